What follows belongs to an exercise in optimizing a design on an open flow for small area; a production flow would make more cautious choices.
RTL that was checked went through simulation tests only; none was proved equivalent to the original.
The runs stand in the order in which they began. Some may have run side by side, so a run need not build on the results above it, and the first need not be the original design.
Not every run is shown, and edits may drop behaviour that the tests do not exercise.
The RTL of runs 3 to 8 was laid out without a check of its function.
No activity file was given, so power comes from the tool's default toggle rates.

File: run.sh
#!/bin/bash
# synth_recipe.tcl (not shown) runs the flow's synth.tcl, then flattens the netlist and writes it again
# the make line also repeats each setting of config.mk as NAME=value (left out here)
make -C /OpenROAD-flow-scripts/flow DESIGN_CONFIG=/design/flow/config.mk WORK_HOME=/design/flow/orfs CLKGATE_MAP_FILE= SYNTH_SCRIPT=/design/flow/synth_recipe.tcl finish
File: config.mk
export PLATFORM = sky130hd
export DESIGN_NAME = multi_delimiter_record_splitter_top
export DESIGN_NICKNAME = multi_delimiter_record_splitter_top
export VERILOG_FILES = /design/flow/design.v
export SDC_FILE = /design/flow/constraint.sdc
export NUM_CORES = 4
export LEC_CHECK = 0
export CAP_MARGIN = 20
export CORE_MARGIN = 2
export CORE_UTILIZATION = 40
export SLEW_MARGIN = 20
File: constraint.sdc
create_clock -name core_clock -period 20.0 [get_ports {clk}]
set_input_delay 4.0000 -clock core_clock [delete_from_list [all_inputs] [get_ports {clk}]]
set_output_delay 4.0000 -clock core_clock [all_outputs]
set_load 0.01 [all_outputs]
File: design.v
package mdrs_pkg;
	localparam int NUM_SEPARATORS = 4;
	localparam int MAX_SEP_LEN    = 8;
	localparam int NUM_SEP_REGS   = 4;
	localparam int SEP_W          = 64;
	localparam int LEN_W          = 4;
	localparam int LENS_W         = 16;
	localparam int IDX_W          = 2;
	localparam int CFG_IDX_W      = 3;
	localparam int FILL_W         = $clog2(MAX_SEP_LEN + 1);
	localparam int POS_W          = (MAX_SEP_LEN > 1) ? $clog2(MAX_SEP_LEN) : 1;
	localparam int SUM_W          = LEN_W + 1;
	localparam logic [7:0] CH_UPPER_A = 8'h41;
	localparam logic [7:0] CH_UPPER_Z = 8'h5A;
	localparam logic [7:0] CH_LOWER_A = 8'h61;
	localparam logic [7:0] CH_LOWER_Z = 8'h7A;
	localparam logic [7:0] CASE_OFS   = 8'h20;
	localparam logic [SEP_W-1:0]  RST_SEP_0     = 64'd10;
	localparam logic [SEP_W-1:0]  RST_SEP_1     = 64'd2573;
	localparam logic [SEP_W-1:0]  RST_SEP_2     = 64'd0;
	localparam logic [SEP_W-1:0]  RST_SEP_3     = 64'd0;
	localparam logic [LENS_W-1:0] RST_LENGTHS   = 16'd33;
	localparam logic              RST_CASE      = 1'b1;
	localparam logic              RST_ESC_EN    = 1'b0;
	localparam logic [7:0]        RST_ESC_BYTE  = 8'd92;
	typedef enum logic [CFG_IDX_W-1:0] {
		REG_SEP_0    = 3'd0,
		REG_SEP_1    = 3'd1,
		REG_SEP_2    = 3'd2,
		REG_SEP_3    = 3'd3,
		REG_LENGTHS  = 3'd4,
		REG_CASE     = 3'd5,
		REG_ESC_EN   = 3'd6,
		REG_ESC_BYTE = 3'd7
	} cfg_reg_t;
	typedef struct packed {
		logic [NUM_SEP_REGS-1:0][SEP_W-1:0] sep;
		logic [LENS_W-1:0]                  lengths;
		logic                               case_sensitive;
		logic                               escape_enable;
		logic [7:0]                         escape_byte;
	} cfg_t;
	typedef struct packed {
		logic                              load;
		logic [MAX_SEP_LEN-1:0][7:0]       hist;
		logic [POS_W-1:0]                  pos;
		logic [FILL_W-1:0]                 cnt;
		logic                              term;
		logic                              matched;
		logic [IDX_W-1:0]                  idx;
	} drain_ld_t;
	function automatic logic bytes_equal(input logic [7:0] d, input logic [7:0] s, input logic cs);
		logic hit;
		begin
		hit = (d == s);
		if (!cs && s >= CH_UPPER_A && s <= CH_UPPER_Z) begin
			hit = hit || (d == s + CASE_OFS);
		end
		if (!cs && s >= CH_LOWER_A && s <= CH_LOWER_Z) begin
			hit = hit || (d == s - CASE_OFS);
		end
		bytes_equal = hit;
		end
	endfunction
endpackage
module mdrs_cfg (
	input  logic        clk,
	input  logic        arst_n,
	input  logic                 wr_valid,
	output logic                 wr_ready,
	input  logic [mdrs_pkg::CFG_IDX_W-1:0] wr_index,
	input  logic [mdrs_pkg::SEP_W-1:0] wr_data,
	output mdrs_pkg::cfg_t               regs
);
	mdrs_pkg::cfg_t cfg_q;
	assign wr_ready = 1'b1;
	assign regs     = cfg_q;
	always_ff @(posedge clk or negedge arst_n) begin
		if (!arst_n) begin
			cfg_q.sep[0]          <= mdrs_pkg::RST_SEP_0;
			cfg_q.sep[1]          <= mdrs_pkg::RST_SEP_1;
			cfg_q.sep[2]          <= mdrs_pkg::RST_SEP_2;
			cfg_q.sep[3]          <= mdrs_pkg::RST_SEP_3;
			cfg_q.lengths         <= mdrs_pkg::RST_LENGTHS;
			cfg_q.case_sensitive  <= mdrs_pkg::RST_CASE;
			cfg_q.escape_enable   <= mdrs_pkg::RST_ESC_EN;
			cfg_q.escape_byte     <= mdrs_pkg::RST_ESC_BYTE;
		end else if (wr_valid && wr_ready) begin
			case (wr_index)
				mdrs_pkg::REG_SEP_0:    cfg_q.sep[0]         <= wr_data;
				mdrs_pkg::REG_SEP_1:    cfg_q.sep[1]         <= wr_data;
				mdrs_pkg::REG_SEP_2:    cfg_q.sep[2]         <= wr_data;
				mdrs_pkg::REG_SEP_3:    cfg_q.sep[3]         <= wr_data;
				mdrs_pkg::REG_LENGTHS:  cfg_q.lengths        <= wr_data[mdrs_pkg::LENS_W-1:0];
				mdrs_pkg::REG_CASE:     cfg_q.case_sensitive <= wr_data[0];
				mdrs_pkg::REG_ESC_EN:   cfg_q.escape_enable  <= wr_data[0];
				mdrs_pkg::REG_ESC_BYTE: cfg_q.escape_byte    <= wr_data[7:0];
				default: begin
				end
			endcase
		end
	end
endmodule
module mdrs_core (
	input  logic        clk,
	input  logic        arst_n,
	input  logic        in_valid,
	output logic        in_ready,
	input  logic [7:0]  in_data_byte,
	input  logic        in_end_of_input,
	input  mdrs_pkg::cfg_t      regs,
	input  logic        drain_free,
	output mdrs_pkg::drain_ld_t   dl
);
	logic                        valid_s1;
	logic [7:0]                  byte_s1;
	logic                        eoi_s1;
	logic [mdrs_pkg::MAX_SEP_LEN-1:0][7:0] hist_q;
	logic [mdrs_pkg::FILL_W-1:0]           fill_q;
	logic [mdrs_pkg::FILL_W-1:0]           run_q;
	logic                        esc_q;
	logic [mdrs_pkg::MAX_SEP_LEN-1:0][7:0] hist_n;
	logic [mdrs_pkg::MAX_SEP_LEN-1:0][7:0] hist_d;
	logic [mdrs_pkg::FILL_W-1:0]           fill_d;
	logic [mdrs_pkg::FILL_W-1:0]           run_d;
	logic                        esc_d;
	logic                        step_fire;
	logic                        full;
	logic [mdrs_pkg::FILL_W-1:0]           fill_push;
	logic [mdrs_pkg::FILL_W-1:0]           run_push;
	logic [mdrs_pkg::FILL_W-1:0]           fill_m1;
	logic [mdrs_pkg::NUM_SEPARATORS-1:0][mdrs_pkg::LEN_W-1:0] len;
	logic [mdrs_pkg::NUM_SEPARATORS-1:0]   hit;
	logic [mdrs_pkg::LEN_W-1:0]            best_len;
	logic [mdrs_pkg::IDX_W-1:0]            best_k;
	logic [mdrs_pkg::SUM_W-1:0]            n_match;
	logic                        is_escape;
	assign step_fire   = valid_s1 && drain_free;
	assign in_ready = !valid_s1 || step_fire;
	always_ff @(posedge clk or negedge arst_n) begin
		if (!arst_n) begin
			valid_s1 <= 1'b0;
		end else if (in_valid && in_ready) begin
			valid_s1 <= 1'b1;
		end else if (step_fire) begin
			valid_s1 <= 1'b0;
		end
	end
	always_ff @(posedge clk) begin
		if (in_valid && in_ready) begin
			byte_s1 <= in_data_byte;
			eoi_s1  <= in_end_of_input;
		end
	end
	assign full      = (fill_q == mdrs_pkg::FILL_W'(mdrs_pkg::MAX_SEP_LEN));
	assign fill_push = full ? fill_q : fill_q + mdrs_pkg::FILL_W'(1);
	assign run_push  = (run_q == mdrs_pkg::FILL_W'(mdrs_pkg::MAX_SEP_LEN)) ? run_q : run_q + mdrs_pkg::FILL_W'(1);
	assign fill_m1   = fill_q - mdrs_pkg::FILL_W'(1);
	assign is_escape = regs.escape_enable && (byte_s1 == regs.escape_byte);
	always_comb begin
		hist_n[0] = byte_s1;
		for (int j = 1; j < mdrs_pkg::MAX_SEP_LEN; j++) begin
			hist_n[j] = hist_q[j-1];
		end
	end
	always_comb begin
		for (int k = 0; k < mdrs_pkg::NUM_SEPARATORS; k++) begin
			len[k] = regs.lengths[mdrs_pkg::LEN_W*k +: mdrs_pkg::LEN_W];
			hit[k] = (len[k] != '0) && (len[k] <= mdrs_pkg::LEN_W'(mdrs_pkg::MAX_SEP_LEN)) &&
				(len[k] <= mdrs_pkg::LEN_W'(run_push)) && (len[k] <= mdrs_pkg::LEN_W'(fill_push));
			for (int j = 0; j < mdrs_pkg::MAX_SEP_LEN; j++) begin
				if (mdrs_pkg::LEN_W'(j) < len[k] && !mdrs_pkg::bytes_equal(hist_n[j],
						8'(regs.sep[k] >> (8 * (int'(len[k]) - j - 1))),
						regs.case_sensitive)) begin
					hit[k] = 1'b0;
				end
			end
		end
	end
	always_comb begin
		best_len = '0;
		best_k   = '0;
		for (int k = 0; k < mdrs_pkg::NUM_SEPARATORS; k++) begin
			if (hit[k] && len[k] > best_len) begin
				best_len = len[k];
				best_k   = mdrs_pkg::IDX_W'(k);
			end
		end
	end
	assign n_match = mdrs_pkg::SUM_W'(fill_q) + mdrs_pkg::SUM_W'(1) - mdrs_pkg::SUM_W'(best_len);
	always_comb begin
		hist_d     = hist_q;
		fill_d     = fill_q;
		run_d      = run_q;
		esc_d      = esc_q;
		dl.load    = step_fire;
		dl.hist    = hist_q;
		dl.pos     = fill_m1[mdrs_pkg::POS_W-1:0];
		dl.cnt     = '0;
		dl.term    = 1'b0;
		dl.matched = 1'b0;
		dl.idx     = '0;
		if (eoi_s1) begin
			dl.cnt  = fill_q;
			dl.term = 1'b1;
			fill_d  = '0;
			run_d   = '0;
			esc_d   = 1'b0;
		end else if (esc_q) begin
			hist_d = hist_n;
			fill_d = fill_push;
			run_d  = '0;
			esc_d  = 1'b0;
			dl.cnt = full ? mdrs_pkg::FILL_W'(1) : '0;
		end else if (is_escape) begin
			esc_d = 1'b1;
		end else if (best_len != '0) begin
			dl.cnt     = n_match[mdrs_pkg::FILL_W-1:0];
			dl.term    = 1'b1;
			dl.matched = 1'b1;
			dl.idx     = best_k;
			fill_d     = '0;
			run_d      = '0;
		end else begin
			hist_d = hist_n;
			fill_d = fill_push;
			run_d  = run_push;
			dl.cnt = full ? mdrs_pkg::FILL_W'(1) : '0;
		end
	end
	always_ff @(posedge clk or negedge arst_n) begin
		if (!arst_n) begin
			fill_q <= '0;
			run_q  <= '0;
			esc_q  <= 1'b0;
		end else if (step_fire) begin
			fill_q <= fill_d;
			run_q  <= run_d;
			esc_q  <= esc_d;
		end
	end
	always_ff @(posedge clk) begin
		if (step_fire) begin
			hist_q <= hist_d;
		end
	end
endmodule
module mdrs_emit (
	input  logic        clk,
	input  logic        arst_n,
	input  mdrs_pkg::drain_ld_t   dl,
	output logic        drain_free,
	output logic             res_valid,
	input  logic             res_ready,
	output logic [7:0]       res_out_byte,
	output logic             res_is_data,
	output logic             res_matched,
	output logic [mdrs_pkg::IDX_W-1:0] res_separator_index,
	output logic             res_last
);
	logic [mdrs_pkg::MAX_SEP_LEN-1:0][7:0] d_hist_q;
	logic [mdrs_pkg::POS_W-1:0]            d_pos_q;
	logic [mdrs_pkg::FILL_W-1:0]           d_cnt_q;
	logic                        d_term_q;
	logic                        d_matched_q;
	logic [mdrs_pkg::IDX_W-1:0]            d_idx_q;
	logic                        o_valid_q;
	logic [7:0]                  o_byte_q;
	logic                        o_is_data_q;
	logic                        o_matched_q;
	logic [mdrs_pkg::IDX_W-1:0]            o_idx_q;
	logic                        o_last_q;
	logic                        pend;
	logic                        o_free;
	logic                        mv;
	logic                        mv_data;
	logic                        mv_last;
	assign pend       = (d_cnt_q != '0) || d_term_q;
	assign o_free     = !o_valid_q || res_ready;
	assign mv         = pend && o_free;
	assign mv_data    = (d_cnt_q != '0);
	assign mv_last    = mv_data ? (d_cnt_q == mdrs_pkg::FILL_W'(1) && !d_term_q) : 1'b1;
	assign drain_free = !pend || (mv && mv_last);
	always_ff @(posedge clk or negedge arst_n) begin
		if (!arst_n) begin
			d_cnt_q   <= '0;
			d_term_q  <= 1'b0;
			d_pos_q   <= '0;
			o_valid_q <= 1'b0;
		end else begin
			if (dl.load) begin
				d_cnt_q  <= dl.cnt;
				d_term_q <= dl.term;
				d_pos_q  <= dl.pos;
			end else if (mv) begin
				if (mv_data) begin
					d_cnt_q <= d_cnt_q - mdrs_pkg::FILL_W'(1);
					d_pos_q <= d_pos_q - mdrs_pkg::POS_W'(1);
				end else begin
					d_term_q <= 1'b0;
				end
			end
			if (mv) begin
				o_valid_q <= 1'b1;
			end else if (res_ready) begin
				o_valid_q <= 1'b0;
			end
		end
	end
	always_ff @(posedge clk) begin
		if (dl.load) begin
			d_hist_q    <= dl.hist;
			d_matched_q <= dl.matched;
			d_idx_q     <= dl.idx;
		end
		if (mv) begin
			o_byte_q    <= mv_data ? d_hist_q[d_pos_q] : 8'd0;
			o_is_data_q <= mv_data;
			o_matched_q <= mv_data ? 1'b0 : d_matched_q;
			o_idx_q     <= mv_data ? '0 : d_idx_q;
			o_last_q    <= mv_last;
		end
	end
	assign res_valid           = o_valid_q;
	assign res_out_byte        = o_byte_q;
	assign res_is_data         = o_is_data_q;
	assign res_matched         = o_matched_q;
	assign res_separator_index = o_idx_q;
	assign res_last            = o_last_q;
endmodule
module multi_delimiter_record_splitter_top (
	input  logic                 clk,
	input  logic                 arst_n,
	input  logic                 data_in_valid,
	output logic                 data_in_ready,
	input  logic [7:0]           data_in_data_byte,
	input  logic                 data_in_end_of_input,
	output logic                 data_out_valid,
	input  logic                 data_out_ready,
	output logic [7:0]           data_out_out_byte,
	output logic                 data_out_is_data,
	output logic                 data_out_matched,
	output logic [mdrs_pkg::IDX_W-1:0] data_out_separator_index,
	output logic                 data_out_last,
	input  logic                 cfg_valid,
	output logic                 cfg_ready,
	input  logic [mdrs_pkg::CFG_IDX_W-1:0] cfg_index,
	input  logic [mdrs_pkg::SEP_W-1:0] cfg_data
);
	mdrs_pkg::cfg_t      regs;
	mdrs_pkg::drain_ld_t dl;
	logic      drain_free;
	mdrs_cfg u_cfg (
		.clk      (clk),
		.arst_n   (arst_n),
		.wr_valid (cfg_valid),
		.wr_ready (cfg_ready),
		.wr_index (cfg_index),
		.wr_data  (cfg_data),
		.regs     (regs)
	);
	mdrs_core u_core (
		.clk             (clk),
		.arst_n          (arst_n),
		.in_valid        (data_in_valid),
		.in_ready        (data_in_ready),
		.in_data_byte    (data_in_data_byte),
		.in_end_of_input (data_in_end_of_input),
		.regs            (regs),
		.drain_free      (drain_free),
		.dl              (dl)
	);
	mdrs_emit u_emit (
		.clk                 (clk),
		.arst_n              (arst_n),
		.dl                  (dl),
		.drain_free          (drain_free),
		.res_valid           (data_out_valid),
		.res_ready           (data_out_ready),
		.res_out_byte        (data_out_out_byte),
		.res_is_data         (data_out_is_data),
		.res_matched         (data_out_matched),
		.res_separator_index (data_out_separator_index),
		.res_last            (data_out_last)
	);
endmodule
==> results of run 1 <==
## routing by layer
| layer | global-route usage (%) | part of all wire, % | up-vias |
|---|---|---|---|
| met4 | 18.4 | 7.1 | 0 |
| met2 | 44.5 | 40 | 2871 |
| met5 | 0 | 0 | - |
| met3 | 8.50 | 12 | 563 |
| li1 | - | - | 19554 |
| met1 | 43.7 | 40 | 22699 |
## worst register-to-register path: cells and delay by family (launching register included)
kind	cells	cell delay, ns
AND/OR/NAND/NOR	26	8.13
AO/OA/AOI/OAI	14	3.07
adder cells (fa/ha/maj)	7	2.36
buffers and inverters	4	1.62
multiplexers	3	0.96
flip-flops	1	0.70
XOR/XNOR	1	0.29
## registers in the layout, summed over array words and instances (netlist names)
signal / cells
u_emit.d_term_q: 1
u_emit.d_cnt_q: 4
u_emit.o_last_q: 1
u_emit.o_matched_q: 1
u_core.hist_q: 64
u_emit.o_byte_q: 8
u_core.eoi_s1: 1
u_core.valid_s1: 1
u_core.run_q: 4
u_emit.d_idx_q: 2
u_emit.d_matched_q: 1
u_emit.o_valid_q: 1
u_core.esc_q: 1
u_emit.d_hist_q: 64
u_emit.o_idx_q: 2
u_core.byte_s1: 8
u_emit.d_pos_q: 3
u_cfg.cfg_q: 282
u_core.fill_q: 4
u_emit.o_is_data_q: 1
## layout by cell type, fill, tap and decap left out, drive strengths merged, types with 131 or more instances in the layout
cell | synthesis | final
nand2 | 415 | 415
mux2 | 370 | 370
ha | 358 | 358
mux4 | 298 | 298
dfrtp | 287 | 287
mux2i | 237 | 237
nor2 | 222 | 222
xnor2 | 222 | 222
inv | 201 | 207
nand3 | 205 | 205
o21ai | 177 | 177
edfxtp | 153 | 153
a21oi | 135 | 135
xor2 | 131 | 131
## cell type report
cell class / instances / area, sq um
Antenna cell: 13 / 32.5
Clock buffer: 61 / 1410
Clock inverter: 37 / 523
Fill cell: 11949 / 70500
Inverter: 203 / 762
Multi-Input combinational cell: 4126 / 36400
Sequential cell: 454 / 12200
Tap cell: 1650 / 2060
Timing Repair Buffer: 220 / 1910
## path summary, 6_finish.rpt
kind / endpoint / slack, ns / cells past startpoint
min in group asynchronous: u_cfg.cfg_q[28] / 3.34 / 1
max in group asynchronous: u_cfg.cfg_q[22] / 15.09 / 2
max: u_core.hist_q[58] / 2.44 / 55
min reg2reg: u_emit.d_hist_q[61] / 0.41 / 0
min: u_emit.d_hist_q[61] / 0.41 / 0
max reg2reg: u_core.hist_q[58] / 2.44 / 55
## cell families after synthesis
family	share of synthesized area, %
buffers and inverters	4.57
AOI/OAI and AO/OA	12.8
and+or+nand+nor	16.6
other	0.00740
xor gates and xnor gates	6.85
muxes	26.2
adders and majority gates	9.04
DFF	24.0
## stage by stage
stage / power, mW / cells / hold WS, ns
floorplan: 4.65 / 5121 / 0.400
global placement: 6.02 / 6652 / 0.400
detailed placement: 6.08 / 6652 / 0.405
CTS: 7.19 / 6750 / 0.401
global route: 7.71 / 6755 / 0.425
finish: 7.35 / 6764 / 0.405
## report_power, final
part,leakage [nW],internal [mW],switching (mW)
Combinational,14.8,1.87,2.87
Sequential,5.00,1.17,0.341
Clock,0.934,0.641,0.462
==> metrics.yaml, run 1 <==
place:
  postPlaceCellArea_sq_um: 53200
  dpl_worst_slack_ns: 1.98
  gp_congestion: 1.05
  dp.final_hpwl_microns: 162000
  port_buffers: 95
timing:
  rsz0062_at_grt: "no"
  finalCritPeriodShare_pct: 87.8
  slew_violations: 0
  setup_tns_ns: 0
  fmax_mhz: 57.0
  max_slew_margin_pct: 8.32
  fin_crit_ns: 17.56
  skew_ns: 0.0643
  layout_setup_ws_ns: 2.44
  hold_viol: 0
  worst_pin_slew_ns: 1.37
  finalSetupViolCount: 0
critical_path:
  arrival_ns: 17.84
  worst_path_max_delay_cell: "or4b_1"
  worstSetupPathType: "reg -> reg"
  crit_family: "simple AND/OR/NAND/NOR gates"
  worst-path-max-fanout: 40
  timing.rr.start: "u_cfg.cfg_q[11]"
  start_kind: "register"
  cp-end-kind: "register"
  cp-startpoint: "u_cfg.cfg_q[11]"
  cpPeakStageDelay_ns: 0.80
  required_ns: 20.28
  worst-path-buf-inv: 4
  cp_common_cell: "ha_1"
yosys:
  synth-edff-count: 153
  yosysWarnings: 3
  synth_nets: 5565
  yosysTopAreaCell: "dfrtp_1"
  synth_most_common_cell: "nand2_1"
  ys_ff_latch: 454
  syn_inst: 5121
  yosys-top-cells-area: "dfrtp_1, mux4_2, edfxtp_1"
  ys.flop_type: "dfrtp_1"
  synth_common_cells: "nand2_1, ha_1, mux2_2"
  async_reset_ff_share_pct: 66.3
  synth.top_cell.area_share_pct: 14.2
  synth_area_per_cell_sq_um: 9.90
  yosysSeqAreaShare_pct: 24.0
  synth_cell_type_count: 122
  syn_area_sq_um: 50700
grt:
  grt_pass1_wl_microns: 301000
  grt_max_degree: 138
  grt_overflow: 0
  antenna_found_initial: 16
  grt_usage_pct: 31.8
  grt_pass1_vias: 41092
detailed_routing:
  first_pass_iters: 7
  drt_iter0_drc: 6769
  finalWirelength_microns: 212000
  antenna_left: 0
  wl_per_cell_microns: 31.3
  num_vias: 45687
  viasPerCell: 6.75
  drc: 0
clocking:
  tritoncts: "done"
  clk_path_buf_depth: 3
  insertion_delay_ns: 0.70
  post_cts_buffers: 0
  cts_resized: 0
  cts.clk_slew.worst_paths_ns: 0.07
  clock_sinks: 454
  htreeDepth: 2
  clk_root_buffer_cell: "clkbuf_16"
  cts_hold_buf: 0
  cts_buffers: 54
cells_and_area:
  post-route-util_pct: 43.9
  final_area_sq_um: 55200
  syn_to_final_growth_pct: 9.00
  final_layout_size_suffix_gt1_share_pct: 19.6
  layout.nets: 5503
floorplanning:
  initial_utilization_pct: 40.3
  num_io_pins: 97
  coreArea_sq_um: 126000
  rows: 130
  die_x_microns: 360
  die_height_microns: 360
  dieArea_sq_um: 130000
pwr:
  p_leak_nw: 20.7
  powerDensity_nw_per_um2: 133
  vdd_drop_max_mv: 0.0832
status:
  outcome: "no timing/DRC/antenna violations"
flow_run:
  drv_cap: 0
hold_path:
  min_path_type: "reg -> reg"
  min-delay-start: "u_core.hist_q[61]"
==> inputs of run 2 (changes only) <==
==> design.v (replaced) <==
module multi_delimiter_record_splitter_top (
	input  logic        clk,
	input  logic        arst_n,
	input  logic        data_in_valid,
	output logic        data_in_ready,
	input  logic [7:0]  data_in_data_byte,
	input  logic        data_in_end_of_input,
	output logic        data_out_valid,
	input  logic        data_out_ready,
	output logic [7:0]  data_out_out_byte,
	output logic        data_out_is_data,
	output logic        data_out_matched,
	output logic [1:0]  data_out_separator_index,
	output logic        data_out_last,
	input  logic        cfg_valid,
	output logic        cfg_ready,
	input  logic [2:0]  cfg_index,
	input  logic [63:0] cfg_data
);
	logic [3:0][7:0][7:0] ring;     
	logic [3:0][2:0]      idx;      
	logic [3:0]           dflt;     
	logic [3:0]           len_en;   
	logic [3:0][2:0]      len_m;    
	logic                 cs;
	logic                 esc_en;
	logic [7:0]           esc_b;
	assign cfg_ready = 1'b1;
	always_ff @(posedge clk) begin
		for (int k = 0; k < 4; k++) begin
			if (cfg_valid && cfg_index == 3'(k)) begin
				ring[k] <= cfg_data;
			end else begin
				for (int s = 1; s < 8; s++) ring[k][s] <= ring[k][s-1];
				ring[k][0] <= ring[k][7];
			end
		end
	end
	always_ff @(posedge clk or negedge arst_n) begin
		if (!arst_n) begin
			idx    <= '0;
			dflt   <= 4'hF;
			len_en <= 4'b0011;
			len_m  <= {3'd0, 3'd0, 3'd1, 3'd0};
			cs     <= 1'b1;
			esc_en <= 1'b0;
			esc_b  <= 8'h5C;
		end else begin
			for (int k = 0; k < 4; k++) begin
				if (cfg_valid && cfg_index == 3'(k)) begin
					idx[k]  <= 3'd0;
					dflt[k] <= 1'b0;
				end else begin
					idx[k] <= idx[k] - 3'd1;
				end
			end
			if (cfg_valid) begin
				case (cfg_index)
					3'd4: begin
						for (int k = 0; k < 4; k++) begin
							len_en[k] <= (cfg_data[4*k +: 4] != 4'd0) && (cfg_data[4*k +: 4] <= 4'd8);
							len_m[k]  <= cfg_data[4*k +: 3] - 3'd1;
						end
					end
					3'd5: cs     <= cfg_data[0];
					3'd6: esc_en <= cfg_data[0];
					3'd7: esc_b  <= cfg_data[7:0];
					default: ;
				endcase
			end
		end
	end
	localparam logic [1:0] S_IDLE = 2'd0, S_PASS = 2'd1, S_INS = 2'd2, S_EMIT = 2'd3;
	logic [1:0]      st;
	logic [3:0]      pc;
	logic [3:0]      fill;
	logic [2:0]      h;         
	logic            zq;        
	logic            esc_q;
	logic            em_m;      
	logic [3:0]      act;
	logic [3:0]      hit;
	logic [3:0][7:0] pm;        
	logic [7:0][7:0] win;       
	logic            o_valid;
	logic            o_term;
	logic [7:0]      o_byte;
	logic [7:0] c;
	logic       ci;
	logic [3:0] proc_k;
	logic [3:0] nd;
	logic [3:0] nhit;
	assign c  = data_in_data_byte;
	assign ci = !cs && c[7:6] == 2'b01 && c[4:0] != 5'd0 && c[4:0] <= 5'd26;
	always_comb begin
		for (int k = 0; k < 4; k++) begin
			logic [7:0] sb;
			logic [7:0] x;
			logic       eq;
			logic       pred;
			sb = ring[k][0];
			if (dflt[k]) begin
				case (k)
					0: sb = (idx[k] == 3'd0) ? 8'h0A : 8'h00;
					1: sb = (idx[k] == 3'd0) ? 8'h0D : (idx[k] == 3'd1) ? 8'h0A : 8'h00;
					default: sb = 8'h00;
				endcase
			end
			x = c ^ sb;
			eq = (x[7:6] == 2'b00) && (x[4:0] == 5'd0) && (!x[5] || ci);
			proc_k[k] = (st == S_PASS) && ((idx[k] == 3'd7 && !pc[3]) || act[k]);
			pred = (idx[k] == 3'd0) || (pm[k][7] && !zq);
			nd[k] = pred && eq;
			nhit[k] = proc_k[k] && len_en[k] && (idx[k] == len_m[k]) && nd[k];
		end
	end
	always_ff @(posedge clk) begin
		for (int k = 0; k < 4; k++) begin
			pm[k][0] <= pm[k][7];
			pm[k][1] <= proc_k[k] ? nd[k] : pm[k][0];
			for (int s = 2; s < 8; s++) pm[k][s] <= pm[k][s-1];
		end
	end
	logic       selA, selB, selF;
	logic [2:0] mA, mB, mb;
	logic [1:0] kb;
	assign selA = hit[1] && (!hit[0] || len_m[1] > len_m[0]);
	assign mA   = selA ? len_m[1] : len_m[0];
	assign selB = hit[3] && (!hit[2] || len_m[3] > len_m[2]);
	assign mB   = selB ? len_m[3] : len_m[2];
	assign selF = (hit[2] || hit[3]) && (!(hit[0] || hit[1]) || mB > mA);
	assign mb   = selF ? mB : mA;
	assign kb   = selF ? {1'b1, selB} : {1'b0, selA};
	logic is_esc;
	logic o_free;
	logic aligned;      
	logic ins_ok;
	logic take;
	logic ins;
	logic pop;
	logic term;
	logic [2:0] thr;
	assign is_esc  = esc_en && (c == esc_b);
	assign o_free  = !o_valid || data_out_ready;
	assign aligned = (h + fill[2:0]) == 3'd0;
	assign ins_ok  = (fill == 4'd0) || (h == 3'd0);
	assign thr     = em_m ? mb : 3'd0;
	always_comb begin
		take = 1'b0;
		ins  = 1'b0;
		pop  = 1'b0;
		term = 1'b0;
		case (st)
			S_IDLE: take = data_in_valid && !o_valid && (data_in_end_of_input || (!esc_q && is_esc));
			S_PASS: take = (pc == 4'd15) && (hit != 4'd0);
			S_INS: begin
				ins  = ins_ok;
				take = ins_ok;
			end
			default: begin
				if (fill > {1'b0, thr}) pop = o_free && aligned;
				else term = o_free;
			end
		endcase
	end
	assign data_in_ready = take;
	always_ff @(posedge clk) begin
		for (int s = 1; s < 8; s++) win[s] <= win[s-1];
		win[0] <= ins ? c : win[7];
	end
	always_ff @(posedge clk or negedge arst_n) begin
		if (!arst_n) begin
			st    <= S_IDLE;
			pc    <= '0;
			fill  <= '0;
			h     <= '0;
			zq    <= 1'b1;
			esc_q <= 1'b0;
			em_m  <= 1'b0;
			act   <= '0;
			hit   <= '0;
			o_valid <= 1'b0;
			o_term  <= 1'b0;
		end else begin
			h   <= ins ? 3'd0 : h + 3'd1;
			act <= proc_k & {idx[3] != 3'd0, idx[2] != 3'd0, idx[1] != 3'd0, idx[0] != 3'd0};
			pc  <= (st == S_PASS) ? pc + 4'd1 : 4'd0;
			if (st == S_PASS) hit <= hit | nhit;
			else if (st == S_IDLE && data_in_valid && !o_valid) hit <= '0;
			if (o_free) o_valid <= 1'b0;
			case (st)
				S_IDLE: begin
					if (data_in_valid && !o_valid) begin
						if (data_in_end_of_input) begin
							st    <= S_EMIT;
							em_m  <= 1'b0;
							zq    <= 1'b1;
						end else if (esc_q) begin
							st <= S_INS;
						end else if (is_esc) begin
							esc_q <= 1'b1;
						end else begin
							st <= S_PASS;
						end
					end
				end
				S_PASS: begin
					if (pc == 4'd15) begin
						if (hit != 4'd0) begin
							st   <= S_EMIT;
							em_m <= 1'b1;
							zq   <= 1'b1;
						end else begin
							st <= S_INS;
						end
					end
				end
				S_INS: begin
					if (ins_ok) begin
						st    <= S_IDLE;
						zq    <= esc_q;
						esc_q <= 1'b0;
						if (fill == 4'd8) begin
							o_valid <= 1'b1;
							o_term  <= 1'b0;
						end else begin
							fill <= fill + 4'd1;
						end
					end
				end
				default: begin
					if (pop) begin
						fill    <= fill - 4'd1;
						o_valid <= 1'b1;
						o_term  <= 1'b0;
					end else if (term) begin
						fill    <= 4'd0;
						o_valid <= 1'b1;
						o_term  <= 1'b1;
						esc_q   <= 1'b0;
						st      <= S_IDLE;
					end
				end
			endcase
		end
	end
	always_ff @(posedge clk) begin
		if (pop || (ins && fill == 4'd8)) o_byte <= win[7];
		else if (term) o_byte <= 8'h00;
	end
	assign data_out_valid           = o_valid;
	assign data_out_out_byte        = o_byte;
	assign data_out_is_data         = !o_term;
	assign data_out_matched         = o_term && em_m;
	assign data_out_separator_index = (o_term && em_m) ? kb : 2'd0;
	assign data_out_last            = o_term || (st != S_EMIT);
endmodule
==> metrics.yaml, run 2 <==
status:
  outcome: "no timing/DRC/antenna violations"
cells_and_area:
  final_area_sq_um: 18100  # -67%
  fill_cells: 3452  # -71%
  syn_to_final_growth_pct: 17.6
  largest_register_ffs: 256  # -9.2%
  layout.nets: 1568  # -72%
  final_common_cell: "dfxtp_1"
  largest_register: "ring"
  final_cell_mix: "dfxtp_1, nand2_1, mux2_2"
  top_regs: "ring x256, win x64, pm x32"
  final_layout_size_suffix_gt1_share_pct: 19.5  # -0.18 points
  fin_cells: 1992  # -71%
yosys:
  synth.top_cell.area_share_pct: 45.9  # +32 points
  yosysTopAreaCell: "dfxtp_1"
  syn_area_sq_um: 15400  # -70%
  yosysSeqAreaShare_pct: 58.6  # +35 points
  yosys-top-cells-area: "dfxtp_1, mux2_2, dfrtp_1"
  ys_ff_latch: 428  # -5.7%
  async_reset_ff_share_pct: 15.9  # -50 points
  synth_most_common_cell: "dfxtp_1"
  ys.flop_type: "dfxtp_1"
  syn_inst: 1366  # -73%
  synth-edff-count: 8  # -95%
  synth_common_cells: "dfxtp_1, nand2_1, mux2_2"
  synth_nets: 1483  # -73%
  synth_area_per_cell_sq_um: 11.2  # +14%
  yosysWarnings: 1  # -2
  synth_cell_type_count: 65  # -47%
critical_path:
  crit_family: "buffers and inverters"
  worst-path-max-fanout: 14  # -65%
  cp-end-kind: "output port"
  crit_chain: "clkdlybuf4s50_1 > xor2_1 > nor4_1 > nand4_1 > nor2_1 > o21ai_0 > o311ai_0 > clkdlybuf4s50_1"
  arrival_ns: 6.67  # -11.17 ns
  worst_path_max_delay_cell: "clkdlybuf4s50_1"
  cp_common_cell: "clkdlybuf4s50_1"
  start_kind: "input port"
  worst-path-buf-inv: 2  # -2
  worstSetupPathType: "in -> out"
  required_ns: 16.00  # -4.28 ns
  cpPeakStageDelay_ns: 0.71  # -0.09 ns
place:
  gp_congestion: 0.855  # -19%
  port_buffers: 95  # unchanged
  dp.final_hpwl_microns: 23400  # -86%
  dp.cells: 1918  # -71%
  postPlaceCellArea_sq_um: 16700  # -69%
clocking:
  clk_root_buffer_cell: "clkbuf_16"
  post_cts_buffers: 0  # unchanged
  cts_buffers: 42  # -22%
  cts_hold_buf: 0  # unchanged
  insertion_delay_ns: 0.54  # -0.16 ns
  cts_resized: 0  # unchanged
  cts.clk_slew.worst_paths_ns: 0.06  # about the same
  clock_sinks: 428  # -5.7%
  clk_path_buf_depth: 3  # unchanged
  htreeDepth: 2  # unchanged
  tritoncts: "done"
timing:
  fmax_mhz: 93.7  # +65%
  holdWs_ns: 0.318  # -0.0872 ns
  rsz0062_at_grt: "no"
  finalSetupViolCount: 0  # unchanged
  slew_violations: 0  # unchanged
  setup_tns_ns: 0  # unchanged
  worst_pin_slew_ns: 1.07  # -0.303 ns
  max_slew_margin_pct: 28.6  # +20 points
  fin_crit_ns: 10.67  # -6.88 ns
  hold_viol: 0  # unchanged
  skew_ns: 0.0238  # -0.0405 ns
  finalCritPeriodShare_pct: 53.4  # -34 points
grt:
  antenna_found_initial: 1  # -15
  grt_usage_pct: 17.5  # -14 points
  grt_max_degree: 74  # -46%
  grt_pass1_vias: 9377  # -77%
  grt_overflow: 0  # unchanged
  grt_pass1_wl_microns: 53900  # -82%
pwr:
  p_switching_uw: 646  # -82%
  p_int_mw: 1.72  # -53%
  p_sw_share_pct: 27.3  # -23 points
  power_frac_comb_pct: 18.1  # -46 points
  power_frac_seq_pct: 50.0  # +29 points
  power.share.clock_pct: 31.9  # +17 points
  powerDensity_nw_per_um2: 131  # -1.6%
  vdd_drop_max_mv: 0.0577  # -31%
  p_leak_nw: 7.55  # -64%
floorplanning:
  coreArea_sq_um: 37800  # -70%
  die_x_microns: 200  # -44%
  rows: 71  # -45%
  dieArea_sq_um: 40000  # -69%
  initial_utilization_pct: 40.7  # +0.39 points
  die_height_microns: 200  # -44%
  num_io_pins: 97  # unchanged
detailed_routing:
  viasPerCell: 4.78  # -29%
  first_pass_iters: 4  # -3
  finalWirelength_microns: 34300  # -84%
  drc: 0  # unchanged
  drt_iter0_drc: 426  # -94%
  wl_per_cell_microns: 17.2  # -45%
  num_vias: 9519  # -79%
  antenna_left: 0  # unchanged
hold_path:
  min_path_type: "reg -> reg"
flow_run:
  drv_cap: 0  # unchanged
## run 2: through the flow
step | total power, mW | utilization, % | setup slack, ns
after global placement | 1.62 | 44.3 | 9.37
after floorplan | 1.48 | - | 10.89
after CTS | 2.39 | 47.9 | 9.34
after detailed placement | 1.63 | 44.3 | 9.35
final | 2.37 | 47.9 | 9.33
after global routing | 2.50 | 47.9 | 9.16
## run 2: cell families (layout without fill, tap and decap cells)
group	Yosys count	after routing	share of synthesized area, %
other	1	2	0.0244
AOI/OAI and AO/OA	129	129	5.24
and+or+nand+nor	412	412	12.2
DFF	428	428	58.6
muxes	204	204	14.9
xor gates and xnor gates	59	59	3.36
adders and majority gates	36	36	2.98
buffers and inverters	97	211	2.72
## run 2: final timing paths
check	cells past startpoint	to	slack, ns	startpoint
max	8	data_in_ready	9.33	data_in_data_byte[2]
max in group asynchronous	2	esc_b[0]	15.73	arst_n
max reg2reg	17	fill[1]	14.75	len_m[3]
min	0	pm[4]	0.32	pm[3]
min reg2reg	0	pm[4]	0.32	pm[3]
min in group asynchronous	2	h[1]	3.64	arst_n
## run 2: final cells by class
| cell class | instances | area, sq um | area share (%) |
|---|---|---|---|
| inverter | 37 | 139 | 0.768 |
| sequential | 428 | 9000 | 49.8 |
| clock inverter | 9 | 76.3 | 0.422 |
| timing repair buffer | 101 | 991 | 5.48 |
| multi-input combinational | 841 | 5970 | 33.1 |
| clock buffer | 64 | 1250 | 6.90 |
| antenna | 1 | 2.50 | 0.0138 |
| tap | 511 | 639 | 3.54 |
## run 2: power groups by stage
stage / Sequential (mW) / Combinational (mW) / Clock (mW)
global placement: 1.20 / 0.421 / 0
finish: 1.18 / 0.428 / 0.756
detailed placement: 1.20 / 0.428 / 0
floorplan: 1.16 / 0.320 / 0
global route: 1.21 / 0.484 / 0.810
CTS: 1.19 / 0.432 / 0.775
## run 2: metal layers
layer / vias up / wire length (microns) / global-route usage (%)
met2: 175 / 15500 / 27.3
li1: 4748 / - / -
met3: 53 / 1240 / 2.99
met1: 4543 / 16700 / 24.7
met5: - / 0 / 0
met4: 0 / 907 / 5.60
==> inputs of run 3 (changes only) <==
--- a/design.v
+++ b/design.v
@@ -30,8 +30,8 @@
 		for (int k = 0; k < 4; k++) begin
 			if (cfg_valid && cfg_index == 3'(k)) begin
-				ring[k] <= cfg_data;
+				ring[k] <= cfg_data ^ 64'hFF00_FF00_FF00_FF00;
 			end else begin
-				for (int s = 1; s < 8; s++) ring[k][s] <= ring[k][s-1];
-				ring[k][0] <= ring[k][7];
+				for (int s = 1; s < 8; s++) ring[k][s] <= ~ring[k][s-1];
+				ring[k][0] <= ~ring[k][7];
 			end
 		end
@@ -52,5 +52,5 @@
 					dflt[k] <= 1'b0;
 				end else begin
-					idx[k] <= idx[k] - 3'd1;
+					idx[k] <= {idx[k][2] ^ ~(idx[k][1] | idx[k][0]), ~(idx[k][1] ^ idx[k][0]), ~idx[k][0]};
 				end
 			end
@@ -73,5 +73,5 @@
 	localparam logic [1:0] S_IDLE = 2'd0, S_PASS = 2'd1, S_INS = 2'd2, S_EMIT = 2'd3;
 	logic [1:0]      st;
-	logic [3:0]      pc;
+	logic            pf;        
 	logic [3:0]      fill;
 	logic [2:0]      h;         
@@ -93,21 +93,23 @@
 	assign c  = data_in_data_byte;
 	assign ci = !cs && c[7:6] == 2'b01 && c[4:0] != 5'd0 && c[4:0] <= 5'd26;
+	logic c00, c0a, c0d;
+	assign c00 = (c == 8'h00);
+	assign c0a = (c == 8'h0A);
+	assign c0d = (c == 8'h0D);
 	always_comb begin
 		for (int k = 0; k < 4; k++) begin
-			logic [7:0] sb;
 			logic [7:0] x;
 			logic       eq;
 			logic       pred;
-			sb = ring[k][0];
+			x = c ^ ring[k][0];
+			eq = (x[7:6] == 2'b00) && (x[4:0] == 5'd0) && (!x[5] || ci);
 			if (dflt[k]) begin
 				case (k)
-					0: sb = (idx[k] == 3'd0) ? 8'h0A : 8'h00;
-					1: sb = (idx[k] == 3'd0) ? 8'h0D : (idx[k] == 3'd1) ? 8'h0A : 8'h00;
-					default: sb = 8'h00;
+					0: eq = (idx[k] == 3'd0) ? c0a : c00;
+					1: eq = (idx[k] == 3'd0) ? c0d : (idx[k] == 3'd1) ? c0a : c00;
+					default: eq = c00;
 				endcase
 			end
-			x = c ^ sb;
-			eq = (x[7:6] == 2'b00) && (x[4:0] == 5'd0) && (!x[5] || ci);
-			proc_k[k] = (st == S_PASS) && ((idx[k] == 3'd7 && !pc[3]) || act[k]);
+			proc_k[k] = (st == S_PASS) && ((idx[k] == 3'd7 && !pf) || act[k]);
 			pred = (idx[k] == 3'd0) || (pm[k][7] && !zq);
 			nd[k] = pred && eq;
@@ -153,5 +155,5 @@
 		case (st)
 			S_IDLE: take = data_in_valid && !o_valid && (data_in_end_of_input || (!esc_q && is_esc));
-			S_PASS: take = (pc == 4'd15) && (hit != 4'd0);
+			S_PASS: take = pf && (h == 3'd7) && (hit != 4'd0);
 			S_INS: begin
 				ins  = ins_ok;
@@ -172,20 +174,13 @@
 		if (!arst_n) begin
 			st    <= S_IDLE;
-			pc    <= '0;
+			pf    <= 1'b0;
 			fill  <= '0;
 			h     <= '0;
 			zq    <= 1'b1;
 			esc_q <= 1'b0;
-			em_m  <= 1'b0;
-			act   <= '0;
-			hit   <= '0;
 			o_valid <= 1'b0;
-			o_term  <= 1'b0;
 		end else begin
-			h   <= ins ? 3'd0 : h + 3'd1;
-			act <= proc_k & {idx[3] != 3'd0, idx[2] != 3'd0, idx[1] != 3'd0, idx[0] != 3'd0};
-			pc  <= (st == S_PASS) ? pc + 4'd1 : 4'd0;
-			if (st == S_PASS) hit <= hit | nhit;
-			else if (st == S_IDLE && data_in_valid && !o_valid) hit <= '0;
+			h   <= ins ? 3'd0 : {h[2] ^ (h[1] & h[0]), h[1] ^ h[0], ~h[0]};
+			if (st == S_PASS && h == 3'd7) pf <= !pf;
 			if (o_free) o_valid <= 1'b0;
 			case (st)
@@ -194,5 +189,4 @@
 						if (data_in_end_of_input) begin
 							st    <= S_EMIT;
-							em_m  <= 1'b0;
 							zq    <= 1'b1;
 						end else if (esc_q) begin
@@ -200,5 +194,5 @@
 						end else if (is_esc) begin
 							esc_q <= 1'b1;
-						end else begin
+						end else if (h == 3'd7) begin
 							st <= S_PASS;
 						end
@@ -206,8 +200,7 @@
 				end
 				S_PASS: begin
-					if (pc == 4'd15) begin
+					if (pf && h == 3'd7) begin
 						if (hit != 4'd0) begin
 							st   <= S_EMIT;
-							em_m <= 1'b1;
 							zq   <= 1'b1;
 						end else begin
@@ -223,5 +216,4 @@
 						if (fill == 4'd8) begin
 							o_valid <= 1'b1;
-							o_term  <= 1'b0;
 						end else begin
 							fill <= fill + 4'd1;
@@ -233,9 +225,7 @@
 						fill    <= fill - 4'd1;
 						o_valid <= 1'b1;
-						o_term  <= 1'b0;
 					end else if (term) begin
 						fill    <= 4'd0;
 						o_valid <= 1'b1;
-						o_term  <= 1'b1;
 						esc_q   <= 1'b0;
 						st      <= S_IDLE;
@@ -246,6 +236,15 @@
 	end
 	always_ff @(posedge clk) begin
+		act <= proc_k & {idx[3] != 3'd0, idx[2] != 3'd0, idx[1] != 3'd0, idx[0] != 3'd0};
+		if (st == S_PASS) hit <= hit | nhit;
+		else if (st == S_IDLE && data_in_valid && !o_valid) hit <= '0;
+	end
+	always_ff @(posedge clk) begin
 		if (pop || (ins && fill == 4'd8)) o_byte <= win[7];
 		else if (term) o_byte <= 8'h00;
+		if (pop || ins) o_term <= 1'b0;
+		else if (term) o_term <= 1'b1;
+		if (st == S_IDLE && data_in_valid && !o_valid && data_in_end_of_input) em_m <= 1'b0;
+		else if (st == S_PASS && pf && h == 3'd7 && hit != 4'd0) em_m <= 1'b1;
 	end
 	assign data_out_valid           = o_valid;
--- a/config.mk
+++ b/config.mk
@@ -8,4 +8,5 @@
 export CAP_MARGIN = 20
 export CORE_MARGIN = 2
-export CORE_UTILIZATION = 40
+export CORE_UTILIZATION = 70
+export CTS_BUF_LIST = sky130_fd_sc_hd__clkbuf_4
 export SLEW_MARGIN = 20
==> metrics.yaml, run 3 <==
detailed_routing:
  num_vias: 10086  # +6.0%
  antenna_left: 0  # unchanged
  viasPerCell: 5.51  # +15%
  first_pass_iters: 5  # +1
  drc: 0  # unchanged
  wl_per_cell_microns: 18.1  # +4.8%
  drt_iter0_drc: 577  # +35%
  finalWirelength_microns: 33100  # -3.6%
critical_path:
  worst_path_max_delay_cell: "clkdlybuf4s50_1"
  cp-end-kind: "output port"
  cp.depth: 7  # -1
  start_kind: "input port"
  reg2reg_depth: 16  # -1
  crit_chain: "clkdlybuf4s50_1 > xor2_1 > nor4_1 > nand4_1 > o21ba_2 > o21ai_0 > clkdlybuf4s50_1"
  cp-endpoint: "data_in_ready"
  cp-startpoint: "data_in_data_byte[1]"
  timing.rr.start: "len_m[1]"
  worstSetupPathType: "in -> out"
  cp_common_cell: "clkdlybuf4s50_1"
  worst-path-buf-inv: 2  # unchanged
  rr_endpoint: "o_byte[4]"
  crit_family: "buffers and inverters"
  rrSetupSlack_ns: 14.28  # -0.47 ns
  required_ns: 16.00  # about the same
  arrival_ns: 6.63  # -0.04 ns
  worst-path-max-fanout: 13  # -1
  cpPeakStageDelay_ns: 0.81  # +0.10 ns
yosys:
  async_reset_ff_share_pct: 12.9  # -2.9 points
  syn_inst: 1344  # -1.6%
  synth_common_cells: "dfxtp_1, nor2_1, a21oi_1"
  synth_compound_area_share_pct: 9.90  # +4.7 points
  synth_mux_area_share_pct: 9.15  # -5.7 points
  synth-edff-count: 12  # +4
  synthAdderAreaFrac_pct: 3.13  # +0.15 points
  synth-simple-area-share_pct: 10.2  # -1.9 points
  synth_cell_type_count: 67  # +3.1%
  syn_area_sq_um: 14600  # -4.9%
  synth_comb_area_leader: "simple AND/OR/NAND/NOR gates"
  synth_most_common_cell: "dfxtp_1"
  ys_ff_latch: 425  # -0.70%
  synth.top_cell.area_share_pct: 49.0  # +3.2 points
  synth_area_per_cell_sq_um: 10.9  # -3.3%
  synth_nets: 1461  # -1.5%
  synth-xor-area-share_pct: 3.81  # +0.45 points
  yosysWarnings: 1  # unchanged
  yosys-top-cells-area: "dfxtp_1, mux2i_1, dfrtp_1"
  yosysSeqAreaShare_pct: 61.0  # +2.4 points
  ys.flop_type: "dfxtp_1"
  yosysTopAreaCell: "dfxtp_1"
clocking:
  clock_sinks: 425  # -0.70%
  insertion_delay_ns: 0.72  # +0.18 ns
  tritoncts: "done"
  clk_root_buffer_cell: "clkbuf_4"
  cts_buffers: 98  # +130%
  post_cts_buffers: 0  # unchanged
  cts.clk_slew.worst_paths_ns: 0.07  # about the same
  cts_resized: 0  # unchanged
  cts_hold_buf: 0  # unchanged
  htreeDepth: 3  # +1
  clk_path_buf_depth: 3  # unchanged
timing:
  fmax_mhz: 94.1  # +0.45%
  skew_ns: 0.0306  # +0.00679 ns
  hold_viol: 0  # unchanged
  slew_violations: 0  # unchanged
  worst_pin_slew_ns: 1.01  # -0.0602 ns
  finalSetupViolCount: 0  # unchanged
  setup_tns_ns: 0  # unchanged
  max_slew_margin_pct: 32.8  # +4.2 points
  finalCritPeriodShare_pct: 53.1  # -0.24 points
  fin_crit_ns: 10.63  # -0.0477 ns
  rsz0062_at_grt: "no"
grt:
  grt_pass1_wl_microns: 52500  # -2.6%
  antenna_found_initial: 2  # +1
  grt_overflow: 0  # unchanged
  grt_usage_pct: 30.7  # +13 points
  grt_max_degree: 84  # +14%
  grt_pass1_vias: 10307  # +9.9%
cells_and_area:
  layout.nets: 1600  # +2.0%
  final_layout_size_suffix_gt1_share_pct: 13.1  # -6.3 points
  top_regs: "ring x256, win x64, pm x32"
  final_common_cell: "dfxtp_1"
  final_cell_mix: "dfxtp_1, nor2_1, a21oi_1"
  fill_cells: 1185  # -66%
  largest_register_ffs: 256  # unchanged
  post-route-util_pct: 83.7  # +36 points
  syn_to_final_growth_pct: 16.6
  final_area_sq_um: 17000  # -5.7%
  largest_register: "ring"
pwr:
  vdd_drop_max_mv: 0.0960  # +66%
  p_leak_nw: 7.76  # +2.8%
  powerDensity_nw_per_um2: 139  # +6.2%
floorplanning:
  rows: 52  # -27%
  dieArea_sq_um: 22100  # -45%
  die_height_microns: 149  # -26%
  initial_utilization_pct: 71.8  # +31 points
  coreArea_sq_um: 20400  # -46%
  num_io_pins: 97  # unchanged
  die_x_microns: 149  # -26%
place:
  gp_congestion: 0.890  # +4.2%
  dp.final_hpwl_microns: 21900  # -6.5%
  port_buffers: 95  # unchanged
  postPlaceCellArea_sq_um: 15700  # -6.0%
flow_run:
  drv_cap: 0  # unchanged
hold_path:
  min_path_type: "reg -> reg"
status:
  outcome: "no timing/DRC/antenna violations"
[run 3: changes by cell type in the layout (fill, tap and decap cells not counted), moves of 14 or more]
| cell | change |
|---|---|
| a21oi_1 | +137 |
| nand2_1 | -199 |
| clkbuf_4 | +148 |
| nor2_1 | +120 |
| clkbuf_16 | -44 |
| clkinv_1 | +22 |
| mux2i_1 | +112 |
| mux2_2 | -184 |
| xor2_1 | +14 |
[run 3: worst min-delay path by stage]
stage / end / depth (start not counted) / start
after CTS: win[15] / 0 / win[7]
after detailed placement: pm[11] / 0 / pm[10]
after global routing: win[54] / 0 / win[46]
after global placement: win[8] / 0 / win[0]
final: win[15] / 0 / win[7]
after floorplan: pm[10] / 0 / pm[9]
[run 3: report_power, final]
group | leakage, nW | total [mW] | internal [mW] | switching, mW
Combinational | 3.23 | 0.465 | 0.216 | 0.249
Sequential | 3.77 | 1.21 | 1.09 | 0.128
Clock | 0.763 | 0.693 | 0.366 | 0.327
Total | 7.76 | 2.37 | 1.67 | 0.704
[run 3: cell families (layout without fill, tap and decap cells)]
| family | count (synthesis) | in the layout |
|---|---|---|
| other | 1 | 2 |
| muxes | 132 | 132 |
| buffers and inverters | 105 | 321 |
| AOI/OAI and AO/OA | 253 | 253 |
| DFF | 425 | 425 |
| and+or+nand+nor | 330 | 330 |
| xor gates and xnor gates | 62 | 62 |
| adders and majority gates | 36 | 36 |
[run 3: area by class of cell]
class	count	area [sq um]	area share (%)
Sequential cell	425	8920	52.3
Multi-Input combinational cell	814	5340	31.3
Timing Repair Buffer	101	991	5.81
Tap cell	270	338	1.98
Clock inverter	29	184	1.08
Clock buffer	148	1110	6.52
Antenna cell	1	2.50	0.0147
Inverter	43	161	0.947
[run 3: metrics by stage]
| stage | instances | setup slack [ns] | power [mW] | hold WS [ns] |
|---|---|---|---|---|
| 2_1_floorplan | 1344 | 10.70 | 1.50 | 0.310 |
| 3_3_place_gp | 1653 | 9.45 | 1.66 | 0.310 |
| 3_5_place_dp | 1653 | 9.43 | 1.68 | 0.312 |
| 4_1_cts | 1830 | 9.43 | 2.38 | 0.289 |
| 5_1_grt | 1831 | 9.34 | 2.50 | 0.297 |
| 6_report | 1831 | 9.37 | 2.37 | 0.303 |
[run 3: metal layers]
layer	global-route usage [%]	part of all wire (%)
met3	7.12	5.5
met5	0	0
met2	51.2	48
met4	14.8	4.3
met1	37.8	42
[run 3: worst register-to-register path, stage by stage (launching register included)]
cell       delay, ns
dfrtp_1         0.42
inv_1           0.07
ha_1            0.30
nor2b_1         0.13
o311ai_0        0.50
a21o_1          0.27
mux2_2          0.37
inv_1           0.06
ha_1            0.22
o21ai_0         0.28
a2bb2oi_1       0.35
a211oi_1        0.09
a221o_1         0.35
ha_1            0.32
a2111oi_2       0.76
o21ai_0         0.43
nand2b_1        0.45
==> inputs of run 4 (changes only) <==
--- a/config.mk
+++ b/config.mk
@@ -9,4 +9,4 @@
 export CORE_MARGIN = 2
 export CORE_UTILIZATION = 70
-export CTS_BUF_LIST = sky130_fd_sc_hd__clkbuf_4
+export CTS_BUF_LIST = sky130_fd_sc_hd__clkbuf_2
 export SLEW_MARGIN = 20
==> metrics.yaml, run 4 <==
status:
  outcome: "no timing/DRC/antenna violations"
clocking:
  clk_path_buf_depth: 3  # unchanged
  clk_root_buffer_cell: "clkbuf_2"
  cts_hold_buf: 0  # unchanged
  insertion_delay_ns: 0.90  # +0.18 ns
  post_cts_buffers: 0  # unchanged
  cts_resized: 0  # unchanged
  cts.clk_slew.worst_paths_ns: 0.12  # +0.05 ns
  cts_buffers: 96  # -2.0%
  clock_sinks: 425  # unchanged
  htreeDepth: 3  # unchanged
  tritoncts: "done"
timing:
  fin_crit_ns: 10.61  # -0.0129 ns
  hold_viol: 0  # unchanged
  max_slew_margin_pct: 33.6  # +0.84 points
  finalCritPeriodShare_pct: 53.1  # -0.064 points
  skew_ns: 0.0767  # +0.0461 ns
  layout_setup_ws_ns: 9.39  # +0.0129 ns
  finalSetupViolCount: 0  # unchanged
  rsz0062_at_grt: "no"
  worst_pin_slew_ns: 0.996  # -0.0126 ns
  setup_tns_ns: 0  # unchanged
  slew_violations: 0  # unchanged
  fmax_mhz: 94.2  # +0.12%
place:
  postPlaceCellArea_sq_um: 15700  # unchanged
  dpl_worst_slack_ns: 9.43  # unchanged
  port_buffers: 95  # unchanged
  gp_congestion: 0.890  # unchanged
  dp.final_hpwl_microns: 21900  # unchanged
detailed_routing:
  finalWirelength_microns: 32000  # -3.3%
  antenna_left: 0  # unchanged
  drt_iter0_drc: 601  # +4.2%
  num_vias: 9978  # -1.1%
  drc: 0  # unchanged
  wl_per_cell_microns: 17.6  # -2.8%
  viasPerCell: 5.48  # -0.58%
  first_pass_iters: 6  # +1
yosys:
  yosysSeqAreaShare_pct: 61.0  # unchanged
  synth-edff-count: 12  # unchanged
  yosysTopAreaCell: "dfxtp_1"
  syn_area_sq_um: 14600  # unchanged
  ys_ff_latch: 425  # unchanged
  synth_cell_type_count: 67  # unchanged
  async_reset_ff_share_pct: 12.9  # unchanged
  syn_inst: 1344  # unchanged
  synth_area_per_cell_sq_um: 10.9  # unchanged
  ys.flop_type: "dfxtp_1"
  synth_most_common_cell: "dfxtp_1"
  synth_nets: 1461  # unchanged
  synth_common_cells: "dfxtp_1, nor2_1, a21oi_1"
  synth.top_cell.area_share_pct: 49.0  # unchanged
  yosys-top-cells-area: "dfxtp_1, mux2i_1, dfrtp_1"
  yosysWarnings: 1  # unchanged
pwr:
  p_leak_nw: 7.66  # -1.3%
  p_switching_uw: 686  # -2.5%
  total_power_mw: 2.19  # -7.6%
  power_frac_seq_pct: 55.2  # +4.1 points
  power.share.clock_pct: 23.8  # -5.4 points
  powerDensity_nw_per_um2: 132  # -5.2%
  vdd_drop_max_mv: 0.0797  # -17%
  power_frac_comb_pct: 21.0  # +1.4 points
  p_sw_share_pct: 31.3  # +1.7 points
  p_int_mw: 1.50  # -9.8%
critical_path:
  worst_path_max_delay_cell: "clkdlybuf4s50_1"
  crit_chain: "clkdlybuf4s50_1 > xor2_1 > nor4_1 > nand4_1 > o21ba_2 > o21ai_0 > clkdlybuf4s50_1"
  rrSetupSlack_ns: 14.30  # +0.02 ns
  required_ns: 16.00  # about the same
  arrival_ns: 6.61  # -0.02 ns
  worst-path-max-fanout: 13  # unchanged
  cp-end-kind: "output port"
  start_kind: "input port"
  worstSetupPathType: "in -> out"
  cpPeakStageDelay_ns: 0.79  # -0.02 ns
  rr_endpoint: "o_byte[4]"
  reg2reg_depth: 16  # unchanged
  timing.rr.start: "len_m[1]"
  cp_common_cell: "clkdlybuf4s50_1"
grt:
  grt_max_degree: 84  # unchanged
  antenna_found_initial: 1  # -1
  grt_pass1_wl_microns: 51300  # -2.3%
  grt_usage_pct: 29.8  # -0.86 points
  grt_pass1_vias: 10092  # -2.1%
  grt_overflow: 0  # unchanged
cells_and_area:
  top_regs: "ring x256, win x64, pm x32"
  final_area_sq_um: 16600  # -2.6%
  final_cell_mix: "dfxtp_1, nor2_1, a21oi_1"
  final_common_cell: "dfxtp_1"
  final_layout_size_suffix_gt1_share_pct: 13.0  # -0.18 points
  layout.nets: 1598  # -0.13%
  syn_to_final_growth_pct: 13.6
  largest_register: "ring"
  largest_register_ffs: 256  # unchanged
floorplanning:
  die_x_microns: 149  # unchanged
  coreArea_sq_um: 20400  # unchanged
  rows: 52  # unchanged
  initial_utilization_pct: 71.8  # unchanged
  dieArea_sq_um: 22100  # unchanged
  num_io_pins: 97  # unchanged
  die_height_microns: 149  # unchanged
flow_run:
  drv_cap: 0  # unchanged
hold_path:
  min-delay-start: "win[7]"
  min_path_type: "reg -> reg"
  holdPathStages: 0  # unchanged
  hold_end: "win[15]"
## run 4: cell counts after synthesis
No cell type changed its count.
## run 4: through the flow
stage / util (%) / hold slack [ns] / instances
floorplan: - / 0.310 / 1344
global placement: 77.3 / 0.310 / 1653
detailed placement: 77.3 / 0.312 / 1653
CTS: 81.5 / 0.255 / 1821
global route: 81.5 / 0.284 / 1822
finish: 81.5 / 0.250 / 1822
## run 4: how the worst max path moves through the flow
stage,start,end,slack [ns],depth (start not counted)
CTS,data_in_data_byte[1],data_in_ready,9.43,7
detailed placement,data_in_data_byte[1],data_in_ready,9.43,7
global placement,data_in_data_byte[1],data_in_ready,9.45,7
floorplan,data_in_data_byte[1],data_in_ready,10.70,6
finish,data_in_data_byte[1],data_in_ready,9.39,7
global route,data_in_data_byte[3],data_in_ready,9.34,7
## run 4: routing by layer
metal	up-vias	global-route usage, %	wire length, microns
li1	4902	-	-
met1	4708	38.2	13900
met2	290	48.8	15200
met3	78	6.60	1570
met4	0	13.5	1330
met5	-	0	0
## run 4: cell families after synthesis
family          after synthesis  share of synthesized area, %
compound gates              253                          9.90
xor+xnor                     62                          3.81
fa+ha+maj                    36                          3.13
buf+inv                     105                          2.72
flops                       425                          61.0
mux                         132                          9.15
other cells                   1                        0.0257
simple gates                330                          10.2
## run 4: area by class of cell
type	instances	area, sq um
Fill cell	1274	3760
Antenna cell	1	2.50
Inverter	43	161
Tap cell	270	338
Sequential cell	425	8920
Clock buffer	144	721
Multi-Input combinational cell	814	5340
Clock inverter	24	133
Timing Repair Buffer	101	991
## run 4: power by group through the flow
stage | combinational (mW) | clock, mW | sequential (mW)
2_1_floorplan | 0.326 | 0 | 1.17
4_1_cts | 0.461 | 0.533 | 1.21
5_1_grt | 0.517 | 0.578 | 1.23
6_report | 0.461 | 0.521 | 1.21
3_3_place_gp | 0.439 | 0 | 1.22
3_5_place_dp | 0.457 | 0 | 1.22
## run 4: critical path, delay by kind of cell
kind	cells	cell delay, ns
and+or+nand+nor	2	0.53
xor gates and xnor gates	1	0.29
AOI/OAI and AO/OA	2	0.43
buffers and inverters	2	1.35
==> inputs of run 5 (changes only) <==
==> flow/run.sh (new file) <==
#!/bin/bash
# Own layout flow: the standard flow (standard.sh, standard synthesis
# unchanged) with the smallest buffer on the ports and a clock tree built
# without dummy loads. Every tool's output goes to standard.log here, and ORFS
# keeps per-step logs under orfs/logs.
export BUFFER_PORTS_ARGS="-buffer_cell sky130_fd_sc_hd__buf_1"
export CTS_ARGS="-sink_clustering_enable -repair_clock_nets -dont_use_dummy_load -buf_list sky130_fd_sc_hd__clkbuf_2"
bash standard.sh > standard.log 2>&1
==> standard.sh (new file) <==
#!/bin/bash
# synth_recipe.tcl (not shown) runs the flow's synth.tcl, then flattens the netlist and writes it again
# the make line also repeats each setting of config.mk as NAME=value (left out here)
make -C /OpenROAD-flow-scripts/flow DESIGN_CONFIG=/design/flow/config.mk WORK_HOME=/design/flow/orfs CLKGATE_MAP_FILE= SYNTH_SCRIPT=/design/flow/synth_recipe.tcl "${@:-finish}"
--- a/config.mk
+++ b/config.mk
@@ -9,4 +9,3 @@
 export CORE_MARGIN = 2
 export CORE_UTILIZATION = 70
-export CTS_BUF_LIST = sky130_fd_sc_hd__clkbuf_2
 export SLEW_MARGIN = 20
removed: run.sh
==> metrics.yaml, run 5 <==
yosys:
  yosysSeqAreaShare_pct: 61.0  # unchanged
  synth_cell_type_count: 67  # unchanged
  syn_inst: 1344  # unchanged
  ys.flop_type: "dfxtp_1"
  synth_nets: 1461  # unchanged
  yosysTopAreaCell: "dfxtp_1"
  yosysWarnings: 1  # unchanged
  syn_area_sq_um: 14600  # unchanged
  synth_common_cells: "dfxtp_1, nor2_1, a21oi_1"
  synth_most_common_cell: "dfxtp_1"
  synth-edff-count: 12  # unchanged
  async_reset_ff_share_pct: 12.9  # unchanged
  synth_area_per_cell_sq_um: 10.9  # unchanged
  synth.top_cell.area_share_pct: 49.0  # unchanged
  yosys-top-cells-area: "dfxtp_1, mux2i_1, dfrtp_1"
  ys_ff_latch: 425  # unchanged
critical_path:
  start_kind: "input port"
  rr_endpoint: "o_byte[7]"
  worst-path-buf-inv: 2  # unchanged
  rrSetupSlack_ns: 14.29  # about the same
  required_ns: 16.00  # about the same
  worstSetupPathType: "in -> out"
  crit_chain: "buf_1 > xor2_1 > nor4_1 > nand4_1 > o21ba_2 > o21ai_0 > buf_1"
  arrival_ns: 5.97  # -0.64 ns
  cp-startpoint: "data_in_data_byte[1]"
  cp-end-kind: "output port"
  cp.depth: 7  # unchanged
  reg2reg_depth: 16  # unchanged
  worst-path-max-fanout: 13  # unchanged
  cpPeakStageDelay_ns: 0.58  # -0.21 ns
  worst_path_max_delay_cell: "buf_1"
  cp-endpoint: "data_in_ready"
  cp_common_cell: "buf_1"
  timing.rr.start: "len_m[1]"
  crit_family: "buffers and inverters"
clocking:
  clk_path_buf_depth: 3  # unchanged
  cts_buffers: 95  # -1.0%
  clk_root_buffer_cell: "clkbuf_2"
  post_cts_buffers: 0  # unchanged
  htreeDepth: 3  # unchanged
  tritoncts: "done"
  cts_hold_buf: 0  # unchanged
  insertion_delay_ns: 0.91  # about the same
  cts.clk_slew.worst_paths_ns: 0.10  # -0.02 ns
  cts_resized: 0  # unchanged
  clock_sinks: 425  # unchanged
place:
  postPlaceCellArea_sq_um: 15200  # -3.7%
  dpl_worst_slack_ns: 10.01  # +0.583 ns
  dp.final_hpwl_microns: 21800  # -0.57%
  port_buffers: 95  # unchanged
  gp_congestion: 0.861  # -3.2%
timing:
  setup_tns_ns: 0  # unchanged
  slew_violations: 0  # unchanged
  worst_pin_slew_ns: 0.969  # -0.0265 ns
  holdWs_ns: 0.284  # +0.0343 ns
  rsz0062_at_grt: "no"
  finalCritPeriodShare_pct: 49.8  # -3.2 points
  finalSetupViolCount: 0  # unchanged
  skew_ns: 0.145  # +0.0685 ns
  max_slew_margin_pct: 35.2  # +1.6 points
  fin_crit_ns: 9.97  # -0.645 ns
  layout_setup_ws_ns: 10.03  # +0.645 ns
  hold_viol: 0  # unchanged
  fmax_mhz: 100  # +6.5%
cells_and_area:
  syn_to_final_growth_pct: 6.97
  final_area_sq_um: 15600  # -5.8%
  final_layout_size_suffix_gt1_share_pct: 9.74  # -3.2 points
  post-route-util_pct: 76.8  # -4.7 points
  largest_register_ffs: 256  # unchanged
  final_cell_mix: "dfxtp_1, nor2_1, a21oi_1"
  final_common_cell: "dfxtp_1"
  largest_register: "ring"
  layout.nets: 1597  # -0.063%
  top_regs: "ring x256, win x64, pm x32"
detailed_routing:
  num_vias: 9863  # -1.2%
  viasPerCell: 5.63  # +2.9%
  antenna_left: 0  # unchanged
  drt_iter0_drc: 476  # -21%
  finalWirelength_microns: 31600  # -1.1%
  drc: 0  # unchanged
  first_pass_iters: 5  # -1
  wl_per_cell_microns: 18.1  # +2.9%
pwr:
  powerDensity_nw_per_um2: 131  # -1.1%
  p_leak_nw: 7.13  # -6.9%
  vdd_drop_max_mv: 0.0755  # -5.2%
floorplanning:
  num_io_pins: 97  # unchanged
  die_x_microns: 149  # unchanged
  die_height_microns: 149  # unchanged
  initial_utilization_pct: 71.8  # unchanged
  dieArea_sq_um: 22100  # unchanged
  rows: 52  # unchanged
  coreArea_sq_um: 20400  # unchanged
grt:
  grt_usage_pct: 29.5  # -0.28 points
  met1_usage_pct: 38.0  # -0.18 points
  grt_overflow: 0  # unchanged
  use_met3_pct: 6.23  # -0.37 points
  grt_pass1_vias: 9951  # -1.4%
  grt_pass1_wl_microns: 50800  # -1.0%
  met2_usage_pct: 48.6  # -0.19 points
  grt_max_degree: 82  # -2.4%
  antenna_found_initial: 2  # +1
  grt-busiest-layer: "met2"
hold_path:
  min_path_type: "reg -> reg"
status:
  outcome: "no timing/DRC/antenna violations"
flow_run:
  drv_cap: 0  # unchanged
-- run 5: cell families (layout without fill, tap and decap cells) --
kind of cell / after synthesis / in the layout / share of synthesized area (%)
mux: 132 / 132 / 9.15
flops: 425 / 425 / 61.0
xor+xnor: 62 / 62 / 3.81
other cells: 1 / 4 / 0.0257
fa+ha+maj: 36 / 36 / 3.13
simple gates: 330 / 330 / 10.2
buf+inv: 105 / 239 / 2.72
compound gates: 253 / 253 / 9.90
-- run 5: worst reg2reg max path, stage by stage (launching register included) --
cell and delay, ns:
dfrtp_1 0.42, inv_1 0.06, ha_1 0.30, nor2b_1 0.13
o311ai_0 0.56, a21o_1 0.28, mux2_2 0.37, inv_1 0.06
ha_1 0.23, o21ai_0 0.33, a2bb2oi_1 0.39, a211oi_1 0.09
a221o_1 0.32, ha_1 0.31, a2111oi_2 0.75, o21ai_0 0.45
nand2b_1 0.43
-- run 5: power breakdown --
group	leakage, nW	internal, mW	switching, mW	total, mW
clock	0.395	0.123	0.277	0.401
combinational	2.97	0.190	0.243	0.432
sequential	3.77	1.08	0.124	1.21
-- run 5: worst min-delay path by stage --
stage / to / start / slack, ns / cells after the start
2_1_floorplan: pm[10] / pm[9] / 0.31 / 0
6_report: win[34] / win[26] / 0.28 / 0
3_3_place_gp: win[24] / win[16] / 0.31 / 0
3_5_place_dp: pm[26] / pm[25] / 0.31 / 0
4_1_cts: win[34] / win[26] / 0.28 / 0
5_1_grt: win[34] / win[26] / 0.26 / 0
-- run 5: cell type report --
type / count / area (sq um)
inverter: 43 / 161
multi-input combinational: 814 / 5330
fill: 1440 / 4730
timing repair buffer: 101 / 403
sequential: 425 / 8920
tap: 270 / 338
clock buffer: 95 / 475
antenna: 3 / 7.51
-- run 5: metal layers --
metal / up-vias / part of all wire [%]
li1: 4827 / -
met1: 4671 / 44
met2: 286 / 48
met3: 79 / 5.1
met4: 0 / 3.3
met5: - / 0
-- run 5: per-stage QoR --
stage               total power, mW  instances
floorplan                      1.50       1344
global placement               1.63       1653
detailed placement             1.65       1653
CTS                            2.05       1748
global route                   2.16       1750
finish                         2.04       1751
==> inputs of run 6 (changes only) <==
--- a/flow/run.sh
+++ b/flow/run.sh
@@ -5,4 +5,4 @@
 # keeps per-step logs under orfs/logs.
 export BUFFER_PORTS_ARGS="-buffer_cell sky130_fd_sc_hd__buf_1"
-export CTS_ARGS="-sink_clustering_enable -repair_clock_nets -dont_use_dummy_load -buf_list sky130_fd_sc_hd__clkbuf_2"
+export CTS_ARGS="-sink_clustering_enable -repair_clock_nets -dont_use_dummy_load -buf_list sky130_fd_sc_hd__clkbuf_4"
 bash standard.sh > standard.log 2>&1
==> metrics.yaml, run 6 <==
status:
  outcome: "no timing/DRC/antenna violations"
yosys:
  synth_cell_type_count: 67  # unchanged
  async_reset_ff_share_pct: 12.9  # unchanged
  synth_mux_area_share_pct: 9.15  # unchanged
  syn_area_sq_um: 14600  # unchanged
  synth_area_per_cell_sq_um: 10.9  # unchanged
  synthAdderAreaFrac_pct: 3.13  # unchanged
  synth_nets: 1461  # unchanged
  synth_compound_area_share_pct: 9.90  # unchanged
  ys_ff_latch: 425  # unchanged
  synth_comb_area_leader: "simple AND/OR/NAND/NOR gates"
  synth_common_cells: "dfxtp_1, nor2_1, a21oi_1"
  synth_most_common_cell: "dfxtp_1"
  synth-simple-area-share_pct: 10.2  # unchanged
  yosysTopAreaCell: "dfxtp_1"
  syn_inst: 1344  # unchanged
  synth.top_cell.area_share_pct: 49.0  # unchanged
  yosysWarnings: 1  # unchanged
  synth-xor-area-share_pct: 3.81  # unchanged
  yosys-top-cells-area: "dfxtp_1, mux2i_1, dfrtp_1"
  ys.flop_type: "dfxtp_1"
  yosysSeqAreaShare_pct: 61.0  # unchanged
  synth-edff-count: 12  # unchanged
detailed_routing:
  viasPerCell: 5.65  # +0.32%
  wl_per_cell_microns: 18.3  # +1.3%
  first_pass_iters: 5  # unchanged
  antenna_left: 0  # unchanged
  drc: 0  # unchanged
  drt_iter0_drc: 493  # +3.6%
  finalWirelength_microns: 32100  # +1.4%
  num_vias: 9906  # +0.44%
timing:
  hold_viol: 0  # unchanged
  rsz0062_at_grt: "no"
  finalSetupViolCount: 0  # unchanged
  fin_crit_ns: 9.95  # -0.0154 ns
  skew_ns: 0.0808  # -0.0645 ns
  setup_tns_ns: 0  # unchanged
  worst_pin_slew_ns: 0.983  # +0.0134 ns
  slew_violations: 0  # unchanged
  max_slew_margin_pct: 34.5  # -0.71 points
  fmax_mhz: 100  # +0.15%
  finalCritPeriodShare_pct: 49.8  # -0.077 points
grt:
  grt_pass1_vias: 10000  # +0.49%
  grt_max_degree: 82  # unchanged
  grt_usage_pct: 29.8  # +0.32 points
  grt_overflow: 0  # unchanged
  grt_pass1_wl_microns: 51200  # +0.83%
  antenna_found_initial: 2  # unchanged
cells_and_area:
  final_area_sq_um: 15900  # +1.6%
  final_layout_size_suffix_gt1_share_pct: 9.93  # +0.18 points
  largest_register_ffs: 256  # unchanged
  layout.nets: 1600  # +0.19%
  final_cell_mix: "dfxtp_1, nor2_1, a21oi_1"
  top_regs: "ring x256, win x64, pm x32"
  final_common_cell: "dfxtp_1"
  syn_to_final_growth_pct: 8.73
  largest_register: "ring"
place:
  dp.final_hpwl_microns: 21800  # unchanged
  port_buffers: 95  # unchanged
  gp_congestion: 0.861  # unchanged
  postPlaceCellArea_sq_um: 15200  # unchanged
clocking:
  clk_root_buffer_cell: "clkbuf_4"
  tritoncts: "done"
  cts_hold_buf: 0  # unchanged
  cts_resized: 0  # unchanged
  cts_buffers: 98  # +3.2%
  insertion_delay_ns: 0.71  # -0.20 ns
  clk_path_buf_depth: 3  # unchanged
  htreeDepth: 3  # unchanged
  cts.clk_slew.worst_paths_ns: 0.07  # -0.03 ns
  post_cts_buffers: 0  # unchanged
  clock_sinks: 425  # unchanged
flow_run:
  drv_cap: 0  # unchanged
hold_path:
  min_path_type: "reg -> reg"
floorplanning:
  die_height_microns: 149  # unchanged
  initial_utilization_pct: 71.8  # unchanged
  dieArea_sq_um: 22100  # unchanged
  coreArea_sq_um: 20400  # unchanged
  num_io_pins: 97  # unchanged
  die_x_microns: 149  # unchanged
  rows: 52  # unchanged
pwr:
  vdd_drop_max_mv: 0.0807  # +6.8%
  powerDensity_nw_per_um2: 135  # +3.4%
  p_leak_nw: 7.19  # +0.79%
critical_path:
  worstSetupPathType: "in -> out"
  start_kind: "input port"
  worst-path-max-fanout: 13  # unchanged
  arrival_ns: 5.95  # -0.02 ns
  required_ns: 16.00  # about the same
  cp-end-kind: "output port"
[run 6: cell types whose count changed in the layout (fill, tap and decap cells not counted), sizes merged]
| cell | change |
|---|---|
| diode | -1 |
| clkbuf | +3 |
[run 6: kinds of logic (layout without fill, tap and decap cells)]
logic type,Yosys count,in the layout
other,1,3
buffers and inverters,105,242
muxes,132,132
AOI/OAI and AO/OA,253,253
adders and majority gates,36,36
DFF,425,425
xor gates and xnor gates,62,62
and+or+nand+nor,330,330
[run 6: worst max-delay path, cell delays in order]
cell     delay, ns
buf_1         0.58
xor2_1        0.13
nor4_1        0.30
nand4_1       0.27
o21ba_2       0.29
o21ai_0       0.19
buf_1         0.18
[run 6: routing by layer]
metal	wire length [microns]	vias to the layer above	GRT usage [%]	share of wire [%]
met3	1460	70	5.77	4.5
met2	15500	300	49.2	48
met4	1040	0	14.4	3.2
met1	14000	4700	38.1	44
li1	-	4836	-	-
met5	0	-	0	0
[run 6: per-stage QoR]
stage                     total power [mW]  cells  hold slack, ns  setup slack, ns  utilization (%)
after global placement                1.63   1653           0.310            10.18             74.4
after global routing                  2.27   1753           0.282             9.92             78.1
after CTS                             2.16   1751           0.272            10.01             78.0
after floorplan                       1.50   1344           0.310            10.70                -
after detailed placement              1.65   1653           0.312            10.01             74.4
final                                 2.14   1753           0.271            10.05             78.1
[run 6: cell type report]
type                            instances  area (sq um)
Sequential cell                       425          8920
Multi-Input combinational cell        814          5330
Fill cell                            1380          4470
Clock buffer                           98           736
Timing Repair Buffer                  101           403
Tap cell                              270           338
Inverter                               43           161
Antenna cell                            2          5.00
[run 6: report_power, final]
group	internal (mW)	switching (mW)	total [mW]
clock network	0.222	0.280	0.502
logic	0.190	0.242	0.432
registers	1.09	0.125	1.21
total	1.50	0.647	2.14
[run 6: worst paths after layout]
kind / from / end / slack (ns) / cells after the start
max: data_in_data_byte[1] / data_in_ready / 10.05 / 7
max in group asynchronous: arst_n / idx[4] / 15.99 / 2
max reg2reg: len_m[1] / o_byte[0] / 14.24 / 16
min reg2reg: win[26] / win[34] / 0.27 / 0
min in group asynchronous: arst_n / st[0] / 3.46 / 2
min: win[26] / win[34] / 0.27 / 0
==> inputs of run 7 (changes only) <==
--- a/design.v
+++ b/design.v
@@ -27,14 +27,29 @@
 	logic [7:0]           esc_b;
 	assign cfg_ready = 1'b1;
-	always_ff @(posedge clk) begin
+	logic [3:0]            we_k;
+	logic [3:0]            we_n;
+	logic [7:0][7:0]       wr_b;      
+	logic [3:0][7:0][7:0]  ring_d;
+	always_comb begin
 		for (int k = 0; k < 4; k++) begin
-			if (cfg_valid && cfg_index == 3'(k)) begin
-				ring[k] <= cfg_data ^ 64'hFF00_FF00_FF00_FF00;
-			end else begin
-				for (int s = 1; s < 8; s++) ring[k][s] <= ~ring[k][s-1];
-				ring[k][0] <= ~ring[k][7];
-			end
-		end
-	end
+			we_k[k] = cfg_valid && cfg_index == 3'(k);
+			we_n[k] = !we_k[k];
+		end
+		for (int s = 0; s < 8; s++) wr_b[s] = s[0] ? cfg_data[8*s +: 8] : ~cfg_data[8*s +: 8];
+	end
+	for (genvar k = 0; k < 4; k++) begin : g_ring
+		for (genvar s = 0; s < 8; s++) begin : g_slot
+			for (genvar b = 0; b < 8; b++) begin : g_bit
+				mdrs_ring_step u_step (
+					.we   (we_k[k]),
+					.we_n (we_n[k]),
+					.d    (wr_b[s][b]),
+					.q    (ring[k][(s + 7) % 8][b]),
+					.y    (ring_d[k][s][b])
+				);
+			end
+		end
+	end
+	always_ff @(posedge clk) ring <= ring_d;
 	always_ff @(posedge clk or negedge arst_n) begin
 		if (!arst_n) begin
@@ -255,2 +270,11 @@
 	assign data_out_last            = o_term || (st != S_EMIT);
 endmodule
+module mdrs_ring_step (
+	input  logic       we,
+	input  logic       we_n,
+	input  logic d,
+	input  logic q,
+	output logic y
+);
+	assign y = ~((we_n | d) & (we | q));
+endmodule
--- a/flow/run.sh
+++ b/flow/run.sh
@@ -5,4 +5,4 @@
 # keeps per-step logs under orfs/logs.
 export BUFFER_PORTS_ARGS="-buffer_cell sky130_fd_sc_hd__buf_1"
-export CTS_ARGS="-sink_clustering_enable -repair_clock_nets -dont_use_dummy_load -buf_list sky130_fd_sc_hd__clkbuf_4"
+export CTS_ARGS="-sink_clustering_enable -repair_clock_nets -dont_use_dummy_load -buf_list sky130_fd_sc_hd__clkbuf_8 -sink_clustering_size 20 -sink_clustering_max_diameter 40"
 bash standard.sh > standard.log 2>&1
--- a/config.mk
+++ b/config.mk
@@ -10,2 +10,4 @@
 export CORE_UTILIZATION = 70
 export SLEW_MARGIN = 20
+export SYNTH_HIERARCHICAL = 1
+export SYNTH_MINIMUM_KEEP_SIZE = 0
==> metrics.yaml, run 7 <==
status:
  outcome: "no timing/DRC/antenna violations"
critical_path:
  worst-path-max-fanout: 9  # -4
  required_ns: 16.00  # about the same
  worstSetupPathType: "in -> out"
  arrival_ns: 5.75  # -0.20 ns
  start_kind: "input port"
  cp-end-kind: "output port"
timing:
  worst_pin_slew_ns: 0.899  # -0.0840 ns
  rsz0062_at_grt: "no"
  fin_crit_ns: 9.75  # -0.203 ns
  hold_viol: 0  # unchanged
  skew_ns: 0.0684  # -0.0124 ns
  slew_violations: 0  # unchanged
  finalSetupViolCount: 0  # unchanged
  finalCritPeriodShare_pct: 48.7  # -1.0 points
  max_slew_margin_pct: 39.8  # +5.3 points
  fmax_mhz: 103  # +2.1%
  setup_tns_ns: 0  # unchanged
grt:
  grt_pass1_wl_microns: 51700  # +0.93%
  grt_max_degree: 69  # -16%
  grt_overflow: 0  # unchanged
  grt_pass1_vias: 9806  # -1.9%
  antenna_found_initial: 0  # -2
  grt_usage_pct: 30.4  # +0.56 points
clocking:
  tritoncts: "done"
  cts_buffers: 38  # -61%
  post_cts_buffers: 0  # unchanged
  insertion_delay_ns: 0.55  # -0.16 ns
  clk_root_buffer_cell: "clkbuf_8"
  cts.clk_slew.worst_paths_ns: 0.09  # +0.02 ns
  clk_path_buf_depth: 3  # unchanged
  htreeDepth: 2  # -1
  clock_sinks: 425  # unchanged
  cts_hold_buf: 0  # unchanged
  cts_resized: 0  # unchanged
yosys:
  synth.top_cell.area_share_pct: 51.0  # +2.0 points
  yosys-top-cells-area: "dfxtp_1, o22ai_1, dfrtp_1"
  synth_most_common_cell: "dfxtp_1"
  syn_area_sq_um: 14000  # -3.9%
  synth_common_cells: "dfxtp_1, o22ai_1, inv_1"
  synth_cell_type_count: 70  # +4.5%
  synth-edff-count: 12  # unchanged
  yosysWarnings: 7  # +6
  synth_area_per_cell_sq_um: 11.5  # +5.4%
  yosysTopAreaCell: "dfxtp_1"
  ys_ff_latch: 425  # unchanged
  synth_nets: 1342  # -8.1%
  ys.flop_type: "dfxtp_1"
  async_reset_ff_share_pct: 12.9  # unchanged
  yosysSeqAreaShare_pct: 63.5  # +2.5 points
  syn_inst: 1225  # -8.9%
cells_and_area:
  largest_register: "ring"
  final_cell_mix: "dfxtp_1, o22ai_1, buf_1"
  layout.nets: 1464  # -8.5%
  largest_register_ffs: 256  # unchanged
  n_antenna_cell: 0  # -2
  syn_to_final_growth_pct: 8.22
  final_layout_size_suffix_gt1_share_pct: 7.06  # -2.9 points
  final_common_cell: "dfxtp_1"
  top_regs: "ring x256, win x64, pm x32"
detailed_routing:
  drt_iter0_drc: 693  # +41%
  wl_per_cell_microns: 19.8  # +8.2%
  antenna_left: 0  # unchanged
  viasPerCell: 6.19  # +9.6%
  drc: 0  # unchanged
  first_pass_iters: 5  # unchanged
  num_vias: 9973  # +0.68%
  finalWirelength_microns: 31900  # -0.59%
place:
  port_buffers: 95  # unchanged
  dp.final_hpwl_microns: 21100  # -2.9%
  gp_congestion: 0.921  # +7.0%
floorplanning:
  coreArea_sq_um: 19600  # -3.8%
  die_x_microns: 146  # -1.9%
  rows: 51  # -1.9%
  die_height_microns: 146  # -1.9%
  dieArea_sq_um: 21200  # -3.8%
  initial_utilization_pct: 71.7  # -0.087 points
  num_io_pins: 97  # unchanged
pwr:
  total_power_mw: 2.08  # -2.9%
  p_leak_nw: 6.10  # -15%
  powerDensity_nw_per_um2: 137  # +1.5%
  vdd_drop_max_mv: 0.0911  # +13%
flow_run:
  drv_cap: 0  # unchanged
hold_path:
  min_path_type: "reg -> reg"
[run 7: worst paths after layout]
kind,from,endpoint,slack (ns),cells after the start
min in group asynchronous,arst_n,idx[9],3.60,2
min,pm[12],pm[13],0.29,0
max in group asynchronous,arst_n,o_valid,15.88,2
max reg2reg,len_m[7],o_byte[1],14.46,16
min reg2reg,pm[12],pm[13],0.29,0
max,data_in_data_byte[4],data_in_ready,10.25,7
[run 7: final cells by class]
cell class              instances  area, sq um
multi-input cells             702         4720
inverters                      76          285
fillers                      1349         4390
clock buffers                  38          523
flip-flops and latches        425         8920
well taps                     265          332
repair buffers                104          425
[run 7: stage by stage]
| step | setup slack, ns | area [sq um] | utilization [%] | hold slack (ns) | std cells |
|---|---|---|---|---|---|
| CTS | 10.32 | 15200 | 77.6 | 0.295 | 1610 |
| global placement | 10.34 | 14700 | 74.9 | 0.310 | 1572 |
| global route | 10.20 | 15200 | 77.6 | 0.306 | 1610 |
| detailed placement | 10.31 | 14700 | 74.9 | 0.312 | 1572 |
| floorplan | 9.70 | 14000 | - | 0.310 | 1225 |
| finish | 10.25 | 15200 | 77.6 | 0.295 | 1610 |
[run 7: Yosys stat by module, one instance, submodules excluded]
module | flops+latches | area (sq um) | times used
mdrs_ring_step | 0 | 6.26 | 256
multi_delimiter_record_splitter_top | 425 | 12400 | 1
[run 7: kinds of logic after synthesis]
logic type | Yosys count | synth area share (%)
AOI/OAI and AO/OA | 383 | 17.6
other | 1 | 0.0267
adders and majority gates | 36 | 3.26
xor gates and xnor gates | 59 | 3.79
DFF | 425 | 63.5
and+or+nand+nor | 215 | 8.05
buffers and inverters | 98 | 3.10
muxes | 8 | 0.641
[run 7: critical path, cell delays in order]
cell and delay, ns:
buf_1 0.58, xnor2_1 0.20, nand4_1 0.15, nor4_1 0.42
o21ai_0 0.14, nand2_1 0.09, buf_1 0.15
[run 7: where the power goes]
group	internal, mW	switching, mW	total (mW)
registers	1.08	0.124	1.21
logic	0.201	0.257	0.458
clock network	0.170	0.246	0.416
[run 7: routing by layer]
| layer | track usage, % | up-vias | wire, microns |
|---|---|---|---|
| met4 | 10.9 | 0 | 1070 |
| met1 | 41.1 | 4839 | 13800 |
| met3 | 4.98 | 74 | 1790 |
| met5 | 0 | - | 0 |
| li1 | - | 4723 | - |
| met2 | 50.1 | 337 | 15200 |
==> inputs of run 8 (changes only) <==
--- a/flow/run.sh
+++ b/flow/run.sh
@@ -5,4 +5,4 @@
 # keeps per-step logs under orfs/logs.
 export BUFFER_PORTS_ARGS="-buffer_cell sky130_fd_sc_hd__buf_1"
-export CTS_ARGS="-sink_clustering_enable -repair_clock_nets -dont_use_dummy_load -buf_list sky130_fd_sc_hd__clkbuf_8 -sink_clustering_size 20 -sink_clustering_max_diameter 40"
+export CTS_ARGS="-sink_clustering_enable -repair_clock_nets -dont_use_dummy_load -buf_list sky130_fd_sc_hd__clkbuf_4 -sink_clustering_size 12 -sink_clustering_max_diameter 40"
 bash standard.sh > standard.log 2>&1
==> metrics.yaml, run 8 <==
critical_path:
  arrival_ns: 5.67  # -0.08 ns
  cp-end-kind: "output port"
  worst_path_max_delay_cell: "buf_1"
  start_kind: "input port"
  rrSetupSlack_ns: 14.38  # -0.08 ns
  required_ns: 16.00  # about the same
  worst-path-max-fanout: 13  # +4
  worstSetupPathType: "in -> out"
  crit_chain: "buf_1 > xnor2_1 > nand2_1 > nor4_1 > o21ai_0 > nand2_1 > buf_1"
  cpPeakStageDelay_ns: 0.55  # -0.03 ns
place:
  port_buffers: 95  # unchanged
  dp.final_hpwl_microns: 21100  # unchanged
  gp_congestion: 0.921  # unchanged
cells_and_area:
  final_layout_size_suffix_gt1_share_pct: 7.54  # +0.48 points
  layout.nets: 1471  # +0.48%
  largest_register: "ring"
  syn_to_final_growth_pct: 6.92
  final_common_cell: "dfxtp_1"
  fill_cells: 1396  # +3.5%
  largest_register_ffs: 256  # unchanged
  final_cell_mix: "dfxtp_1, o22ai_1, buf_1"
  top_regs: "ring x256, win x64, pm x32"
yosys:
  syn_area_sq_um: 14000  # unchanged
  ys_ff_latch: 425  # unchanged
  synth_most_common_cell: "dfxtp_1"
  synth-edff-count: 12  # unchanged
  yosysWarnings: 7  # unchanged
  yosysTopAreaCell: "dfxtp_1"
  synth_area_per_cell_sq_um: 11.5  # unchanged
  ys.flop_type: "dfxtp_1"
  synth_cell_type_count: 70  # unchanged
  synth_nets: 1342  # unchanged
  synth.top_cell.area_share_pct: 51.0  # unchanged
  synth_common_cells: "dfxtp_1, o22ai_1, inv_1"
  yosys-top-cells-area: "dfxtp_1, o22ai_1, dfrtp_1"
  syn_inst: 1225  # unchanged
  yosysSeqAreaShare_pct: 63.5  # unchanged
  async_reset_ff_share_pct: 12.9  # unchanged
clocking:
  post_cts_buffers: 0  # unchanged
  htreeDepth: 2  # unchanged
  cts.clk_slew.worst_paths_ns: 0.11  # +0.02 ns
  clk_root_buffer_cell: "clkbuf_4"
  insertion_delay_ns: 0.69  # +0.14 ns
  cts_resized: 0  # unchanged
  clock_sinks: 425  # unchanged
  cts_hold_buf: 0  # unchanged
  cts_buffers: 45  # +18%
  tritoncts: "done"
  clk_path_buf_depth: 3  # unchanged
detailed_routing:
  first_pass_iters: 5  # unchanged
  finalWirelength_microns: 31500  # -1.2%
  num_vias: 9910  # -0.63%
  wl_per_cell_microns: 19.5  # -1.7%
  viasPerCell: 6.12  # -1.1%
  drc: 0  # unchanged
  antenna_left: 0  # unchanged
  drt_iter0_drc: 620  # -11%
timing:
  worst_pin_slew_ns: 0.903  # +0.00419 ns
  holdWs_ns: 0.300  # +0.00466 ns
  fmax_mhz: 103  # +0.83%
  max_slew_margin_pct: 39.5  # -0.28 points
  hold_viol: 0  # unchanged
  fin_crit_ns: 9.67  # -0.0805 ns
  finalCritPeriodShare_pct: 48.3  # -0.40 points
  slew_violations: 0  # unchanged
  setup_tns_ns: 0  # unchanged
  rsz0062_at_grt: "no"
  skew_ns: 0.109  # +0.0405 ns
  finalSetupViolCount: 0  # unchanged
pwr:
  powerDensity_nw_per_um2: 134  # -2.4%
  p_leak_nw: 6.03  # -1.1%
  vdd_drop_max_mv: 0.0866  # -5.0%
floorplanning:
  die_x_microns: 146  # unchanged
  initial_utilization_pct: 71.7  # unchanged
  die_height_microns: 146  # unchanged
  rows: 51  # unchanged
  coreArea_sq_um: 19600  # unchanged
  num_io_pins: 97  # unchanged
  dieArea_sq_um: 21200  # unchanged
grt:
  grt_pass1_wl_microns: 51500  # -0.35%
  grt_pass1_vias: 9775  # -0.32%
  antenna_found_initial: 1  # +1
  grt_overflow: 0  # unchanged
  grt_max_degree: 69  # unchanged
  grt_usage_pct: 30.3  # -0.15 points
hold_path:
  min_path_type: "reg -> reg"
flow_run:
  drv_cap: 0  # unchanged
status:
  outcome: "no timing/DRC/antenna violations"
==> run 8: logic make-up (layout without fill, tap and decap cells) <==
group                    Yosys count  after routing  share of synthesized area [%]
AND/OR/NAND/NOR                  215            215                           8.05
multiplexers                       8              8                          0.641
other                              1              2                         0.0267
AO/OA/AOI/OAI                    383            383                           17.6
XOR/XNOR                          59             59                           3.79
buffers and inverters             98            225                           3.10
flip-flops                       425            425                           63.5
adder cells (fa/ha/maj)           36             36                           3.26
==> run 8: final timing paths <==
path                                       from  cells past startpoint       endpoint
hold / removal                           pm[12]                      0         pm[13]
min in group asynchronous                arst_n                      2       len_m[5]
setup reg to reg                       len_m[7]                     16      o_byte[1]
max in group asynchronous                arst_n                      2        o_valid
setup / recovery           data_in_data_byte[1]                      7  data_in_ready
hold reg to reg                          pm[12]                      0         pm[13]
==> run 8: critical path: cells and delay by family <==
| kind | cells | cell delay, ns |
|---|---|---|
| XOR/XNOR | 1 | 0.20 |
| AND/OR/NAND/NOR | 3 | 0.62 |
| AO/OA/AOI/OAI | 1 | 0.14 |
| buffers and inverters | 2 | 0.70 |
==> run 8: final cells by class <==
type                            instances  area (sq um)  share of cell area [%]
Sequential cell                       425          8920                    59.4
Multi-Input combinational cell        702          4720                    31.4
Timing Repair Buffer                  104           425                    2.83
Clock buffer                           45           338                    2.25
Tap cell                              265           332                    2.21
Inverter                               76           285                    1.90
Antenna cell                            1          2.50                  0.0167
==> run 8: metrics by stage <==
step	area, sq um	util (%)	instances	setup WS, ns	power, mW
6_report	15000	76.7	1618	10.33	2.01
5_1_grt	15000	76.7	1618	10.20	2.13
4_1_cts	15000	76.6	1617	10.32	2.01
3_5_place_dp	14700	74.9	1572	10.31	1.68
3_3_place_gp	14700	74.9	1572	10.34	1.65
2_1_floorplan	14000	-	1225	9.70	1.53
==> run 8: power breakdown <==
| part | internal (mW) | total, mW | switching [mW] |
|---|---|---|---|
| registers | 1.08 | 1.21 | 0.124 |
| logic | 0.201 | 0.457 | 0.256 |
| clock network | 0.104 | 0.344 | 0.240 |
==> run 8: Yosys stat by module (local to each module, per instance) <==
module	flip-flops and latches	cells	times used	area (sq um)
multi_delimiter_record_splitter_top	425	969	1	12400
mdrs_ring_step	0	1	256	6.26
==> run 8: per-layer routing <==
| metal | track usage [%] | wire length [microns] | up-vias |
|---|---|---|---|
| met5 | 0 | 0 | - |
| met4 | 10.7 | 950 | 0 |
| met3 | 4.70 | 1780 | 72 |
| met2 | 49.5 | 15100 | 327 |
| met1 | 41.5 | 13700 | 4753 |
| li1 | - | - | 4758 |
==> inputs of run 9 (changes only) <==
--- a/design.v
+++ b/design.v
@@ -19,8 +19,7 @@
 );
 	logic [3:0][7:0][7:0] ring;     
-	logic [3:0][2:0]      idx;      
+	logic [3:0][2:0]      idx1;     
 	logic [3:0]           dflt;     
-	logic [3:0]           len_en;   
-	logic [3:0][2:0]      len_m;    
+	logic [3:0][3:0]      len;      
 	logic                 cs;
 	logic                 esc_en;
@@ -45,5 +44,5 @@
 					.we_n (we_n[k]),
 					.d    (wr_b[s][b]),
-					.q    (ring[k][(s + 7) % 8][b]),
+					.q    (ring[k][(s + 1) % 8][b]),
 					.y    (ring_d[k][s][b])
 				);
@@ -54,8 +53,7 @@
 	always_ff @(posedge clk or negedge arst_n) begin
 		if (!arst_n) begin
-			idx    <= '0;
+			idx1   <= {4{3'd1}};
 			dflt   <= 4'hF;
-			len_en <= 4'b0011;
-			len_m  <= {3'd0, 3'd0, 3'd1, 3'd0};
+			len    <= 16'h0021;
 			cs     <= 1'b1;
 			esc_en <= 1'b0;
@@ -64,18 +62,13 @@
 			for (int k = 0; k < 4; k++) begin
 				if (cfg_valid && cfg_index == 3'(k)) begin
-					idx[k]  <= 3'd0;
+					idx1[k] <= 3'd1;
 					dflt[k] <= 1'b0;
 				end else begin
-					idx[k] <= {idx[k][2] ^ ~(idx[k][1] | idx[k][0]), ~(idx[k][1] ^ idx[k][0]), ~idx[k][0]};
+					idx1[k] <= {idx1[k][2] ^ (idx1[k][1] & idx1[k][0]), idx1[k][1] ^ idx1[k][0], ~idx1[k][0]};
 				end
 			end
 			if (cfg_valid) begin
 				case (cfg_index)
-					3'd4: begin
-						for (int k = 0; k < 4; k++) begin
-							len_en[k] <= (cfg_data[4*k +: 4] != 4'd0) && (cfg_data[4*k +: 4] <= 4'd8);
-							len_m[k]  <= cfg_data[4*k +: 3] - 3'd1;
-						end
-					end
+					3'd4: len    <= cfg_data[15:0];
 					3'd5: cs     <= cfg_data[0];
 					3'd6: esc_en <= cfg_data[0];
@@ -88,11 +81,9 @@
 	localparam logic [1:0] S_IDLE = 2'd0, S_PASS = 2'd1, S_INS = 2'd2, S_EMIT = 2'd3;
 	logic [1:0]      st;
-	logic            pf;        
 	logic [3:0]      fill;
 	logic [2:0]      h;         
 	logic            zq;        
 	logic            esc_q;
-	logic            em_m;      
-	logic [3:0]      act;
+	logic [3:0]      carry;
 	logic [3:0]      hit;
 	logic [3:0][7:0] pm;        
@@ -103,5 +94,5 @@
 	logic [7:0] c;
 	logic       ci;
-	logic [3:0] proc_k;
+	logic       proc;
 	logic [3:0] nd;
 	logic [3:0] nhit;
@@ -112,4 +103,5 @@
 	assign c0a = (c == 8'h0A);
 	assign c0d = (c == 8'h0D);
+	assign proc = (st == S_PASS);
 	always_comb begin
 		for (int k = 0; k < 4; k++) begin
@@ -117,36 +109,35 @@
 			logic       eq;
 			logic       pred;
+			logic       en;
 			x = c ^ ring[k][0];
 			eq = (x[7:6] == 2'b00) && (x[4:0] == 5'd0) && (!x[5] || ci);
 			if (dflt[k]) begin
 				case (k)
-					0: eq = (idx[k] == 3'd0) ? c0a : c00;
-					1: eq = (idx[k] == 3'd0) ? c0d : (idx[k] == 3'd1) ? c0a : c00;
+					0: eq = (idx1[k] == 3'd1) ? c0a : c00;
+					1: eq = (idx1[k] == 3'd1) ? c0d : (idx1[k] == 3'd2) ? c0a : c00;
 					default: eq = c00;
 				endcase
 			end
-			proc_k[k] = (st == S_PASS) && ((idx[k] == 3'd7 && !pf) || act[k]);
-			pred = (idx[k] == 3'd0) || (pm[k][7] && !zq);
+			en = len[k][3] ? (len[k][2:0] == 3'd0) : (len[k][2:0] != 3'd0);
+			pred = (idx1[k] == 3'd1) || (carry[k] && !zq);
 			nd[k] = pred && eq;
-			nhit[k] = proc_k[k] && len_en[k] && (idx[k] == len_m[k]) && nd[k];
+			nhit[k] = proc && en && (idx1[k] == len[k][2:0]) && nd[k];
 		end
 	end
 	always_ff @(posedge clk) begin
 		for (int k = 0; k < 4; k++) begin
-			pm[k][0] <= pm[k][7];
-			pm[k][1] <= proc_k[k] ? nd[k] : pm[k][0];
-			for (int s = 2; s < 8; s++) pm[k][s] <= pm[k][s-1];
-		end
-	end
-	logic       selA, selB, selF;
-	logic [2:0] mA, mB, mb;
+			for (int s = 0; s < 7; s++) pm[k][s] <= pm[k][s+1];
+			pm[k][7] <= proc ? nd[k] : pm[k][0];
+			carry[k] <= pm[k][0];
+		end
+	end
+	logic [3:0] keep;
 	logic [1:0] kb;
-	assign selA = hit[1] && (!hit[0] || len_m[1] > len_m[0]);
-	assign mA   = selA ? len_m[1] : len_m[0];
-	assign selB = hit[3] && (!hit[2] || len_m[3] > len_m[2]);
-	assign mB   = selB ? len_m[3] : len_m[2];
-	assign selF = (hit[2] || hit[3]) && (!(hit[0] || hit[1]) || mB > mA);
-	assign mb   = selF ? mB : mA;
-	assign kb   = selF ? {1'b1, selB} : {1'b0, selA};
+	logic [2:0] fill1;
+	assign fill1 = fill[2:0] + 3'd1;
+	always_comb begin
+		for (int k = 0; k < 4; k++) keep[k] = hit[k] && !fill[3] && (len[k][2:0] == fill1);
+	end
+	assign kb = hit[0] ? 2'd0 : hit[1] ? 2'd1 : hit[2] ? 2'd2 : hit[3] ? 2'd3 : 2'd0;
 	logic is_esc;
 	logic o_free;
@@ -157,10 +148,8 @@
 	logic pop;
 	logic term;
-	logic [2:0] thr;
 	assign is_esc  = esc_en && (c == esc_b);
 	assign o_free  = !o_valid || data_out_ready;
 	assign aligned = (h + fill[2:0]) == 3'd0;
 	assign ins_ok  = (fill == 4'd0) || (h == 3'd0);
-	assign thr     = em_m ? mb : 3'd0;
 	always_comb begin
 		take = 1'b0;
@@ -170,5 +159,5 @@
 		case (st)
 			S_IDLE: take = data_in_valid && !o_valid && (data_in_end_of_input || (!esc_q && is_esc));
-			S_PASS: take = pf && (h == 3'd7) && (hit != 4'd0);
+			S_PASS: take = (h == 3'd7) && ((hit | nhit) != 4'd0);
 			S_INS: begin
 				ins  = ins_ok;
@@ -176,5 +165,5 @@
 			end
 			default: begin
-				if (fill > {1'b0, thr}) pop = o_free && aligned;
+				if (fill != 4'd0 && keep == 4'd0) pop = o_free && aligned;
 				else term = o_free;
 			end
@@ -189,5 +178,4 @@
 		if (!arst_n) begin
 			st    <= S_IDLE;
-			pf    <= 1'b0;
 			fill  <= '0;
 			h     <= '0;
@@ -197,5 +185,4 @@
 		end else begin
 			h   <= ins ? 3'd0 : {h[2] ^ (h[1] & h[0]), h[1] ^ h[0], ~h[0]};
-			if (st == S_PASS && h == 3'd7) pf <= !pf;
 			if (o_free) o_valid <= 1'b0;
 			case (st)
@@ -215,6 +202,6 @@
 				end
 				S_PASS: begin
-					if (pf && h == 3'd7) begin
-						if (hit != 4'd0) begin
+					if (h == 3'd7) begin
+						if ((hit | nhit) != 4'd0) begin
 							st   <= S_EMIT;
 							zq   <= 1'b1;
@@ -251,7 +238,7 @@
 	end
 	always_ff @(posedge clk) begin
-		act <= proc_k & {idx[3] != 3'd0, idx[2] != 3'd0, idx[1] != 3'd0, idx[0] != 3'd0};
 		if (st == S_PASS) hit <= hit | nhit;
 		else if (st == S_IDLE && data_in_valid && !o_valid) hit <= '0;
+		else if (term) hit <= keep;
 	end
 	always_ff @(posedge clk) begin
@@ -260,12 +247,10 @@
 		if (pop || ins) o_term <= 1'b0;
 		else if (term) o_term <= 1'b1;
-		if (st == S_IDLE && data_in_valid && !o_valid && data_in_end_of_input) em_m <= 1'b0;
-		else if (st == S_PASS && pf && h == 3'd7 && hit != 4'd0) em_m <= 1'b1;
 	end
 	assign data_out_valid           = o_valid;
 	assign data_out_out_byte        = o_byte;
 	assign data_out_is_data         = !o_term;
-	assign data_out_matched         = o_term && em_m;
-	assign data_out_separator_index = (o_term && em_m) ? kb : 2'd0;
+	assign data_out_matched         = o_term && (hit != 4'd0);
+	assign data_out_separator_index = o_term ? kb : 2'd0;
 	assign data_out_last            = o_term || (st != S_EMIT);
 endmodule
==> metrics.yaml, run 9 <==
floorplanning:
  coreArea_sq_um: 18700  # -4.5%
  initial_utilization_pct: 71.2  # -0.50 points
  num_io_pins: 97  # unchanged
  dieArea_sq_um: 20100  # -5.0%
  die_height_microns: 142  # -2.6%
  die_x_microns: 142  # -2.6%
  rows: 50  # -2.0%
yosys:
  synth_area_per_cell_sq_um: 12.1  # +5.4%
  synth_common_cells: "dfxtp_1, o22ai_1, inv_1"
  yosysTopAreaCell: "dfxtp_1"
  syn_inst: 1102  # -10%
  synth_cell_type_count: 63  # -10%
  yosysSeqAreaShare_pct: 66.7  # +3.2 points
  yosys-top-cells-area: "dfxtp_1, o22ai_1, dfrtp_1"
  yosysWarnings: 7  # unchanged
  synth_nets: 1199  # -11%
  ys_ff_latch: 423  # -0.47%
  synth.top_cell.area_share_pct: 53.7  # +2.6 points
  synth-edff-count: 12  # unchanged
  syn_area_sq_um: 13300  # -5.2%
  synth_most_common_cell: "dfxtp_1"
  ys.flop_type: "dfxtp_1"
  async_reset_ff_share_pct: 12.8  # -0.18 points
place:
  port_buffers: 95  # unchanged
  dp.final_hpwl_microns: 19600  # -7.1%
  gp_congestion: 0.912  # -1.0%
  dpl_worst_slack_ns: 9.58  # -0.730 ns
detailed_routing:
  drc: 0  # unchanged
  finalWirelength_microns: 29700  # -5.7%
  num_vias: 9037  # -8.8%
  first_pass_iters: 7  # +2
  drt_iter0_drc: 586  # -5.5%
  wl_per_cell_microns: 20.3  # +4.0%
  antenna_left: 0  # unchanged
  viasPerCell: 6.16  # +0.58%
clocking:
  cts_resized: 0  # unchanged
  cts_hold_buf: 0  # unchanged
  htreeDepth: 2  # unchanged
  insertion_delay_ns: 0.68  # about the same
  clk_root_buffer_cell: "clkbuf_4"
  clk_path_buf_depth: 3  # unchanged
  cts_buffers: 44  # -2.2%
  tritoncts: "done"
  cts.clk_slew.worst_paths_ns: 0.11  # about the same
  post_cts_buffers: 0  # unchanged
  clock_sinks: 423  # -0.47%
pwr:
  powerDensity_nw_per_um2: 134  # +0.24%
  p_leak_nw: 5.76  # -4.5%
  vdd_drop_max_mv: 0.0855  # -1.3%
critical_path:
  worst-path-max-fanout: 13  # unchanged
  crit_chain: "buf_1 > nor4_1 > nor2b_1 > nor2_1 > o311a_1 > a41oi_1 > and4b_1 > o211ai_1 > buf_1"
  cp_common_cell: "buf_1"
  worstSetupPathType: "in -> out"
  start_kind: "input port"
  cp-end-kind: "output port"
  required_ns: 16.00  # about the same
  cpPeakStageDelay_ns: 0.53  # -0.02 ns
  arrival_ns: 6.49  # +0.82 ns
  worst_path_max_delay_cell: "nor4_1"
grt:
  grt_pass1_wl_microns: 47000  # -8.8%
  grt_pass1_vias: 8708  # -11%
  grt_overflow: 0  # unchanged
  grt_usage_pct: 29.9  # -0.33 points
  antenna_found_initial: 4  # +3
  grt_max_degree: 68  # -1.4%
cells_and_area:
  final_common_cell: "dfxtp_1"
  top_regs: "ring x256, win x64, pm x32"
  ff_latch_area_sq_um: 8880  # -0.46%
  final_layout_size_suffix_gt1_share_pct: 9.19  # +1.6 points
  final_cell_mix: "dfxtp_1, o22ai_1, buf_1"
  syn_to_final_growth_pct: 7.39
  fill_cells: 1242  # -11%
  multi_input_area_sq_um: 4170  # -12%
  layout.nets: 1329  # -9.7%
  largest_register_ffs: 256  # unchanged
  largest_register: "ring"
timing:
  layout_setup_ws_ns: 9.51  # -0.826 ns
  setup_tns_ns: 0  # unchanged
  rsz0062_at_grt: "no"
  slew_violations: 0  # unchanged
  finalSetupViolCount: 0  # unchanged
  max_slew_margin_pct: 39.6  # +0.083 points
  finalCritPeriodShare_pct: 52.5  # +4.1 points
  hold_viol: 0  # unchanged
  worst_pin_slew_ns: 0.896  # -0.00650 ns
  skew_ns: 0.129  # +0.0198 ns
  fmax_mhz: 95.3  # -7.9%
  fin_crit_ns: 10.49  # +0.826 ns
status:
  outcome: "no timing/DRC/antenna violations"
flow_run:
  drv_cap: 0  # unchanged
hold_path:
  min_path_type: "reg -> reg"
[run 9: changes by cell type in the layout (fill, tap and decap cells not counted), sizes merged, moves of 6 or more]
| cell | delta |
|---|---|
| inv | -24 |
| ha | -20 |
| nand2 | -19 |
| o21ai | -17 |
| mux2 | +16 |
| xor2 | +12 |
| nor3 | -11 |
| a21oi | -9 |
| nor2 | -9 |
| a31oi | -6 |
| nand3 | -6 |
| nand4 | -6 |
| nor2b | -6 |
[run 9: layer usage]
metal  vias to the layer above  part of all wire (%)  wire length (microns)  global-route usage (%)
met4                         2                   3.0                    890                    10.1
met1                      4358                    44                  13100                    41.8
met3                        66                   6.7                   1980                    6.19
li1                       4312                     -                      -                       -
met2                       299                    46                  13800                    47.3
met5                         -                 0.044                     13                       0
[run 9: power by group]
part           switching [mW]  total [mW]  internal, mW
clock                   0.236       0.338         0.102
combinational           0.192       0.370         0.178
sequential              0.126        1.21          1.08
[run 9: per-stage QoR]
step | cells | utilization [%] | instance area, sq um | hold WS (ns) | power (mW)
finish | 1467 | 76.5 | 14300 | 0.287 | 1.92
detailed placement | 1420 | 74.7 | 14000 | 0.312 | 1.59
global placement | 1420 | 74.7 | 14000 | 0.309 | 1.57
floorplan | 1102 | - | 13300 | 0.310 | 1.46
global route | 1466 | 76.5 | 14300 | 0.273 | 2.02
CTS | 1464 | 76.4 | 14300 | 0.285 | 1.92
[run 9: final timing paths]
check | slack, ns | end | cells past startpoint | startpoint
setup / recovery | 9.51 | data_in_ready | 9 | data_in_data_byte[1]
hold / removal | 0.29 | pm[9] | 0 | pm[10]
setup reg to reg | 16.68 | o_byte[3] | 7 | fill[0]
hold reg to reg | 0.29 | pm[9] | 0 | pm[10]
max in group asynchronous | 15.98 | idx1[7] | 2 | arst_n
min in group asynchronous | 3.47 | len[12] | 2 | arst_n
[run 9: modules after synthesis (local to each module, per instance)]
module	cells inside	copies in the design	cell area [sq um]	flops+latches
mdrs_ring_step	1	256	6.26	0
multi_delimiter_record_splitter_top	846	1	11700	423
[run 9: logic make-up after synthesis]
group / synth area share (%)
AND/OR/NAND/NOR: 6.28
multiplexers: 2.10
buffers and inverters: 2.16
flip-flops: 66.7
XOR/XNOR: 5.02
other: 0.0282
AO/OA/AOI/OAI: 16.2
adder cells (fa/ha/maj): 1.56
[run 9: area by class of cell]
class / instances / share of cell area [%]
diodes: 3 / 0.0525
clock buffers: 44 / 2.31
inverters: 52 / 1.36
multi-input cells: 606 / 29.1
flip-flops and latches: 423 / 62.1
well taps: 234 / 2.05
repair buffers: 105 / 3.03
[run 9: worst max-delay path: cells and delay by family]
kind / cells / cell delay, ns
buf+inv: 2 / 0.47
simple gates: 4 / 1.21
compound gates: 3 / 0.80
==> inputs of run 10 (changes only) <==
--- a/flow/run.sh
+++ b/flow/run.sh
@@ -5,4 +5,4 @@
 # keeps per-step logs under orfs/logs.
 export BUFFER_PORTS_ARGS="-buffer_cell sky130_fd_sc_hd__buf_1"
-export CTS_ARGS="-sink_clustering_enable -repair_clock_nets -dont_use_dummy_load -buf_list sky130_fd_sc_hd__clkbuf_4 -sink_clustering_size 12 -sink_clustering_max_diameter 40"
+export CTS_ARGS="-sink_clustering_enable -repair_clock_nets -dont_use_dummy_load -buf_list sky130_fd_sc_hd__clkbuf_4 -sink_clustering_size 10 -sink_clustering_max_diameter 30"
 bash standard.sh > standard.log 2>&1
==> metrics.yaml, run 10 <==
status:
  outcome: "no timing/DRC/antenna violations"
cells_and_area:
  final_layout_size_suffix_gt1_share_pct: 10.3  # +1.1 points
  final_common_cell: "dfxtp_1"
  fin_cells: 1482  # +1.0%
  top_regs: "ring x256, win x64, pm x32"
  largest_register_ffs: 256  # unchanged
  fill_cells: 1238  # -0.32%
  post-route-util_pct: 77.1  # +0.60 points
  layout.nets: 1344  # +1.1%
  final_cell_mix: "dfxtp_1, o22ai_1, buf_1"
  largest_register: "ring"
  syn_to_final_growth_pct: 8.24
critical_path:
  cp-end-kind: "output port"
  worst-path-max-fanout: 13  # unchanged
  start_kind: "input port"
  worst_path_max_delay_cell: "nor4_1"
  timing.rr.start: "fill[0]"
  crit_chain: "buf_1 > nor4_1 > nor2b_1 > nor2_1 > o311a_1 > a41oi_1 > and4b_1 > o211ai_1 > buf_1"
  cp_common_cell: "buf_1"
  rr_endpoint: "o_byte[0]"
  arrival_ns: 6.52  # +0.03 ns
  cp-startpoint: "data_in_data_byte[1]"
  reg2reg_depth: 7  # unchanged
  required_ns: 16.00  # about the same
  cp-endpoint: "data_in_ready"
  worstSetupPathType: "in -> out"
  cpPeakStageDelay_ns: 0.54  # about the same
  rrSetupSlack_ns: 16.69  # about the same
yosys:
  synth_most_common_cell: "dfxtp_1"
  synth_nets: 1199  # unchanged
  ys.flop_type: "dfxtp_1"
  synth.top_cell.area_share_pct: 53.7  # unchanged
  yosysSeqAreaShare_pct: 66.7  # unchanged
  ys_ff_latch: 423  # unchanged
  synth_common_cells: "dfxtp_1, o22ai_1, inv_1"
  async_reset_ff_share_pct: 12.8  # unchanged
  synth-edff-count: 12  # unchanged
  yosysWarnings: 7  # unchanged
  yosysTopAreaCell: "dfxtp_1"
  syn_inst: 1102  # unchanged
  syn_area_sq_um: 13300  # unchanged
  yosys-top-cells-area: "dfxtp_1, o22ai_1, dfrtp_1"
  synth_cell_type_count: 63  # unchanged
  synth_area_per_cell_sq_um: 12.1  # unchanged
detailed_routing:
  wl_per_cell_microns: 20.3  # +0.26%
  antenna_left: 0  # unchanged
  viasPerCell: 6.13  # -0.48%
  drc: 0  # unchanged
  num_vias: 9086  # +0.54%
  drt_iter0_drc: 672  # +15%
  first_pass_iters: 5  # -2
  finalWirelength_microns: 30100  # +1.3%
pwr:
  powerDensity_nw_per_um2: 136  # +1.5%
  vdd_drop_max_mv: 0.0743  # -13%
  p_leak_nw: 5.83  # +1.2%
timing:
  max_slew_margin_pct: 40.8  # +1.2 points
  worst_pin_slew_ns: 0.878  # -0.0180 ns
  finalCritPeriodShare_pct: 52.6  # +0.12 points
  setup_tns_ns: 0  # unchanged
  hold_viol: 0  # unchanged
  fmax_mhz: 95.1  # -0.23%
  slew_violations: 0  # unchanged
  holdWs_ns: 0.270  # -0.0170 ns
  layout_setup_ws_ns: 9.48  # -0.0245 ns
  skew_ns: 0.0870  # -0.0417 ns
  finalSetupViolCount: 0  # unchanged
  fin_crit_ns: 10.52  # +0.0245 ns
  rsz0062_at_grt: "no"
clocking:
  clock_sinks: 423  # unchanged
  htreeDepth: 2  # unchanged
  tritoncts: "done"
  clk_path_buf_depth: 3  # unchanged
  cts_buffers: 59  # +34%
  cts_hold_buf: 0  # unchanged
  post_cts_buffers: 0  # unchanged
  cts.clk_slew.worst_paths_ns: 0.09  # -0.02 ns
  cts_resized: 0  # unchanged
  insertion_delay_ns: 0.71  # +0.03 ns
  clk_root_buffer_cell: "clkbuf_4"
place:
  gp_congestion: 0.912  # unchanged
  dp.cells: 1420  # unchanged
  port_buffers: 95  # unchanged
  dpl_worst_slack_ns: 9.58  # unchanged
  dp.final_hpwl_microns: 19600  # unchanged
floorplanning:
  dieArea_sq_um: 20100  # unchanged
  num_io_pins: 97  # unchanged
  rows: 50  # unchanged
  die_x_microns: 142  # unchanged
  die_height_microns: 142  # unchanged
  coreArea_sq_um: 18700  # unchanged
  initial_utilization_pct: 71.2  # unchanged
grt:
  grt_pass1_wl_microns: 47400  # +0.88%
  grt_usage_pct: 30.2  # +0.31 points
  grt_max_degree: 68  # unchanged
  grt_overflow: 0  # unchanged
  grt_pass1_vias: 8880  # +2.0%
  antenna_found_initial: 3  # -1
flow_run:
  drv_cap: 0  # unchanged
hold_path:
  min_path_type: "reg -> reg"
  min-delay-start: "pm[7]"
[run 10: layout make-up]
class                           instances  area [sq um]  share of cell area, %
Inverter                               52           195                   1.35
Multi-Input combinational cell        606          4170                   28.9
Sequential cell                       423          8880                   61.6
Timing Repair Buffer                  105           433                   3.00
Tap cell                              234           293                   2.03
Antenna cell                            3          7.51                 0.0521
Clock buffer                           59           443                   3.07
[run 10: per-module statistics from Yosys (local to each module, per instance)]
| module | cells inside | cell area, sq um | flip-flops and latches |
|---|---|---|---|
| mdrs_ring_step | 1 | 6.26 | 0 |
| multi_delimiter_record_splitter_top | 846 | 11700 | 423 |
[run 10: worst max-delay path, delay by kind of cell]
kind,cells,cell delay [ns]
buffers and inverters,2,0.48
and+or+nand+nor,4,1.23
AOI/OAI and AO/OA,3,0.81
[run 10: cells by family after synthesis]
| logic type | share of synthesized area (%) |
|---|---|
| muxes | 2.10 |
| AOI/OAI and AO/OA | 16.2 |
| other | 0.0282 |
| DFF | 66.7 |
| xor gates and xnor gates | 5.02 |
| buffers and inverters | 2.16 |
| and+or+nand+nor | 6.28 |
| adders and majority gates | 1.56 |
[run 10: metal layers]
layer | vias up | global-route usage [%] | share of wire, % | wire length [microns]
met2 | 308 | 47.2 | 46 | 13800
met3 | 70 | 6.36 | 6.1 | 1830
met4 | 2 | 12.4 | 3.2 | 975
met1 | 4372 | 41.5 | 45 | 13500
li1 | 4334 | - | - | -
met5 | - | 1.50 | 0.13 | 40
[run 10: power breakdown]
part | internal [mW] | total, mW | switching [mW]
clock network | 0.135 | 0.380 | 0.246
registers | 1.08 | 1.21 | 0.126
logic | 0.178 | 0.371 | 0.193
[run 10: how the worst min path moves through the flow]
stage | end | slack (ns) | cells past startpoint
after floorplan | pm[0] | 0.31 | 0
after global placement | win[20] | 0.31 | 0
after detailed placement | pm[4] | 0.31 | 0
after CTS | pm[6] | 0.27 | 0
after global routing | pm[6] | 0.29 | 0
final | pm[6] | 0.27 | 0
[run 10: metrics by stage]
step / power, mW / area, sq um
final: 1.96 / 14400
after floorplan: 1.46 / 13300
after CTS: 1.97 / 14400
after detailed placement: 1.59 / 14000
after global placement: 1.57 / 14000
after global routing: 2.07 / 14400
==> inputs of run 11 (changes only) <==
==> flow/run.sh (replaced) <==
#!/bin/bash
# Own layout flow:
#  1. the standard synthesis, unchanged (standard.sh synth);
#  2. an area-oriented re-mapping of its combinational cells with Yosys/ABC
#     (flow/resyn.ys.in, flow/resyn.abc); every register instance is kept
#     with its name and cell type;
#  3. the standard ORFS layout steps (standard.sh), with the smallest buffer
#     on the ports and a clock tree built without dummy loads.
# Each tool's full output goes to its own log file in this folder.
set -euo pipefail
export BUFFER_PORTS_ARGS="-buffer_cell sky130_fd_sc_hd__buf_1"
export CTS_ARGS="-sink_clustering_enable -repair_clock_nets -dont_use_dummy_load -buf_list sky130_fd_sc_hd__clkbuf_4 -sink_clustering_size 10 -sink_clustering_max_diameter 30"

bash standard.sh synth > synth.log 2>&1

R=orfs/results/${FLOW_PLATFORM}/multi_delimiter_record_splitter_top/base
L=orfs/logs/${FLOW_PLATFORM}/multi_delimiter_record_splitter_top/base
LIB=${FLOW_HOME}/platforms/${FLOW_PLATFORM}/lib/sky130_fd_sc_hd__tt_025C_1v80.lib
DU=$(grep -o -- "-dont_use sky130_fd_sc_hd__[A-Za-z0-9_]*" "$L/1_2_yosys.log" | sort -u | tr '\n' ' ')
YS=${YOSYS_EXE:-$(command -v yosys || echo "${FLOW_HOME}/../tools/install/yosys/bin/yosys")}

cp "$R/1_2_yosys.v" "$R/1_2_yosys_std.v"
sed -e "s#@LIB@#${LIB}#g" -e "s#@DU@#${DU}#" -e "s#@IN@#${R}/1_2_yosys_std.v#" \
    -e "s#@OUT@#${R}/1_2_yosys.v#" -e "s#@TOP@#${FLOW_TOP}#" -e "s#@ABC@#flow/resyn.abc#" \
    flow/resyn.ys.in > resyn.ys
"$YS" -l resyn.log -s resyn.ys > /dev/null 2>&1
rm -f "$R/1_synth.odb" "$R/1_synth.sdc"

bash standard.sh > standard.log 2>&1
==> flow/resyn.abc (new file) <==
strash
dc2
dch -f
amap
topo
stime -c
==> flow/resyn.ys.in (new file) <==
# Area-oriented re-mapping of the combinational cells of the standard
# synthesis netlist. Register cells, the ring-step o22ai cells and tie cells
# stay as they are (blackboxes); every other cell is read as its liberty
# function and mapped again by ABC.
read_liberty -ignore_miss_func @LIB@
blackbox sky130_fd_sc_hd__df* sky130_fd_sc_hd__edf* sky130_fd_sc_hd__o22ai_1 sky130_fd_sc_hd__conb_1
read_verilog @IN@
hierarchy -top @TOP@
flatten
techmap
opt -fast
abc -liberty @LIB@ @DU@ -script @ABC@ -D 20000
opt_clean -purge
hilomap -singleton -hicell sky130_fd_sc_hd__conb_1 HI -locell sky130_fd_sc_hd__conb_1 LO
opt_clean -purge
stat -liberty @LIB@
write_verilog -noattr -nohex -nodec @OUT@
==> metrics.yaml, run 11 <==
detailed_routing:
  num_vias: 9996  # +10%
  finalWirelength_microns: 31200  # +3.7%
  drt_iter0_drc: 800  # +19%
  first_pass_iters: 5  # unchanged
  wl_per_cell_microns: 20.2  # -0.43%
  antenna_left: 0  # unchanged
  viasPerCell: 6.47  # +5.6%
  drc: 0  # unchanged
cells_and_area:
  syn_to_final_growth_pct: 9.15
  final_layout_size_suffix_gt1_share_pct: 7.08  # -3.2 points
  final_cell_mix: "dfxtp_1, o22ai_1, clkinv_1"
  top_regs: "ring x256, win x64, pm x32"
  post-route-util_pct: 78.0  # +0.92 points
  layout.nets: 1396  # +3.9%
  largest_register: "ring"
  final_common_cell: "dfxtp_1"
  largest_register_ffs: 256  # unchanged
grt:
  antenna_found_initial: 1  # -2
  grt_pass1_wl_microns: 49600  # +4.7%
  met2_usage_pct: 51.7  # +4.5 points
  grt_pass1_vias: 9472  # +6.7%
  grt-busiest-layer: "met2"
  grt_usage_pct: 32.1  # +1.9 points
  grt_max_degree: 69  # +1.5%
  use_met3_pct: 5.44  # -0.92 points
  grt_overflow: 0  # unchanged
  met1_usage_pct: 43.9  # +2.4 points
critical_path:
  timing.rr.start: "fill[0]"
  reg2reg_depth: 12  # +5
  cp-end-kind: "output port"
  arrival_ns: 7.46  # +0.94 ns
  rr_endpoint: "o_byte[0]"
  worstSetupPathType: "in -> out"
  start_kind: "input port"
  required_ns: 16.00  # about the same
  worst-path-max-fanout: 12  # -1
  rrSetupSlack_ns: 16.00  # -0.69 ns
timing:
  slew_violations: 0  # unchanged
  fmax_mhz: 87.3  # -8.2%
  rsz0062_at_grt: "no"
  worst_pin_slew_ns: 0.896  # +0.0176 ns
  max_slew_margin_pct: 40.0  # -0.88 points
  hold_viol: 0  # unchanged
  holdWs_ns: 0.309  # +0.0394 ns
  finalSetupViolCount: 0  # unchanged
  skew_ns: 0.0623  # -0.0247 ns
  fin_crit_ns: 11.46  # +0.938 ns
  setup_tns_ns: 0  # unchanged
  finalCritPeriodShare_pct: 57.3  # +4.7 points
  layout_setup_ws_ns: 8.54  # -0.938 ns
pwr:
  power_frac_seq_pct: 62.6  # +0.9 points
  power.share.clock_pct: 18.8  # -0.6 points
  p_leak_nw: 5.27  # -9.6%
  power_frac_comb_pct: 18.6  # -0.3 points
  p_int_mw: 1.38  # -0.83%
  vdd_drop_max_mv: 0.103  # +39%
  p_sw_share_pct: 29.9  # +1.1 points
  p_switching_uw: 591  # +4.5%
  powerDensity_nw_per_um2: 141  # +3.6%
place:
  dpl_worst_slack_ns: 8.60  # -0.981 ns
  dp.final_hpwl_microns: 20200  # +3.0%
  gp_congestion: 0.919  # +0.71%
  port_buffers: 95  # unchanged
yosys:
  yosysWarnings: 7  # unchanged
  syn_area_sq_um: 12800  # -3.6%
  synth_nets: 1233  # +2.8%
  syn_inst: 1152  # +4.5%
  synth_area_per_cell_sq_um: 11.1  # -7.8%
hold_path:
  holdPathStages: 0  # unchanged
  min-delay-start: "pm[12]"
  hold_end: "pm[11]"
  min_path_type: "reg -> reg"
floorplanning:
  die_height_microns: 139  # -1.8%
  initial_utilization_pct: 71.4  # +0.25 points
  coreArea_sq_um: 18000  # -4.0%
  die_x_microns: 139  # -1.8%
  num_io_pins: 97  # unchanged
  rows: 49  # -2.0%
  dieArea_sq_um: 19400  # -3.5%
status:
  outcome: "no timing/DRC/antenna violations"
clocking:
  clk_path_buf_depth: 3  # unchanged
  htreeDepth: 2  # unchanged
  cts_hold_buf: 0  # unchanged
  cts.clk_slew.worst_paths_ns: 0.09  # about the same
  insertion_delay_ns: 0.69  # -0.02 ns
  post_cts_buffers: 0  # unchanged
  cts_resized: 0  # unchanged
  tritoncts: "done"
  clk_root_buffer_cell: "clkbuf_4"
  cts_buffers: 56  # -5.1%
  clock_sinks: 423  # unchanged
flow_run:
  drv_cap: 0  # unchanged
[run 11: power by group through the flow]
| stage | combinational, mW | clock [mW] | sequential, mW |
|---|---|---|---|
| finish | 0.367 | 0.371 | 1.24 |
| global route | 0.406 | 0.410 | 1.26 |
| CTS | 0.359 | 0.379 | 1.24 |
| detailed placement | 0.357 | 0 | 1.25 |
| global placement | 0.345 | 0 | 1.24 |
| floorplan | 0.250 | 0 | 1.21 |
[run 11: area by class of cell]
cell class / count / area [sq um]
antenna: 2 / 5.00
timing repair buffer: 105 / 433
clock buffer: 56 / 420
sequential: 423 / 8880
tap: 229 / 287
fill: 1198 / 3950
multi-input combinational: 600 / 3500
inverter: 129 / 484
[run 11: critical path, stage by stage]
cell and delay (ns):
buf_1 0.21, clkinv_1 0.41, nand2_1 0.21, nor2_1 0.09
a211oi_1 0.47, nor2_1 0.10, a2111oi_0 0.40, a21oi_1 0.15
or4_1 0.46, o41ai_1 0.39, nor4_1 0.18, o211ai_1 0.21
buf_1 0.17
[run 11: metal layers]
layer | routed length [microns] | part of all wire [%]
met5 | 0 | 0
met4 | 1110 | 3.6
met3 | 2560 | 8.2
met2 | 14800 | 47
met1 | 12700 | 41
[run 11: how the worst max path moves through the flow]
stage                              start       endpoint  slack [ns]  depth (start not counted)
CTS                 data_in_data_byte[1]  data_in_ready        8.57                         13
global placement    data_in_data_byte[1]  data_in_ready        8.71                         13
floorplan                   cfg_index[2]      ring[128]        9.16                          4
finish              data_in_data_byte[1]  data_in_ready        8.54                         13
detailed placement  data_in_data_byte[1]  data_in_ready        8.60                         13
global route        data_in_data_byte[1]  data_in_ready        8.02                         13
[run 11: metrics by stage]
step	area, sq um	power [mW]	std cells
2_1_floorplan	12800	1.46	1152
3_3_place_gp	13600	1.59	1486
3_5_place_dp	13600	1.61	1486
4_1_cts	14000	1.98	1542
5_1_grt	14000	2.08	1544
6_report	14000	1.97	1544
==> inputs of run 12 (changes only) <==
--- a/config.mk
+++ b/config.mk
@@ -6,8 +6,8 @@
 export NUM_CORES = 4
 export LEC_CHECK = 0
-export CAP_MARGIN = 20
+export CAP_MARGIN = 5
 export CORE_MARGIN = 2
 export CORE_UTILIZATION = 70
-export SLEW_MARGIN = 20
+export SLEW_MARGIN = 5
 export SYNTH_HIERARCHICAL = 1
 export SYNTH_MINIMUM_KEEP_SIZE = 0
==> metrics.yaml, run 12 <==
critical_path:
  arrival_ns: 7.59  # +0.13 ns
  cp-end-kind: "output port"
  required_ns: 16.00  # about the same
  start_kind: "input port"
  crit_chain: "buf_1 > clkinv_1 > nand2_1 > nor2_1 > a211oi_1 > nor2_1 > a2111oi_0 > a21oi_1 > or4_1 > o41ai_1 > nor4_1 > o211ai_1 > buf_1"
  cpPeakStageDelay_ns: 0.47  # about the same
  crit_family: "compound AO/OA/AOI/OAI gates"
  worst-path-buf-inv: 3  # unchanged
  worst_path_max_delay_cell: "a211oi_1"
  worstSetupPathType: "in -> out"
  worst-path-max-fanout: 12  # unchanged
yosys:
  yosysWarnings: 7  # unchanged
  syn_inst: 1152  # unchanged
  synth_nets: 1233  # unchanged
  syn_area_sq_um: 12800  # unchanged
  synth_area_per_cell_sq_um: 11.1  # unchanged
cells_and_area:
  syn_to_final_growth_pct: 9.11  # about the same
  top_regs: "ring x256, win x64, pm x32"
  layout.nets: 1396  # unchanged
  final_layout_size_suffix_gt1_share_pct: 7.01  # -0.076 points
  fin_cells: 1544  # unchanged
  largest_register: "ring"
  final_area_sq_um: 14000  # about the same
  final_cell_mix: "dfxtp_1, o22ai_1, clkinv_1"
  final_common_cell: "dfxtp_1"
  largest_register_ffs: 256  # unchanged
timing:
  fin_crit_ns: 11.59  # +0.132 ns
  finalCritPeriodShare_pct: 57.9  # +0.66 points
  slew_violations: 0  # unchanged
  max_slew_margin_pct: 18.0  # -22 points
  setup_tns_ns: 0  # unchanged
  hold_viol: 0  # unchanged
  worst_pin_slew_ns: 1.22  # +0.324 ns
  holdWs_ns: 0.300  # -0.00905 ns
  skew_ns: 0.0610  # -0.00124 ns
  rsz0062_at_grt: "no"
  fmax_mhz: 86.3  # -1.1%
  finalSetupViolCount: 0  # unchanged
floorplanning:
  die_x_microns: 139  # unchanged
  coreArea_sq_um: 18000  # unchanged
  rows: 49  # unchanged
  dieArea_sq_um: 19400  # unchanged
  num_io_pins: 97  # unchanged
  initial_utilization_pct: 71.4  # unchanged
  die_height_microns: 139  # unchanged
detailed_routing:
  viasPerCell: 6.38  # -1.5%
  wl_met2_microns: 14800  # -0.16%
  num_vias: 9851  # -1.5%
  drt_iter0_drc: 785  # -1.9%
  first_pass_iters: 5  # unchanged
  dr.max_layer_used: "met4"
  wl_met1_microns: 13100  # +2.9%
  wl_met3_microns: 2190  # -15%
  drc: 0  # unchanged
  antenna_left: 0  # unchanged
  wl_per_cell_microns: 20.1  # -0.57%
  finalWirelength_microns: 31000  # -0.57%
clocking:
  clock_sinks: 423  # unchanged
  post_cts_buffers: 0  # unchanged
  clk_path_buf_depth: 3  # unchanged
  cts_resized: 0  # unchanged
  htreeDepth: 2  # unchanged
  cts_buffers: 56  # unchanged
  insertion_delay_ns: 0.68  # about the same
  clk_root_buffer_cell: "clkbuf_4"
  tritoncts: "done"
  cts.clk_slew.worst_paths_ns: 0.10  # about the same
  cts_hold_buf: 0  # unchanged
pwr:
  p_int_mw: 1.38  # about the same
  vdd_drop_max_mv: 0.107  # +4.3%
  p_switching_uw: 589  # -0.36%
  power_frac_seq_pct: 62.7  # about the same
  power.share.clock_pct: 18.8  # about the same
  power_frac_comb_pct: 18.5  # about the same
  p_sw_share_pct: 29.8  # -0.074 points
  p_leak_nw: 5.27  # about the same
  total_power_mw: 1.97  # -0.11%
  powerDensity_nw_per_um2: 141  # about the same
status:
  outcome: "no timing/DRC/antenna violations"
hold_path:
  min_path_type: "reg -> reg"
grt:
  grt_pass1_wl_microns: 49000  # -1.2%
  antenna_found_initial: 1  # unchanged
  grt_overflow: 0  # unchanged
  grt_usage_pct: 31.7  # -0.45 points
  grt_pass1_vias: 9243  # -2.4%
  grt_max_degree: 69  # unchanged
place:
  gp_congestion: 0.919  # unchanged
  dp.cells: 1486  # unchanged
  port_buffers: 95  # unchanged
  dp.final_hpwl_microns: 20200  # about the same
  postPlaceCellArea_sq_um: 13600  # about the same
flow_run:
  drv_cap: 0  # unchanged
run 12: changes by cell type in the layout (fill, tap and decap cells not counted):
cell,before,now
nor3_1,12,13
nor3_2,6,5
run 12: worst paths after layout:
check / start / end / slack, ns / cells past startpoint
min in group asynchronous: arst_n / h[0] / 3.45 / 2
hold / removal: win[35] / win[43] / 0.30 / 0
setup / recovery: data_in_data_byte[1] / data_in_ready / 8.41 / 13
max in group asynchronous: arst_n / st[1] / 16.00 / 2
hold reg to reg: win[35] / win[43] / 0.30 / 0
setup reg to reg: fill[0] / fill[3] / 16.01 / 13
run 12: area by class of cell:
cell class,instances,area [sq um]
sequential,423,8880
fill,1200,3960
multi-input combinational,600,3500
inverter,129,484
timing repair buffer,105,433
clock buffer,56,420
tap,229,287
antenna,2,5.00
run 12: layer usage:
layer / global-route usage [%] / vias up
met2: 50.6 / 430
met1: 44.1 / 4720
met4: 11.2 / 0
li1: - / 4633
met5: 0 / -
met3: 5.68 / 68
run 12: stage by stage:
step           util [%]  worst slack (ns)
2_1_floorplan         -              9.16
3_3_place_gp       75.6              8.71
3_5_place_dp       75.6              8.61
4_1_cts            77.9              8.58
5_1_grt            78.0              7.96
6_report           78.0              8.41
run 12: power by group through the flow:
stage	registers, mW	clock network [mW]	logic [mW]
2_1_floorplan	1.21	0	0.250
3_3_place_gp	1.24	0	0.345
3_5_place_dp	1.25	0	0.357
4_1_cts	1.24	0.378	0.359
5_1_grt	1.26	0.412	0.404
6_report	1.24	0.370	0.366
==> inputs of run 13 (changes only) <==
--- a/flow/run.sh
+++ b/flow/run.sh
@@ -10,5 +10,5 @@
 set -euo pipefail
 export BUFFER_PORTS_ARGS="-buffer_cell sky130_fd_sc_hd__buf_1"
-export CTS_ARGS="-sink_clustering_enable -repair_clock_nets -dont_use_dummy_load -buf_list sky130_fd_sc_hd__clkbuf_4 -sink_clustering_size 10 -sink_clustering_max_diameter 30"
+export CTS_ARGS="-sink_clustering_enable -repair_clock_nets -dont_use_dummy_load -buf_list sky130_fd_sc_hd__clkbuf_4 -sink_clustering_size 12 -sink_clustering_max_diameter 30"
 
 bash standard.sh synth > synth.log 2>&1
--- a/config.mk
+++ b/config.mk
@@ -6,8 +6,8 @@
 export NUM_CORES = 4
 export LEC_CHECK = 0
-export CAP_MARGIN = 5
+export CAP_MARGIN = 20
 export CORE_MARGIN = 2
 export CORE_UTILIZATION = 70
-export SLEW_MARGIN = 5
+export SLEW_MARGIN = 20
 export SYNTH_HIERARCHICAL = 1
 export SYNTH_MINIMUM_KEEP_SIZE = 0
==> metrics.yaml, run 13 <==
status:
  outcome: "no timing/DRC/antenna violations"
detailed_routing:
  first_pass_iters: 7  # +2
  antenna_left: 0  # unchanged
  viasPerCell: 6.42  # +0.66%
  wl_per_cell_microns: 20.0  # -0.67%
  finalWirelength_microns: 30700  # -0.99%
  drc: 0  # unchanged
  num_vias: 9884  # +0.33%
  drt_iter0_drc: 763  # -2.8%
pwr:
  p_leak_nw: 5.25  # -0.33%
  p_switching_uw: 584  # -0.84%
  powerDensity_nw_per_um2: 140  # -0.51%
  p_int_mw: 1.37  # -0.65%
  p_sw_share_pct: 29.8  # -0.040 points
  power_frac_comb_pct: 18.6  # about the same
  vdd_drop_max_mv: 0.114  # +6.3%
  power_frac_seq_pct: 63.1  # +0.4 points
  total_power_mw: 1.96  # -0.71%
  power.share.clock_pct: 18.3  # -0.5 points
clocking:
  insertion_delay_ns: 0.70  # +0.02 ns
  cts_hold_buf: 0  # unchanged
  cts_buffers: 52  # -7.1%
  clk_path_buf_depth: 3  # unchanged
  clock_sinks: 423  # unchanged
  post_cts_buffers: 0  # unchanged
  clk_root_buffer_cell: "clkbuf_4"
  tritoncts: "done"
  cts.clk_slew.worst_paths_ns: 0.10  # about the same
  cts_resized: 0  # unchanged
  htreeDepth: 2  # unchanged
timing:
  rsz0062_at_grt: "no"
  finalCritPeriodShare_pct: 57.6  # -0.34 points
  max_slew_margin_pct: 42.4  # +24 points
  finalSetupViolCount: 0  # unchanged
  slew_violations: 0  # unchanged
  skew_ns: 0.0656  # +0.00462 ns
  worst_pin_slew_ns: 0.843  # -0.378 ns
  layout_setup_ws_ns: 8.48  # +0.0676 ns
  fmax_mhz: 86.8  # +0.59%
  fin_crit_ns: 11.52  # -0.0676 ns
  holdWs_ns: 0.320  # +0.0194 ns
  hold_viol: 0  # unchanged
  setup_tns_ns: 0  # unchanged
grt:
  grt_usage_pct: 31.6  # -0.065 points
  use_met3_pct: 5.61  # -0.069 points
  met1_usage_pct: 43.2  # -0.87 points
  grt_overflow: 0  # unchanged
  antenna_found_initial: 1  # unchanged
  grt_pass1_vias: 9335  # +1.0%
  grt_max_degree: 69  # unchanged
  grt-busiest-layer: "met2"
  met2_usage_pct: 50.4  # -0.26 points
  grt_pass1_wl_microns: 48800  # -0.41%
critical_path:
  start_kind: "input port"
  worst_path_max_delay_cell: "a211oi_1"
  worstSetupPathType: "in -> out"
  arrival_ns: 7.52  # -0.07 ns
  reg2reg_depth: 12  # -1
  required_ns: 16.00  # about the same
  cp-end-kind: "output port"
  cp.depth: 13  # unchanged
  worst-path-buf-inv: 3  # unchanged
  cpPeakStageDelay_ns: 0.50  # +0.03 ns
  worst-path-max-fanout: 12  # unchanged
  crit_family: "compound AO/OA/AOI/OAI gates"
  crit_chain: "buf_1 > clkinv_1 > nand2_1 > nor2_1 > a211oi_1 > nor2_1 > a2111oi_0 > a21oi_1 > or4_1 > o41ai_1 > nor4_1 > o211ai_1 > buf_1"
floorplanning:
  rows: 49  # unchanged
  initial_utilization_pct: 71.4  # unchanged
  num_io_pins: 97  # unchanged
  die_x_microns: 139  # unchanged
  die_height_microns: 139  # unchanged
  coreArea_sq_um: 18000  # unchanged
  dieArea_sq_um: 19400  # unchanged
cells_and_area:
  largest_register: "ring"
  fill_cells: 1206  # +0.50%
  top_regs: "ring x256, win x64, pm x32"
  final_layout_size_suffix_gt1_share_pct: 6.80  # -0.21 points
  largest_register_ffs: 256  # unchanged
  ff_latch_area_sq_um: 8880  # unchanged
  layout.nets: 1392  # -0.29%
  final_common_cell: "dfxtp_1"
  post-route-util_pct: 77.8  # -0.15 points
  multi_input_area_sq_um: 3500  # +0.14%
  syn_to_final_growth_pct: 8.90
  final_cell_mix: "dfxtp_1, o22ai_1, clkinv_1"
flow_run:
  drv_cap: 0  # unchanged
place:
  gp_congestion: 0.919  # unchanged
  dp.final_hpwl_microns: 20200  # about the same
  dpl_worst_slack_ns: 8.60  # -0.0141 ns
  port_buffers: 95  # unchanged
hold_path:
  holdPathStages: 0  # unchanged
  min_path_type: "reg -> reg"
yosys:
  yosysWarnings: 7  # unchanged
  synth_nets: 1233  # unchanged
  synth_area_per_cell_sq_um: 11.1  # unchanged
  syn_area_sq_um: 12800  # unchanged
  syn_inst: 1152  # unchanged
==> run 13: final cells by class <==
| cell class | count | share of cell area (%) |
|---|---|---|
| antenna | 1 | 0.0179 |
| clock buffer | 52 | 2.79 |
| inverter | 129 | 3.46 |
| multi-input combinational | 600 | 25.1 |
| sequential | 423 | 63.5 |
| tap | 229 | 2.05 |
| timing repair buffer | 105 | 3.10 |
==> run 13: power groups by stage <==
stage	Sequential (mW)	Clock, mW	Combinational, mW
floorplan	1.21	0	0.250
global placement	1.24	0	0.345
detailed placement	1.25	0	0.357
CTS	1.24	0.366	0.358
global route	1.26	0.397	0.405
finish	1.24	0.359	0.364
==> run 13: through the flow <==
step,instances,cell area (sq um)
after CTS,1538,14000
after global placement,1486,13600
after detailed placement,1486,13600
after floorplan,1152,12800
final,1539,14000
after global routing,1539,14000
==> run 13: per-layer routing <==
metal / vias up / routed length [microns]
met5: - / 0
met4: 0 / 1230
met3: 98 / 2120
met2: 433 / 14400
met1: 4727 / 13000
li1: 4626 / -
==> run 13: final timing paths <==
kind                                 startpoint             to  slack, ns
min                                     win[49]        win[57]       0.32
min reg2reg                             win[49]        win[57]       0.32
max reg2reg                             fill[0]      o_byte[0]      16.01
max in group asynchronous                arst_n         len[3]      16.00
max                        data_in_data_byte[1]  data_in_ready       8.48
min in group asynchronous                arst_n        idx1[1]       3.46
==> inputs of run 14 (changes only) <==
==> flow/resyn.abc (replaced) <==
strash
&get -n
&deepsyn -T 60 -S 7
&put
dch -f
amap
topo
stime -c
==> metrics.yaml, run 14 <==
cells_and_area:
  largest_register_ffs: 256  # unchanged
  largest_register: "ring"
  post-route-util_pct: 77.5  # -0.27 points
  top_regs: "ring x256, win x64, pm x32"
  layout.nets: 1371  # -1.5%
  fill_cells: 1209  # +0.25%
  final_common_cell: "dfxtp_1"
  syn_to_final_growth_pct: 9.10
  final_layout_size_suffix_gt1_share_pct: 6.99  # +0.19 points
  final_area_sq_um: 13900  # -0.69%
  ff_latch_area_sq_um: 8880  # unchanged
  final_cell_mix: "dfxtp_1, o22ai_1, clkinv_1"
  multi_input_area_sq_um: 3440  # -1.6%
hold_path:
  min_path_type: "reg -> reg"
pwr:
  p_leak_nw: 5.22  # -0.48%
  vdd_drop_max_mv: 0.101  # -12%
  power.share.clock_pct: 18.7  # +0.4 points
  power_frac_seq_pct: 63.2  # about the same
  p_sw_share_pct: 29.4  # -0.44 points
  powerDensity_nw_per_um2: 140  # -0.25%
  p_int_mw: 1.37  # -0.32%
  p_switching_uw: 570  # -2.4%
  power_frac_comb_pct: 18.1  # -0.5 points
place:
  dp.final_hpwl_microns: 19500  # -3.7%
  postPlaceCellArea_sq_um: 13500  # -0.73%
  gp_congestion: 1.02  # +11%
  port_buffers: 95  # unchanged
critical_path:
  worst-path-max-fanout: 14  # +2
  arrival_ns: 7.02  # -0.50 ns
  start_kind: "input port"
  worstSetupPathType: "in -> out"
  cp-end-kind: "output port"
  required_ns: 16.00  # about the same
grt:
  grt_overflow: 0  # unchanged
  antenna_found_initial: 1  # unchanged
  grt_pass1_wl_microns: 47500  # -2.7%
  grt_pass1_vias: 8927  # -4.4%
  grt_usage_pct: 30.8  # -0.80 points
  grt_max_degree: 69  # unchanged
clocking:
  cts_buffers: 52  # unchanged
  htreeDepth: 2  # unchanged
  clk_root_buffer_cell: "clkbuf_4"
  cts_hold_buf: 0  # unchanged
  clk_path_buf_depth: 3  # unchanged
  post_cts_buffers: 0  # unchanged
  cts.clk_slew.worst_paths_ns: 0.11  # about the same
  clock_sinks: 423  # unchanged
  cts_resized: 0  # unchanged
  tritoncts: "done"
  insertion_delay_ns: 0.70  # about the same
status:
  outcome: "no timing/DRC/antenna violations"
detailed_routing:
  drc: 0  # unchanged
  antenna_left: 0  # unchanged
  dr.max_layer_used: "met4"
  first_pass_iters: 6  # -1
  viasPerCell: 6.28  # -2.2%
  wl_met1_microns: 12600  # -2.8%
  finalWirelength_microns: 29800  # -3.2%
  wl_met2_microns: 14000  # -2.9%
  wl_met3_microns: 2250  # +6.4%
  num_vias: 9540  # -3.5%
  drt_iter0_drc: 817  # +7.1%
  wl_per_cell_microns: 19.6  # -1.9%
timing:
  slew_violations: 0  # unchanged
  holdWs_ns: 0.289  # -0.0306 ns
  finalSetupViolCount: 0  # unchanged
  fin_crit_ns: 11.02  # -0.497 ns
  hold_viol: 0  # unchanged
  fmax_mhz: 90.7  # +4.5%
  setup_tns_ns: 0  # unchanged
  rsz0062_at_grt: "no"
  finalCritPeriodShare_pct: 55.1  # -2.5 points
  skew_ns: 0.0560  # -0.00965 ns
  worst_pin_slew_ns: 0.813  # -0.0294 ns
  max_slew_margin_pct: 45.8  # +3.4 points
floorplanning:
  coreArea_sq_um: 17900  # -0.34%
  dieArea_sq_um: 19300  # -0.84%
  num_io_pins: 97  # unchanged
  die_height_microns: 139  # -0.42%
  initial_utilization_pct: 71.1  # -0.38 points
  die_x_microns: 139  # -0.42%
  rows: 49  # unchanged
yosys:
  syn_inst: 1128  # -2.1%
  synth_area_per_cell_sq_um: 11.3  # +1.2%
  syn_area_sq_um: 12700  # -0.87%
  synth_nets: 1209  # -1.9%
  yosysWarnings: 7  # unchanged
flow_run:
  drv_cap: 0  # unchanged
[run 14: worst paths after layout]
check	startpoint	cells after the start	endpoint	slack (ns)
worst max-delay path	data_in_data_byte[2]	13	data_in_ready	8.98
worst min-delay path	win[19]	0	win[27]	0.29
worst max register to register	fill[0]	13	o_byte[6]	16.20
worst min register to register	win[19]	0	win[27]	0.29
max in group asynchronous	arst_n	2	fill[0]	16.05
min in group asynchronous	arst_n	2	idx1[10]	3.45
[run 14: worst max-delay path: stages]
cell and delay (ns):
buf_1 0.08, clkinv_1 0.37, nand2_1 0.30, nor3_1 0.11
a211oi_1 0.38, or2_0 0.21, nor2_1 0.06, o32a_1 0.36
or3_1 0.33, o21ai_0 0.27, nor3_1 0.14, o221ai_1 0.22
buf_1 0.18
[run 14: metrics by stage]
| step | cells | power (mW) | worst slack, ns |
|---|---|---|---|
| floorplan | 1128 | 1.45 | 9.16 |
| global placement | 1465 | 1.57 | 9.10 |
| detailed placement | 1465 | 1.59 | 9.04 |
| CTS | 1517 | 1.94 | 9.03 |
| global route | 1519 | 2.04 | 8.78 |
| finish | 1519 | 1.94 | 8.98 |
[run 14: area by class of cell]
| type | count | share of cell area (%) |
|---|---|---|
| diodes | 2 | 0.0361 |
| clock buffers | 52 | 2.81 |
| inverters | 112 | 3.03 |
| multi-input cells | 593 | 24.8 |
| flip-flops and latches | 423 | 64.0 |
| well taps | 229 | 2.06 |
| repair buffers | 108 | 3.28 |
[run 14: power groups by stage]
stage               clock (mW)  sequential [mW]  combinational (mW)
floorplan                    0             1.21               0.246
global placement             0             1.24               0.334
detailed placement           0             1.24               0.345
CTS                      0.371             1.23               0.347
global route             0.402             1.25               0.392
finish                   0.363             1.23               0.351
[run 14: metal layers]
metal | vias to the layer above | GRT usage [%]
li1 | 4552 | -
met3 | 69 | 5.46
met5 | - | 0
met4 | 0 | 11.7
met2 | 403 | 48.6
met1 | 4516 | 43.3
==> inputs of run 15 (changes only) <==
--- a/flow/run.sh
+++ b/flow/run.sh
@@ -10,5 +10,5 @@
 set -euo pipefail
 export BUFFER_PORTS_ARGS="-buffer_cell sky130_fd_sc_hd__buf_1"
-export CTS_ARGS="-sink_clustering_enable -repair_clock_nets -dont_use_dummy_load -buf_list sky130_fd_sc_hd__clkbuf_4 -sink_clustering_size 12 -sink_clustering_max_diameter 30"
+export CTS_ARGS="-sink_clustering_enable -repair_clock_nets -dont_use_dummy_load -buf_list sky130_fd_sc_hd__clkbuf_4 -sink_clustering_size 14 -sink_clustering_max_diameter 25"
 
 bash standard.sh synth > synth.log 2>&1
==> metrics.yaml, run 15 <==
grt:
  grt_pass1_wl_microns: 47900  # +0.93%
  grt_overflow: 0  # unchanged
  antenna_found_initial: 1  # unchanged
  grt_pass1_vias: 9162  # +2.6%
  grt_max_degree: 69  # unchanged
  grt_usage_pct: 31.3  # +0.48 points
cells_and_area:
  post-route-util_pct: 78.4  # +0.91 points
  final_layout_size_suffix_gt1_share_pct: 8.55  # +1.6 points
  largest_register_ffs: 256  # unchanged
  largest_register: "ring"
  final_cell_mix: "dfxtp_1, o22ai_1, clkinv_1"
  final_common_cell: "dfxtp_1"
  top_regs: "ring x256, win x64, pm x32"
  layout.nets: 1393  # +1.6%
  syn_to_final_growth_pct: 10.4
  fin_cells: 1540  # +1.4%
detailed_routing:
  num_vias: 9644  # +1.1%
  first_pass_iters: 6  # unchanged
  wl_per_cell_microns: 19.5  # -0.28%
  viasPerCell: 6.26  # -0.29%
  finalWirelength_microns: 30100  # +1.1%
  drt_iter0_drc: 850  # +4.0%
  antenna_left: 0  # unchanged
  drc: 0  # unchanged
critical_path:
  reg2reg_depth: 13  # unchanged
  worst_path_max_delay_cell: "a211oi_1"
  crit_chain: "buf_1 > clkinv_1 > nand2_1 > nor3_1 > a211oi_1 > or2_0 > nor2_1 > o32a_1 > or3_1 > o21ai_0 > nor3_1 > o221ai_1 > buf_1"
  start_kind: "input port"
  arrival_ns: 7.06  # +0.04 ns
  rr_endpoint: "o_byte[6]"
  worst-path-max-fanout: 14  # unchanged
  crit_family: "compound AO/OA/AOI/OAI gates"
  required_ns: 16.00  # about the same
  timing.rr.start: "fill[0]"
  worstSetupPathType: "in -> out"
  cp-end-kind: "output port"
  rrSetupSlack_ns: 16.10  # -0.10 ns
  cpPeakStageDelay_ns: 0.39  # about the same
  worst-path-buf-inv: 3  # unchanged
place:
  port_buffers: 95  # unchanged
  dp.cells: 1465  # unchanged
  dp.final_hpwl_microns: 19500  # unchanged
  gp_congestion: 1.02  # unchanged
floorplanning:
  die_x_microns: 139  # unchanged
  coreArea_sq_um: 17900  # unchanged
  num_io_pins: 97  # unchanged
  die_height_microns: 139  # unchanged
  rows: 49  # unchanged
  initial_utilization_pct: 71.1  # unchanged
  dieArea_sq_um: 19300  # unchanged
pwr:
  power_frac_seq_pct: 61.2  # -2.0 points
  power.share.clock_pct: 21.2  # +2.5 points
  p_switching_uw: 583  # +2.2%
  p_int_mw: 1.42  # +3.8%
  p_sw_share_pct: 29.1  # -0.31 points
  vdd_drop_max_mv: 0.101  # -0.14%
  powerDensity_nw_per_um2: 143  # +2.1%
  p_leak_nw: 5.33  # +1.9%
  power_frac_comb_pct: 17.6  # -0.5 points
clocking:
  clk_path_buf_depth: 3  # unchanged
  clk_root_buffer_cell: "clkbuf_4"
  cts_buffers: 74  # +42%
  insertion_delay_ns: 0.69  # about the same
  cts_resized: 0  # unchanged
  post_cts_buffers: 0  # unchanged
  htreeDepth: 3  # +1
  clock_sinks: 423  # unchanged
  cts_hold_buf: 0  # unchanged
  tritoncts: "done"
  cts.clk_slew.worst_paths_ns: 0.08  # -0.03 ns
status:
  outcome: "no timing/DRC/antenna violations"
yosys:
  synth_nets: 1209  # unchanged
  synth_area_per_cell_sq_um: 11.3  # unchanged
  yosysWarnings: 7  # unchanged
  syn_area_sq_um: 12700  # unchanged
  syn_inst: 1128  # unchanged
timing:
  rsz0062_at_grt: "no"
  finalCritPeriodShare_pct: 55.3  # +0.20 points
  hold_viol: 0  # unchanged
  slew_violations: 0  # unchanged
  setup_tns_ns: 0  # unchanged
  max_slew_margin_pct: 45.1  # -0.72 points
  holdWs_ns: 0.273  # -0.0165 ns
  fin_crit_ns: 11.06  # +0.0394 ns
  skew_ns: 0.0919  # +0.0359 ns
  finalSetupViolCount: 0  # unchanged
  worst_pin_slew_ns: 0.824  # +0.0108 ns
  fmax_mhz: 90.4  # -0.36%
hold_path:
  min-delay-start: "win[3]"
  min_path_type: "reg -> reg"
  hold_end: "win[11]"
  holdPathStages: 0  # unchanged
flow_run:
  drv_cap: 0  # unchanged
run 15: final cells by class:
| cell class | count | area [sq um] |
|---|---|---|
| Timing Repair Buffer | 108 | 455 |
| Tap cell | 229 | 287 |
| Inverter | 112 | 420 |
| Clock buffer | 74 | 556 |
| Antenna cell | 1 | 2.50 |
| Fill cell | 1208 | 3860 |
| Multi-Input combinational cell | 593 | 3440 |
| Sequential cell | 423 | 8880 |
run 15: routing by layer:
layer  wire length [microns]  track usage (%)  vias to the layer above  share of wire [%]
li1                        -                -                     4588                  -
met1                   12700             42.8                     4555                 42
met2                   14300             49.6                      427                 47
met3                    2220             7.08                       74                7.4
met4                     843             11.6                        0                2.8
met5                       0                0                        -                  0
run 15: power by group through the flow:
| stage | Clock (mW) | Combinational [mW] | Sequential [mW] |
|---|---|---|---|
| after floorplan | 0 | 0.246 | 1.21 |
| after global placement | 0 | 0.334 | 1.24 |
| after detailed placement | 0 | 0.345 | 1.24 |
| after CTS | 0.434 | 0.347 | 1.23 |
| after global routing | 0.470 | 0.392 | 1.25 |
| final | 0.425 | 0.352 | 1.23 |
run 15: how the worst max path moves through the flow:
| stage | startpoint | endpoint | slack, ns | depth (start not counted) |
|---|---|---|---|---|
| floorplan | cfg_index[0] | ring[0] | 9.16 | 4 |
| global placement | data_in_data_byte[2] | data_in_ready | 9.10 | 13 |
| detailed placement | data_in_data_byte[2] | data_in_ready | 9.04 | 13 |
| CTS | data_in_data_byte[2] | data_in_ready | 9.03 | 13 |
| global route | data_in_data_byte[2] | data_in_ready | 8.78 | 13 |
| finish | data_in_data_byte[2] | data_in_ready | 8.94 | 13 |
run 15: per-stage QoR:
stage	setup WS, ns	area (sq um)	total power [mW]
floorplan	9.16	12700	1.45
global placement	9.10	13500	1.57
detailed placement	9.04	13500	1.59
CTS	9.03	14000	2.01
global route	8.78	14000	2.11
finish	8.94	14000	2.00
==> inputs of run 16 (changes only) <==
--- a/flow/run.sh
+++ b/flow/run.sh
@@ -10,5 +10,5 @@
 set -euo pipefail
 export BUFFER_PORTS_ARGS="-buffer_cell sky130_fd_sc_hd__buf_1"
-export CTS_ARGS="-sink_clustering_enable -repair_clock_nets -dont_use_dummy_load -buf_list sky130_fd_sc_hd__clkbuf_4 -sink_clustering_size 14 -sink_clustering_max_diameter 25"
+export CTS_ARGS="-sink_clustering_enable -repair_clock_nets -dont_use_dummy_load -buf_list sky130_fd_sc_hd__clkbuf_4 -sink_clustering_size 10 -sink_clustering_max_diameter 30"
 
 bash standard.sh synth > synth.log 2>&1
--- a/config.mk
+++ b/config.mk
@@ -8,5 +8,5 @@
 export CAP_MARGIN = 20
 export CORE_MARGIN = 2
-export CORE_UTILIZATION = 70
+export CORE_UTILIZATION = 76
 export SLEW_MARGIN = 20
 export SYNTH_HIERARCHICAL = 1
==> metrics.yaml, run 16 <==
clocking:
  clk_path_buf_depth: 3  # unchanged
  cts_hold_buf: 0  # unchanged
  tritoncts: "done"
  cts.clk_slew.worst_paths_ns: 0.10  # +0.02 ns
  htreeDepth: 2  # -1
  insertion_delay_ns: 0.71  # +0.02 ns
  clock_sinks: 423  # unchanged
  post_cts_buffers: 0  # unchanged
  cts_resized: 0  # unchanged
  cts_buffers: 53  # -28%
  clk_root_buffer_cell: "clkbuf_4"
timing:
  skew_ns: 0.0672  # -0.0246 ns
  worst_pin_slew_ns: 0.978  # +0.154 ns
  finalSetupViolCount: 0  # unchanged
  holdWs_ns: 0.298  # +0.0254 ns
  slew_violations: 0  # unchanged
  layout_setup_ws_ns: 9.01  # +0.0688 ns
  hold_viol: 0  # unchanged
  fin_crit_ns: 10.99  # -0.0688 ns
  setup_tns_ns: 0  # unchanged
  rsz0062_at_grt: "no"
  max_slew_margin_pct: 34.8  # -10 points
  finalCritPeriodShare_pct: 55.0  # -0.34 points
  fmax_mhz: 91.0  # +0.63%
cells_and_area:
  layout.nets: 1371  # -1.6%
  syn_to_final_growth_pct: 9.00
  largest_register: "ring"
  top_regs: "ring x256, win x64, pm x32"
  largest_register_ffs: 256  # unchanged
  final_cell_mix: "dfxtp_1, o22ai_1, clkinv_1"
  final_common_cell: "dfxtp_1"
  final_layout_size_suffix_gt1_share_pct: 6.99  # -1.6 points
critical_path:
  cp-end-kind: "output port"
  timing.rr.start: "fill[0]"
  arrival_ns: 6.99  # -0.07 ns
  worst_path_max_delay_cell: "clkinv_1"
  reg2reg_depth: 16  # +3
  crit_chain: "buf_1 > clkinv_1 > nand2_1 > nor3_1 > a211oi_1 > or2_0 > nor2_1 > o32a_1 > or3_1 > o21ai_0 > nor3_1 > o221ai_1 > buf_1"
  crit_family: "simple AND/OR/NAND/NOR gates"
  cp.depth: 13  # unchanged
  start_kind: "input port"
  required_ns: 16.00  # about the same
  worst-path-max-fanout: 14  # unchanged
  worstSetupPathType: "in -> out"
  cp-startpoint: "data_in_data_byte[2]"
  cpPeakStageDelay_ns: 0.40  # about the same
  worst-path-buf-inv: 3  # unchanged
grt:
  antenna_found_initial: 1  # unchanged
  grt_pass1_wl_microns: 52300  # +9.2%
  grt_overflow: 0  # unchanged
  grt_usage_pct: 37.7  # +6.4 points
  grt_max_degree: 69  # unchanged
  grt_pass1_vias: 9877  # +7.8%
detailed_routing:
  first_pass_iters: 6  # unchanged
  num_vias: 10078  # +4.5%
  wl_met2_microns: 16000  # +12%
  wl_per_cell_microns: 21.9  # +12%
  dr.max_layer_used: "met4"
  finalWirelength_microns: 33100  # +10%
  wl_met1_microns: 12800  # +0.16%
  drt_iter0_drc: 1111  # +31%
  wl_met3_microns: 2980  # +34%
  drc: 0  # unchanged
  viasPerCell: 6.68  # +6.6%
  antenna_left: 0  # unchanged
place:
  dp.final_hpwl_microns: 20900  # +7.5%
  gp_congestion: 0.939  # -7.9%
  dpl_worst_slack_ns: 9.05  # +0.0152 ns
  port_buffers: 95  # unchanged
floorplanning:
  coreArea_sq_um: 16500  # -8.0%
  die_height_microns: 133  # -3.9%
  initial_utilization_pct: 77.3  # +6.2 points
  rows: 47  # -4.1%
  num_io_pins: 97  # unchanged
  dieArea_sq_um: 17800  # -7.7%
  die_x_microns: 133  # -3.9%
yosys:
  synth_nets: 1209  # unchanged
  yosysWarnings: 7  # unchanged
  syn_area_sq_um: 12700  # unchanged
  syn_inst: 1128  # unchanged
  synth_area_per_cell_sq_um: 11.3  # unchanged
hold_path:
  min_path_type: "reg -> reg"
  min-delay-start: "win[9]"
  holdPathStages: 0  # unchanged
flow_run:
  drv_cap: 0  # unchanged
pwr:
  vdd_drop_max_mv: 0.101  # +0.55%
  powerDensity_nw_per_um2: 143  # about the same
  total_power_mw: 1.98  # -1.2%
  p_leak_nw: 5.23  # -1.9%
status:
  outcome: "no timing/DRC/antenna violations"
-- run 16: final timing paths --
| kind | slack, ns | end |
|---|---|---|
| max | 9.01 | data_in_ready |
| min | 0.30 | win[17] |
| max reg2reg | 16.07 | fill[3] |
| min reg2reg | 0.30 | win[17] |
| max in group asynchronous | 16.03 | idx1[5] |
| min in group asynchronous | 3.43 | o_valid |
-- run 16: cell type report --
cell class,instances,area [sq um]
inverters,112,422
flip-flops and latches,423,8880
diodes,1,2.50
fillers,895,2600
clock buffers,53,398
well taps,220,275
repair buffers,107,448
multi-input cells,593,3440
-- run 16: power by group --
part / leakage, nW / internal [mW] / switching (mW)
clock network: 0.244 / 0.122 / 0.250
logic: 1.26 / 0.137 / 0.234
registers: 3.72 / 1.12 / 0.123
total: 5.23 / 1.37 / 0.606
-- run 16: worst register-to-register path, stage by stage (launching register included) --
cell and delay (ns):
dfrtp_1 0.48, clkinv_1 0.16, nor2_1 0.20, nor2_1 0.06, a21oi_1 0.41, clkinv_1 0.28, o22ai_1 0.22, a2111oi_0 0.12
nor2_1 0.11, nand4_1 0.15, nor4b_1 0.64, nor2_1 0.20, a211oi_1 0.32, clkinv_1 0.15, nor2_1 0.17, nor2_1 0.07
a21oi_1 0.13
-- run 16: layer usage --
| metal | global-route usage [%] | vias up |
|---|---|---|
| met2 | 62.5 | 649 |
| met5 | 0 | - |
| met4 | 15.8 | 0 |
| met3 | 6.93 | 120 |
| li1 | - | 4545 |
| met1 | 49.3 | 4764 |
-- run 16: per-stage QoR --
stage	area (sq um)	std cells	util (%)
after floorplan	12700	1128	-
final	13900	1509	84.2
after global placement	13500	1455	81.8
after global routing	13900	1509	84.2
after CTS	13900	1508	84.2
after detailed placement	13500	1455	81.8
==> inputs of run 17 (changes only) <==
--- a/flow/run.sh
+++ b/flow/run.sh
@@ -10,5 +10,5 @@
 set -euo pipefail
 export BUFFER_PORTS_ARGS="-buffer_cell sky130_fd_sc_hd__buf_1"
-export CTS_ARGS="-sink_clustering_enable -repair_clock_nets -dont_use_dummy_load -buf_list sky130_fd_sc_hd__clkbuf_4 -sink_clustering_size 10 -sink_clustering_max_diameter 30"
+export CTS_ARGS="-sink_clustering_enable -repair_clock_nets -dont_use_dummy_load -buf_list sky130_fd_sc_hd__clkbuf_4 -sink_clustering_size 11 -sink_clustering_max_diameter 30"
 
 bash standard.sh synth > synth.log 2>&1
==> metrics.yaml, run 17 <==
place:
  gp_congestion: 0.939  # unchanged
  port_buffers: 95  # unchanged
  dp.final_hpwl_microns: 20900  # unchanged
  postPlaceCellArea_sq_um: 13500  # unchanged
  dpl_worst_slack_ns: 9.05  # unchanged
detailed_routing:
  num_vias: 9944  # -1.3%
  antenna_left: 0  # unchanged
  viasPerCell: 6.60  # -1.1%
  drc: 0  # unchanged
  finalWirelength_microns: 32400  # -2.2%
  first_pass_iters: 6  # unchanged
  drt_iter0_drc: 1114  # +0.27%
  wl_per_cell_microns: 21.5  # -2.0%
floorplanning:
  dieArea_sq_um: 17800  # unchanged
  coreArea_sq_um: 16500  # unchanged
  die_height_microns: 133  # unchanged
  num_io_pins: 97  # unchanged
  die_x_microns: 133  # unchanged
  initial_utilization_pct: 77.3  # unchanged
  rows: 47  # unchanged
cells_and_area:
  largest_register_ffs: 256  # unchanged
  final_area_sq_um: 13800  # -0.16%
  post-route-util_pct: 84.1  # -0.14 points
  ff_latch_area_sq_um: 8880  # unchanged
  top_regs: "ring x256, win x64, pm x32"
  syn_to_final_growth_pct: 8.82
  layout.nets: 1368  # -0.22%
  multi_input_area_sq_um: 3440  # unchanged
  final_cell_mix: "dfxtp_1, o22ai_1, clkinv_1"
  final_layout_size_suffix_gt1_share_pct: 6.77  # -0.22 points
  largest_register: "ring"
  fill_cells: 889  # -0.67%
  final_common_cell: "dfxtp_1"
yosys:
  yosysWarnings: 7  # unchanged
  syn_area_sq_um: 12700  # unchanged
  synth_area_per_cell_sq_um: 11.3  # unchanged
  synth_nets: 1209  # unchanged
  syn_inst: 1128  # unchanged
critical_path:
  start_kind: "input port"
  cp-end-kind: "output port"
  required_ns: 16.00  # about the same
  crit_family: "compound AO/OA/AOI/OAI gates"
  arrival_ns: 7.08  # +0.09 ns
  worst-path-max-fanout: 14  # unchanged
  cpPeakStageDelay_ns: 0.40  # about the same
  worstSetupPathType: "in -> out"
  worst_path_max_delay_cell: "clkinv_1"
  worst-path-buf-inv: 3  # unchanged
  crit_chain: "buf_1 > clkinv_1 > nand2_1 > nor3_1 > a211oi_1 > or2_0 > nor2_1 > o32a_1 > or3_1 > o21ai_0 > nor3_1 > o221ai_1 > buf_1"
timing:
  slew_violations: 0  # unchanged
  setup_tns_ns: 0  # unchanged
  hold_viol: 0  # unchanged
  skew_ns: 0.0594  # -0.00782 ns
  layout_setup_ws_ns: 8.92  # -0.0818 ns
  fmax_mhz: 90.3  # -0.74%
  finalSetupViolCount: 0  # unchanged
  finalCritPeriodShare_pct: 55.4  # +0.41 points
  fin_crit_ns: 11.08  # +0.0818 ns
  worst_pin_slew_ns: 0.995  # +0.0176 ns
  max_slew_margin_pct: 33.7  # -1.2 points
  rsz0062_at_grt: "no"
pwr:
  p_switching_uw: 598  # -1.4%
  power_frac_comb_pct: 18.8  # about the same
  power.share.clock_pct: 18.2  # -0.5 points
  p_sw_share_pct: 30.4  # -0.19 points
  p_int_mw: 1.37  # -0.48%
  vdd_drop_max_mv: 0.0910  # -10%
  p_leak_nw: 5.21  # -0.26%
  powerDensity_nw_per_um2: 142  # -0.59%
  power_frac_seq_pct: 63.0  # +0.5 points
grt:
  grt_pass1_wl_microns: 51100  # -2.3%
  grt_overflow: 0  # unchanged
  grt_usage_pct: 36.8  # -0.86 points
  grt_max_degree: 69  # unchanged
  grt_pass1_vias: 9734  # -1.4%
  antenna_found_initial: 1  # unchanged
clocking:
  clk_root_buffer_cell: "clkbuf_4"
  insertion_delay_ns: 0.68  # -0.03 ns
  htreeDepth: 2  # unchanged
  clock_sinks: 423  # unchanged
  cts.clk_slew.worst_paths_ns: 0.09  # about the same
  clk_path_buf_depth: 3  # unchanged
  tritoncts: "done"
  cts_resized: 0  # unchanged
  cts_hold_buf: 0  # unchanged
  post_cts_buffers: 0  # unchanged
  cts_buffers: 50  # -5.7%
status:
  outcome: "no timing/DRC/antenna violations"
hold_path:
  min_path_type: "reg -> reg"
flow_run:
  drv_cap: 0  # unchanged
-- run 17: final timing paths --
| kind | from | endpoint | slack [ns] | cells after the start |
|---|---|---|---|---|
| worst max-delay path | data_in_data_byte[2] | data_in_ready | 8.92 | 13 |
| worst min-delay path | pm[7] | pm[6] | 0.29 | 0 |
| min in group asynchronous | arst_n | o_valid | 3.45 | 2 |
| worst max register to register | fill[0] | fill[3] | 15.98 | 16 |
| worst min register to register | pm[7] | pm[6] | 0.29 | 0 |
| max in group asynchronous | arst_n | idx1[5] | 16.02 | 2 |
-- run 17: stage by stage --
| stage | hold WS (ns) | cells | power (mW) |
|---|---|---|---|
| final | 0.287 | 1506 | 1.97 |
| after global routing | 0.301 | 1506 | 2.05 |
| after CTS | 0.295 | 1505 | 1.95 |
| after detailed placement | 0.312 | 1455 | 1.60 |
| after global placement | 0.310 | 1455 | 1.57 |
| after floorplan | 0.310 | 1128 | 1.45 |
-- run 17: power by group through the flow --
stage / Combinational (mW) / Clock (mW) / Sequential (mW)
floorplan: 0.246 / 0 / 1.21
global placement: 0.331 / 0 / 1.24
detailed placement: 0.353 / 0 / 1.25
CTS: 0.359 / 0.358 / 1.23
global route: 0.401 / 0.392 / 1.26
finish: 0.369 / 0.358 / 1.24
-- run 17: layout make-up --
type                       count  area share (%)
antenna                        1          0.0181
sequential                   423            64.1
clock buffer                  50            2.71
timing repair buffer         107            3.24
inverter                     112            3.05
tap                          220            1.99
multi-input combinational    593            24.9
-- run 17: metal layers --
| layer | global-route usage [%] | share of wire [%] | vias up |
|---|---|---|---|
| met2 | 60.7 | 48 | 612 |
| met3 | 7.04 | 8.8 | 110 |
| li1 | - | - | 4526 |
| met5 | 0 | 0 | - |
| met4 | 15.4 | 4.4 | 0 |
| met1 | 48.3 | 39 | 4696 |

re-timing with driven ports:
Ports are ideal in the flow. The routed layouts listed here were re-timed in OpenROAD. Step 1: set_driving_cell puts a clkbuf_16 on clk and a buf_2 on each other input, an assumption about the parent block. Step 2 adds t to the input delays and takes it off the output delays; t is the mean of the earliest and latest rising clock arrival at the registers after step 1. Input paths then give back, and output paths get back, about the clock's delay inside the block. Slacks: no drivers / after step 1 / after step 2; pairs: no drivers / after step 1.
| run | t, ns | slack for setup (ns) | worst setup path after step 2 | slew at the worst register clock pin (ns) | cell pins on the clock port's net |
|---|---|---|---|---|---|
| run 1 | 0.740 | 2.442 / 2.442 / 2.442 | register to register | 0.08 / 0.08 | 1 |
| run 2 | 0.583 | 9.327 / 9.280 / 9.280 | input to output | 0.07 / 0.07 | 1 |
| run 3 | 0.754 | 9.375 / 9.350 / 9.350 | input to output | 0.08 / 0.08 | 1 |
| run 4 | 0.901 | 9.388 / 9.364 / 9.364 | input to output | 0.12 / 0.12 | 1 |
| run 5 | 0.885 | 10.033 / 9.994 / 9.994 | input to output | 0.12 / 0.12 | 1 |
| run 6 | 0.725 | 10.048 / 10.008 / 10.008 | input to output | 0.08 / 0.08 | 1 |
| run 7 | 0.560 | 10.251 / 10.224 / 10.224 | input to output | 0.11 / 0.11 | 1 |
| run 8 | 0.685 | 10.332 / 10.307 / 10.307 | input to output | 0.12 / 0.12 | 1 |
| run 9 | 0.658 | 9.506 / 9.477 / 9.477 | input to output | 0.12 / 0.12 | 1 |
| run 10 | 0.711 | 9.481 / 9.452 / 9.452 | input to output | 0.10 / 0.10 | 1 |
| run 11 | 0.705 | 8.543 / 8.469 / 8.469 | input to output | 0.10 / 0.10 | 1 |
| run 12 | 0.699 | 8.412 / 8.342 / 8.342 | input to output | 0.10 / 0.10 | 1 |
| run 13 | 0.707 | 8.479 / 8.405 / 8.405 | input to output | 0.11 / 0.11 | 1 |
| run 14 | 0.710 | 8.976 / 8.953 / 8.953 | input to output | 0.12 / 0.12 | 1 |
| run 15 | 0.692 | 8.937 / 8.914 / 8.914 | input to output | 0.11 / 0.11 | 1 |
| run 16 | 0.709 | 9.006 / 8.973 / 8.973 | input to output | 0.11 / 0.11 | 1 |
| run 17 | 0.691 | 8.924 / 8.890 / 8.890 | input to output | 0.11 / 0.11 | 1 |
After both steps setup and hold are still met in every run listed.
